What follows belongs to an exercise in optimizing a design on an open flow for small area; a production flow would make more cautious choices.
At most, simulation tests tie the RTL to the original design; equivalence was not proved.
The runs stand in the order in which they began. Some may have run side by side, so a run need not build on the results above it, and the first need not be the original design.
Not every run is shown, and edits may drop behaviour that the tests do not exercise.
Only the layout flow was run in runs 4 to 6; the RTL was not checked for function there.

### config.mk
export PLATFORM = sky130hd
export DESIGN_NAME = rgb_led_fade_blink_driver_core
export DESIGN_NICKNAME = rgb_led_fade_blink_driver_core
export VERILOG_FILES = /design/flow/design.v
export SDC_FILE = /design/flow/constraint.sdc
export NUM_CORES = 4
export LEC_CHECK = 0
export ABC_AREA = 1
export CAP_MARGIN = 20
export CORE_MARGIN = 2
export CORE_UTILIZATION = 40
export SLEW_MARGIN = 20
### constraint.sdc
create_clock -name core_clock -period 10.0 [get_ports {clk}]
set_input_delay 2.0000 -clock core_clock [delete_from_list [all_inputs] [get_ports {clk}]]
set_output_delay 2.0000 -clock core_clock [all_outputs]
set_load 0.01 [all_outputs]
### design.v
package rlfb_pkg;
  localparam int NUM_CH = 3;
  localparam int CH_W   = 8;
  localparam logic [6:0]  PCT_MAX     = 7'd100;
  localparam logic [12:0] RECIP_100   = 13'd5243;
  localparam int          RECIP_SHIFT = 19;
  localparam logic [2:0] CMD_TICK      = 3'd0;
  localparam logic [2:0] CMD_SET       = 3'd1;
  localparam logic [2:0] CMD_INTENSITY = 3'd2;
  localparam logic [2:0] CMD_BLINK     = 3'd3;
  localparam logic [2:0] CMD_FADE_IN   = 3'd4;
  localparam logic [2:0] CMD_FADE_OUT  = 3'd5;
  localparam logic [2:0] CMD_OFF       = 3'd6;
  localparam logic [2:0] CMD_NOP       = 3'd7;
  localparam logic [2:0] SEQ_IDLE      = 3'd0;
  localparam logic [2:0] SEQ_BLINK_ON  = 3'd1;
  localparam logic [2:0] SEQ_BLINK_OFF = 3'd2;
  localparam logic [2:0] SEQ_FADE_IN   = 3'd3;
  localparam logic [2:0] SEQ_FADE_OUT  = 3'd4;
  localparam logic [2:0] ST_IDLE = 3'd0;
  localparam logic [2:0] ST_FDIV = 3'd1;
  localparam logic [2:0] ST_LVL  = 3'd2;
  localparam logic [2:0] ST_MUL  = 3'd3;
  localparam logic [2:0] ST_DONE = 3'd4;
endpackage
module rgb_led_fade_blink_driver_core #(
  parameter int TICK_BITS = 16,
  parameter int STEP_BITS = 8
) (
  input  logic        clk,
  input  logic        rst_n,
  input  logic        cfg_we,
  input  logic        cfg_wdata,
  input  logic        in_tvalid,
  output logic        in_tready,
  input  logic [71:0] in_tdata,
  input  logic [2:0]  in_tuser,
  output logic        out_tvalid,
  input  logic        out_tready,
  output logic [23:0] out_tdata,
  output logic [1:0]  out_tuser
);
  localparam logic [4:0] S_CLR  = 5'd0;
  localparam logic [4:0] S_IDLE = 5'd1;
  localparam logic [4:0] S_FLIP = 5'd2;
  localparam logic [4:0] S_DZ   = 5'd3;
  localparam logic [4:0] S_DC   = 5'd4;
  localparam logic [4:0] S_DEC  = 5'd5;
  localparam logic [4:0] S_BL2  = 5'd6;
  localparam logic [4:0] S_BL3  = 5'd7;
  localparam logic [4:0] S_FDIV = 5'd8;
  localparam logic [4:0] S_FD2  = 5'd9;
  localparam logic [4:0] S_FD3  = 5'd10;
  localparam logic [4:0] S_ELD  = 5'd11;
  localparam logic [4:0] S_LMUL = 5'd12;
  localparam logic [4:0] S_LDIV = 5'd13;
  localparam logic [4:0] S_CMUL = 5'd14;
  localparam logic [4:0] S_CDIV = 5'd15;
  localparam logic [4:0] S_OUT  = 5'd16;
  localparam logic [4:0] S_FIN  = 5'd17;
  localparam logic [2:0] M_IDLE = 3'b000;
  localparam logic [2:0] M_BON  = 3'b100;
  localparam logic [2:0] M_BOFF = 3'b101;
  logic [4:0]  st, st_n;
  logic [4:0]  cnt, cnt_n;
  logic [1:0]  ch, ch_n;
  logic [2:0]  mode, mode_n;
  logic        ovalid;
  logic        inv, pol, pol_n;
  logic        rej, rej_n;
  logic        bw, bw_n;
  logic [23:0] drive;
  logic [23:0] base;
  logic [15:0] cd, cd_n;
  logic [15:0] wt, wt_n;
  logic [7:0]  idx, idx_n;
  logic [7:0]  tot, tot_n;
  logic [7:0]  r, r_n;
  logic [7:0]  z, z_n;
  logic [2:0]  cmd;
  logic [23:0] in_rgb;
  logic [6:0]  in_pct;
  logic [7:0]  p_c;
  logic [15:0] on_t;
  logic [15:0] dur_t;
  logic [7:0]  steps_c;
  logic        busy;
  logic        fade;
  logic        cd_hi0, cd_is0, cd_is1;
  logic        drv_sh, drv_x;
  logic        base_ld, base_rot;
  logic [7:0]  a_op;
  logic [7:0]  d_op;
  logic [8:0]  s;
  logic        zin;
  logic [8:0]  t;
  logic [9:0]  tdiff;
  logic        ge;
  logic [7:0]  rdiv;
  assign cmd     = in_tuser;
  assign in_rgb  = in_tdata[23:0];
  assign in_pct  = in_tdata[30:24];
  assign on_t    = in_tdata[46:31];
  assign dur_t   = in_tdata[62:47];
  assign steps_c = {in_tdata[70:64], in_tdata[63] | (in_tdata[70:64] == 7'd0)};
  assign p_c     = (in_pct > 7'd100) ? 8'd100 : {1'b0, in_pct};
  assign busy    = mode[2];
  assign fade    = ~cmd[1];
  assign cd_hi0  = (cd[15:1] == 15'd0);
  assign cd_is0  = cd_hi0 & ~cd[0];
  assign cd_is1  = cd_hi0 & cd[0];
  assign a_op  = (st == S_LMUL) ? idx : base[7:0];
  assign s     = {1'b0, r} + (z[0] ? {1'b0, a_op} : 9'd0);
  assign d_op  = (st == S_FDIV || st == S_LDIV) ? tot : (cmd[1] ? 8'd100 : 8'd255);
  assign zin   = (st == S_FDIV) ? wt[15] : z[7];
  assign t     = {r, zin};
  assign tdiff = {1'b0, t} - {2'b00, d_op};
  assign ge    = ~tdiff[9];
  assign rdiv  = ge ? tdiff[7:0] : t[7:0];
  always_comb begin
    case (st)
      S_FLIP:  drv_x = ~drive[0];
      S_DC:    drv_x = base[0] ^ pol;
      S_OUT:   drv_x = z[0] ^ pol;
      default: drv_x = pol;
    endcase
  end
  assign drv_sh   = (st == S_CLR) || (st == S_FLIP) || (st == S_DZ) || (st == S_DC) ||
                    (st == S_OUT);
  assign base_rot = (st == S_DC) || (st == S_OUT);
  always_comb begin
    st_n    = st;
    cnt_n   = cnt + 5'd1;
    ch_n    = ch;
    mode_n  = mode;
    pol_n   = pol;
    rej_n   = rej;
    bw_n    = bw;
    cd_n    = cd;
    wt_n    = wt;
    idx_n   = idx;
    tot_n   = tot;
    base_ld = 1'b0;
    in_tready = 1'b0;
    r_n     = s[8:1];
    z_n     = {s[0], z[7:1]};
    case (st)
      S_CLR: begin
        if (cnt == 5'd23) st_n = S_IDLE;
      end
      S_IDLE: begin
        r_n   = 8'd0;
        cnt_n = 5'd0;
        ch_n  = 2'd0;
        bw_n  = 1'b1;
        if (pol != inv) begin
          st_n = S_FLIP;
        end else if (in_tvalid && !ovalid) begin
          st_n  = S_FIN;
          rej_n = 1'b0;
          if (cmd == rlfb_pkg::CMD_TICK) begin
            if (busy) begin
              if (!cd_is1) begin
                st_n = S_DEC;
              end else if (!mode[1]) begin
                if (!mode[0]) begin
                  cd_n = wt;
                  st_n = S_BL3;
                end else begin
                  mode_n = M_IDLE;
                end
              end else begin
                st_n = S_ELD;
              end
            end
          end else if (cmd == rlfb_pkg::CMD_NOP) begin
          end else if (busy) begin
            rej_n = 1'b1;
          end else begin
            case (cmd)
              rlfb_pkg::CMD_SET: begin
                base_ld = 1'b1;
                st_n    = S_DC;
              end
              rlfb_pkg::CMD_INTENSITY: begin
                base_ld = 1'b1;
                st_n    = S_ELD;
              end
              rlfb_pkg::CMD_BLINK: begin
                base_ld = 1'b1;
                wt_n    = dur_t;
                cd_n    = on_t;
                st_n    = S_BL2;
              end
              rlfb_pkg::CMD_FADE_IN, rlfb_pkg::CMD_FADE_OUT: begin
                base_ld = 1'b1;
                wt_n    = dur_t;
                tot_n   = steps_c;
                st_n    = S_FDIV;
              end
              default: begin
                st_n = S_DZ;
              end
            endcase
          end
        end
      end
      S_FLIP: begin
        if (cnt == 5'd23) begin
          pol_n = ~pol;
          st_n  = S_IDLE;
        end
      end
      S_DZ, S_DC: begin
        if (cnt == 5'd23) st_n = S_FIN;
      end
      S_DEC: begin
        cd_n = {cd[0] ^ bw, cd[15:1]};
        bw_n = bw & ~cd[0];
        if (cnt == 5'd15) st_n = S_FIN;
      end
      S_BL2: begin
        cnt_n = 5'd0;
        if (cd_is0) begin
          cd_n = wt;
          st_n = S_BL3;
        end else begin
          mode_n = M_BON;
          st_n   = S_DC;
        end
      end
      S_BL3: begin
        cnt_n  = 5'd0;
        mode_n = cd_is0 ? M_IDLE : M_BOFF;
        st_n   = S_DZ;
      end
      S_FDIV: begin
        r_n  = rdiv;
        wt_n = {wt[14:0], ge};
        if (cnt == 5'd15) st_n = S_FD2;
      end
      S_FD2: begin
        cd_n = wt;
        st_n = S_FD3;
      end
      S_FD3: begin
        cnt_n = 5'd0;
        if (cd_is0) begin
          st_n = cmd[0] ? S_DZ : S_DC;
        end else begin
          mode_n = {2'b11, cmd[0]};
          idx_n  = cmd[0] ? tot : 8'd0;
          st_n   = cmd[0] ? S_DC : S_DZ;
        end
      end
      S_ELD: begin
        cnt_n = 5'd0;
        r_n   = 8'd0;
        z_n   = fade ? 8'hff : p_c;
        if (fade && ch == 2'd0) idx_n = mode[0] ? idx - 8'd1 : idx + 8'd1;
        st_n  = fade ? S_LMUL : S_CMUL;
      end
      S_LMUL: begin
        if (cnt == 5'd7) begin
          cnt_n = 5'd0;
          st_n  = S_LDIV;
        end
      end
      S_LDIV: begin
        r_n = rdiv;
        z_n = {z[6:0], ge};
        if (cnt == 5'd7) begin
          r_n   = 8'd0;
          cnt_n = 5'd0;
          st_n  = S_CMUL;
        end
      end
      S_CMUL: begin
        if (cnt == 5'd0 && mode[1] && (mode[0] ? (z == 8'h00) : (z == 8'hff)))
          mode_n = M_IDLE;
        if (cnt == 5'd7) begin
          cnt_n = 5'd0;
          st_n  = S_CDIV;
        end
      end
      S_CDIV: begin
        r_n = rdiv;
        z_n = {z[6:0], ge};
        if (cnt == 5'd7) begin
          cnt_n = 5'd0;
          st_n  = S_OUT;
        end
      end
      S_OUT: begin
        if (cnt == 5'd7) begin
          cnt_n = 5'd0;
          ch_n  = ch + 2'd1;
          if (ch == 2'd2) begin
            if (fade) cd_n = wt;
            st_n = S_FIN;
          end else begin
            st_n = S_ELD;
          end
        end
      end
      S_FIN: begin
        in_tready = 1'b1;
        st_n      = S_IDLE;
      end
      default: begin
        st_n = S_IDLE;
      end
    endcase
  end
  always_ff @(posedge clk) begin
    if (!rst_n) begin
      st     <= S_CLR;
      cnt    <= 5'd0;
      mode   <= M_IDLE;
      ovalid <= 1'b0;
      inv    <= 1'b0;
      pol    <= 1'b0;
    end else begin
      st     <= st_n;
      cnt    <= cnt_n;
      mode   <= mode_n;
      pol    <= pol_n;
      if (st == S_FIN) ovalid <= 1'b1;
      else if (out_tready) ovalid <= 1'b0;
      if (cfg_we) inv <= cfg_wdata;
    end
  end
  always_ff @(posedge clk) begin
    ch  <= ch_n;
    rej <= rej_n;
    bw  <= bw_n;
    cd  <= cd_n;
    wt  <= wt_n;
    idx <= idx_n;
    tot <= tot_n;
    r   <= r_n;
    z   <= z_n;
    if (drv_sh) drive <= {drv_x, drive[23:1]};
    if (base_ld) base <= in_rgb;
    else if (base_rot) base <= {base[0], base[23:1]};
  end
  assign out_tvalid = ovalid;
  assign out_tdata  = drive;
  assign out_tuser  = {rej, busy};
endmodule
### run.sh
#!/bin/bash
# synth_recipe.tcl (not shown) runs the flow's synth.tcl, then flattens the netlist and writes it again
# the make line also repeats each setting of config.mk as NAME=value (left out here)
make -C /OpenROAD-flow-scripts/flow DESIGN_CONFIG=/design/flow/config.mk WORK_HOME=/design/flow/orfs CLKGATE_MAP_FILE= SYNTH_SCRIPT=/design/flow/synth_recipe.tcl finish
==> run summary, run 1 <==
# TYPE chip_impl_metric gauge
chip_impl_metric{name="synth.avg_cell_area",unit="sq um"} 8.71
chip_impl_metric{name="rows",unit=""} 50
chip_impl_metric{name="synth.yosys.seq_area_share",unit="%"} 47.9
chip_impl_metric{name="synth_enable_flop_cells",unit=""} 100
chip_impl_metric{name="postSynthCellCount",unit=""} 872
chip_impl_info{name="setup.worst_path.class",value="in -> reg"} 1
chip_impl_metric{name="post-synth-top-area-fraction",unit="%"} 39.5
chip_impl_metric{name="max_cap_viol_count",unit=""} 0
chip_impl_metric{name="die_height",unit="um"} 142
chip_impl_metric{name="proportion_of_layout_cells_with_a_drive_suffix_above_1",unit="%"} 8.74
chip_impl_metric{name="nFillCells",unit=""} 1771
chip_impl_metric{name="worst_ep_arrival_time",unit="ns"} 5.10
chip_impl_metric{name="final_period_minus_worst_setup_slack",unit="ns"} 5.06
chip_impl_metric{name="final_report_setup_violation_count",unit=""} 0
chip_impl_metric{name="design.portCount",unit=""} 109
chip_impl_metric{name="synth.ff_latch_count",unit=""} 132
chip_impl_metric{name="initial_antenna_violation_count",unit=""} 0
chip_impl_metric{name="initial_core_utilization",unit="%"} 40.8
chip_impl_metric{name="yosysUniqueCellTypes",unit=""} 48
chip_impl_metric{name="clock_slew_seen_by_the_registers_of_the_worst_setup_and_hold_paths",unit="ns"} 0.06
chip_impl_metric{name="hold_viol_final",unit=""} 0
chip_impl_metric{name="max_freq",unit="MHz"} 198
chip_impl_metric{name="post_cts.repair.setup_buffers",unit=""} 0
chip_impl_metric{name="area_growth_syn_to_layout",unit="%"} 25.1
chip_impl_metric{name="tns",unit="ns"} 0
chip_impl_metric{name="first_global_vias",unit=""} 6262
chip_impl_metric{name="first_pass_iters",unit=""} 5
chip_impl_metric{name="port_buffers",unit=""} 107
chip_impl_metric{name="detailed_route_vias_per_instance",unit=""} 5.19
chip_impl_metric{name="synthesis.nets",unit=""} 984
chip_impl_metric{name="antenna-diode-count",unit=""} 0
chip_impl_metric{name="cts_hold_repair.buffers",unit=""} 0
chip_impl_metric{name="die_width",unit="um"} 142
chip_impl_metric{name="global_route.overflow_total",unit=""} 0
chip_impl_metric{name="ant_nets",unit=""} 0
chip_impl_metric{name="timing.slew.headroom",unit="%"} 30.0
chip_impl_metric{name="synthesis.area",unit="sq um"} 7600
chip_impl_info{name="worstPathCellList",value="clkdlybuf4s50_1 -> nor2_1 -> nand2_1 -> buf_4 -> inv_1 -> nor3_2 -> nand2_4 -> nand2_1"} 1
chip_impl_metric{name="grt_max_degree",unit=""} 41
chip_impl_metric{name="fin_skew",unit="ns"} 0.0117
chip_impl_info{name="critical_path.startpoint_type",value="input port"} 1
chip_impl_info{name="run_status",value="no timing/DRC/antenna violations"} 1
chip_impl_metric{name="place.gp.congestion",unit=""} 0.899
chip_impl_metric{name="routed_wire_length_per_instance",unit="um"} 15.5
chip_impl_metric{name="clkLatencyLatePin",unit="ns"} 0.43
chip_impl_metric{name="first_pass_grt_wire_length",unit="mm"} 31.3
chip_impl_metric{name="tritoncts_num_sinks",unit=""} 132
chip_impl_metric{name="yosysWarningCount",unit=""} 1
chip_impl_metric{name="timing_max_transition_violations_final",unit=""} 0
chip_impl_metric{name="postCtsResizedCells",unit=""} 0
chip_impl_info{name="crit_path_end_kind",value="register"} 1
chip_impl_metric{name="crit_fanout",unit=""} 40
chip_impl_metric{name="gr-usage-all-layers",unit="%"} 19.9
chip_impl_metric{name="cp.required",unit="ns"} 10.04
chip_impl_metric{name="drc",unit=""} 0
chip_impl_info{name="critPathSlowestCell",value="sky130_fd_sc_hd__nand2_1"} 1
chip_impl_metric{name="cts-buffers-inserted",unit=""} 17
chip_impl_metric{name="multiInputGateArea",unit="sq um"} 3450
chip_impl_metric{name="period_share",unit="%"} 50.6
chip_impl_info{name="cts_tree",value="built"} 1
chip_impl_info{name="yosys.area.top_type",value="sky130_fd_sc_hd__edfxtp_1"} 1
chip_impl_metric{name="route.final.wire_length",unit="mm"} 19.0
chip_impl_metric{name="detailroute.via_count",unit=""} 6379
chip_impl_info{name="rsz0062_at_grt",value="false"} 1
chip_impl_metric{name="cts.htree.levels",unit=""} 4
chip_impl_metric{name="finalNetCount",unit=""} 1094
chip_impl_info{name="library_cell_appearing_most_often_on_the_critical_path",value="sky130_fd_sc_hd__nand2_1"} 1
chip_impl_metric{name="worst_path_largest_cell_delay",unit="ns"} 0.88
chip_impl_metric{name="sequential_cell_area",unit="sq um"} 3640
chip_impl_metric{name="drt-initial-drc-count",unit=""} 451
chip_impl_metric{name="die_area",unit="sq um"} 20100
chip_impl_info{name="clockRootBuffer",value="sky130_fd_sc_hd__clkbuf_16"} 1
chip_impl_metric{name="worst_pin_slew",unit="ns"} 1.05
chip_impl_info{name="synth.area.top_cells",value="sky130_fd_sc_hd__edfxtp_1 (40%), sky130_fd_sc_hd__nand2_1 (9.8%), sky130_fd_sc_hd__dfxtp_1 (8.4%), sky130_fd_sc_hd__o21ai_0 (5.0%), sky130_fd_sc_hd__inv_1 (4.7%)"} 1
chip_impl_metric{name="synth_async_sr_flop_share",unit="%"} 0
chip_impl_info{name="worstHoldPathType",value="reg -> reg"} 1
chip_impl_metric{name="dp_hpwl",unit="mm"} 14.2
chip_impl_metric{name="clockBufferDepth",unit=""} 2
chip_impl_info{name="ys_dominant_reg_cell",value="sky130_fd_sc_hd__edfxtp_1"} 1
chip_impl_metric{name="coreArea",unit="sq um"} 18600
-- flip-flops by register name (all words and copies together), names as in the netlist, 2 cells and up --
name,count
base,24
cd,16
ch,2
cnt,5
drive,24
idx,8
mode,3
r,8
st,5
tot,8
wt,16
z,8
-- area by class of cell --
type                       count  share of cell area (%)
clock buffer                  19                    4.55
clock inverter                13                    1.92
inverter                     105                    4.15
multi-input combinational    614                    36.3
sequential                   132                    38.3
tap                          234                    3.08
timing repair buffer         112                    11.7
-- per-stage QoR --
step	cells	hold slack [ns]	cell area [sq um]	util, %	setup WS [ns]
after floorplan	872	0.430	7600	-	6.03
after global placement	1197	0.432	8880	47.7	4.49
after detailed placement	1197	0.437	8880	47.7	4.48
after CTS	1229	0.455	9500	51.0	4.92
after global routing	1229	0.468	9510	51.0	4.62
final	1229	0.450	9510	51.0	4.94
-- synth_stat cells, types with 3 or more instances --
cell and n:
sky130_fd_sc_hd__buf_4 5, sky130_fd_sc_hd__clkbuf_1 10, sky130_fd_sc_hd__o221ai_1 8, sky130_fd_sc_hd__a211oi_1 3, sky130_fd_sc_hd__o31ai_1 3, sky130_fd_sc_hd__inv_2 9
sky130_fd_sc_hd__nand3_1 37, sky130_fd_sc_hd__inv_1 96, sky130_fd_sc_hd__ha_1 28, sky130_fd_sc_hd__xnor2_1 4, sky130_fd_sc_hd__o22ai_1 3, sky130_fd_sc_hd__mux2_2 5
sky130_fd_sc_hd__a21oi_1 40, sky130_fd_sc_hd__fa_1 3, sky130_fd_sc_hd__nor3_1 21, sky130_fd_sc_hd__nor2_4 4, sky130_fd_sc_hd__dfxtp_1 32, sky130_fd_sc_hd__o21ai_1 3
sky130_fd_sc_hd__nand4_1 6, sky130_fd_sc_hd__nand2_1 198, sky130_fd_sc_hd__xor2_1 5, sky130_fd_sc_hd__a31oi_1 4, sky130_fd_sc_hd__edfxtp_1 100, sky130_fd_sc_hd__nor2_1 95
sky130_fd_sc_hd__nor2_2 6, sky130_fd_sc_hd__o211ai_1 18, sky130_fd_sc_hd__mux2_4 19, sky130_fd_sc_hd__o21ai_0 76
-- per-layer routing --
layer  vias up  GRT usage [%]  share of wire [%]
li1       3213              -                  -
met1      2975           27.5                 47
met2       167           31.0                 46
met3        24           4.32                5.9
met4         0           6.79                1.6
met5         -              0                  0
-- worst paths after layout --
kind / endpoint / depth (start not counted) / start / slack, ns
max: base[9] / 8 / in_tuser[0] / 4.94
min: drive[0] / 0 / drive[1] / 0.45
max reg2reg: r[6] / 14 / st[1] / 6.50
min reg2reg: drive[0] / 0 / drive[1] / 0.45
-- worst max-delay path: cells and delay by family --
kind                   cells  cell delay [ns]
AND/OR/NAND/NOR            5             1.71
buffers and inverters      3             1.34
-- cells by family (layout without fill, tap and decap cells) --
kind of cell / after synthesis / after routing / synth area share, %
flops: 132 / 132 / 47.9
simple gates: 381 / 381 / 21.5
mux: 24 / 24 / 4.50
buf+inv: 126 / 249 / 6.70
xor+xnor: 9 / 9 / 1.04
compound gates: 169 / 169 / 12.9
fa+ha+maj: 31 / 31 / 5.40
-- placed cells by master (no fill, tap or decap), drive strengths merged, types with 5 or more instances in the layout --
cell type	instances
a21oi	40
buf	5
clkbuf	19
clkdlybuf4s50	107
clkinv	5
dfxtp	32
edfxtp	100
ha	28
inv	106
mux2	24
nand2	201
nand3	39
nand4	6
nor2	105
nor3	23
o211ai	18
o21ai	79
o221ai	8
xor2	5
Power of run 1 is not shown: the default activity estimate is doubtful for this run.
==> run 2: changes to the inputs <==
--- a/config.mk
+++ b/config.mk
@@ -9,4 +9,6 @@
 export CAP_MARGIN = 20
 export CORE_MARGIN = 2
 export CORE_UTILIZATION = 40
+export CTS_BUF_LIST = sky130_fd_sc_hd__clkbuf_2 sky130_fd_sc_hd__clkbuf_4 sky130_fd_sc_hd__clkbuf_8
+export CTS_CLUSTER_SIZE = 30
 export SLEW_MARGIN = 20
==> run summary, run 2 <==
# TYPE chip_impl_metric gauge
chip_impl_info{name="run_status",value="no timing/DRC/antenna violations"} 1
chip_impl_metric{name="worst_ep_arrival_time",unit="ns"} 5.09
chip_impl_info{name="crit_path_end_kind",value="register"} 1
chip_impl_metric{name="final_period_minus_worst_setup_slack",unit="ns"} 5.02
chip_impl_info{name="rsz0062_at_grt",value="false"} 1
chip_impl_metric{name="die_height",unit="um"} 142
chip_impl_metric{name="routed_wire_length_per_instance",unit="um"} 15.4
chip_impl_metric{name="initial_antenna_violation_count",unit=""} 0
chip_impl_metric{name="timing_max_transition_violations_final",unit=""} 0
chip_impl_metric{name="drt-initial-drc-count",unit=""} 385
chip_impl_metric{name="fin_skew",unit="ns"} 0.0140
chip_impl_metric{name="first_pass_grt_wire_length",unit="mm"} 31.2
chip_impl_metric{name="preCtsSetupSlack",unit="ns"} 4.48
chip_impl_metric{name="cts_hold_repair.buffers",unit=""} 0
chip_impl_info{name="cts_tree",value="built"} 1
chip_impl_info{name="layout.cells.most_common",value="sky130_fd_sc_hd__nand2_1"} 1
chip_impl_info{name="critical_path.startpoint_type",value="input port"} 1
chip_impl_metric{name="grt_max_degree",unit=""} 41
chip_impl_metric{name="cts-buffers-inserted",unit=""} 17
chip_impl_info{name="synth.most_common_cell",value="sky130_fd_sc_hd__nand2_1"} 1
chip_impl_metric{name="finalNetCount",unit=""} 1094
chip_impl_metric{name="route.final.wire_length",unit="mm"} 19.0
chip_impl_metric{name="antenna-diode-count",unit=""} 0
chip_impl_info{name="ys_dominant_reg_cell",value="sky130_fd_sc_hd__edfxtp_1"} 1
chip_impl_metric{name="final_area",unit="sq um"} 9320
chip_impl_info{name="worstPathCellList",value="clkdlybuf4s50_1 -> nor2_1 -> nand2_1 -> buf_4 -> inv_1 -> nor3_2 -> nand2_4 -> nand2_1"} 1
chip_impl_metric{name="proportion_of_layout_cells_with_a_drive_suffix_above_1",unit="%"} 8.94
chip_impl_metric{name="period_share",unit="%"} 50.2
chip_impl_metric{name="die_area",unit="sq um"} 20100
chip_impl_metric{name="hold_ws",unit="ns"} 0.453
chip_impl_metric{name="final_critical_path_setup_slack",unit="ns"} 4.98
chip_impl_metric{name="crit_fanout",unit=""} 40
chip_impl_info{name="largest_registers",value="base: 24 flops, drive: 24 flops"} 1
chip_impl_info{name="synth.area.top_cells",value="sky130_fd_sc_hd__edfxtp_1 (40%), sky130_fd_sc_hd__nand2_1 (9.8%), sky130_fd_sc_hd__dfxtp_1 (8.4%), sky130_fd_sc_hd__o21ai_0 (5.0%), sky130_fd_sc_hd__inv_1 (4.7%)"} 1
chip_impl_metric{name="dp_hpwl",unit="mm"} 14.2
chip_impl_metric{name="tritoncts_num_sinks",unit=""} 132
chip_impl_metric{name="synth.ff_latch_count",unit=""} 132
chip_impl_metric{name="area_growth_syn_to_layout",unit="%"} 22.7
chip_impl_metric{name="post-synth-top-area-fraction",unit="%"} 39.5
chip_impl_metric{name="coreArea",unit="sq um"} 18600
chip_impl_metric{name="first_global_vias",unit=""} 6216
chip_impl_metric{name="clockBufferDepth",unit=""} 2
chip_impl_metric{name="max_freq",unit="MHz"} 199
chip_impl_metric{name="timing.slew.headroom",unit="%"} 30.7
chip_impl_metric{name="tns",unit="ns"} 0
chip_impl_metric{name="crit_buf_inv",unit=""} 3
chip_impl_metric{name="port_buffers",unit=""} 107
chip_impl_metric{name="gr-usage-all-layers",unit="%"} 19.8
chip_impl_metric{name="design.portCount",unit=""} 109
chip_impl_metric{name="yosysUniqueCellTypes",unit=""} 48
chip_impl_metric{name="final_report_setup_violation_count",unit=""} 0
chip_impl_metric{name="post_dp_cell_area",unit="sq um"} 8880
chip_impl_info{name="setup.worst_path.class",value="in -> reg"} 1
chip_impl_metric{name="first_pass_iters",unit=""} 5
chip_impl_info{name="highest_count_cells_in_the_layout_ignoring_fill_and_taps",value="sky130_fd_sc_hd__nand2_1 (198), sky130_fd_sc_hd__clkdlybuf4s50_1 (107), sky130_fd_sc_hd__edfxtp_1 (100), sky130_fd_sc_hd__inv_1 (96), sky130_fd_sc_hd__nor2_1 (95)"} 1
chip_impl_info{name="crit_family",value="simple AND/OR/NAND/NOR gates"} 1
chip_impl_metric{name="post_cts.repair.setup_buffers",unit=""} 0
chip_impl_info{name="critPathSlowestCell",value="sky130_fd_sc_hd__nand2_1"} 1
chip_impl_metric{name="clkLatencyLatePin",unit="ns"} 0.45
chip_impl_metric{name="postCtsResizedCells",unit=""} 0
chip_impl_metric{name="clock_slew_seen_by_the_registers_of_the_worst_setup_and_hold_paths",unit="ns"} 0.08
chip_impl_metric{name="synth.avg_cell_area",unit="sq um"} 8.71
chip_impl_metric{name="ant_nets",unit=""} 0
chip_impl_metric{name="place.gp.congestion",unit=""} 0.899
chip_impl_metric{name="regToRegSetupSlack",unit="ns"} 6.47
chip_impl_metric{name="yosysWarningCount",unit=""} 1
chip_impl_metric{name="global_route.overflow_total",unit=""} 0
chip_impl_info{name="worstHoldPathType",value="reg -> reg"} 1
chip_impl_metric{name="postSynthCellCount",unit=""} 872
chip_impl_metric{name="detailroute.via_count",unit=""} 6384
chip_impl_metric{name="cts.htree.levels",unit=""} 4
chip_impl_metric{name="synthesis.nets",unit=""} 984
chip_impl_metric{name="synth.yosys.seq_area_share",unit="%"} 47.9
chip_impl_metric{name="detailed_route_vias_per_instance",unit=""} 5.19
chip_impl_metric{name="synthesis.area",unit="sq um"} 7600
chip_impl_metric{name="worst_pin_slew",unit="ns"} 1.04
chip_impl_metric{name="synth_async_sr_flop_share",unit="%"} 0
chip_impl_info{name="netlist_top_cells_count",value="sky130_fd_sc_hd__nand2_1 (198), sky130_fd_sc_hd__edfxtp_1 (100), sky130_fd_sc_hd__inv_1 (96)"} 1
chip_impl_info{name="yosys.area.top_type",value="sky130_fd_sc_hd__edfxtp_1"} 1
chip_impl_metric{name="die_width",unit="um"} 142
chip_impl_metric{name="worst_path_largest_cell_delay",unit="ns"} 0.87
chip_impl_metric{name="rows",unit=""} 50
chip_impl_metric{name="max_cap_viol_count",unit=""} 0
chip_impl_info{name="clockRootBuffer",value="sky130_fd_sc_hd__clkbuf_8"} 1
chip_impl_metric{name="initial_core_utilization",unit="%"} 40.8
chip_impl_metric{name="synth_enable_flop_cells",unit=""} 100
chip_impl_metric{name="drc",unit=""} 0
chip_impl_info{name="library_cell_appearing_most_often_on_the_critical_path",value="sky130_fd_sc_hd__nand2_1"} 1
chip_impl_metric{name="cp.required",unit="ns"} 10.07
chip_impl_metric{name="hold_viol_final",unit=""} 0
[run 2: cell count changes in the layout (fill, tap and decap cells not counted)]
cell                        delta
sky130_fd_sc_hd__clkbuf_1      -2
sky130_fd_sc_hd__clkbuf_4      +2
sky130_fd_sc_hd__clkbuf_16    -17
sky130_fd_sc_hd__clkbuf_8     +17
[run 2: path summary, 6_finish.rpt]
kind / start / end / cells after the start
setup / recovery: in_tuser[0] / base[9] / 8
hold / removal: drive[6] / drive[5] / 0
setup reg to reg: st[1] / r[6] / 14
hold reg to reg: drive[6] / drive[5] / 0
[run 2: logic make-up (layout without fill, tap and decap cells)]
family / after synthesis / count (layout) / share of synthesized area, %
muxes: 24 / 24 / 4.50
adders and majority gates: 31 / 31 / 5.40
AOI/OAI and AO/OA: 169 / 169 / 12.9
and+or+nand+nor: 381 / 381 / 21.5
DFF: 132 / 132 / 47.9
buffers and inverters: 126 / 249 / 6.70
xor gates and xnor gates: 9 / 9 / 1.04
[run 2: final cells by class]
type | instances | area [sq um]
Sequential cell | 132 | 3640
Multi-Input combinational cell | 614 | 3450
Clock inverter | 13 | 183
Timing Repair Buffer | 112 | 1110
Clock buffer | 19 | 249
Fill cell | 1806 | 9320
Inverter | 105 | 394
Tap cell | 234 | 293
[run 2: per-stage QoR]
step	util [%]	cells
after floorplan	-	872
after global placement	47.7	1197
after detailed placement	47.7	1197
after CTS	50.0	1229
after global routing	50.0	1229
final	50.0	1229
[run 2: routing by layer]
metal	global-route usage, %	share of wire, %	vias to the layer above
met2	31.0	45	164
met5	0	0	-
met3	4.35	5.8	14
li1	-	-	3210
met4	6.26	1.1	0
met1	27.6	48	2996
Power of run 2 is not shown: the default activity estimate is doubtful for this run.
==> run 3: changes to the inputs <==
==> flow/run.sh (new file) <==
#!/bin/bash
# Standard layout with two changes: ports are buffered with the smallest buffer
# (buf_1) instead of the default, and CTS inserts no dummy balancing loads.
bash standard.sh \
  'BUFFER_PORTS_ARGS=-buffer_cell sky130_fd_sc_hd__buf_1' \
  'CTS_ARGS=-sink_clustering_enable -repair_clock_nets -dont_use_dummy_load -sink_clustering_size 30 -buf_list {sky130_fd_sc_hd__clkbuf_2 sky130_fd_sc_hd__clkbuf_4 sky130_fd_sc_hd__clkbuf_8}' \
  finish > standard.log 2>&1
==> standard.sh (new file) <==
#!/bin/bash
# synth_recipe.tcl (not shown) runs the flow's synth.tcl, then flattens the netlist and writes it again
# the make line also repeats each setting of config.mk as NAME=value (left out here)
make -C /OpenROAD-flow-scripts/flow DESIGN_CONFIG=/design/flow/config.mk WORK_HOME=/design/flow/orfs CLKGATE_MAP_FILE= SYNTH_SCRIPT=/design/flow/synth_recipe.tcl "${@:-finish}"
removed: run.sh
==> run summary, run 3 <==
# TYPE chip_impl_metric gauge
chip_impl_metric{name="coreArea",unit="sq um"} 18600
chip_impl_metric{name="first_pass_grt_wire_length",unit="mm"} 29.8
chip_impl_metric{name="initial_antenna_violation_count",unit=""} 0
chip_impl_metric{name="worst_pin_slew",unit="ns"} 0.950
chip_impl_metric{name="postCtsResizedCells",unit=""} 0
chip_impl_metric{name="synthMuxAreaShare",unit="%"} 4.50
chip_impl_info{name="library_cell_appearing_most_often_on_the_critical_path",value="sky130_fd_sc_hd__nand2_1"} 1
chip_impl_info{name="synth.most_common_cell",value="sky130_fd_sc_hd__nand2_1"} 1
chip_impl_metric{name="nFillCells",unit=""} 1874
chip_impl_metric{name="cts_hold_repair.buffers",unit=""} 0
chip_impl_metric{name="die_area",unit="sq um"} 20100
chip_impl_info{name="main_combinational_cell_family_by_area_after_synthesis",value="simple AND/OR/NAND/NOR gates"} 1
chip_impl_metric{name="die_width",unit="um"} 142
chip_impl_info{name="setup.worst_path.class",value="in -> reg"} 1
chip_impl_metric{name="max_cap_viol_count",unit=""} 0
chip_impl_metric{name="cp.required",unit="ns"} 10.13
chip_impl_info{name="origin_of_the_worst_min_delay_path",value="drive[15]"} 1
chip_impl_metric{name="post-synth-top-area-fraction",unit="%"} 39.5
chip_impl_metric{name="hold_ws",unit="ns"} 0.442
chip_impl_metric{name="synth_enable_flop_cells",unit=""} 100
chip_impl_info{name="launching_point_of_the_worst_reg2reg_path",value="st[1]"} 1
chip_impl_info{name="run_status",value="no timing/DRC/antenna violations"} 1
chip_impl_metric{name="final_period_minus_worst_setup_slack",unit="ns"} 4.41
chip_impl_metric{name="area_growth_syn_to_layout",unit="%"} 11.6
chip_impl_info{name="synth.area.top_cells",value="sky130_fd_sc_hd__edfxtp_1 (40%), sky130_fd_sc_hd__nand2_1 (9.8%), sky130_fd_sc_hd__dfxtp_1 (8.4%), sky130_fd_sc_hd__o21ai_0 (5.0%), sky130_fd_sc_hd__inv_1 (4.7%)"} 1
chip_impl_metric{name="final_critical_path_setup_slack",unit="ns"} 5.59
chip_impl_info{name="clockRootBuffer",value="sky130_fd_sc_hd__clkbuf_8"} 1
chip_impl_metric{name="post_cts.repair.setup_buffers",unit=""} 0
chip_impl_metric{name="synthesis.area",unit="sq um"} 7600
chip_impl_metric{name="die_height",unit="um"} 142
chip_impl_metric{name="crit_buf_inv",unit=""} 5
chip_impl_metric{name="synth_xor_xnor_area_share",unit="%"} 1.04
chip_impl_metric{name="detailed_route_vias_per_instance",unit=""} 5.15
chip_impl_metric{name="first_pass_iters",unit=""} 5
chip_impl_metric{name="grt_max_degree",unit=""} 41
chip_impl_metric{name="synth.avg_cell_area",unit="sq um"} 8.71
chip_impl_info{name="worstHoldPathType",value="reg -> reg"} 1
chip_impl_metric{name="yosysUniqueCellTypes",unit=""} 48
chip_impl_metric{name="worst_ep_arrival_time",unit="ns"} 4.54
chip_impl_metric{name="port_buffers",unit=""} 107
chip_impl_metric{name="global_route.overflow_total",unit=""} 0
chip_impl_metric{name="antenna-diode-count",unit=""} 0
chip_impl_metric{name="drt-initial-drc-count",unit=""} 414
chip_impl_metric{name="timing.slew.headroom",unit="%"} 36.6
chip_impl_metric{name="sequential_cell_area",unit="sq um"} 3640
chip_impl_info{name="largest_registers",value="base: 24 flops, drive: 24 flops"} 1
chip_impl_metric{name="max_freq",unit="MHz"} 227
chip_impl_metric{name="synthesis.nets",unit=""} 984
chip_impl_metric{name="gr-usage-all-layers",unit="%"} 19.1
chip_impl_info{name="highest_count_cells_in_the_layout_ignoring_fill_and_taps",value="sky130_fd_sc_hd__nand2_1 (198), sky130_fd_sc_hd__buf_1 (107), sky130_fd_sc_hd__edfxtp_1 (100), sky130_fd_sc_hd__inv_1 (96), sky130_fd_sc_hd__nor2_1 (95)"} 1
chip_impl_metric{name="worst_path_largest_cell_delay",unit="ns"} 0.50
chip_impl_info{name="netlist_top_cells_count",value="sky130_fd_sc_hd__nand2_1 (198), sky130_fd_sc_hd__edfxtp_1 (100), sky130_fd_sc_hd__inv_1 (96)"} 1
chip_impl_metric{name="route.final.wire_length",unit="mm"} 18.4
chip_impl_metric{name="synth.ff_latch_count",unit=""} 132
chip_impl_info{name="critical_path.startpoint_type",value="input port"} 1
chip_impl_metric{name="initial_core_utilization",unit="%"} 40.8
chip_impl_metric{name="detailroute.via_count",unit=""} 6273
chip_impl_metric{name="stdcell_count",unit=""} 1217
chip_impl_metric{name="cts-buffers-inserted",unit=""} 17
chip_impl_metric{name="design.portCount",unit=""} 109
chip_impl_metric{name="tns",unit="ns"} 0
chip_impl_info{name="layout.cells.most_common",value="sky130_fd_sc_hd__nand2_1"} 1
chip_impl_metric{name="yosys.area_share.simple",unit="%"} 21.5
chip_impl_metric{name="total_placed_cells_including_tap_cells",unit=""} 1199
chip_impl_metric{name="drc",unit=""} 0
chip_impl_metric{name="post_synth_fa_ha_maj_area_fraction",unit="%"} 5.40
chip_impl_metric{name="yosysWarningCount",unit=""} 1
chip_impl_info{name="ys_dominant_reg_cell",value="sky130_fd_sc_hd__edfxtp_1"} 1
chip_impl_info{name="crit_path_end_kind",value="register"} 1
chip_impl_info{name="cts_tree",value="built"} 1
chip_impl_metric{name="period_share",unit="%"} 44.1
chip_impl_metric{name="synth_async_sr_flop_share",unit="%"} 0
chip_impl_metric{name="proportion_of_layout_cells_with_a_drive_suffix_above_1",unit="%"} 7.93
chip_impl_metric{name="cts.htree.levels",unit=""} 4
chip_impl_info{name="crit_family",value="buffers and inverters"} 1
chip_impl_metric{name="rows",unit=""} 50
chip_impl_metric{name="finalNetCount",unit=""} 1097
chip_impl_info{name="startpoint",value="in_tuser[1]"} 1
chip_impl_metric{name="routed_wire_length_per_instance",unit="um"} 15.1
chip_impl_metric{name="synth.yosys.seq_area_share",unit="%"} 47.9
chip_impl_metric{name="place.gp.congestion",unit=""} 0.882
chip_impl_metric{name="final_report_setup_violation_count",unit=""} 0
chip_impl_metric{name="preCtsSetupSlack",unit="ns"} 4.90
chip_impl_metric{name="clkLatencyLatePin",unit="ns"} 0.45
chip_impl_metric{name="hold_viol_final",unit=""} 0
chip_impl_metric{name="multiInputGateArea",unit="sq um"} 3450
chip_impl_metric{name="postSynthCellCount",unit=""} 872
chip_impl_metric{name="dp_hpwl",unit="mm"} 13.7
chip_impl_info{name="rsz0062_at_grt",value="false"} 1
chip_impl_metric{name="timing_max_transition_violations_final",unit=""} 0
chip_impl_metric{name="tritoncts_num_sinks",unit=""} 132
chip_impl_metric{name="ant_nets",unit=""} 0
chip_impl_metric{name="post_synthesis_compound_gate_area_fraction",unit="%"} 12.9
chip_impl_info{name="critPathSlowestCell",value="sky130_fd_sc_hd__nand2_1"} 1
chip_impl_metric{name="first_global_vias",unit=""} 6043
chip_impl_info{name="yosys.area.top_type",value="sky130_fd_sc_hd__edfxtp_1"} 1
chip_impl_info{name="worstPathCellList",value="buf_1 -> inv_2 -> nand2_1 -> buf_4 -> inv_1 -> nor3_2 -> nand2_4 -> nand2_1 -> buf_8"} 1
chip_impl_metric{name="fin_skew",unit="ns"} 0.0261
chip_impl_metric{name="crit_fanout",unit=""} 40
chip_impl_metric{name="clockBufferDepth",unit=""} 2
chip_impl_metric{name="clock_slew_seen_by_the_registers_of_the_worst_setup_and_hold_paths",unit="ns"} 0.08
## run 3: cell count changes in the layout (fill, tap and decap cells not counted), moves of 2 or more
cell                              change
sky130_fd_sc_hd__clkinv_2             -2
sky130_fd_sc_hd__bufinv_16            -4
sky130_fd_sc_hd__clkinvlp_4           -3
sky130_fd_sc_hd__clkbuf_4             -2
sky130_fd_sc_hd__buf_1              +107
sky130_fd_sc_hd__clkinv_4             -2
sky130_fd_sc_hd__buf_4                +2
sky130_fd_sc_hd__clkdlybuf4s50_1    -107
## run 3: worst paths after layout
kind	to	slack (ns)	depth (start not counted)
min reg2reg	drive[14]	0.44	0
max reg2reg	r[6]	6.37	12
min	drive[14]	0.44	0
max	base[4]	5.59	9
## run 3: area by class of cell
| type | instances | area share, % |
|---|---|---|
| clock buffers | 17 | 2.76 |
| inverters | 105 | 4.65 |
| multi-input cells | 614 | 40.6 |
| flip-flops and latches | 132 | 43.0 |
| well taps | 234 | 3.45 |
| repair buffers | 115 | 5.53 |
## run 3: worst register-to-register path, delay by kind of cell, from the launching register on
kind	cells	cell delay, ns
AND/OR/NAND/NOR	7	1.57
AO/OA/AOI/OAI	3	1.01
flip-flops	1	0.46
adder cells (fa/ha/maj)	1	0.29
buffers and inverters	1	0.15
## run 3: cells by family after synthesis
kind of cell / after synthesis
buffers and inverters: 126
DFF: 132
adders and majority gates: 31
muxes: 24
and+or+nand+nor: 381
AOI/OAI and AO/OA: 169
xor gates and xnor gates: 9
## run 3: metrics by stage
| step | utilization, % | instance area (sq um) |
|---|---|---|
| floorplan | - | 7600 |
| global route | 45.5 | 8480 |
| finish | 45.5 | 8480 |
| CTS | 45.4 | 8460 |
| global placement | 44.1 | 8230 |
| detailed placement | 44.1 | 8230 |
## run 3: layer usage
metal | track usage, % | wire length [um] | vias up
met5 | 0 | 0 | -
met3 | 4.86 | 968 | 11
li1 | - | - | 3199
met2 | 30.1 | 8390 | 155
met4 | 5.00 | 161 | 0
met1 | 26.3 | 8850 | 2908
Power of run 3 is not shown: the default activity estimate is doubtful for this run.
==> run 4: changes to the inputs <==
==> design.v (replaced) <==
package rlfb_pkg;
  localparam int NUM_CH = 3;
  localparam int CH_W   = 8;
  localparam logic [6:0]  PCT_MAX     = 7'd100;
  localparam logic [12:0] RECIP_100   = 13'd5243;
  localparam int          RECIP_SHIFT = 19;
  localparam logic [2:0] CMD_TICK      = 3'd0;
  localparam logic [2:0] CMD_SET       = 3'd1;
  localparam logic [2:0] CMD_INTENSITY = 3'd2;
  localparam logic [2:0] CMD_BLINK     = 3'd3;
  localparam logic [2:0] CMD_FADE_IN   = 3'd4;
  localparam logic [2:0] CMD_FADE_OUT  = 3'd5;
  localparam logic [2:0] CMD_OFF       = 3'd6;
  localparam logic [2:0] CMD_NOP       = 3'd7;
  localparam logic [2:0] SEQ_IDLE      = 3'd0;
  localparam logic [2:0] SEQ_BLINK_ON  = 3'd1;
  localparam logic [2:0] SEQ_BLINK_OFF = 3'd2;
  localparam logic [2:0] SEQ_FADE_IN   = 3'd3;
  localparam logic [2:0] SEQ_FADE_OUT  = 3'd4;
  localparam logic [2:0] ST_IDLE = 3'd0;
  localparam logic [2:0] ST_FDIV = 3'd1;
  localparam logic [2:0] ST_LVL  = 3'd2;
  localparam logic [2:0] ST_MUL  = 3'd3;
  localparam logic [2:0] ST_DONE = 3'd4;
endpackage
module rgb_led_fade_blink_driver_core #(
  parameter int TICK_BITS = 16,
  parameter int STEP_BITS = 8
) (
  input  logic        clk,
  input  logic        rst_n,
  input  logic        cfg_we,
  input  logic        cfg_wdata,
  input  logic        in_tvalid,
  output logic        in_tready,
  input  logic [71:0] in_tdata,
  input  logic [2:0]  in_tuser,
  output logic        out_tvalid,
  input  logic        out_tready,
  output logic [23:0] out_tdata,
  output logic [1:0]  out_tuser
);
  localparam logic [3:0] S_IDLE = 4'd0;
  localparam logic [3:0] S_CLR  = 4'd1;    
  localparam logic [3:0] S_FLIP = 4'd2;    
  localparam logic [3:0] S_DZ   = 4'd3;    
  localparam logic [3:0] S_DC   = 4'd4;    
  localparam logic [3:0] S_DEC  = 4'd5;    
  localparam logic [3:0] S_FDIV = 4'd6;    
  localparam logic [3:0] S_LMUL = 4'd7;    
  localparam logic [3:0] S_LDIV = 4'd8;    
  localparam logic [3:0] S_CMUL = 4'd9;    
  localparam logic [3:0] S_CDIV = 4'd10;   
  localparam logic [3:0] S_ELD  = 4'd11;
  localparam logic [3:0] S_BL2  = 4'd12;
  localparam logic [3:0] S_BL3  = 4'd13;
  localparam logic [3:0] S_FD3  = 4'd14;
  localparam logic [3:0] S_FIN  = 4'd15;
  localparam logic [4:0] S_FD2  = 5'd16;
  localparam logic [2:0] M_IDLE = 3'b000;
  localparam logic [2:0] M_BON  = 3'b100;
  localparam logic [2:0] M_BOFF = 3'b101;
  logic [4:0]  st, st_n;
  logic [2:0]  cnt;
  logic [1:0]  ch, ch_n;
  logic [2:0]  mode, mode_n;
  logic        ovalid;
  logic        inv, pol, pol_n;
  logic        rej, rej_n;
  logic        bw, bw_n;
  logic [23:0] drive;
  logic [23:0] base;
  logic [15:0] cd, cd_n;
  logic [15:0] wt, wt_n;
  logic [7:0]  idx, idx_n;
  logic [7:0]  tot, tot_n;
  logic [2:0]  cmd;
  logic [23:0] in_rgb;
  logic [6:0]  in_pct;
  logic [7:0]  p_c;
  logic [15:0] on_t;
  logic [15:0] dur_t;
  logic [7:0]  steps_c;
  logic        busy;
  logic        fade;
  logic        cd_hi0, cd_is0, cd_is1;
  logic        last;
  logic        multi;
  logic [4:0]  pos;
  logic        in_bit;
  logic        drv_sh, drv_x;
  logic        base_sh;
  logic [7:0]  r, z;
  logic [7:0]  a_op;
  logic [7:0]  d_op;
  logic [8:0]  s;
  logic        zin;
  logic [8:0]  t;
  logic [9:0]  tdiff;
  logic        ge;
  logic [7:0]  rdiv;
  logic [15:0] sh_val;
  logic [15:0] div_val;
  logic [15:0] eld_val;
  assign cmd     = in_tuser;
  assign in_rgb  = in_tdata[23:0];
  assign in_pct  = in_tdata[30:24];
  assign on_t    = in_tdata[46:31];
  assign dur_t   = in_tdata[62:47];
  assign steps_c = {in_tdata[70:64], in_tdata[63] | (in_tdata[70:64] == 7'd0)};
  assign p_c     = (in_pct > 7'd100) ? 8'd100 : {1'b0, in_pct};
  assign busy    = mode[2];
  assign fade    = ~cmd[1];
  assign cd_hi0  = (cd[15:1] == 15'd0);
  assign cd_is0  = cd_hi0 & ~cd[0];
  assign cd_is1  = cd_hi0 & cd[0];
  assign last    = (cnt == 3'd7);
  assign pos     = {ch, cnt};
  assign in_bit  = in_rgb[5'd23 - pos];
  assign r       = cd[15:8];
  assign z       = cd[7:0];
  assign a_op    = (st == S_LMUL) ? idx : base[23:16];
  assign s       = {1'b0, r} + ((z[0] && (st == S_LMUL || st == S_CMUL)) ? {1'b0, a_op} : 9'd0);
  assign d_op    = (st == S_FDIV || st == S_LDIV) ? tot : (cmd[1] ? 8'd100 : 8'd255);
  assign zin     = (st == S_FDIV) ? wt[15] : z[7];
  assign t       = {r, zin};
  assign tdiff   = {1'b0, t} - {2'b00, d_op};
  assign ge      = ~tdiff[9];
  assign rdiv    = ge ? tdiff[7:0] : t[7:0];
  assign sh_val  = {(st == S_DEC) ? (cd[0] ^ bw) : s[8], s[7:0], cd[7:1]};
  assign div_val = {rdiv, z[6:0], ge};
  assign eld_val = {8'd0, fade ? 8'hff : p_c};
  always_comb begin
    case (st)
      S_FLIP:  drv_x = ~drive[23];
      S_DC:    drv_x = in_bit ^ pol;
      S_CDIV:  drv_x = ge ^ pol;
      default: drv_x = pol;
    endcase
  end
  assign drv_sh  = (st == S_CLR) || (st == S_FLIP) || (st == S_DZ) || (st == S_DC) ||
                   (st == S_CDIV);
  assign base_sh = (st == S_DZ) || (st == S_DC) || (st == S_CDIV);
  assign multi   = (st >= S_CLR) && (st <= S_CDIV);
  always_comb begin
    st_n    = st;
    ch_n    = ch;
    mode_n  = mode;
    pol_n   = pol;
    rej_n   = rej;
    bw_n    = bw;
    cd_n    = cd;
    wt_n    = wt;
    idx_n   = idx;
    tot_n   = tot;
    in_tready = 1'b0;
    case (st)
      S_IDLE: begin
        ch_n = 2'd0;
        bw_n = 1'b1;
        if (pol != inv) begin
          st_n = S_FLIP;
        end else if (in_tvalid && !ovalid) begin
          st_n  = S_FIN;
          rej_n = 1'b0;
          if (cmd == rlfb_pkg::CMD_TICK) begin
            if (busy) begin
              if (!cd_is1) begin
                st_n = S_DEC;
              end else if (!mode[1]) begin
                if (!mode[0]) begin
                  cd_n = wt;
                  st_n = S_BL3;
                end else begin
                  mode_n = M_IDLE;
                end
              end else begin
                st_n = S_ELD;
              end
            end
          end else if (cmd == rlfb_pkg::CMD_NOP) begin
          end else if (busy) begin
            rej_n = 1'b1;
          end else begin
            case (cmd)
              rlfb_pkg::CMD_SET: begin
                st_n = S_DC;
              end
              rlfb_pkg::CMD_BLINK: begin
                wt_n = dur_t;
                cd_n = on_t;
                st_n = S_BL2;
              end
              rlfb_pkg::CMD_FADE_IN, rlfb_pkg::CMD_FADE_OUT: begin
                wt_n  = dur_t;
                tot_n = steps_c;
                cd_n  = eld_val;
                st_n  = S_FDIV;
              end
              default: begin
                st_n = S_DZ;
              end
            endcase
          end
        end
      end
      S_CLR, S_FLIP, S_DZ, S_DC: begin
        if (last) begin
          ch_n = ch + 2'd1;
          if (ch == 2'd2) begin
            ch_n = 2'd0;
            if (st == S_FLIP) pol_n = ~pol;
            if (st == S_CLR || st == S_FLIP) st_n = S_IDLE;
            else if (st == S_DZ && cmd == rlfb_pkg::CMD_INTENSITY) st_n = S_ELD;
            else st_n = S_FIN;
          end
        end
      end
      S_DEC: begin
        cd_n = sh_val;
        bw_n = bw & ~cd[0];
        if (last) begin
          ch_n = ch + 2'd1;
          if (ch[0]) begin
            ch_n = 2'd0;
            st_n = S_FIN;
          end
        end
      end
      S_FDIV: begin
        wt_n = {wt[14:0], ge};
        cd_n = div_val;
        if (last) begin
          ch_n = ch + 2'd1;
          if (ch[0]) begin
            ch_n = 2'd0;
            st_n = S_FD2;
          end
        end
      end
      S_FD2: begin
        cd_n = wt;
        st_n = S_FD3;
      end
      S_FD3: begin
        if (cd_is0) begin
          st_n = cmd[0] ? S_DZ : S_DC;
        end else begin
          mode_n = {2'b11, cmd[0]};
          idx_n  = cmd[0] ? tot : 8'd0;
          st_n   = cmd[0] ? S_DC : S_DZ;
        end
      end
      S_BL2: begin
        if (cd_is0) begin
          cd_n = wt;
          st_n = S_BL3;
        end else begin
          mode_n = M_BON;
          st_n   = S_DC;
        end
      end
      S_BL3: begin
        mode_n = cd_is0 ? M_IDLE : M_BOFF;
        st_n   = S_DZ;
      end
      S_ELD: begin
        cd_n = eld_val;
        if (fade && ch == 2'd0) idx_n = mode[0] ? idx - 8'd1 : idx + 8'd1;
        st_n = fade ? S_LMUL : S_CMUL;
      end
      S_LMUL: begin
        cd_n = sh_val;
        if (last) st_n = S_LDIV;
      end
      S_LDIV: begin
        cd_n = div_val;
        if (last) begin
          cd_n[15:8] = 8'd0;
          st_n = S_CMUL;
        end
      end
      S_CMUL: begin
        cd_n = sh_val;
        if (cnt == 3'd0 && mode[1] && (mode[0] ? (z == 8'h00) : (z == 8'hff)))
          mode_n = M_IDLE;
        if (last) st_n = S_CDIV;
      end
      S_CDIV: begin
        cd_n = div_val;
        if (last) begin
          ch_n = ch + 2'd1;
          st_n = S_ELD;
          if (ch == 2'd2) begin
            ch_n = 2'd0;
            cd_n = wt;
            st_n = S_FIN;
          end
        end
      end
      S_FIN: begin
        in_tready = 1'b1;
        st_n      = S_IDLE;
      end
      default: begin
        st_n = S_IDLE;
      end
    endcase
  end
  always_ff @(posedge clk) begin
    if (!rst_n) begin
      st     <= {1'b0, S_CLR};
      cnt    <= 3'd0;
      ch     <= 2'd0;
      mode   <= M_IDLE;
      ovalid <= 1'b0;
      inv    <= 1'b0;
      pol    <= 1'b0;
    end else begin
      st     <= st_n;
      cnt    <= multi ? cnt + 3'd1 : 3'd0;
      ch     <= ch_n;
      mode   <= mode_n;
      pol    <= pol_n;
      if (st == S_FIN) ovalid <= 1'b1;
      else if (out_tready) ovalid <= 1'b0;
      if (cfg_we) inv <= cfg_wdata;
    end
  end
  always_ff @(posedge clk) begin
    rej <= rej_n;
    bw  <= bw_n;
    cd  <= cd_n;
    wt  <= wt_n;
    idx <= idx_n;
    tot <= tot_n;
    if (drv_sh) drive <= {drive[22:0], drv_x};
    if (base_sh) base <= {base[22:0], (st == S_CDIV) ? base[23] : in_bit};
  end
  assign out_tvalid = ovalid;
  assign out_tdata  = drive;
  assign out_tuser  = {rej, busy};
endmodule
==> flow/run.sh (replaced) <==
#!/bin/bash
bash standard.sh \
  'BUFFER_PORTS_ARGS=-buffer_cell sky130_fd_sc_hd__buf_1' \
  'CTS_ARGS=-sink_clustering_enable -repair_clock_nets -dont_use_dummy_load -sink_clustering_size 40 -sink_clustering_max_diameter 300 -buf_list {sky130_fd_sc_hd__clkbuf_4 sky130_fd_sc_hd__clkbuf_8}' \
  finish > standard.log 2>&1
==> run summary, run 4 <==
# TYPE chip_impl_metric gauge
chip_impl_metric{name="tns",unit="ns"} 0
chip_impl_info{name="highest_count_cells_in_the_layout_ignoring_fill_and_taps",value="sky130_fd_sc_hd__nand2_1 (200), sky130_fd_sc_hd__buf_1 (107), sky130_fd_sc_hd__nor2_1 (102), sky130_fd_sc_hd__edfxtp_1 (98), sky130_fd_sc_hd__inv_1 (90)"} 1
chip_impl_metric{name="gr-usage-all-layers",unit="%"} 21.6
chip_impl_metric{name="grt_max_degree",unit=""} 35
chip_impl_metric{name="period_share",unit="%"} 43.4
chip_impl_metric{name="rows",unit=""} 48
chip_impl_metric{name="clockBufferDepth",unit=""} 2
chip_impl_info{name="clockRootBuffer",value="sky130_fd_sc_hd__clkbuf_8"} 1
chip_impl_metric{name="synth.ff_latch_count",unit=""} 114
chip_impl_info{name="worstHoldPathType",value="reg -> reg"} 1
chip_impl_metric{name="final_period_minus_worst_setup_slack",unit="ns"} 4.34
chip_impl_info{name="rsz0062_at_grt",value="false"} 1
chip_impl_metric{name="first_global_vias",unit=""} 6023
chip_impl_info{name="yosys.area.top_type",value="sky130_fd_sc_hd__edfxtp_1"} 1
chip_impl_metric{name="die_width",unit="um"} 137
chip_impl_info{name="largest_registers",value="base: 24 flops, drive: 24 flops"} 1
chip_impl_metric{name="synth_enable_flop_cells",unit=""} 98
chip_impl_metric{name="cts-buffers-inserted",unit=""} 17
chip_impl_metric{name="design.portCount",unit=""} 109
chip_impl_metric{name="first_pass_grt_wire_length",unit="mm"} 30.8
chip_impl_info{name="layout.cells.most_common",value="sky130_fd_sc_hd__nand2_1"} 1
chip_impl_info{name="critical_path.startpoint_type",value="input port"} 1
chip_impl_metric{name="cts_hold_repair.buffers",unit=""} 0
chip_impl_metric{name="crit_fanout",unit=""} 34
chip_impl_info{name="setup.worst_path.class",value="in -> reg"} 1
chip_impl_info{name="run_status",value="no timing/DRC/antenna violations"} 1
chip_impl_metric{name="finalNetCount",unit=""} 1103
chip_impl_metric{name="die_area",unit="sq um"} 18800
chip_impl_metric{name="max_freq",unit="MHz"} 230
chip_impl_metric{name="final_report_setup_violation_count",unit=""} 0
chip_impl_metric{name="worst_ep_arrival_time",unit="ns"} 4.40
chip_impl_info{name="netlist_top_cells_count",value="sky130_fd_sc_hd__nand2_1 (200), sky130_fd_sc_hd__nor2_1 (102), sky130_fd_sc_hd__edfxtp_1 (98)"} 1
chip_impl_metric{name="clkLatencyLatePin",unit="ns"} 0.45
chip_impl_metric{name="final_util",unit="%"} 46.0
chip_impl_metric{name="postCtsResizedCells",unit=""} 0
chip_impl_metric{name="detailed_route_vias_per_instance",unit=""} 5.24
chip_impl_metric{name="synthesis.area",unit="sq um"} 7090
chip_impl_metric{name="detailroute.via_count",unit=""} 6346
chip_impl_metric{name="dp_hpwl",unit="mm"} 14.6
chip_impl_metric{name="port_buffers",unit=""} 107
chip_impl_metric{name="worst_pin_slew",unit="ns"} 0.995
chip_impl_metric{name="synthesis.nets",unit=""} 994
chip_impl_metric{name="synth.avg_cell_area",unit="sq um"} 8.06
chip_impl_metric{name="synth_async_sr_flop_share",unit="%"} 0
chip_impl_metric{name="drt-initial-drc-count",unit=""} 444
chip_impl_metric{name="timing.slew.headroom",unit="%"} 33.6
chip_impl_metric{name="antenna-diode-count",unit=""} 0
chip_impl_info{name="crit_path_end_kind",value="register"} 1
chip_impl_metric{name="place.gp.congestion",unit=""} 0.935
chip_impl_metric{name="post-synth-top-area-fraction",unit="%"} 41.5
chip_impl_metric{name="max_cap_viol_count",unit=""} 0
chip_impl_metric{name="postSynthCellCount",unit=""} 880
chip_impl_metric{name="cp.required",unit="ns"} 10.06
chip_impl_info{name="synth.most_common_cell",value="sky130_fd_sc_hd__nand2_1"} 1
chip_impl_metric{name="area_growth_syn_to_layout",unit="%"} 12.0
chip_impl_metric{name="fin_skew",unit="ns"} 0.0340
chip_impl_metric{name="routed_wire_length_per_instance",unit="um"} 16.0
chip_impl_metric{name="post_cts.repair.setup_buffers",unit=""} 0
chip_impl_metric{name="ant_nets",unit=""} 0
chip_impl_metric{name="synth.yosys.seq_area_share",unit="%"} 46.0
chip_impl_info{name="ys_dominant_reg_cell",value="sky130_fd_sc_hd__edfxtp_1"} 1
chip_impl_metric{name="proportion_of_layout_cells_with_a_drive_suffix_above_1",unit="%"} 6.08
chip_impl_metric{name="coreArea",unit="sq um"} 17300
chip_impl_info{name="synth.area.top_cells",value="sky130_fd_sc_hd__edfxtp_1 (41%), sky130_fd_sc_hd__nand2_1 (11%), sky130_fd_sc_hd__o21ai_0 (5.5%), sky130_fd_sc_hd__nor2_1 (5.4%), sky130_fd_sc_hd__ha_1 (5.3%)"} 1
chip_impl_metric{name="die_height",unit="um"} 137
chip_impl_metric{name="tritoncts_num_sinks",unit=""} 114
chip_impl_metric{name="initial_core_utilization",unit="%"} 41.0
chip_impl_metric{name="cts.htree.levels",unit=""} 4
chip_impl_metric{name="yosysWarningCount",unit=""} 1
chip_impl_metric{name="yosysUniqueCellTypes",unit=""} 45
chip_impl_metric{name="timing_max_transition_violations_final",unit=""} 0
chip_impl_metric{name="route.final.wire_length",unit="mm"} 19.4
chip_impl_metric{name="hold_viol_final",unit=""} 0
chip_impl_metric{name="global_route.overflow_total",unit=""} 0
chip_impl_metric{name="initial_antenna_violation_count",unit=""} 0
chip_impl_metric{name="clock_slew_seen_by_the_registers_of_the_worst_setup_and_hold_paths",unit="ns"} 0.06
chip_impl_info{name="cts_tree",value="built"} 1
chip_impl_metric{name="first_pass_iters",unit=""} 5
chip_impl_metric{name="drc",unit=""} 0
run 4: cell count changes after synthesis, sizes merged, moves of 6 or more:
cell and delta:
nor3 -8, o221ai -8, nor2 +9, dfxtp -16, mux2 -24, a21oi +21, o21ai +6, nand3 +23
run 4: layer usage:
layer	vias to the layer above	GRT usage, %	share of wire, %
li1	3215	-	-
met4	0	7.22	1.6
met3	24	4.05	4.8
met2	180	34.1	47
met1	2927	29.8	46
met5	-	0	0
run 4: cells by family after synthesis:
family / after synthesis / synth area share [%]
flops: 114 / 46.0
fa+ha+maj: 33 / 6.14
simple gates: 413 / 25.2
xor+xnor: 8 / 0.988
buf+inv: 127 / 7.05
compound gates: 185 / 14.7
run 4: final timing paths:
check,startpoint,to,slack (ns),cells after the start
worst max-delay path,in_tuser[0],tot[2],5.66,5
worst min-delay path,base[1],base[2],0.42,0
worst max register to register,st[0],ch[0],6.63,10
worst min register to register,base[1],base[2],0.42,0
run 4: stage by stage:
| stage | instances | cell area [sq um] | setup WS, ns | hold WS (ns) |
|---|---|---|---|---|
| global placement | 1195 | 7710 | 5.19 | 0.403 |
| finish | 1212 | 7950 | 5.66 | 0.417 |
| CTS | 1212 | 7950 | 5.70 | 0.417 |
| floorplan | 880 | 7090 | 5.91 | 0.400 |
| global route | 1212 | 7950 | 5.37 | 0.425 |
| detailed placement | 1195 | 7710 | 5.19 | 0.405 |
run 4: layout make-up:
cell class / count / area [sq um]
multi-input cells: 639 / 3340
fillers: 1774 / 9350
repair buffers: 111 / 432
clock buffers: 17 / 234
well taps: 225 / 282
flip-flops and latches: 114 / 3260
inverters: 106 / 398
run 4: worst max-delay path, cell delays in order:
cell and delay, ns:
sky130_fd_sc_hd__buf_1 0.57, sky130_fd_sc_hd__nor3_2 0.22, sky130_fd_sc_hd__inv_1 0.65, sky130_fd_sc_hd__nand2_1 0.20, sky130_fd_sc_hd__nor3_2 0.77
Power of run 4 is not shown: the default activity estimate is doubtful for this run.
==> run 5: changes to the inputs <==
==> flow/run.sh (replaced) <==
#!/bin/bash
bash standard.sh \
  'BUFFER_PORTS_ARGS=-buffer_cell sky130_fd_sc_hd__buf_1' \
  'CTS_ARGS=-sink_clustering_enable -repair_clock_nets -dont_use_dummy_load -sink_clustering_size 100 -sink_clustering_max_diameter 500 -root_buf sky130_fd_sc_hd__clkbuf_16 -buf_list {sky130_fd_sc_hd__clkbuf_16}' \
  finish > standard.log 2>&1
==> run summary, run 5 <==
# TYPE chip_impl_metric gauge
chip_impl_info{name="run_status",value="no timing/DRC/antenna violations"} 1
chip_impl_metric{name="proportion_of_layout_cells_with_a_drive_suffix_above_1",unit="%"} 6.08
chip_impl_info{name="worstPathCellList",value="buf_1 -> nor3_2 -> inv_1 -> nand2_1 -> nor3_2"} 1
chip_impl_metric{name="yosysUniqueCellTypes",unit=""} 45
chip_impl_info{name="synth.area.top_cells",value="sky130_fd_sc_hd__edfxtp_1 (41%), sky130_fd_sc_hd__nand2_1 (11%), sky130_fd_sc_hd__o21ai_0 (5.5%), sky130_fd_sc_hd__nor2_1 (5.4%), sky130_fd_sc_hd__ha_1 (5.3%)"} 1
chip_impl_info{name="clockRootBuffer",value="sky130_fd_sc_hd__clkbuf_16"} 1
chip_impl_metric{name="die_height",unit="um"} 137
chip_impl_info{name="critical_path.startpoint_type",value="input port"} 1
chip_impl_info{name="yosys.area.top_type",value="sky130_fd_sc_hd__edfxtp_1"} 1
chip_impl_metric{name="fin_skew",unit="ns"} 0.0238
chip_impl_info{name="worstSetupEndpoint",value="tot[1]"} 1
chip_impl_info{name="layout.cells.most_common",value="sky130_fd_sc_hd__nand2_1"} 1
chip_impl_metric{name="synth_async_sr_flop_share",unit="%"} 0
chip_impl_metric{name="period_share",unit="%"} 44.3
chip_impl_metric{name="detailed_route_vias_per_instance",unit=""} 5.25
chip_impl_metric{name="preCtsSetupSlack",unit="ns"} 5.19
chip_impl_metric{name="dp_hpwl",unit="mm"} 14.6
chip_impl_info{name="origin_of_the_worst_min_delay_path",value="base[15]"} 1
chip_impl_info{name="startpoint",value="in_tuser[0]"} 1
chip_impl_metric{name="synthesis.nets",unit=""} 994
chip_impl_metric{name="drt-initial-drc-count",unit=""} 470
chip_impl_info{name="worstHoldPathType",value="reg -> reg"} 1
chip_impl_metric{name="worst_ep_arrival_time",unit="ns"} 4.47
chip_impl_metric{name="final_report_setup_violation_count",unit=""} 0
chip_impl_metric{name="drc",unit=""} 0
chip_impl_info{name="setup.worst_path.class",value="in -> reg"} 1
chip_impl_metric{name="max_freq",unit="MHz"} 226
chip_impl_metric{name="worst_path_largest_cell_delay",unit="ns"} 0.77
chip_impl_metric{name="cts-buffers-inserted",unit=""} 17
chip_impl_metric{name="clockBufferDepth",unit=""} 2
chip_impl_metric{name="design.portCount",unit=""} 109
chip_impl_info{name="library_cell_appearing_most_often_on_the_critical_path",value="sky130_fd_sc_hd__nor3_2"} 1
chip_impl_metric{name="yosysWarningCount",unit=""} 1
chip_impl_info{name="cts_tree",value="built"} 1
chip_impl_metric{name="post-synth-top-area-fraction",unit="%"} 41.5
chip_impl_info{name="ys_dominant_reg_cell",value="sky130_fd_sc_hd__edfxtp_1"} 1
chip_impl_metric{name="initial_antenna_violation_count",unit=""} 0
chip_impl_metric{name="synthesis.area",unit="sq um"} 7090
chip_impl_metric{name="postSynthCellCount",unit=""} 880
chip_impl_metric{name="regToRegSetupSlack",unit="ns"} 6.65
chip_impl_metric{name="final_area",unit="sq um"} 8140
chip_impl_metric{name="ant_nets",unit=""} 0
chip_impl_metric{name="global_route.overflow_total",unit=""} 0
chip_impl_metric{name="gr-usage-all-layers",unit="%"} 21.5
chip_impl_metric{name="post_cts.repair.setup_buffers",unit=""} 0
chip_impl_metric{name="clkLatencyLatePin",unit="ns"} 0.42
chip_impl_info{name="largest_registers",value="base: 24 flops, drive: 24 flops"} 1
chip_impl_metric{name="hold_viol_final",unit=""} 0
chip_impl_metric{name="crit_fanout",unit=""} 34
chip_impl_metric{name="synth.yosys.seq_area_share",unit="%"} 46.0
chip_impl_metric{name="die_width",unit="um"} 137
chip_impl_metric{name="first_pass_grt_wire_length",unit="mm"} 30.8
chip_impl_metric{name="coreArea",unit="sq um"} 17300
chip_impl_metric{name="synth.avg_cell_area",unit="sq um"} 8.06
chip_impl_metric{name="place.gp.congestion",unit=""} 0.935
chip_impl_metric{name="rows",unit=""} 48
chip_impl_metric{name="max_cap_viol_count",unit=""} 0
chip_impl_metric{name="first_global_vias",unit=""} 6012
chip_impl_info{name="rsz0062_at_grt",value="false"} 1
chip_impl_metric{name="final_period_minus_worst_setup_slack",unit="ns"} 4.43
chip_impl_metric{name="timing.slew.headroom",unit="%"} 33.4
chip_impl_metric{name="initial_core_utilization",unit="%"} 41.0
chip_impl_info{name="netlist_top_cells_count",value="sky130_fd_sc_hd__nand2_1 (200), sky130_fd_sc_hd__nor2_1 (102), sky130_fd_sc_hd__edfxtp_1 (98)"} 1
chip_impl_metric{name="post_dp_cell_area",unit="sq um"} 7710
chip_impl_metric{name="finalNetCount",unit=""} 1103
chip_impl_info{name="crit_path_end_kind",value="register"} 1
chip_impl_info{name="launching_point_of_the_worst_reg2reg_path",value="st[0]"} 1
chip_impl_metric{name="port_buffers",unit=""} 107
chip_impl_metric{name="r2r_cells",unit=""} 10
chip_impl_metric{name="final_critical_path_setup_slack",unit="ns"} 5.57
chip_impl_metric{name="tritoncts_num_sinks",unit=""} 114
chip_impl_metric{name="tns",unit="ns"} 0
chip_impl_info{name="highest_count_cells_in_the_layout_ignoring_fill_and_taps",value="sky130_fd_sc_hd__nand2_1 (200), sky130_fd_sc_hd__buf_1 (107), sky130_fd_sc_hd__nor2_1 (102), sky130_fd_sc_hd__edfxtp_1 (98), sky130_fd_sc_hd__inv_1 (90)"} 1
chip_impl_metric{name="clock_slew_seen_by_the_registers_of_the_worst_setup_and_hold_paths",unit="ns"} 0.05
chip_impl_metric{name="cp.required",unit="ns"} 10.04
chip_impl_metric{name="routed_wire_length_per_instance",unit="um"} 16.1
chip_impl_metric{name="area_growth_syn_to_layout",unit="%"} 14.7
chip_impl_metric{name="route.final.wire_length",unit="mm"} 19.5
chip_impl_metric{name="synth.ff_latch_count",unit=""} 114
chip_impl_metric{name="die_area",unit="sq um"} 18800
chip_impl_metric{name="worst_pin_slew",unit="ns"} 0.999
chip_impl_metric{name="synth_enable_flop_cells",unit=""} 98
chip_impl_metric{name="nFillCells",unit=""} 1748
chip_impl_info{name="synth.most_common_cell",value="sky130_fd_sc_hd__nand2_1"} 1
chip_impl_info{name="reg_to_reg_critical_path_endpoint",value="ch[0]"} 1
chip_impl_metric{name="grt_max_degree",unit=""} 35
chip_impl_metric{name="timing_max_transition_violations_final",unit=""} 0
chip_impl_metric{name="detailroute.via_count",unit=""} 6366
chip_impl_metric{name="antenna-diode-count",unit=""} 0
chip_impl_metric{name="first_pass_iters",unit=""} 5
chip_impl_metric{name="cts_hold_repair.buffers",unit=""} 0
chip_impl_metric{name="postCtsResizedCells",unit=""} 0
chip_impl_info{name="critPathSlowestCell",value="sky130_fd_sc_hd__nor3_2"} 1
chip_impl_metric{name="cts.htree.levels",unit=""} 4
[run 5: how the worst min path moves through the flow]
stage,slack (ns),to,cells after the start
after global placement,0.40,base[11],0
after detailed placement,0.40,base[2],0
after CTS,0.42,base[2],0
final,0.42,base[16],0
after global routing,0.42,base[2],0
after floorplan,0.40,base[10],0
[run 5: logic make-up (layout without fill, tap and decap cells)]
| group | count (synthesis) | count (layout) | synth area share, % |
|---|---|---|---|
| simple gates | 413 | 413 | 25.2 |
| compound gates | 185 | 185 | 14.7 |
| buf+inv | 127 | 234 | 7.05 |
| flops | 114 | 114 | 46.0 |
| fa+ha+maj | 33 | 33 | 6.14 |
| xor+xnor | 8 | 8 | 0.988 |
[run 5: cell type report]
type / instances / area (sq um) / share of cell area, %
multi-input cells: 639 / 3340 / 41.0
clock buffers: 17 / 425 / 5.23
repair buffers: 111 / 432 / 5.30
inverters: 106 / 398 / 4.89
well taps: 225 / 282 / 3.46
flip-flops and latches: 114 / 3260 / 40.1
[run 5: worst max-delay path, delay by kind of cell]
kind	cells	cell delay (ns)
AND/OR/NAND/NOR	3	1.19
buffers and inverters	2	1.27
[run 5: metal layers]
layer	global-route usage, %	share of wire, %	wire [um]	vias up
met5	0	0	0	-
met4	7.10	1.7	328	0
met3	3.53	3.8	742	26
met2	34.3	48	9260	155
met1	29.9	47	9120	2967
li1	-	-	-	3218
[run 5: through the flow]
step,util [%],instances,hold slack [ns]
finish,47.1,1212,0.416
global route,47.1,1212,0.421
CTS,47.1,1212,0.416
floorplan,-,880,0.400
detailed placement,44.6,1195,0.405
global placement,44.6,1195,0.403
Power of run 5 is not shown: the default activity estimate is doubtful for this run.
==> run 6: changes to the inputs <==
==> flow/run.sh (replaced) <==
#!/bin/bash
# Layout with the standard ORFS flow (standard.sh) and these changes:
#  - synthesis: synth_recipe.tcl unchanged, but ABC maps with an area script
#    (flow/area.script; see flow/my_synth.tcl)
#  - ports are buffered with sky130_fd_sc_hd__buf_1 instead of the default cell
#  - CTS inserts no dummy balancing loads
# Each tool's output goes to standard.log; ORFS's own per-step logs are under orfs/logs.
set -e
here=$(pwd)
export FLOW_SYNTH_TCL=$here/synth_recipe.tcl
export MY_ABC_SCRIPT=$here/flow/area.script
bash standard.sh \
  "SYNTH_SCRIPT=$here/flow/my_synth.tcl" \
  'BUFFER_PORTS_ARGS=-buffer_cell sky130_fd_sc_hd__buf_1' \
  'CTS_ARGS=-sink_clustering_enable -repair_clock_nets -dont_use_dummy_load -sink_clustering_size 30 -buf_list {sky130_fd_sc_hd__clkbuf_2 sky130_fd_sc_hd__clkbuf_4 sky130_fd_sc_hd__clkbuf_8}' \
  finish > standard.log 2>&1
==> flow/area.script (new file) <==
strash
&get -n
&deepsyn -T 60
&put
dch -f
map -a
mfs2
strash
dch -f
map -a
topo
stime -c
==> flow/my_synth.tcl (new file) <==
# The standard synthesis (synth_recipe.tcl, sourced unchanged) with one
# change: ABC maps the logic with the area-oriented script named in
# MY_ABC_SCRIPT instead of ORFS's abc_area.script. Registers are mapped by
# dfflibmap before ABC runs, so they are the same as in the standard synthesis.
proc abc {args} {
  set i [lsearch $args -script]
  if {$i >= 0} {
    lset args [expr {$i + 1}] $::env(MY_ABC_SCRIPT)
  }
  yosys abc {*}$args
}
source $::env(FLOW_SYNTH_TCL)
==> run summary, run 6 <==
# TYPE chip_impl_metric gauge
chip_impl_metric{name="stdcell_count",unit=""} 977
chip_impl_metric{name="post-synth-top-area-fraction",unit="%"} 47.1
chip_impl_metric{name="first_pass_grt_wire_length",unit="mm"} 27.0
chip_impl_metric{name="post_cts.repair.setup_buffers",unit=""} 0
chip_impl_metric{name="total_placed_cells_including_tap_cells",unit=""} 960
chip_impl_metric{name="post_synth_fa_ha_maj_area_fraction",unit="%"} 6.98
chip_impl_metric{name="clock_slew_seen_by_the_registers_of_the_worst_setup_and_hold_paths",unit="ns"} 0.07
chip_impl_metric{name="die_area",unit="sq um"} 16600
chip_impl_info{name="cts_tree",value="built"} 1
chip_impl_info{name="crit_path_end_kind",value="register"} 1
chip_impl_metric{name="synth.yosys.seq_area_share",unit="%"} 52.3
chip_impl_metric{name="nFillCells",unit=""} 1468
chip_impl_metric{name="final_report_setup_violation_count",unit=""} 0
chip_impl_metric{name="crit_buf_inv",unit=""} 5
chip_impl_info{name="rsz0062_at_grt",value="false"} 1
chip_impl_metric{name="cts.htree.levels",unit=""} 4
chip_impl_metric{name="antenna-diode-count",unit=""} 0
chip_impl_info{name="synth.most_common_cell",value="sky130_fd_sc_hd__clkinv_1"} 1
chip_impl_metric{name="route.final.wire_length",unit="mm"} 17.1
chip_impl_metric{name="detailroute.via_count",unit=""} 5435
chip_impl_metric{name="cp.required",unit="ns"} 10.21
chip_impl_metric{name="port_buffers",unit=""} 107
chip_impl_metric{name="fin_skew",unit="ns"} 0.0249
chip_impl_metric{name="synthMuxAreaShare",unit="%"} 0
chip_impl_metric{name="yosysWarningCount",unit=""} 1
chip_impl_metric{name="synth_enable_flop_cells",unit=""} 98
chip_impl_metric{name="max_cap_viol_count",unit=""} 0
chip_impl_metric{name="finalNetCount",unit=""} 905
chip_impl_metric{name="clockBufferDepth",unit=""} 2
chip_impl_metric{name="synth.avg_cell_area",unit="sq um"} 9.39
chip_impl_metric{name="period_share",unit="%"} 58.4
chip_impl_metric{name="synth_async_sr_flop_share",unit="%"} 0
chip_impl_info{name="crit_family",value="simple AND/OR/NAND/NOR gates"} 1
chip_impl_metric{name="grt_max_degree",unit=""} 26
chip_impl_metric{name="place.gp.congestion",unit=""} 0.914
chip_impl_metric{name="hold_viol_final",unit=""} 0
chip_impl_metric{name="detailed_route_vias_per_instance",unit=""} 5.56
chip_impl_metric{name="synthesis.nets",unit=""} 779
chip_impl_metric{name="crit_fanout",unit=""} 7
chip_impl_metric{name="clkLatencyLatePin",unit="ns"} 0.44
chip_impl_metric{name="post_synthesis_compound_gate_area_fraction",unit="%"} 16.7
chip_impl_info{name="critical_path.startpoint_type",value="input port"} 1
chip_impl_metric{name="design.portCount",unit=""} 109
chip_impl_info{name="ys_dominant_reg_cell",value="sky130_fd_sc_hd__edfxtp_1"} 1
chip_impl_metric{name="dp_hpwl",unit="mm"} 13.3
chip_impl_info{name="layout.cells.most_common",value="sky130_fd_sc_hd__buf_1"} 1
chip_impl_info{name="yosys.area.top_type",value="sky130_fd_sc_hd__edfxtp_1"} 1
chip_impl_metric{name="worst_ep_arrival_time",unit="ns"} 6.05
chip_impl_metric{name="cts-buffers-inserted",unit=""} 17
chip_impl_metric{name="postSynthCellCount",unit=""} 665
chip_impl_metric{name="cts_hold_repair.buffers",unit=""} 0
chip_impl_metric{name="hold_ws",unit="ns"} 0.403
chip_impl_info{name="clockRootBuffer",value="sky130_fd_sc_hd__clkbuf_8"} 1
chip_impl_info{name="worstHoldPathType",value="reg -> reg"} 1
chip_impl_metric{name="drc",unit=""} 0
chip_impl_info{name="run_status",value="no timing/DRC/antenna violations"} 1
chip_impl_metric{name="tns",unit="ns"} 0
chip_impl_metric{name="yosys.area_share.simple",unit="%"} 16.7
chip_impl_metric{name="coreArea",unit="sq um"} 15200
chip_impl_metric{name="drt-initial-drc-count",unit=""} 373
chip_impl_metric{name="tritoncts_num_sinks",unit=""} 114
chip_impl_metric{name="yosysUniqueCellTypes",unit=""} 43
chip_impl_metric{name="first_global_vias",unit=""} 5280
chip_impl_metric{name="first_pass_iters",unit=""} 5
chip_impl_info{name="largest_registers",value="base: 24 flops, drive: 24 flops"} 1
chip_impl_info{name="critPathSlowestCell",value="sky130_fd_sc_hd__nor2_1"} 1
chip_impl_metric{name="worst_path_largest_cell_delay",unit="ns"} 0.44
chip_impl_info{name="netlist_top_cells_count",value="sky130_fd_sc_hd__clkinv_1 (101), sky130_fd_sc_hd__edfxtp_1 (98), sky130_fd_sc_hd__nand2_1 (85)"} 1
chip_impl_metric{name="worst_pin_slew",unit="ns"} 0.955
chip_impl_metric{name="timing_max_transition_violations_final",unit=""} 0
chip_impl_info{name="highest_count_cells_in_the_layout_ignoring_fill_and_taps",value="sky130_fd_sc_hd__buf_1 (107), sky130_fd_sc_hd__clkinv_1 (101), sky130_fd_sc_hd__edfxtp_1 (98), sky130_fd_sc_hd__nand2_1 (85), sky130_fd_sc_hd__nor2_1 (78)"} 1
chip_impl_info{name="worstPathCellList",value="buf_1 -> clkinv_1 -> nor2_1 -> clkinv_1 -> o21ai_0 -> ha_1 -> a21oi_1 -> o21ai_0 -> clkinv_1 -> nor2_1 -> nor2_1 -> nor2_1 -> nor2_1 -> o21ai_0 -> a21oi_1 -> nor2_1 -> nor2_1 -> clkinv_1 -> nor2_1 -> a22oi_1 -> o311ai_0"} 1
chip_impl_info{name="library_cell_appearing_most_often_on_the_critical_path",value="sky130_fd_sc_hd__nor2_1"} 1
chip_impl_metric{name="rows",unit=""} 45
chip_impl_metric{name="synthesis.area",unit="sq um"} 6240
chip_impl_metric{name="routed_wire_length_per_instance",unit="um"} 17.5
chip_impl_info{name="synth.area.top_cells",value="sky130_fd_sc_hd__edfxtp_1 (47%), sky130_fd_sc_hd__clkinv_1 (6.1%), sky130_fd_sc_hd__ha_1 (6.0%), sky130_fd_sc_hd__dfxtp_1 (5.1%), sky130_fd_sc_hd__nand2_1 (5.1%)"} 1
chip_impl_metric{name="synth.ff_latch_count",unit=""} 114
chip_impl_metric{name="area_growth_syn_to_layout",unit="%"} 14.2
chip_impl_metric{name="die_width",unit="um"} 129
chip_impl_metric{name="die_height",unit="um"} 129
chip_impl_info{name="setup.worst_path.class",value="in -> reg"} 1
chip_impl_metric{name="initial_antenna_violation_count",unit=""} 0
chip_impl_metric{name="postCtsResizedCells",unit=""} 0
chip_impl_metric{name="ant_nets",unit=""} 0
chip_impl_metric{name="initial_core_utilization",unit="%"} 41.1
chip_impl_metric{name="final_period_minus_worst_setup_slack",unit="ns"} 5.84
chip_impl_metric{name="synth_xor_xnor_area_share",unit="%"} 0.982
chip_impl_metric{name="proportion_of_layout_cells_with_a_drive_suffix_above_1",unit="%"} 4.18
chip_impl_metric{name="global_route.overflow_total",unit=""} 0
chip_impl_metric{name="gr-usage-all-layers",unit="%"} 21.4
chip_impl_info{name="main_combinational_cell_family_by_area_after_synthesis",value="compound AO/OA/AOI/OAI gates"} 1
chip_impl_metric{name="max_freq",unit="MHz"} 171
chip_impl_metric{name="timing.slew.headroom",unit="%"} 36.2
run 6: cell types whose count changed after synthesis, sizes merged, moves of 8 or more:
cell / change
nand3: -36
clkbuf: -11
o21ai: -40
nor3: +20
o22ai: +8
o211ai: -9
nor2: -35
clkinv: +99
inv: -104
a21oi: -20
nand2: -118
nand4: -8
run 6: stage by stage:
step	cell area, sq um	utilization [%]	worst slack, ns
after floorplan	6240	-	5.14
after global placement	6890	45.3	3.97
after detailed placement	6890	45.3	3.80
after CTS	7130	46.9	4.24
after global routing	7130	46.9	3.64
final	7130	46.9	4.16
run 6: path summary, 6_finish.rpt:
path	end	slack (ns)	cells past startpoint	start
max	cd[9]	4.16	21	in_tuser[1]
min	base[11]	0.40	0	base[10]
max reg2reg	idx[6]	4.27	18	st[0]
min reg2reg	base[11]	0.40	0	base[10]
run 6: cell type report:
cell class / instances / area (sq um) / area share [%]
Sequential cell: 114 / 3260 / 45.8
Timing Repair Buffer: 110 / 424 / 5.95
Clock buffer: 17 / 234 / 3.28
Multi-Input combinational cell: 447 / 2590 / 36.4
Inverter: 101 / 379 / 5.32
Tap cell: 188 / 235 / 3.30
run 6: cells by family after synthesis:
group	Yosys count
adders and majority gates	33
AOI/OAI and AO/OA	164
and+or+nand+nor	243
xor gates and xnor gates	7
DFF	114
buffers and inverters	104
run 6: routing by layer:
metal	part of all wire, %	GRT usage (%)	vias to the layer above
li1	-	-	2636
met4	2.7	7.42	0
met3	7.0	6.36	42
met2	46	33.1	218
met5	0	0	-
met1	45	28.7	2539
Power of run 6 is not shown: the default activity estimate is doubtful for this run.
==> run 7: changes to the inputs <==
--- a/design.v
+++ b/design.v
@@ -57,6 +57,7 @@
   localparam logic [3:0] S_FD3  = 4'd14;
   localparam logic [3:0] S_FIN  = 4'd15;
   localparam logic [4:0] S_FD2  = 5'd16;
+  localparam logic [4:0] S_STEP = 5'd17;   
   localparam logic [2:0] M_IDLE = 3'b000;
   localparam logic [2:0] M_BON  = 3'b100;
   localparam logic [2:0] M_BOFF = 3'b101;
@@ -96,7 +97,11 @@
   logic [8:0]  s;
   logic        zin;
   logic [8:0]  t;
-  logic [9:0]  tdiff;
+  logic [8:0]  tdiff;
+  logic [7:0]  ag;
+  logic [8:0]  ac;
+  logic [8:0]  nd;
+  logic [9:0]  sc;
   logic        ge;
   logic [7:0]  rdiv;
   logic [15:0] sh_val;
@@ -119,17 +124,28 @@
   assign in_bit  = in_rgb[5'd23 - pos];
   assign r       = cd[15:8];
   assign z       = cd[7:0];
-  assign a_op    = (st == S_LMUL) ? idx : base[23:16];
-  assign s       = {1'b0, r} + ((z[0] && (st == S_LMUL || st == S_CMUL)) ? {1'b0, a_op} : 9'd0);
+  assign a_op    = (st == S_LMUL || st == S_STEP) ? idx : base[23:16];
+  assign ag      = ((z[0] && (st == S_LMUL || st == S_CMUL)) || st == S_STEP) ? a_op : 8'd0;
+  assign ac[0]   = (st == S_STEP) && !mode[0];
+  for (genvar i = 0; i < 8; i++) begin : g_add
+    assign s[i]    = r[i] ^ ag[i] ^ ac[i];
+    assign ac[i+1] = (r[i] & ag[i]) | (r[i] & ac[i]) | (ag[i] & ac[i]);
+  end
+  assign s[8]    = ac[8];
   assign d_op    = (st == S_FDIV || st == S_LDIV) ? tot : (cmd[1] ? 8'd100 : 8'd255);
   assign zin     = (st == S_FDIV) ? wt[15] : z[7];
   assign t       = {r, zin};
-  assign tdiff   = {1'b0, t} - {2'b00, d_op};
-  assign ge      = ~tdiff[9];
+  assign nd      = {1'b1, ~d_op};
+  assign sc[0]   = 1'b1;
+  for (genvar i = 0; i < 9; i++) begin : g_sub
+    assign tdiff[i] = t[i] ^ nd[i] ^ sc[i];
+    assign sc[i+1]  = (t[i] & nd[i]) | (t[i] & sc[i]) | (nd[i] & sc[i]);
+  end
+  assign ge      = sc[9];
   assign rdiv    = ge ? tdiff[7:0] : t[7:0];
   assign sh_val  = {(st == S_DEC) ? (cd[0] ^ bw) : s[8], s[7:0], cd[7:1]};
   assign div_val = {rdiv, z[6:0], ge};
-  assign eld_val = {8'd0, fade ? 8'hff : p_c};
+  assign eld_val = {{8{(st == S_IDLE) && mode[0]}}, fade ? 8'hff : p_c};
   always_comb begin
     case (st)
       S_FLIP:  drv_x = ~drive[23];
@@ -175,7 +191,8 @@
                   mode_n = M_IDLE;
                 end
               end else begin
-                st_n = S_ELD;
+                cd_n = eld_val;
+                st_n = S_STEP;
               end
             end
           end else if (cmd == rlfb_pkg::CMD_NOP) begin
@@ -266,9 +283,12 @@
       end
       S_ELD: begin
         cd_n = eld_val;
-        if (fade && ch == 2'd0) idx_n = mode[0] ? idx - 8'd1 : idx + 8'd1;
         st_n = fade ? S_LMUL : S_CMUL;
       end
+      S_STEP: begin
+        idx_n = s[7:0];
+        st_n  = S_ELD;
+      end
       S_LMUL: begin
         cd_n = sh_val;
         if (last) st_n = S_LDIV;
==> flow/area.script (replaced) <==
strash
&get -n
&deepsyn -T 60
&put
dch -f
amap
mfs2
strash
dch -f
amap
topo
stime -c
==> run summary, run 7 <==
# TYPE chip_impl_metric gauge
chip_impl_info{name="yosys.area.top_type",value="sky130_fd_sc_hd__edfxtp_1"} 1
chip_impl_metric{name="synthesis.nets",unit=""} 629
chip_impl_metric{name="fin_skew",unit="ns"} 0.0256
chip_impl_metric{name="ant_nets",unit=""} 0
chip_impl_metric{name="tritoncts_num_sinks",unit=""} 114
chip_impl_metric{name="initial_antenna_violation_count",unit=""} 0
chip_impl_metric{name="worst_ep_arrival_time",unit="ns"} 6.38
chip_impl_metric{name="detailed_route_vias_per_instance",unit=""} 5.75
chip_impl_metric{name="dp_hpwl",unit="mm"} 12.2
chip_impl_info{name="layout.cells.most_common",value="sky130_fd_sc_hd__buf_1"} 1
chip_impl_metric{name="finalNetCount",unit=""} 765
chip_impl_metric{name="tns",unit="ns"} 0
chip_impl_metric{name="hold_viol_final",unit=""} 0
chip_impl_metric{name="final_report_setup_violation_count",unit=""} 0
chip_impl_metric{name="die_area",unit="sq um"} 15400
chip_impl_metric{name="timing_max_transition_violations_final",unit=""} 0
chip_impl_metric{name="gr-usage-all-layers",unit="%"} 21.5
chip_impl_metric{name="clkLatencyLatePin",unit="ns"} 0.45
chip_impl_metric{name="place.gp.congestion",unit=""} 0.883
chip_impl_metric{name="cp.required",unit="ns"} 10.25
chip_impl_metric{name="coreArea",unit="sq um"} 14000
chip_impl_info{name="run_status",value="no timing/DRC/antenna violations"} 1
chip_impl_info{name="ys_dominant_reg_cell",value="sky130_fd_sc_hd__edfxtp_1"} 1
chip_impl_metric{name="first_global_vias",unit=""} 4672
chip_impl_metric{name="postCtsResizedCells",unit=""} 0
chip_impl_metric{name="synth.yosys.seq_area_share",unit="%"} 56.6
chip_impl_metric{name="post_cts.repair.setup_buffers",unit=""} 0
chip_impl_metric{name="initial_core_utilization",unit="%"} 41.2
chip_impl_info{name="crit_path_end_kind",value="register"} 1
chip_impl_metric{name="clockBufferDepth",unit=""} 2
chip_impl_info{name="synth.most_common_cell",value="sky130_fd_sc_hd__edfxtp_1"} 1
chip_impl_metric{name="drt-initial-drc-count",unit=""} 544
chip_impl_info{name="setup.worst_path.class",value="in -> reg"} 1
chip_impl_info{name="rsz0062_at_grt",value="false"} 1
chip_impl_metric{name="crit_fanout",unit=""} 11
chip_impl_metric{name="first_pass_iters",unit=""} 6
chip_impl_metric{name="design.portCount",unit=""} 109
chip_impl_metric{name="timing.slew.headroom",unit="%"} 36.8
chip_impl_metric{name="total_placed_cells_including_tap_cells",unit=""} 822
chip_impl_info{name="critical_path.startpoint_type",value="input port"} 1
chip_impl_metric{name="die_height",unit="um"} 124
chip_impl_info{name="netlist_top_cells_count",value="sky130_fd_sc_hd__edfxtp_1 (98), sky130_fd_sc_hd__clkinv_1 (79), sky130_fd_sc_hd__nor2_1 (66)"} 1
chip_impl_metric{name="drc",unit=""} 0
chip_impl_metric{name="global_route.overflow_total",unit=""} 0
chip_impl_info{name="clockRootBuffer",value="sky130_fd_sc_hd__clkbuf_8"} 1
chip_impl_metric{name="route.final.wire_length",unit="mm"} 16.0
chip_impl_metric{name="first_pass_grt_wire_length",unit="mm"} 24.4
chip_impl_info{name="highest_count_cells_in_the_layout_ignoring_fill_and_taps",value="sky130_fd_sc_hd__buf_1 (107), sky130_fd_sc_hd__edfxtp_1 (98), sky130_fd_sc_hd__clkinv_1 (79), sky130_fd_sc_hd__nor2_1 (66), sky130_fd_sc_hd__o21ai_0 (30)"} 1
chip_impl_metric{name="worst_pin_slew",unit="ns"} 0.942
chip_impl_metric{name="yosysUniqueCellTypes",unit=""} 41
chip_impl_metric{name="antenna-diode-count",unit=""} 0
chip_impl_metric{name="rows",unit=""} 43
chip_impl_metric{name="max_freq",unit="MHz"} 163
chip_impl_metric{name="synth_async_sr_flop_share",unit="%"} 0
chip_impl_metric{name="period_share",unit="%"} 61.3
chip_impl_metric{name="die_width",unit="um"} 124
chip_impl_metric{name="yosysWarningCount",unit=""} 1
chip_impl_metric{name="cts_hold_repair.buffers",unit=""} 0
chip_impl_metric{name="synth_enable_flop_cells",unit=""} 98
chip_impl_metric{name="detailroute.via_count",unit=""} 4827
chip_impl_metric{name="postSynthCellCount",unit=""} 525
chip_impl_metric{name="proportion_of_layout_cells_with_a_drive_suffix_above_1",unit="%"} 4.86
chip_impl_info{name="cts_tree",value="built"} 1
chip_impl_metric{name="max_cap_viol_count",unit=""} 0
chip_impl_metric{name="port_buffers",unit=""} 107
chip_impl_metric{name="stdcell_count",unit=""} 839
chip_impl_info{name="worstHoldPathType",value="reg -> reg"} 1
chip_impl_info{name="synth.area.top_cells",value="sky130_fd_sc_hd__edfxtp_1 (51%), sky130_fd_sc_hd__dfxtp_1 (5.6%), sky130_fd_sc_hd__fa_1 (5.2%), sky130_fd_sc_hd__clkinv_1 (5.1%), sky130_fd_sc_hd__nor2_1 (4.3%)"} 1
chip_impl_metric{name="routed_wire_length_per_instance",unit="um"} 19.0
chip_impl_metric{name="grt_max_degree",unit=""} 28
chip_impl_metric{name="final_period_minus_worst_setup_slack",unit="ns"} 6.13
chip_impl_info{name="largest_registers",value="base: 24 flops, drive: 24 flops"} 1
chip_impl_metric{name="final_util",unit="%"} 48.0
chip_impl_metric{name="synth.avg_cell_area",unit="sq um"} 11.0
chip_impl_metric{name="area_growth_syn_to_layout",unit="%"} 16.5
chip_impl_metric{name="synthesis.area",unit="sq um"} 5770
chip_impl_metric{name="synth.ff_latch_count",unit=""} 114
chip_impl_metric{name="post-synth-top-area-fraction",unit="%"} 51.0
chip_impl_metric{name="cts.htree.levels",unit=""} 4
chip_impl_metric{name="cts-buffers-inserted",unit=""} 17
chip_impl_metric{name="clock_slew_seen_by_the_registers_of_the_worst_setup_and_hold_paths",unit="ns"} 0.06
## run 7: cell count changes after synthesis, sizes merged, moves of 13 or more
cell,previous run,this run
nand3,26,7
o21ai,45,32
clkinv,101,79
nor3,35,16
ha,30,8
nand2,85,25
a21oi,41,26
nor2,79,66
## run 7: kinds of logic (layout without fill, tap and decap cells)
family	after synthesis	count (layout)	synth area share [%]
DFF	114	114	56.6
adders and majority gates	23	23	6.94
and+or+nand+nor	138	138	10.6
AOI/OAI and AO/OA	168	168	20.4
buffers and inverters	82	216	5.47
## run 7: per-stage QoR
| stage | instance area [sq um] | hold slack (ns) | setup WS (ns) |
|---|---|---|---|
| 6_report | 6720 | 0.415 | 3.87 |
| 5_1_grt | 6720 | 0.421 | 3.58 |
| 4_1_cts | 6720 | 0.417 | 3.90 |
| 3_5_place_dp | 6480 | 0.405 | 3.45 |
| 3_3_place_gp | 6480 | 0.407 | 3.47 |
| 2_1_floorplan | 5770 | 0.400 | 4.29 |
## run 7: path summary, 6_finish.rpt
path                    start  endpoint  slack (ns)  depth (start not counted)
setup reg to reg        st[0]    cd[15]        4.13                         27
hold reg to reg       base[2]   base[3]        0.42                          0
setup / recovery  in_tuser[1]    cd[15]        3.87                         23
hold / removal        base[2]   base[3]        0.42                          0
## run 7: per-layer routing
layer  global-route usage [%]  up-vias  routed length, um  share of wire, %
met5                        0        -                  0                 0
met4                     8.08        0                353               2.2
met3                     5.27       29                918               5.7
met2                     32.4      184               7370                46
met1                     30.0     2344               7330                46
li1                         -     2270                  -                 -
## run 7: worst max-delay path, cell delays in order
cell and delay, ns:
sky130_fd_sc_hd__buf_1 0.06, sky130_fd_sc_hd__buf_4 0.18, sky130_fd_sc_hd__nand2_1 0.12, sky130_fd_sc_hd__o21a_1 0.13, sky130_fd_sc_hd__ha_1 0.17, sky130_fd_sc_hd__clkinv_1 0.06, sky130_fd_sc_hd__fa_1 0.16, sky130_fd_sc_hd__clkinv_1 0.08
sky130_fd_sc_hd__fa_1 0.39, sky130_fd_sc_hd__clkinv_1 0.07, sky130_fd_sc_hd__fa_1 0.19, sky130_fd_sc_hd__fa_1 0.18, sky130_fd_sc_hd__clkinv_1 0.08, sky130_fd_sc_hd__fa_1 0.41, sky130_fd_sc_hd__fa_1 0.42, sky130_fd_sc_hd__fa_1 0.39
sky130_fd_sc_hd__nand2_1 0.22, sky130_fd_sc_hd__nand2_1 0.12, sky130_fd_sc_hd__nor2_1 0.35, sky130_fd_sc_hd__clkinv_1 0.26, sky130_fd_sc_hd__nor2_1 0.14, sky130_fd_sc_hd__a21oi_1 0.05, sky130_fd_sc_hd__o311ai_0 0.13
## run 7: cell type report
| cell class | instances | area (sq um) |
|---|---|---|
| fill | 1350 | 7270 |
| timing repair buffer | 120 | 499 |
| sequential | 114 | 3260 |
| tap | 180 | 225 |
| clock buffer | 17 | 234 |
| multi-input combinational | 329 | 2200 |
| inverter | 79 | 297 |
Power of run 7 is not shown: the default activity estimate is doubtful for this run.
==> run 8: changes to the inputs <==
==> design.v (replaced) <==
package rlfb_pkg;
  localparam int NUM_CH = 3;
  localparam int CH_W   = 8;
  localparam logic [6:0]  PCT_MAX     = 7'd100;
  localparam logic [12:0] RECIP_100   = 13'd5243;
  localparam int          RECIP_SHIFT = 19;
  localparam logic [2:0] CMD_TICK      = 3'd0;
  localparam logic [2:0] CMD_SET       = 3'd1;
  localparam logic [2:0] CMD_INTENSITY = 3'd2;
  localparam logic [2:0] CMD_BLINK     = 3'd3;
  localparam logic [2:0] CMD_FADE_IN   = 3'd4;
  localparam logic [2:0] CMD_FADE_OUT  = 3'd5;
  localparam logic [2:0] CMD_OFF       = 3'd6;
  localparam logic [2:0] CMD_NOP       = 3'd7;
  localparam logic [2:0] SEQ_IDLE      = 3'd0;
  localparam logic [2:0] SEQ_BLINK_ON  = 3'd1;
  localparam logic [2:0] SEQ_BLINK_OFF = 3'd2;
  localparam logic [2:0] SEQ_FADE_IN   = 3'd3;
  localparam logic [2:0] SEQ_FADE_OUT  = 3'd4;
  localparam logic [2:0] ST_IDLE = 3'd0;
  localparam logic [2:0] ST_FDIV = 3'd1;
  localparam logic [2:0] ST_LVL  = 3'd2;
  localparam logic [2:0] ST_MUL  = 3'd3;
  localparam logic [2:0] ST_DONE = 3'd4;
endpackage
module rgb_led_fade_blink_driver_core #(
  parameter int TICK_BITS = 16,
  parameter int STEP_BITS = 8
) (
  input  logic        clk,
  input  logic        rst_n,
  input  logic        cfg_we,
  input  logic        cfg_wdata,
  input  logic        in_tvalid,
  output logic        in_tready,
  input  logic [71:0] in_tdata,
  input  logic [2:0]  in_tuser,
  output logic        out_tvalid,
  input  logic        out_tready,
  output logic [23:0] out_tdata,
  output logic [1:0]  out_tuser
);
  localparam logic [3:0] S_IDLE = 4'd0;
  localparam logic [3:0] S_CLR  = 4'd1;    
  localparam logic [3:0] S_FLIP = 4'd2;    
  localparam logic [3:0] S_DZ   = 4'd3;    
  localparam logic [3:0] S_DC   = 4'd4;    
  localparam logic [3:0] S_DEC  = 4'd5;    
  localparam logic [3:0] S_FDIV = 4'd6;    
  localparam logic [3:0] S_LMUL = 4'd7;    
  localparam logic [3:0] S_LDIV = 4'd8;    
  localparam logic [3:0] S_CMUL = 4'd9;    
  localparam logic [3:0] S_CDIV = 4'd10;   
  localparam logic [3:0] S_FD2  = 4'd11;
  localparam logic [3:0] S_FD3  = 4'd12;
  localparam logic [3:0] S_BL2  = 4'd13;
  localparam logic [3:0] S_BL3  = 4'd14;
  localparam logic [3:0] S_FIN  = 4'd15;
  localparam logic [2:0] M_IDLE = 3'b000;
  localparam logic [2:0] M_BON  = 3'b100;
  localparam logic [2:0] M_BOFF = 3'b101;
  logic [3:0]  st, st_n;
  logic [2:0]  cnt;
  logic [1:0]  ch, ch_n;
  logic [2:0]  mode, mode_n;
  logic        ovalid;
  logic        inv, pol;
  logic        rej;
  logic        bw;
  logic [23:0] drive;
  logic [23:0] base;
  logic [15:0] cd, cd_n;
  logic [15:0] wt;
  logic [7:0]  idx;
  logic [7:0]  tot;
  logic [2:0]  cmd;
  logic [23:0] in_rgb;
  logic [6:0]  in_pct;
  logic [7:0]  p_c;
  logic [15:0] on_t;
  logic [15:0] dur_t;
  logic [7:0]  steps_c;
  logic        busy;
  logic        fade;
  logic        cd_hi0, cd_is0, cd_is1;
  logic        last;
  logic        multi;
  logic        grp_end;
  logic [4:0]  pos;
  logic        in_bit;
  logic        s_idle, s_clr, s_flip, s_dz, s_dc, s_dec, s_fdiv, s_lmul, s_ldiv;
  logic        s_cmul, s_cdiv, s_fd2, s_fd3, s_bl2, s_bl3, s_fin;
  logic        disp, d_tick, d_nop, d_rej, d_step, d_bon_end, d_boff_end, d_dec;
  logic        d_set, d_div, d_dz;
  logic        drv_sh, drv_x;
  logic        base_sh;
  logic [7:0]  r, z;
  logic [7:0]  a_op;
  logic [7:0]  rx;
  logic [7:0]  ag;
  logic [8:0]  ac;
  logic [8:0]  s;
  logic [7:0]  d_op;
  logic        zin;
  logic [8:0]  t;
  logic [8:0]  nd;
  logic [9:0]  sc;
  logic [8:0]  tdiff;
  logic        ge;
  logic [7:0]  rdiv;
  logic [15:0] sh_val;
  logic [15:0] div_val;
  logic [15:0] eld_val;
  logic        sel_on, sel_wt, sel_sh, sel_div, sel_eld, clr_r;
  assign cmd     = in_tuser;
  assign in_rgb  = in_tdata[23:0];
  assign in_pct  = in_tdata[30:24];
  assign on_t    = in_tdata[46:31];
  assign dur_t   = in_tdata[62:47];
  assign steps_c = {in_tdata[70:64], in_tdata[63] | (in_tdata[70:64] == 7'd0)};
  assign p_c     = (in_pct > 7'd100) ? 8'd100 : {1'b0, in_pct};
  assign busy    = mode[2];
  assign fade    = ~cmd[1];
  assign cd_hi0  = (cd[15:1] == 15'd0);
  assign cd_is0  = cd_hi0 & ~cd[0];
  assign cd_is1  = cd_hi0 & cd[0];
  assign last    = (cnt == 3'd7);
  assign pos     = {ch, cnt};
  assign in_bit  = in_rgb[5'd23 - pos];
  assign s_idle = (st == S_IDLE);
  assign s_clr  = (st == S_CLR);
  assign s_flip = (st == S_FLIP);
  assign s_dz   = (st == S_DZ);
  assign s_dc   = (st == S_DC);
  assign s_dec  = (st == S_DEC);
  assign s_fdiv = (st == S_FDIV);
  assign s_lmul = (st == S_LMUL);
  assign s_ldiv = (st == S_LDIV);
  assign s_cmul = (st == S_CMUL);
  assign s_cdiv = (st == S_CDIV);
  assign s_fd2  = (st == S_FD2);
  assign s_fd3  = (st == S_FD3);
  assign s_bl2  = (st == S_BL2);
  assign s_bl3  = (st == S_BL3);
  assign s_fin  = (st == S_FIN);
  assign multi  = (st != S_IDLE) && (st <= S_CDIV);
  assign disp       = s_idle && (pol == inv) && in_tvalid && !ovalid;
  assign d_tick     = disp && (cmd == rlfb_pkg::CMD_TICK);
  assign d_nop      = disp && (cmd == rlfb_pkg::CMD_NOP);
  assign d_rej      = disp && busy && (cmd != rlfb_pkg::CMD_TICK) && (cmd != rlfb_pkg::CMD_NOP);
  assign d_dec      = d_tick && busy && !cd_is1;
  assign d_step     = d_tick && cd_is1 && mode[1];
  assign d_bon_end  = d_tick && cd_is1 && busy && !mode[1] && !mode[0];
  assign d_boff_end = d_tick && cd_is1 && busy && !mode[1] && mode[0];
  assign d_set      = disp && !busy && (cmd == rlfb_pkg::CMD_SET);
  assign d_div      = disp && !busy && (cmd == rlfb_pkg::CMD_BLINK || cmd[2:1] == 2'b10);
  assign d_dz       = disp && !busy && (cmd == rlfb_pkg::CMD_INTENSITY ||
                                        cmd == rlfb_pkg::CMD_OFF);
  assign r       = cd[15:8];
  assign z       = cd[7:0];
  assign a_op    = (s_lmul || s_idle) ? idx : base[23:16];
  assign rx      = r | {8{s_idle && mode[0]}};
  assign ag      = (z[0] && (s_lmul || s_cmul || s_idle)) ? a_op : 8'd0;
  assign ac[0]   = s_idle && !mode[0];
  for (genvar i = 0; i < 8; i++) begin : g_add
    assign s[i]    = rx[i] ^ ag[i] ^ ac[i];
    assign ac[i+1] = (rx[i] & ag[i]) | (rx[i] & ac[i]) | (ag[i] & ac[i]);
  end
  assign s[8]    = ac[8];
  assign d_op    = (s_fdiv || s_ldiv) ? tot : (cmd[1] ? 8'd100 : 8'd255);
  assign zin     = s_fdiv ? dur_t[4'd15 - pos[3:0]] : z[7];
  assign t       = {r, zin};
  assign nd      = {1'b1, ~d_op};
  assign sc[0]   = 1'b1;
  for (genvar i = 0; i < 9; i++) begin : g_sub
    assign tdiff[i] = t[i] ^ nd[i] ^ sc[i];
    assign sc[i+1]  = (t[i] & nd[i]) | (t[i] & sc[i]) | (nd[i] & sc[i]);
  end
  assign ge      = sc[9];
  assign rdiv    = ge ? tdiff[7:0] : t[7:0];
  assign sh_val  = {s_dec ? (cd[0] ^ bw) : s[8], s[7:0], cd[7:1]};
  assign div_val = {rdiv & {8{!clr_r}}, z[6:0], ge};
  assign eld_val = {8'd0, fade ? 8'hff : p_c};
  always_comb begin
    if (s_dec || s_fdiv) grp_end = last && ch[0];
    else                 grp_end = last && (ch == 2'd2) &&
                                   (s_clr || s_flip || s_dz || s_dc || s_cdiv);
  end
  assign sel_on  = s_fd2 && !cmd[2];
  assign sel_wt  = d_bon_end || (s_bl2 && cd_is0) || (s_fd2 && cmd[2]) || (s_cdiv && grp_end);
  assign sel_sh  = s_dec || s_lmul || s_cmul;
  assign sel_div = s_fdiv || s_ldiv || (s_cdiv && !(last));
  assign sel_eld = d_div || d_step || (s_dz && grp_end && cmd == rlfb_pkg::CMD_INTENSITY) || (s_cdiv && last && !grp_end);
  assign clr_r   = s_ldiv && last;
  always_comb begin
    cd_n = ({16{sel_on}}  & on_t)    |
           ({16{sel_wt}}  & wt)      |
           ({16{sel_sh}}  & sh_val)  |
           ({16{sel_div}} & div_val) |
           ({16{sel_eld}} & eld_val);
  end
  always_comb begin
    case (st)
      S_FLIP:  drv_x = ~drive[23];
      S_DC:    drv_x = in_bit ^ pol;
      S_CDIV:  drv_x = ge ^ pol;
      default: drv_x = pol;
    endcase
  end
  assign drv_sh  = s_clr || s_flip || s_dz || s_dc || s_cdiv;
  assign base_sh = s_dz || s_dc || s_cdiv;
  always_comb begin
    st_n = st;
    case (st)
      S_IDLE: begin
        if (pol != inv)   st_n = S_FLIP;
        else if (d_dec)   st_n = S_DEC;
        else if (d_step)  st_n = S_LMUL;
        else if (d_bon_end) st_n = S_BL3;
        else if (d_set)   st_n = S_DC;
        else if (d_div)   st_n = S_FDIV;
        else if (d_dz)    st_n = S_DZ;
        else if (disp)    st_n = S_FIN;
      end
      S_CLR, S_FLIP: if (grp_end) st_n = S_IDLE;
      S_DZ: if (grp_end) st_n = (cmd == rlfb_pkg::CMD_INTENSITY) ? S_CMUL : S_FIN;
      S_DC, S_DEC: if (grp_end) st_n = S_FIN;
      S_FDIV: if (grp_end) st_n = S_FD2;
      S_FD2:  st_n = cmd[2] ? S_FD3 : S_BL2;
      S_FD3:  st_n = (cmd[0] ^ cd_is0) ? S_DC : S_DZ;
      S_BL2:  st_n = cd_is0 ? S_BL3 : S_DC;
      S_BL3:  st_n = S_DZ;
      S_LMUL: if (last) st_n = S_LDIV;
      S_LDIV: if (last) st_n = S_CMUL;
      S_CMUL: if (last) st_n = S_CDIV;
      S_CDIV: if (last) st_n = grp_end ? S_FIN : (fade ? S_LMUL : S_CMUL);
      default: st_n = S_IDLE;
    endcase
  end
  always_comb begin
    ch_n = ch;
    if (s_idle || s_fd2 || s_fd3 || s_bl2 || s_bl3 || s_fin || grp_end) ch_n = 2'd0;
    else if (last && (s_clr || s_flip || s_dz || s_dc || s_dec || s_fdiv || s_cdiv))
      ch_n = ch + 2'd1;
  end
  always_comb begin
    mode_n = mode;
    if (d_boff_end) mode_n = M_IDLE;
    if (s_bl2 && !cd_is0) mode_n = M_BON;
    if (s_bl3) mode_n = cd_is0 ? M_IDLE : M_BOFF;
    if (s_fd3 && !cd_is0) mode_n = {2'b11, cmd[0]};
    if (s_cmul && cnt == 3'd0 && mode[1] && (mode[0] ? (z == 8'h00) : (z == 8'hff)))
      mode_n = M_IDLE;
  end
  assign in_tready = s_fin;
  always_ff @(posedge clk) begin
    if (!rst_n) begin
      st     <= S_CLR;
      cnt    <= 3'd0;
      ch     <= 2'd0;
      mode   <= M_IDLE;
      ovalid <= 1'b0;
      inv    <= 1'b0;
      pol    <= 1'b0;
    end else begin
      st     <= st_n;
      cnt    <= multi ? cnt + 3'd1 : 3'd0;
      ch     <= ch_n;
      mode   <= mode_n;
      if (s_flip && grp_end) pol <= ~pol;
      if (s_fin) ovalid <= 1'b1;
      else if (out_tready) ovalid <= 1'b0;
      if (cfg_we) inv <= cfg_wdata;
    end
  end
  always_ff @(posedge clk) begin
    if (disp) rej <= d_rej;
    if (s_idle) bw <= 1'b1;
    else if (s_dec) bw <= bw & ~cd[0];
    if (sel_on || sel_wt || sel_sh || sel_div || sel_eld) cd <= cd_n;
    if (s_fdiv) wt <= {wt[14:0], ge};
    if (d_step) idx <= s[7:0];
    else if (s_fd3 && !cd_is0) idx <= cmd[0] ? tot : 8'd0;
    if (d_div) tot <= cmd[2] ? steps_c : 8'd1;
    if (drv_sh) drive <= {drive[22:0], drv_x};
    if (base_sh) base <= {base[22:0], s_cdiv ? base[23] : in_bit};
  end
  assign out_tvalid = ovalid;
  assign out_tdata  = drive;
  assign out_tuser  = {rej, busy};
endmodule
==> flow/area.script (replaced) <==
strash
dch -f
amap
mfs2
strash
dch -f
amap
topo
stime -c
==> run summary, run 8 <==
# TYPE chip_impl_metric gauge
chip_impl_info{name="run_status",value="no timing/DRC/antenna violations"} 1
chip_impl_metric{name="yosysWarningCount",unit=""} 1
chip_impl_metric{name="post-synth-top-area-fraction",unit="%"} 52.4
chip_impl_metric{name="rows",unit=""} 43
chip_impl_metric{name="crit_fanout",unit=""} 10
chip_impl_metric{name="timing.hold.worst_path_depth",unit=""} 0
chip_impl_metric{name="global_route.overflow_total",unit=""} 0
chip_impl_metric{name="worst_pin_slew",unit="ns"} 1.00
chip_impl_metric{name="dp_hpwl",unit="mm"} 11.3
chip_impl_metric{name="cts_hold_repair.buffers",unit=""} 0
chip_impl_metric{name="detailroute.via_count",unit=""} 4656
chip_impl_info{name="clockRootBuffer",value="sky130_fd_sc_hd__clkbuf_8"} 1
chip_impl_info{name="synth.area.top_cells",value="sky130_fd_sc_hd__edfxtp_1 (52%), sky130_fd_sc_hd__dfxtp_1 (5.8%), sky130_fd_sc_hd__fa_1 (5.4%), sky130_fd_sc_hd__o22ai_1 (4.3%), sky130_fd_sc_hd__clkinv_1 (4.1%)"} 1
chip_impl_metric{name="worst_ep_arrival_time",unit="ns"} 7.22
chip_impl_metric{name="gr-usage-all-layers",unit="%"} 21.0
chip_impl_metric{name="synth.ff_latch_count",unit=""} 113
chip_impl_metric{name="cts.htree.levels",unit=""} 4
chip_impl_info{name="critPathSlowestCell",value="sky130_fd_sc_hd__a21oi_1"} 1
chip_impl_info{name="cts_tree",value="built"} 1
chip_impl_metric{name="timing_max_transition_violations_final",unit=""} 0
chip_impl_metric{name="cp.required",unit="ns"} 10.18
chip_impl_metric{name="synthesis.nets",unit=""} 590
chip_impl_info{name="worstPathCellList",value="clkinv_1 -> nor2_1 -> clkinv_1 -> nor2_1 -> nor2_1 -> a21oi_1 -> o221ai_1 -> fa_1 -> fa_1 -> fa_1 -> fa_1 -> fa_1 -> fa_1 -> fa_1 -> clkinv_1 -> fa_1 -> nand2_1 -> o21ai_0"} 1
chip_impl_metric{name="initial_core_utilization",unit="%"} 40.5
chip_impl_metric{name="clkLatencyLatePin",unit="ns"} 0.44
chip_impl_metric{name="die_height",unit="um"} 122
chip_impl_metric{name="timing.slew.headroom",unit="%"} 33.2
chip_impl_metric{name="total_placed_cells_including_tap_cells",unit=""} 778
chip_impl_metric{name="max_cap_viol_count",unit=""} 0
chip_impl_metric{name="post_dp_cell_area",unit="sq um"} 6210
chip_impl_metric{name="ant_nets",unit=""} 0
chip_impl_metric{name="synth_async_sr_flop_share",unit="%"} 0
chip_impl_metric{name="proportion_of_layout_cells_with_a_drive_suffix_above_1",unit="%"} 3.90
chip_impl_metric{name="first_pass_grt_wire_length",unit="mm"} 23.4
chip_impl_metric{name="fin_skew",unit="ns"} 0.0255
chip_impl_metric{name="antenna-diode-count",unit=""} 0
chip_impl_metric{name="hold_viol_final",unit=""} 0
chip_impl_metric{name="area_growth_syn_to_layout",unit="%"} 16.2
chip_impl_metric{name="max_freq",unit="MHz"} 142
chip_impl_info{name="synth.most_common_cell",value="sky130_fd_sc_hd__edfxtp_1"} 1
chip_impl_info{name="reg_to_reg_critical_path_endpoint",value="idx[7]"} 1
chip_impl_metric{name="synth_enable_flop_cells",unit=""} 97
chip_impl_metric{name="worst_path_largest_cell_delay",unit="ns"} 0.57
chip_impl_info{name="crit_path_end_kind",value="register"} 1
chip_impl_info{name="yosys.area.top_type",value="sky130_fd_sc_hd__edfxtp_1"} 1
chip_impl_metric{name="tritoncts_num_sinks",unit=""} 113
chip_impl_metric{name="stdcell_count",unit=""} 795
chip_impl_info{name="netlist_top_cells_count",value="sky130_fd_sc_hd__edfxtp_1 (97), sky130_fd_sc_hd__clkinv_1 (60), sky130_fd_sc_hd__nor2_1 (57)"} 1
chip_impl_metric{name="coreArea",unit="sq um"} 13700
chip_impl_metric{name="r2r_cells",unit=""} 18
chip_impl_metric{name="final_area",unit="sq um"} 6450
chip_impl_metric{name="synth.yosys.seq_area_share",unit="%"} 58.2
chip_impl_metric{name="postSynthCellCount",unit=""} 488
chip_impl_info{name="launching_point_of_the_worst_reg2reg_path",value="st[0]"} 1
chip_impl_metric{name="cts-buffers-inserted",unit=""} 17
chip_impl_info{name="rsz0062_at_grt",value="false"} 1
chip_impl_info{name="worstHoldPathType",value="reg -> reg"} 1
chip_impl_metric{name="design.portCount",unit=""} 109
chip_impl_metric{name="route.final.wire_length",unit="mm"} 15.3
chip_impl_metric{name="yosysUniqueCellTypes",unit=""} 38
chip_impl_info{name="library_cell_appearing_most_often_on_the_critical_path",value="sky130_fd_sc_hd__fa_1"} 1
chip_impl_metric{name="postCtsResizedCells",unit=""} 0
chip_impl_metric{name="drc",unit=""} 0
chip_impl_metric{name="detailed_route_vias_per_instance",unit=""} 5.86
chip_impl_metric{name="crit_buf_inv",unit=""} 3
chip_impl_info{name="critical_path.startpoint_type",value="register"} 1
chip_impl_metric{name="synthesis.area",unit="sq um"} 5550
chip_impl_metric{name="first_pass_iters",unit=""} 6
chip_impl_metric{name="final_report_setup_violation_count",unit=""} 0
chip_impl_metric{name="initial_antenna_violation_count",unit=""} 0
chip_impl_metric{name="nFillCells",unit=""} 1346
chip_impl_metric{name="synth.avg_cell_area",unit="sq um"} 11.4
chip_impl_info{name="ys_dominant_reg_cell",value="sky130_fd_sc_hd__edfxtp_1"} 1
chip_impl_metric{name="finalNetCount",unit=""} 719
chip_impl_info{name="crit_family",value="adder cells"} 1
chip_impl_metric{name="first_global_vias",unit=""} 4509
chip_impl_metric{name="clock_slew_seen_by_the_registers_of_the_worst_setup_and_hold_paths",unit="ns"} 0.07
chip_impl_info{name="layout.cells.most_common",value="sky130_fd_sc_hd__buf_1"} 1
chip_impl_metric{name="period_share",unit="%"} 70.4
chip_impl_metric{name="port_buffers",unit=""} 107
chip_impl_metric{name="die_width",unit="um"} 122
chip_impl_info{name="setup.worst_path.class",value="reg -> reg"} 1
chip_impl_metric{name="routed_wire_length_per_instance",unit="um"} 19.2
chip_impl_info{name="largest_registers",value="base: 24 flops, drive: 24 flops"} 1
chip_impl_info{name="highest_count_cells_in_the_layout_ignoring_fill_and_taps",value="sky130_fd_sc_hd__buf_1 (107), sky130_fd_sc_hd__edfxtp_1 (97), sky130_fd_sc_hd__clkinv_1 (60), sky130_fd_sc_hd__nor2_1 (57), sky130_fd_sc_hd__o22ai_1 (38)"} 1
chip_impl_metric{name="tns",unit="ns"} 0
chip_impl_metric{name="final_period_minus_worst_setup_slack",unit="ns"} 7.04
chip_impl_metric{name="post_cts.repair.setup_buffers",unit=""} 0
chip_impl_info{name="hold-path-endpoint",value="base[4]"} 1
chip_impl_metric{name="grt_max_degree",unit=""} 26
chip_impl_metric{name="clockBufferDepth",unit=""} 2
chip_impl_metric{name="place.gp.congestion",unit=""} 0.948
chip_impl_metric{name="die_area",unit="sq um"} 14800
chip_impl_metric{name="regToRegSetupSlack",unit="ns"} 2.96
chip_impl_metric{name="drt-initial-drc-count",unit=""} 454
chip_impl_info{name="origin_of_the_worst_min_delay_path",value="base[3]"} 1
==> run 8: cell count changes after synthesis, sizes merged, moves of 12 or more <==
cell	previous run	this run
o22ai	18	38
o22a	12	0
a221oi	4	17
a31oi	18	2
clkinv	79	60
o221ai	4	16
==> run 8: worst max path at each step <==
stage	cells after the start	slack [ns]	end	start
2_1_floorplan	22	3.70	cd[11]	in_tdata[54]
3_5_place_dp	18	3.11	idx[7]	st[0]
6_report	18	2.96	idx[7]	st[0]
5_1_grt	18	2.67	cd[14]	st[0]
4_1_cts	18	3.06	idx[7]	st[0]
3_3_place_gp	18	3.18	idx[7]	st[0]
==> run 8: through the flow <==
stage | utilization (%) | setup WS [ns] | hold WS (ns)
floorplan | - | 3.70 | 0.400
global placement | 45.3 | 3.18 | 0.404
detailed placement | 45.3 | 3.11 | 0.406
CTS | 47.0 | 3.06 | 0.409
global route | 47.0 | 2.67 | 0.423
finish | 47.0 | 2.96 | 0.407
==> run 8: cell families (layout without fill, tap and decap cells) <==
| kind of cell | Yosys count | after routing | share of synthesized area, % |
|---|---|---|---|
| AOI/OAI and AO/OA | 152 | 152 | 19.3 |
| and+or+nand+nor | 140 | 140 | 11.4 |
| DFF | 113 | 113 | 58.2 |
| buffers and inverters | 62 | 189 | 4.33 |
| adders and majority gates | 21 | 21 | 6.76 |
==> run 8: area by class of cell <==
cell class	count	area [sq um]	area share [%]
repair buffers	112	439	6.80
multi-input cells	313	2100	32.5
inverters	60	225	3.49
flip-flops and latches	113	3230	50.1
well taps	180	225	3.49
clock buffers	17	234	3.62
==> run 8: layer usage <==
layer  vias to the layer above  global-route usage (%)  routed length, um
li1                       2149                       -                  -
met1                      2276                    27.6               6640
met2                       200                    33.6               7400
met3                        31                    4.17                915
met4                         0                    9.99                300
met5                         -                       0                  0
Power of run 8 is not shown: the default activity estimate is doubtful for this run.
==> run 9: changes to the inputs <==
--- a/design.v
+++ b/design.v
@@ -111,7 +111,9 @@
   logic [15:0] sh_val;
   logic [15:0] div_val;
   logic [15:0] eld_val;
-  logic        sel_on, sel_wt, sel_sh, sel_div, sel_eld, clr_r;
+  logic        idx_init;
+  assign idx_init = s_fd3 && !cd_is0;
+  logic        sel_on, sel_wt, sel_sh, sel_div, sel_eld, clr_r, cd_hold;
   assign cmd     = in_tuser;
   assign in_rgb  = in_tdata[23:0];
   assign in_pct  = in_tdata[30:24];
@@ -197,8 +199,10 @@
            ({16{sel_wt}}  & wt)      |
            ({16{sel_sh}}  & sh_val)  |
            ({16{sel_div}} & div_val) |
-           ({16{sel_eld}} & eld_val);
-  end
+           ({16{sel_eld}} & eld_val) |
+           ({16{cd_hold}} & cd);
+  end
+  assign cd_hold = !(sel_on || sel_wt || sel_sh || sel_div || sel_eld);
   always_comb begin
     case (st)
       S_FLIP:  drv_x = ~drive[23];
@@ -277,10 +281,10 @@
     if (disp) rej <= d_rej;
     if (s_idle) bw <= 1'b1;
     else if (s_dec) bw <= bw & ~cd[0];
-    if (sel_on || sel_wt || sel_sh || sel_div || sel_eld) cd <= cd_n;
+    cd <= cd_n;
     if (s_fdiv) wt <= {wt[14:0], ge};
-    if (d_step) idx <= s[7:0];
-    else if (s_fd3 && !cd_is0) idx <= cmd[0] ? tot : 8'd0;
+    idx <= ({8{d_step}} & s[7:0]) | ({8{idx_init && cmd[0]}} & tot) |
+           ({8{!(d_step || idx_init)}} & idx);
     if (d_div) tot <= cmd[2] ? steps_c : 8'd1;
     if (drv_sh) drive <= {drive[22:0], drv_x};
     if (base_sh) base <= {base[22:0], s_cdiv ? base[23] : in_bit};
--- a/flow/run.sh
+++ b/flow/run.sh
@@ -12,5 +12,5 @@
 bash standard.sh \
   "SYNTH_SCRIPT=$here/flow/my_synth.tcl" \
   'BUFFER_PORTS_ARGS=-buffer_cell sky130_fd_sc_hd__buf_1' \
-  'CTS_ARGS=-sink_clustering_enable -repair_clock_nets -dont_use_dummy_load -sink_clustering_size 30 -buf_list {sky130_fd_sc_hd__clkbuf_2 sky130_fd_sc_hd__clkbuf_4 sky130_fd_sc_hd__clkbuf_8}' \
+  'CTS_ARGS=-sink_clustering_enable -repair_clock_nets -dont_use_dummy_load -sink_clustering_size 30 -root_buf sky130_fd_sc_hd__clkbuf_8 -buf_list {sky130_fd_sc_hd__clkbuf_4}' \
   finish > standard.log 2>&1
--- a/config.mk
+++ b/config.mk
@@ -8,7 +8,6 @@
 export ABC_AREA = 1
 export CAP_MARGIN = 20
 export CORE_MARGIN = 2
-export CORE_UTILIZATION = 40
-export CTS_BUF_LIST = sky130_fd_sc_hd__clkbuf_2 sky130_fd_sc_hd__clkbuf_4 sky130_fd_sc_hd__clkbuf_8
-export CTS_CLUSTER_SIZE = 30
+export CORE_UTILIZATION = 65
+export PLACE_DENSITY = 0.8
 export SLEW_MARGIN = 20
==> run summary, run 9 <==
# TYPE chip_impl_metric gauge
chip_impl_metric{name="synth.ff_latch_count",unit=""} 113
chip_impl_metric{name="die_height",unit="um"} 96.1
chip_impl_metric{name="hold_viol_final",unit=""} 0
chip_impl_info{name="launching_point_of_the_worst_reg2reg_path",value="st[0]"} 1
chip_impl_info{name="largest_registers",value="base: 24 flops, drive: 24 flops"} 1
chip_impl_metric{name="regToRegSetupSlack",unit="ns"} 3.37
chip_impl_info{name="yosys.area.top_type",value="sky130_fd_sc_hd__edfxtp_1"} 1
chip_impl_metric{name="place.gp.congestion",unit=""} 0.926
chip_impl_metric{name="worst_path_largest_cell_delay",unit="ns"} 0.42
chip_impl_metric{name="die_width",unit="um"} 96.1
chip_impl_metric{name="die_area",unit="sq um"} 9230
chip_impl_info{name="reg_to_reg_critical_path_endpoint",value="idx[7]"} 1
chip_impl_metric{name="detailroute.via_count",unit=""} 4923
chip_impl_metric{name="final_report_setup_violation_count",unit=""} 0
chip_impl_metric{name="ant_nets",unit=""} 0
chip_impl_metric{name="nFillCells",unit=""} 574
chip_impl_metric{name="yosysUniqueCellTypes",unit=""} 38
chip_impl_metric{name="grt_use_met2",unit="%"} 52.2
chip_impl_metric{name="grt_max_degree",unit=""} 26
chip_impl_info{name="worstPathCellList",value="buf_1 -> nor2_1 -> o32ai_1 -> o221a_1 -> o21ai_0 -> o21a_1 -> ha_1 -> clkinv_1 -> fa_1 -> clkinv_1 -> fa_1 -> clkinv_1 -> fa_1 -> fa_1 -> clkinv_1 -> fa_1 -> fa_1 -> fa_1 -> nand2_1 -> clkinv_1 -> o21ai_0 -> nor2_1 -> a21oi_1 -> o221ai_1"} 1
chip_impl_metric{name="synth_async_sr_flop_share",unit="%"} 0
chip_impl_metric{name="yosysWarningCount",unit=""} 1
chip_impl_metric{name="postCtsResizedCells",unit=""} 0
chip_impl_metric{name="rows",unit=""} 33
chip_impl_info{name="synth.area.top_cells",value="sky130_fd_sc_hd__edfxtp_1 (40%), sky130_fd_sc_hd__dfxtp_1 (15%), sky130_fd_sc_hd__fa_1 (5.5%), sky130_fd_sc_hd__clkinv_1 (4.8%), sky130_fd_sc_hd__nor2_1 (3.7%)"} 1
chip_impl_metric{name="detailed_route_vias_per_instance",unit=""} 6.57
chip_impl_metric{name="design.portCount",unit=""} 109
chip_impl_metric{name="postSynthCellCount",unit=""} 518
chip_impl_metric{name="first_global_vias",unit=""} 4598
chip_impl_metric{name="worst_ep_arrival_time",unit="ns"} 7.03
chip_impl_metric{name="max_cap_viol_count",unit=""} 0
chip_impl_metric{name="first_pass_iters",unit=""} 10
chip_impl_metric{name="clockBufferDepth",unit=""} 2
chip_impl_info{name="layout.cells.most_common",value="sky130_fd_sc_hd__buf_1"} 1
chip_impl_metric{name="port_buffers",unit=""} 107
chip_impl_metric{name="initial_antenna_violation_count",unit=""} 0
chip_impl_metric{name="gr-usage-all-layers",unit="%"} 32.3
chip_impl_metric{name="fin_skew",unit="ns"} 0.0420
chip_impl_metric{name="final_period_minus_worst_setup_slack",unit="ns"} 6.89
chip_impl_info{name="grt.busiest_layer",value="met2"} 1
chip_impl_metric{name="timing.hold.worst_path_depth",unit=""} 0
chip_impl_metric{name="synth.yosys.seq_area_share",unit="%"} 54.3
chip_impl_metric{name="first_pass_grt_wire_length",unit="mm"} 22.3
chip_impl_metric{name="drc",unit=""} 0
chip_impl_metric{name="multiInputGateArea",unit="sq um"} 2260
chip_impl_metric{name="post_cts.repair.setup_buffers",unit=""} 0
chip_impl_info{name="worstHoldPathType",value="reg -> reg"} 1
chip_impl_info{name="clockRootBuffer",value="sky130_fd_sc_hd__clkbuf_8"} 1
chip_impl_metric{name="cts-buffers-inserted",unit=""} 17
chip_impl_metric{name="tns",unit="ns"} 0
chip_impl_info{name="rsz0062_at_grt",value="false"} 1
chip_impl_metric{name="finalNetCount",unit=""} 748
chip_impl_metric{name="initial_core_utilization",unit="%"} 67.0
chip_impl_metric{name="synth_enable_flop_cells",unit=""} 73
chip_impl_metric{name="tritoncts_num_sinks",unit=""} 113
chip_impl_metric{name="routed_wire_length_per_instance",unit="um"} 19.4
chip_impl_metric{name="clkLatencyLatePin",unit="ns"} 0.41
chip_impl_metric{name="sequential_cell_area",unit="sq um"} 2990
chip_impl_metric{name="synthesis.area",unit="sq um"} 5510
chip_impl_metric{name="max_freq",unit="MHz"} 145
chip_impl_info{name="critical_path.startpoint_type",value="input port"} 1
chip_impl_metric{name="cts_hold_repair.buffers",unit=""} 0
chip_impl_info{name="netlist_top_cells_count",value="sky130_fd_sc_hd__edfxtp_1 (73), sky130_fd_sc_hd__clkinv_1 (70), sky130_fd_sc_hd__nor2_1 (55)"} 1
chip_impl_metric{name="global_route.overflow_total",unit=""} 0
chip_impl_metric{name="dp_hpwl",unit="mm"} 10.8
chip_impl_metric{name="synth.avg_cell_area",unit="sq um"} 10.6
chip_impl_info{name="crit_family",value="adder cells"} 1
chip_impl_info{name="cts_tree",value="built"} 1
chip_impl_metric{name="cts.htree.levels",unit=""} 4
chip_impl_info{name="crit_path_end_kind",value="register"} 1
chip_impl_metric{name="cp.required",unit="ns"} 10.13
chip_impl_metric{name="synthesis.nets",unit=""} 620
chip_impl_metric{name="worst_pin_slew",unit="ns"} 1.15
chip_impl_metric{name="area_growth_syn_to_layout",unit="%"} 12.7
chip_impl_metric{name="grt_use_met1",unit="%"} 42.6
chip_impl_metric{name="post-synth-top-area-fraction",unit="%"} 39.8
chip_impl_metric{name="clock_slew_seen_by_the_registers_of_the_worst_setup_and_hold_paths",unit="ns"} 0.11
chip_impl_metric{name="critical_path_cell_count",unit=""} 24
chip_impl_metric{name="proportion_of_layout_cells_with_a_drive_suffix_above_1",unit="%"} 3.57
chip_impl_info{name="hold-path-endpoint",value="base[6]"} 1
chip_impl_metric{name="period_share",unit="%"} 68.9
chip_impl_info{name="critPathSlowestCell",value="sky130_fd_sc_hd__fa_1"} 1
chip_impl_metric{name="antenna-diode-count",unit=""} 0
chip_impl_info{name="origin_of_the_worst_min_delay_path",value="base[5]"} 1
chip_impl_metric{name="final_area",unit="sq um"} 6210
chip_impl_metric{name="r2r_cells",unit=""} 17
chip_impl_info{name="highest_count_cells_in_the_layout_ignoring_fill_and_taps",value="sky130_fd_sc_hd__buf_1 (107), sky130_fd_sc_hd__edfxtp_1 (73), sky130_fd_sc_hd__clkinv_1 (70), sky130_fd_sc_hd__nor2_1 (55), sky130_fd_sc_hd__dfxtp_1 (40)"} 1
chip_impl_info{name="run_status",value="no timing/DRC/antenna violations"} 1
chip_impl_metric{name="crit_fanout",unit=""} 11
chip_impl_metric{name="timing.slew.headroom",unit="%"} 22.8
chip_impl_info{name="synth.most_common_cell",value="sky130_fd_sc_hd__edfxtp_1"} 1
chip_impl_info{name="library_cell_appearing_most_often_on_the_critical_path",value="sky130_fd_sc_hd__fa_1"} 1
chip_impl_metric{name="route.final.wire_length",unit="mm"} 14.5
chip_impl_metric{name="coreArea",unit="sq um"} 8220
chip_impl_info{name="setup.worst_path.class",value="in -> reg"} 1
chip_impl_info{name="ys_dominant_reg_cell",value="sky130_fd_sc_hd__edfxtp_1"} 1
chip_impl_metric{name="timing_max_transition_violations_final",unit=""} 0
chip_impl_metric{name="crit_buf_inv",unit=""} 6
chip_impl_metric{name="post_dp_cell_area",unit="sq um"} 6070
chip_impl_metric{name="groute.layer.met3.usage",unit="%"} 7.36
chip_impl_metric{name="drt-initial-drc-count",unit=""} 558
-- run 9: stage by stage --
stage / worst slack, ns / util (%) / cells / hold slack, ns
global placement: 2.77 / 73.8 / 732 / 0.406
global route: 2.88 / 75.6 / 749 / 0.427
finish: 3.11 / 75.6 / 749 / 0.418
detailed placement: 2.72 / 73.8 / 732 / 0.406
CTS: 3.15 / 75.5 / 749 / 0.417
floorplan: 3.52 / - / 518 / 0.400
-- run 9: worst reg2reg max path: stages, from the launching register on --
cell and delay, ns:
sky130_fd_sc_hd__dfxtp_1 0.38, sky130_fd_sc_hd__clkinv_1 0.23, sky130_fd_sc_hd__nor2_1 0.15, sky130_fd_sc_hd__clkinv_1 0.11, sky130_fd_sc_hd__nor2_1 0.07, sky130_fd_sc_hd__nor2_1 0.55
sky130_fd_sc_hd__clkinv_1 0.46, sky130_fd_sc_hd__o221a_1 0.38, sky130_fd_sc_hd__fa_1 0.44, sky130_fd_sc_hd__fa_1 0.47, sky130_fd_sc_hd__fa_1 0.46, sky130_fd_sc_hd__fa_1 0.46
sky130_fd_sc_hd__fa_1 0.46, sky130_fd_sc_hd__fa_1 0.48, sky130_fd_sc_hd__fa_1 0.45, sky130_fd_sc_hd__fa_1 0.52, sky130_fd_sc_hd__a222oi_1 0.34, sky130_fd_sc_hd__clkinv_1 0.10
-- run 9: logic make-up after synthesis --
group | count (synthesis) | synth area share, %
flip-flops | 113 | 54.3
AND/OR/NAND/NOR | 142 | 11.9
adder cells (fa/ha/maj) | 21 | 6.81
buffers and inverters | 72 | 5.04
AO/OA/AOI/OAI | 170 | 21.9
-- run 9: how the worst max path moves through the flow --
stage / from / end / slack (ns)
2_1_floorplan: in_tdata[59] / drive[0] / 3.52
3_3_place_gp: in_tdata[55] / drive[0] / 2.77
3_5_place_dp: in_tdata[55] / drive[0] / 2.72
4_1_cts: in_tdata[55] / drive[0] / 3.15
5_1_grt: in_tdata[55] / drive[0] / 2.88
6_report: in_tdata[55] / drive[0] / 3.11
-- run 9: metal layers --
layer / vias up / share of wire, %
met4: 0 / 2.4
li1: 2251 / -
met3: 41 / 9.2
met1: 2316 / 41
met5: - / 0
met2: 315 / 47
-- run 9: layout make-up --
type                       instances  area share (%)
clock buffer                      17            2.16
inverter                          70            4.23
multi-input combinational        333            36.3
sequential                       113            48.2
tap                              105            2.12
timing repair buffer             111            6.95
Power of run 9 is not shown: the default activity estimate is doubtful for this run.
==> run 10: changes to the inputs <==
--- a/config.mk
+++ b/config.mk
@@ -8,6 +8,7 @@
 export ABC_AREA = 1
 export CAP_MARGIN = 20
 export CORE_MARGIN = 2
-export CORE_UTILIZATION = 65
-export PLACE_DENSITY = 0.8
+export CORE_UTILIZATION = 40
+export CTS_BUF_LIST = sky130_fd_sc_hd__clkbuf_2 sky130_fd_sc_hd__clkbuf_4 sky130_fd_sc_hd__clkbuf_8
+export CTS_CLUSTER_SIZE = 30
 export SLEW_MARGIN = 20
==> run summary, run 10 <==
# TYPE chip_impl_metric gauge
chip_impl_metric{name="yosysWarningCount",unit=""} 1
chip_impl_info{name="cts_tree",value="built"} 1
chip_impl_metric{name="synth_async_sr_flop_share",unit="%"} 0
chip_impl_metric{name="sequential_cell_area",unit="sq um"} 2990
chip_impl_info{name="crit_path_end_kind",value="register"} 1
chip_impl_metric{name="yosysUniqueCellTypes",unit=""} 38
chip_impl_metric{name="post_synth_fa_ha_maj_area_fraction",unit="%"} 6.81
chip_impl_info{name="critical_path.startpoint_type",value="input port"} 1
chip_impl_metric{name="synthesis.nets",unit=""} 620
chip_impl_metric{name="timing_max_transition_violations_final",unit=""} 0
chip_impl_metric{name="worst_pin_slew",unit="ns"} 0.963
chip_impl_info{name="synth.most_common_cell",value="sky130_fd_sc_hd__edfxtp_1"} 1
chip_impl_metric{name="die_area",unit="sq um"} 14700
chip_impl_metric{name="route.final.wire_length",unit="mm"} 14.5
chip_impl_metric{name="drt-initial-drc-count",unit=""} 503
chip_impl_metric{name="initial_core_utilization",unit="%"} 41.3
chip_impl_info{name="clockRootBuffer",value="sky130_fd_sc_hd__clkbuf_8"} 1
chip_impl_metric{name="die_height",unit="um"} 121
chip_impl_metric{name="port_buffers",unit=""} 107
chip_impl_metric{name="synth_xor_xnor_area_share",unit="%"} 0
chip_impl_metric{name="ant_nets",unit=""} 0
chip_impl_info{name="largest_registers",value="base: 24 flops, drive: 24 flops"} 1
chip_impl_metric{name="cts-buffers-inserted",unit=""} 17
chip_impl_metric{name="detailed_route_vias_per_instance",unit=""} 5.76
chip_impl_info{name="launching_point_of_the_worst_reg2reg_path",value="st[0]"} 1
chip_impl_metric{name="regToRegSetupSlack",unit="ns"} 3.49
chip_impl_metric{name="cp.required",unit="ns"} 10.09
chip_impl_metric{name="hold_viol_final",unit=""} 0
chip_impl_metric{name="multiInputGateArea",unit="sq um"} 2260
chip_impl_metric{name="clkLatencyLatePin",unit="ns"} 0.42
chip_impl_metric{name="synth.ff_latch_count",unit=""} 113
chip_impl_metric{name="timing.hold.worst_path_depth",unit=""} 0
chip_impl_metric{name="cts_hold_repair.buffers",unit=""} 0
chip_impl_info{name="origin_of_the_worst_min_delay_path",value="base[13]"} 1
chip_impl_metric{name="area_growth_syn_to_layout",unit="%"} 14.6
chip_impl_metric{name="coreArea",unit="sq um"} 13300
chip_impl_info{name="synth.area.top_cells",value="sky130_fd_sc_hd__edfxtp_1 (40%), sky130_fd_sc_hd__dfxtp_1 (15%), sky130_fd_sc_hd__fa_1 (5.5%), sky130_fd_sc_hd__clkinv_1 (4.8%), sky130_fd_sc_hd__nor2_1 (3.7%)"} 1
chip_impl_info{name="yosys.area.top_type",value="sky130_fd_sc_hd__edfxtp_1"} 1
chip_impl_metric{name="final_report_setup_violation_count",unit=""} 0
chip_impl_metric{name="crit_fanout",unit=""} 11
chip_impl_metric{name="grt_max_degree",unit=""} 26
chip_impl_metric{name="postCtsResizedCells",unit=""} 0
chip_impl_metric{name="cts.htree.levels",unit=""} 4
chip_impl_info{name="rsz0062_at_grt",value="false"} 1
chip_impl_metric{name="dp_hpwl",unit="mm"} 10.9
chip_impl_metric{name="design.portCount",unit=""} 109
chip_impl_metric{name="finalNetCount",unit=""} 749
chip_impl_metric{name="synthMuxAreaShare",unit="%"} 0
chip_impl_metric{name="rows",unit=""} 42
chip_impl_metric{name="timing.slew.headroom",unit="%"} 35.6
chip_impl_info{name="setup.worst_path.class",value="in -> reg"} 1
chip_impl_metric{name="post_cts.repair.setup_buffers",unit=""} 0
chip_impl_metric{name="clockBufferDepth",unit=""} 2
chip_impl_info{name="grt.busiest_layer",value="met2"} 1
chip_impl_info{name="netlist_top_cells_count",value="sky130_fd_sc_hd__edfxtp_1 (73), sky130_fd_sc_hd__clkinv_1 (70), sky130_fd_sc_hd__nor2_1 (55)"} 1
chip_impl_metric{name="worst_ep_arrival_time",unit="ns"} 7.07
chip_impl_metric{name="proportion_of_layout_cells_with_a_drive_suffix_above_1",unit="%"} 3.88
chip_impl_metric{name="period_share",unit="%"} 69.8
chip_impl_metric{name="global_route.overflow_total",unit=""} 0
chip_impl_metric{name="synth_enable_flop_cells",unit=""} 73
chip_impl_metric{name="max_freq",unit="MHz"} 143
chip_impl_info{name="highest_count_cells_in_the_layout_ignoring_fill_and_taps",value="sky130_fd_sc_hd__buf_1 (107), sky130_fd_sc_hd__edfxtp_1 (73), sky130_fd_sc_hd__clkinv_1 (70), sky130_fd_sc_hd__nor2_1 (55), sky130_fd_sc_hd__dfxtp_1 (40)"} 1
chip_impl_metric{name="die_width",unit="um"} 121
chip_impl_metric{name="gr-usage-all-layers",unit="%"} 20.4
chip_impl_info{name="main_combinational_cell_family_by_area_after_synthesis",value="compound AO/OA/AOI/OAI gates"} 1
chip_impl_metric{name="post_synthesis_compound_gate_area_fraction",unit="%"} 21.9
chip_impl_metric{name="routed_wire_length_per_instance",unit="um"} 17.7
chip_impl_info{name="layout.cells.most_common",value="sky130_fd_sc_hd__buf_1"} 1
chip_impl_metric{name="nFillCells",unit=""} 1321
chip_impl_metric{name="yosys.area_share.simple",unit="%"} 11.9
chip_impl_metric{name="tritoncts_num_sinks",unit=""} 113
chip_impl_metric{name="synth.yosys.seq_area_share",unit="%"} 54.3
chip_impl_metric{name="initial_antenna_violation_count",unit=""} 0
chip_impl_metric{name="first_global_vias",unit=""} 4596
chip_impl_info{name="worstHoldPathType",value="reg -> reg"} 1
chip_impl_metric{name="post-synth-top-area-fraction",unit="%"} 39.8
chip_impl_info{name="reg_to_reg_critical_path_endpoint",value="drive[0]"} 1
chip_impl_metric{name="grt_use_met1",unit="%"} 28.1
chip_impl_info{name="run_status",value="no timing/DRC/antenna violations"} 1
chip_impl_metric{name="max_cap_viol_count",unit=""} 0
chip_impl_metric{name="r2r_cells",unit=""} 25
chip_impl_metric{name="final_period_minus_worst_setup_slack",unit="ns"} 6.98
chip_impl_metric{name="hold_ws",unit="ns"} 0.401
chip_impl_metric{name="grt_use_met2",unit="%"} 30.8
chip_impl_metric{name="first_pass_grt_wire_length",unit="mm"} 23.2
chip_impl_metric{name="place.gp.congestion",unit=""} 0.893
chip_impl_info{name="hold-path-endpoint",value="base[14]"} 1
chip_impl_metric{name="drc",unit=""} 0
chip_impl_metric{name="synthesis.area",unit="sq um"} 5510
chip_impl_metric{name="groute.layer.met3.usage",unit="%"} 5.50
chip_impl_metric{name="tns",unit="ns"} 0
chip_impl_metric{name="clock_slew_seen_by_the_registers_of_the_worst_setup_and_hold_paths",unit="ns"} 0.11
chip_impl_metric{name="detailroute.via_count",unit=""} 4730
chip_impl_metric{name="synth.avg_cell_area",unit="sq um"} 10.6
chip_impl_info{name="ys_dominant_reg_cell",value="sky130_fd_sc_hd__edfxtp_1"} 1
chip_impl_metric{name="fin_skew",unit="ns"} 0.0445
chip_impl_metric{name="postSynthCellCount",unit=""} 518
chip_impl_metric{name="first_pass_iters",unit=""} 7
chip_impl_metric{name="antenna-diode-count",unit=""} 0
run 10: cell types whose count changed in the layout (fill, tap and decap cells not counted):
cell and delta:
sky130_fd_sc_hd__a311oi_1 -1, sky130_fd_sc_hd__a311oi_2 +1, sky130_fd_sc_hd__buf_4 +1
run 10: cell families after synthesis:
family          count (synthesis)
compound gates                170
fa+ha+maj                      21
buf+inv                        72
flops                         113
simple gates                  142
run 10: worst max path at each step:
stage | startpoint | endpoint | slack [ns] | depth (start not counted)
3_3_place_gp | in_tdata[55] | drive[0] | 2.72 | 24
5_1_grt | in_tdata[51] | drive[0] | 2.66 | 25
3_5_place_dp | in_tdata[55] | drive[0] | 2.65 | 24
6_report | in_tdata[55] | drive[0] | 3.02 | 24
2_1_floorplan | in_tdata[59] | drive[0] | 3.52 | 23
4_1_cts | in_tdata[55] | drive[0] | 3.05 | 24
run 10: metal layers:
metal | wire (um) | part of all wire (%)
met1 | 6690 | 46
met2 | 6470 | 45
met3 | 1110 | 7.6
met4 | 248 | 1.7
met5 | 0 | 0
run 10: layout make-up:
cell class              count  share of cell area, %
well taps                 176                   3.49
flip-flops and latches    113                   47.4
multi-input cells         333                   35.8
clock buffers              17                   2.12
repair buffers            112                   6.96
inverters                  70                   4.16
run 10: through the flow:
step	setup WS [ns]	instances	instance area (sq um)	util, %
after floorplan	3.52	518	5510	-
after global placement	2.72	804	6160	46.2
after detailed placement	2.65	804	6180	46.3
after CTS	3.05	821	6310	47.3
after global routing	2.66	821	6310	47.3
final	3.02	821	6310	47.3
run 10: critical path, stage by stage:
cell,delay (ns)
sky130_fd_sc_hd__buf_1,0.07
sky130_fd_sc_hd__nor2_1,0.04
sky130_fd_sc_hd__o32ai_1,0.31
sky130_fd_sc_hd__o221a_1,0.22
sky130_fd_sc_hd__o21ai_0,0.15
sky130_fd_sc_hd__o21a_1,0.18
sky130_fd_sc_hd__ha_1,0.20
sky130_fd_sc_hd__clkinv_1,0.06
sky130_fd_sc_hd__fa_1,0.16
sky130_fd_sc_hd__clkinv_1,0.08
sky130_fd_sc_hd__fa_1,0.40
sky130_fd_sc_hd__clkinv_1,0.07
sky130_fd_sc_hd__fa_1,0.19
sky130_fd_sc_hd__fa_1,0.18
sky130_fd_sc_hd__clkinv_1,0.08
sky130_fd_sc_hd__fa_1,0.42
sky130_fd_sc_hd__fa_1,0.43
sky130_fd_sc_hd__fa_1,0.40
sky130_fd_sc_hd__nand2_1,0.27
sky130_fd_sc_hd__clkinv_1,0.39
sky130_fd_sc_hd__o21ai_0,0.44
sky130_fd_sc_hd__nor2_1,0.07
sky130_fd_sc_hd__a21oi_1,0.12
sky130_fd_sc_hd__o221ai_1,0.12
Power of run 10 is not shown: the default activity estimate is doubtful for this run.
==> run 11: changes to the inputs <==
--- a/design.v
+++ b/design.v
@@ -41,21 +41,21 @@
   output logic [1:0]  out_tuser
 );
   localparam logic [3:0] S_IDLE = 4'd0;
-  localparam logic [3:0] S_CLR  = 4'd1;    
-  localparam logic [3:0] S_FLIP = 4'd2;    
-  localparam logic [3:0] S_DZ   = 4'd3;    
-  localparam logic [3:0] S_DC   = 4'd4;    
-  localparam logic [3:0] S_DEC  = 4'd5;    
-  localparam logic [3:0] S_FDIV = 4'd6;    
-  localparam logic [3:0] S_LMUL = 4'd7;    
-  localparam logic [3:0] S_LDIV = 4'd8;    
-  localparam logic [3:0] S_CMUL = 4'd9;    
-  localparam logic [3:0] S_CDIV = 4'd10;   
-  localparam logic [3:0] S_FD2  = 4'd11;
-  localparam logic [3:0] S_FD3  = 4'd12;
-  localparam logic [3:0] S_BL2  = 4'd13;
-  localparam logic [3:0] S_BL3  = 4'd14;
-  localparam logic [3:0] S_FIN  = 4'd15;
+  localparam logic [3:0] S_CLR  = 4'd6;    
+  localparam logic [3:0] S_FLIP = 4'd7;    
+  localparam logic [3:0] S_DZ   = 4'd8;    
+  localparam logic [3:0] S_DC   = 4'd9;    
+  localparam logic [3:0] S_DEC  = 4'd10;    
+  localparam logic [3:0] S_FDIV = 4'd11;    
+  localparam logic [3:0] S_LMUL = 4'd12;    
+  localparam logic [3:0] S_LDIV = 4'd14;    
+  localparam logic [3:0] S_CMUL = 4'd13;    
+  localparam logic [3:0] S_CDIV = 4'd15;   
+  localparam logic [3:0] S_FD2  = 4'd2;
+  localparam logic [3:0] S_FD3  = 4'd3;
+  localparam logic [3:0] S_BL2  = 4'd4;
+  localparam logic [3:0] S_BL3  = 4'd5;
+  localparam logic [3:0] S_FIN  = 4'd1;
   localparam logic [2:0] M_IDLE = 3'b000;
   localparam logic [2:0] M_BON  = 3'b100;
   localparam logic [2:0] M_BOFF = 3'b101;
@@ -145,7 +145,7 @@
   assign s_bl2  = (st == S_BL2);
   assign s_bl3  = (st == S_BL3);
   assign s_fin  = (st == S_FIN);
-  assign multi  = (st != S_IDLE) && (st <= S_CDIV);
+  assign multi  = st[3] || s_clr || s_flip;
   assign disp       = s_idle && (pol == inv) && in_tvalid && !ovalid;
   assign d_tick     = disp && (cmd == rlfb_pkg::CMD_TICK);
   assign d_nop      = disp && (cmd == rlfb_pkg::CMD_NOP);
==> flow/area.script (replaced) <==
strash
&get -n
&deepsyn -T 60
&put
dch -f
amap
mfs2
strash
dch -f
amap
topo
stime -c
==> run summary, run 11 <==
# TYPE chip_impl_metric gauge
chip_impl_info{name="run_status",value="no timing/DRC/antenna violations"} 1
chip_impl_metric{name="design.portCount",unit=""} 109
chip_impl_metric{name="proportion_of_layout_cells_with_a_drive_suffix_above_1",unit="%"} 3.70
chip_impl_metric{name="clockBufferDepth",unit=""} 2
chip_impl_metric{name="dp_hpwl",unit="mm"} 11.0
chip_impl_metric{name="timing_max_transition_violations_final",unit=""} 0
chip_impl_info{name="critical_path.startpoint_type",value="register"} 1
chip_impl_metric{name="clock_slew_seen_by_the_registers_of_the_worst_setup_and_hold_paths",unit="ns"} 0.11
chip_impl_info{name="highest_count_cells_in_the_layout_ignoring_fill_and_taps",value="sky130_fd_sc_hd__buf_1 (107), sky130_fd_sc_hd__clkinv_1 (84), sky130_fd_sc_hd__edfxtp_1 (73), sky130_fd_sc_hd__nor2_1 (60), sky130_fd_sc_hd__o21ai_0 (49)"} 1
chip_impl_metric{name="area_growth_syn_to_layout",unit="%"} 14.6
chip_impl_metric{name="post_cts.repair.setup_buffers",unit=""} 0
chip_impl_metric{name="post-synth-top-area-fraction",unit="%"} 40.5
chip_impl_metric{name="global_route.overflow_total",unit=""} 0
chip_impl_info{name="cts_tree",value="built"} 1
chip_impl_metric{name="synth_enable_flop_cells",unit=""} 73
chip_impl_metric{name="port_buffers",unit=""} 107
chip_impl_info{name="clockRootBuffer",value="sky130_fd_sc_hd__clkbuf_8"} 1
chip_impl_metric{name="cts_hold_repair.buffers",unit=""} 0
chip_impl_metric{name="drc",unit=""} 0
chip_impl_info{name="synth.most_common_cell",value="sky130_fd_sc_hd__clkinv_1"} 1
chip_impl_metric{name="place.gp.congestion",unit=""} 0.923
chip_impl_metric{name="max_cap_viol_count",unit=""} 0
chip_impl_metric{name="period_share",unit="%"} 71.8
chip_impl_metric{name="total_placed_cells_including_tap_cells",unit=""} 807
chip_impl_metric{name="yosysUniqueCellTypes",unit=""} 34
chip_impl_metric{name="detailroute.via_count",unit=""} 4618
chip_impl_metric{name="hold_ws",unit="ns"} 0.409
chip_impl_metric{name="rows",unit=""} 42
chip_impl_metric{name="die_height",unit="um"} 120
chip_impl_info{name="library_cell_appearing_most_often_on_the_critical_path",value="sky130_fd_sc_hd__clkinv_1"} 1
chip_impl_metric{name="max_freq",unit="MHz"} 139
chip_impl_metric{name="stdcell_count",unit=""} 824
chip_impl_metric{name="postSynthCellCount",unit=""} 520
chip_impl_info{name="largest_registers",value="base: 24 flops, drive: 24 flops"} 1
chip_impl_metric{name="fin_skew",unit="ns"} 0.0328
chip_impl_info{name="netlist_top_cells_count",value="sky130_fd_sc_hd__clkinv_1 (84), sky130_fd_sc_hd__edfxtp_1 (73), sky130_fd_sc_hd__nor2_1 (60)"} 1
chip_impl_metric{name="hold_viol_final",unit=""} 0
chip_impl_metric{name="ant_nets",unit=""} 0
chip_impl_metric{name="yosysWarningCount",unit=""} 1
chip_impl_info{name="yosys.area.top_type",value="sky130_fd_sc_hd__edfxtp_1"} 1
chip_impl_metric{name="gr-usage-all-layers",unit="%"} 20.9
chip_impl_metric{name="first_pass_grt_wire_length",unit="mm"} 23.4
chip_impl_info{name="rsz0062_at_grt",value="false"} 1
chip_impl_metric{name="synth.ff_latch_count",unit=""} 113
chip_impl_metric{name="die_area",unit="sq um"} 14500
chip_impl_metric{name="antenna-diode-count",unit=""} 0
chip_impl_metric{name="initial_antenna_violation_count",unit=""} 0
chip_impl_metric{name="synth.yosys.seq_area_share",unit="%"} 55.3
chip_impl_info{name="crit_path_end_kind",value="register"} 1
chip_impl_metric{name="cts-buffers-inserted",unit=""} 17
chip_impl_metric{name="worst_ep_arrival_time",unit="ns"} 7.48
chip_impl_metric{name="cts.htree.levels",unit=""} 4
chip_impl_metric{name="worst_pin_slew",unit="ns"} 1.00
chip_impl_metric{name="clkLatencyLatePin",unit="ns"} 0.42
chip_impl_info{name="ys_dominant_reg_cell",value="sky130_fd_sc_hd__edfxtp_1"} 1
chip_impl_metric{name="route.final.wire_length",unit="mm"} 14.4
chip_impl_metric{name="timing.slew.headroom",unit="%"} 33.0
chip_impl_metric{name="drt-initial-drc-count",unit=""} 310
chip_impl_info{name="critPathSlowestCell",value="sky130_fd_sc_hd__or3_1"} 1
chip_impl_metric{name="crit_fanout",unit=""} 14
chip_impl_metric{name="die_width",unit="um"} 120
chip_impl_metric{name="synth_async_sr_flop_share",unit="%"} 0
chip_impl_metric{name="worst_path_largest_cell_delay",unit="ns"} 0.62
chip_impl_metric{name="coreArea",unit="sq um"} 13200
chip_impl_metric{name="first_global_vias",unit=""} 4668
chip_impl_info{name="worstHoldPathType",value="reg -> reg"} 1
chip_impl_metric{name="synth.avg_cell_area",unit="sq um"} 10.4
chip_impl_metric{name="final_period_minus_worst_setup_slack",unit="ns"} 7.18
chip_impl_metric{name="first_pass_iters",unit=""} 7
chip_impl_metric{name="postCtsResizedCells",unit=""} 0
chip_impl_metric{name="grt_max_degree",unit=""} 26
chip_impl_metric{name="nFillCells",unit=""} 1317
chip_impl_metric{name="tns",unit="ns"} 0
chip_impl_metric{name="final_report_setup_violation_count",unit=""} 0
chip_impl_info{name="synth.area.top_cells",value="sky130_fd_sc_hd__edfxtp_1 (40%), sky130_fd_sc_hd__dfxtp_1 (15%), sky130_fd_sc_hd__clkinv_1 (5.8%), sky130_fd_sc_hd__fa_1 (5.5%), sky130_fd_sc_hd__o21ai_0 (4.6%)"} 1
chip_impl_metric{name="synthesis.area",unit="sq um"} 5410
chip_impl_metric{name="synthesis.nets",unit=""} 622
chip_impl_metric{name="routed_wire_length_per_instance",unit="um"} 17.5
chip_impl_metric{name="initial_core_utilization",unit="%"} 40.9
chip_impl_metric{name="detailed_route_vias_per_instance",unit=""} 5.60
chip_impl_info{name="layout.cells.most_common",value="sky130_fd_sc_hd__buf_1"} 1
chip_impl_metric{name="finalNetCount",unit=""} 752
chip_impl_metric{name="regToRegSetupSlack",unit="ns"} 2.82
chip_impl_metric{name="cp.required",unit="ns"} 10.30
chip_impl_info{name="setup.worst_path.class",value="reg -> reg"} 1
chip_impl_metric{name="tritoncts_num_sinks",unit=""} 113
run 11: worst max-delay path, delay by kind of cell (launching register included):
kind | cells | cell delay (ns)
and+or+nand+nor | 8 | 1.98
AOI/OAI and AO/OA | 6 | 0.78
DFF | 1 | 0.42
buffers and inverters | 9 | 1.53
adders and majority gates | 8 | 2.35
run 11: final timing paths:
kind | start | endpoint | depth (start not counted)
worst min-delay path | base[1] | base[2] | 0
worst max-delay path | st[2] | cd[10] | 31
worst max register to register | st[2] | cd[10] | 31
worst min register to register | base[1] | base[2] | 0
run 11: routing by layer:
| metal | up-vias | track usage (%) | share of wire (%) |
|---|---|---|---|
| met4 | 0 | 8.14 | 1.8 |
| met1 | 2186 | 28.2 | 46 |
| li1 | 2202 | - | - |
| met5 | - | 0 | 0 |
| met2 | 200 | 32.4 | 46 |
| met3 | 30 | 5.52 | 6.6 |
run 11: cells by family (layout without fill, tap and decap cells):
kind of cell / after synthesis / count (layout) / synth area share, %
DFF: 113 / 113 / 55.3
and+or+nand+nor: 132 / 132 / 11.0
buffers and inverters: 86 / 214 / 6.10
AOI/OAI and AO/OA: 168 / 168 / 20.7
adders and majority gates: 21 / 21 / 6.93
run 11: area by class of cell:
cell class                 count  area (sq um)  area share, %
inverter                      84           315           5.08
timing repair buffer         113           447           7.20
multi-input combinational    321          2100           33.8
clock buffer                  17           134           2.16
sequential                   113          2990           48.2
tap                          176           220           3.55
run 11: metrics by stage:
step           area [sq um]  setup slack (ns)  utilization (%)
2_1_floorplan          5410              3.73                -
4_1_cts                6200              2.86             46.9
6_report               6200              2.82             46.9
5_1_grt                6200              2.28             46.9
3_3_place_gp           6070              2.94             45.8
3_5_place_dp           6070              2.87             45.8
Power of run 11 is not shown: the default activity estimate is doubtful for this run.
==> run 12: changes to the inputs <==
==> flow/area.script (replaced) <==
strash
dch -f
amap
mfs2
strash
dch -f
amap
topo
stime -c
==> config.mk (replaced) <==
export PLATFORM = sky130hd
export DESIGN_NAME = rgb_led_fade_blink_driver_core
export DESIGN_NICKNAME = rgb_led_fade_blink_driver_core
export VERILOG_FILES = /design/flow/design.v
export SDC_FILE = /design/flow/constraint.sdc
export NUM_CORES = 4
export LEC_CHECK = 0
export ABC_AREA = 1
export CAP_MARGIN = 0
export CORE_MARGIN = 2
export CORE_UTILIZATION = 40
export SLEW_MARGIN = 0
==> run summary, run 12 <==
# TYPE chip_impl_metric gauge
chip_impl_metric{name="route.final.wire_length",unit="mm"} 14.6
chip_impl_metric{name="worst_ep_arrival_time",unit="ns"} 7.25
chip_impl_metric{name="postCtsResizedCells",unit=""} 0
chip_impl_info{name="synth.most_common_cell",value="sky130_fd_sc_hd__edfxtp_1"} 1
chip_impl_metric{name="gr-usage-all-layers",unit="%"} 20.9
chip_impl_metric{name="yosysUniqueCellTypes",unit=""} 37
chip_impl_metric{name="synth.ff_latch_count",unit=""} 113
chip_impl_metric{name="die_height",unit="um"} 121
chip_impl_metric{name="synth.avg_cell_area",unit="sq um"} 10.9
chip_impl_info{name="hold-path-endpoint",value="base[10]"} 1
chip_impl_metric{name="synthesis.nets",unit=""} 602
chip_impl_metric{name="area_growth_syn_to_layout",unit="%"} 14.6
chip_impl_metric{name="cts_hold_repair.buffers",unit=""} 0
chip_impl_metric{name="global_route.overflow_total",unit=""} 0
chip_impl_metric{name="regToRegSetupSlack",unit="ns"} 3.02
chip_impl_metric{name="cts.htree.levels",unit=""} 4
chip_impl_metric{name="period_share",unit="%"} 69.8
chip_impl_metric{name="place.gp.congestion",unit=""} 0.911
chip_impl_metric{name="synth_enable_flop_cells",unit=""} 73
chip_impl_metric{name="hold_viol_final",unit=""} 0
chip_impl_metric{name="clock_slew_seen_by_the_registers_of_the_worst_setup_and_hold_paths",unit="ns"} 0.11
chip_impl_metric{name="initial_core_utilization",unit="%"} 41.0
chip_impl_metric{name="first_global_vias",unit=""} 4438
chip_impl_metric{name="synth.yosys.seq_area_share",unit="%"} 54.9
chip_impl_metric{name="crit_buf_inv",unit=""} 4
chip_impl_metric{name="cp.required",unit="ns"} 10.26
chip_impl_info{name="crit_family",value="adder cells"} 1
chip_impl_metric{name="port_buffers",unit=""} 107
chip_impl_metric{name="finalNetCount",unit=""} 733
chip_impl_metric{name="nFillCells",unit=""} 1277
chip_impl_metric{name="rows",unit=""} 42
chip_impl_metric{name="dp_hpwl",unit="mm"} 11.3
chip_impl_info{name="ys_dominant_reg_cell",value="sky130_fd_sc_hd__edfxtp_1"} 1
chip_impl_metric{name="first_pass_grt_wire_length",unit="mm"} 23.2
chip_impl_info{name="reg_to_reg_critical_path_endpoint",value="cd[14]"} 1
chip_impl_metric{name="die_area",unit="sq um"} 14600
chip_impl_info{name="synth.area.top_cells",value="sky130_fd_sc_hd__edfxtp_1 (40%), sky130_fd_sc_hd__dfxtp_1 (15%), sky130_fd_sc_hd__fa_1 (5.5%), sky130_fd_sc_hd__clkinv_1 (4.1%), sky130_fd_sc_hd__nor2_1 (3.8%)"} 1
chip_impl_metric{name="clockBufferDepth",unit=""} 2
chip_impl_metric{name="crit_fanout",unit=""} 13
chip_impl_info{name="crit_path_end_kind",value="register"} 1
chip_impl_info{name="worstPathCellList",value="nor2_1 -> clkinv_1 -> nor2_1 -> clkinv_1 -> o21ai_0 -> buf_4 -> clkinv_1 -> o221a_1 -> fa_1 -> fa_1 -> fa_1 -> fa_1 -> fa_1 -> fa_1 -> fa_1 -> fa_1 -> a221o_1 -> a21oi_1 -> o21ai_0"} 1
chip_impl_info{name="worstHoldPathType",value="reg -> reg"} 1
chip_impl_metric{name="hold_ws",unit="ns"} 0.425
chip_impl_metric{name="max_cap_viol_count",unit=""} 0
chip_impl_metric{name="yosysWarningCount",unit=""} 1
chip_impl_metric{name="grt_max_degree",unit=""} 26
chip_impl_info{name="rsz0062_at_grt",value="false"} 1
chip_impl_metric{name="cts-buffers-inserted",unit=""} 17
chip_impl_metric{name="total_placed_cells_including_tap_cells",unit=""} 788
chip_impl_metric{name="design.portCount",unit=""} 109
chip_impl_info{name="netlist_top_cells_count",value="sky130_fd_sc_hd__edfxtp_1 (73), sky130_fd_sc_hd__clkinv_1 (59), sky130_fd_sc_hd__nor2_1 (55)"} 1
chip_impl_metric{name="final_period_minus_worst_setup_slack",unit="ns"} 6.98
chip_impl_metric{name="drc",unit=""} 0
chip_impl_metric{name="initial_antenna_violation_count",unit=""} 0
chip_impl_metric{name="synth_async_sr_flop_share",unit="%"} 0
chip_impl_metric{name="timing.slew.headroom",unit="%"} 27.9
chip_impl_info{name="critPathSlowestCell",value="sky130_fd_sc_hd__fa_1"} 1
chip_impl_info{name="library_cell_appearing_most_often_on_the_critical_path",value="sky130_fd_sc_hd__fa_1"} 1
chip_impl_info{name="run_status",value="no timing/DRC/antenna violations"} 1
chip_impl_metric{name="clkLatencyLatePin",unit="ns"} 0.43
chip_impl_metric{name="post_cts.repair.setup_buffers",unit=""} 0
chip_impl_metric{name="tns",unit="ns"} 0
chip_impl_info{name="setup.worst_path.class",value="reg -> reg"} 1
chip_impl_metric{name="timing_max_transition_violations_final",unit=""} 0
chip_impl_info{name="layout.cells.most_common",value="sky130_fd_sc_hd__buf_1"} 1
chip_impl_metric{name="fin_skew",unit="ns"} 0.0318
chip_impl_info{name="cts_tree",value="built"} 1
chip_impl_metric{name="tritoncts_num_sinks",unit=""} 113
chip_impl_metric{name="ant_nets",unit=""} 0
chip_impl_info{name="origin_of_the_worst_min_delay_path",value="base[9]"} 1
chip_impl_metric{name="detailed_route_vias_per_instance",unit=""} 5.76
chip_impl_info{name="largest_registers",value="base: 24 flops, drive: 24 flops"} 1
chip_impl_metric{name="r2r_cells",unit=""} 19
chip_impl_info{name="highest_count_cells_in_the_layout_ignoring_fill_and_taps",value="sky130_fd_sc_hd__buf_1 (107), sky130_fd_sc_hd__edfxtp_1 (73), sky130_fd_sc_hd__clkinv_1 (59), sky130_fd_sc_hd__nor2_1 (55), sky130_fd_sc_hd__dfxtp_1 (40)"} 1
chip_impl_metric{name="final_report_setup_violation_count",unit=""} 0
chip_impl_metric{name="timing.hold.worst_path_depth",unit=""} 0
chip_impl_metric{name="drt-initial-drc-count",unit=""} 391
chip_impl_metric{name="stdcell_count",unit=""} 805
chip_impl_metric{name="worst_pin_slew",unit="ns"} 1.07
chip_impl_info{name="clockRootBuffer",value="sky130_fd_sc_hd__clkbuf_8"} 1
chip_impl_metric{name="antenna-diode-count",unit=""} 0
chip_impl_metric{name="detailroute.via_count",unit=""} 4634
chip_impl_metric{name="routed_wire_length_per_instance",unit="um"} 18.2
chip_impl_metric{name="max_freq",unit="MHz"} 143
chip_impl_metric{name="coreArea",unit="sq um"} 13300
chip_impl_metric{name="post-synth-top-area-fraction",unit="%"} 40.2
chip_impl_metric{name="die_width",unit="um"} 121
chip_impl_info{name="critical_path.startpoint_type",value="register"} 1
chip_impl_info{name="launching_point_of_the_worst_reg2reg_path",value="st[0]"} 1
chip_impl_metric{name="postSynthCellCount",unit=""} 500
chip_impl_metric{name="first_pass_iters",unit=""} 9
chip_impl_metric{name="worst_path_largest_cell_delay",unit="ns"} 0.55
chip_impl_metric{name="synthesis.area",unit="sq um"} 5450
chip_impl_metric{name="proportion_of_layout_cells_with_a_drive_suffix_above_1",unit="%"} 3.97
chip_impl_info{name="yosys.area.top_type",value="sky130_fd_sc_hd__edfxtp_1"} 1
-- run 12: worst register-to-register path, delay by kind of cell, from the launching register on --
family	cells	cell delay (ns)
buffers and inverters	4	0.99
AND/OR/NAND/NOR	2	0.55
AO/OA/AOI/OAI	5	1.06
adder cells (fa/ha/maj)	8	3.83
flip-flops	1	0.42
-- run 12: kinds of logic after synthesis --
group,after synthesis,share of synthesized area (%)
AOI/OAI and AO/OA,164,21.9
and+or+nand+nor,141,11.9
DFF,113,54.9
buffers and inverters,61,4.34
adders and majority gates,21,6.89
-- run 12: area by class of cell --
cell class	instances	area [sq um]	share of cell area (%)
Clock buffer	17	134	2.14
Inverter	59	221	3.54
Multi-Input combinational cell	326	2220	35.6
Sequential cell	113	2990	47.9
Tap cell	176	220	3.52
Timing Repair Buffer	114	454	7.27
-- run 12: how the worst max path moves through the flow --
stage / startpoint / slack, ns / to / depth (start not counted)
finish: st[0] / 3.02 / cd[14] / 19
global route: st[0] / 2.65 / cd[14] / 19
CTS: in_tdata[58] / 2.98 / drive[0] / 24
floorplan: in_tdata[59] / 3.60 / drive[0] / 23
global placement: in_tdata[59] / 2.60 / drive[0] / 24
detailed placement: in_tdata[58] / 2.56 / drive[0] / 24
-- run 12: metrics by stage --
step                util, %  cell area [sq um]  worst slack [ns]
finish                 47.0               6250              3.02
global route           47.0               6250              2.65
CTS                    47.0               6250              2.98
detailed placement     46.0               6110              2.56
global placement       46.0               6110              2.60
floorplan                 -               5450              3.60
-- run 12: per-layer routing --
metal  GRT usage, %  share of wire, %  vias up
met1           28.0                45     2182
met4           6.61               1.5        0
li1               -                 -     2223
met5              0                 0        -
met2           31.9                45      208
met3           7.31               8.2       21
Power of run 12 is not shown: the default activity estimate is doubtful for this run.
==> run 13: changes to the inputs <==
--- a/config.mk
+++ b/config.mk
@@ -6,7 +6,8 @@
 export NUM_CORES = 4
 export LEC_CHECK = 0
 export ABC_AREA = 1
-export CAP_MARGIN = 0
+export CAP_MARGIN = 20
 export CORE_MARGIN = 2
 export CORE_UTILIZATION = 40
-export SLEW_MARGIN = 0
+export GPL_TIMING_DRIVEN = 0
+export SLEW_MARGIN = 20
==> run summary, run 13 <==
# TYPE chip_impl_metric gauge
chip_impl_info{name="run_status",value="no timing/DRC/antenna violations"} 1
chip_impl_metric{name="rows",unit=""} 42
chip_impl_metric{name="first_pass_iters",unit=""} 5
chip_impl_info{name="synth.most_common_cell",value="sky130_fd_sc_hd__edfxtp_1"} 1
chip_impl_metric{name="crit_fanout",unit=""} 13
chip_impl_metric{name="postSynthCellCount",unit=""} 500
chip_impl_metric{name="gr-usage-all-layers",unit="%"} 21.0
chip_impl_info{name="clockRootBuffer",value="sky130_fd_sc_hd__clkbuf_8"} 1
chip_impl_metric{name="initial_antenna_violation_count",unit=""} 0
chip_impl_info{name="worstHoldPathType",value="reg -> reg"} 1
chip_impl_metric{name="fin_skew",unit="ns"} 0.0408
chip_impl_info{name="cts_tree",value="built"} 1
chip_impl_metric{name="coreArea",unit="sq um"} 13300
chip_impl_info{name="netlist_top_cells_count",value="sky130_fd_sc_hd__edfxtp_1 (73), sky130_fd_sc_hd__clkinv_1 (59), sky130_fd_sc_hd__nor2_1 (55)"} 1
chip_impl_metric{name="port_buffers",unit=""} 107
chip_impl_metric{name="die_width",unit="um"} 121
chip_impl_metric{name="timing_max_transition_violations_final",unit=""} 0
chip_impl_metric{name="postCtsResizedCells",unit=""} 0
chip_impl_metric{name="wl_met1",unit="mm"} 6.85
chip_impl_metric{name="tns",unit="ns"} 0
chip_impl_info{name="ys_dominant_reg_cell",value="sky130_fd_sc_hd__edfxtp_1"} 1
chip_impl_metric{name="period_share",unit="%"} 72.8
chip_impl_metric{name="yosysUniqueCellTypes",unit=""} 37
chip_impl_metric{name="worst_pin_slew",unit="ns"} 0.948
chip_impl_metric{name="area_growth_syn_to_layout",unit="%"} 15.5
chip_impl_info{name="critical_path.startpoint_type",value="register"} 1
chip_impl_metric{name="design.portCount",unit=""} 109
chip_impl_metric{name="synth_enable_flop_cells",unit=""} 73
chip_impl_metric{name="final_report_setup_violation_count",unit=""} 0
chip_impl_info{name="synth.area.top_cells",value="sky130_fd_sc_hd__edfxtp_1 (40%), sky130_fd_sc_hd__dfxtp_1 (15%), sky130_fd_sc_hd__fa_1 (5.5%), sky130_fd_sc_hd__clkinv_1 (4.1%), sky130_fd_sc_hd__nor2_1 (3.8%)"} 1
chip_impl_metric{name="cts_hold_repair.buffers",unit=""} 0
chip_impl_metric{name="hold_viol_final",unit=""} 0
chip_impl_info{name="highest_count_cells_in_the_layout_ignoring_fill_and_taps",value="sky130_fd_sc_hd__buf_1 (107), sky130_fd_sc_hd__edfxtp_1 (73), sky130_fd_sc_hd__clkinv_1 (59), sky130_fd_sc_hd__nor2_1 (53), sky130_fd_sc_hd__dfxtp_1 (40)"} 1
chip_impl_metric{name="synth.ff_latch_count",unit=""} 113
chip_impl_metric{name="finalNetCount",unit=""} 732
chip_impl_metric{name="synth_async_sr_flop_share",unit="%"} 0
chip_impl_metric{name="detailed_route_vias_per_instance",unit=""} 5.74
chip_impl_metric{name="dp_hpwl",unit="mm"} 11.2
chip_impl_metric{name="detailroute.via_count",unit=""} 4616
chip_impl_metric{name="first_global_vias",unit=""} 4514
chip_impl_metric{name="clock_slew_seen_by_the_registers_of_the_worst_setup_and_hold_paths",unit="ns"} 0.10
chip_impl_metric{name="max_cap_viol_count",unit=""} 0
chip_impl_info{name="rsz0062_at_grt",value="false"} 1
chip_impl_metric{name="routed_wire_length_per_instance",unit="um"} 18.0
chip_impl_metric{name="drc",unit=""} 0
chip_impl_metric{name="grt_max_degree",unit=""} 26
chip_impl_metric{name="die_height",unit="um"} 121
chip_impl_metric{name="worst_ep_arrival_time",unit="ns"} 7.55
chip_impl_metric{name="place.gp.congestion",unit=""} 0.919
chip_impl_info{name="crit_path_end_kind",value="register"} 1
chip_impl_metric{name="max_freq",unit="MHz"} 137
chip_impl_metric{name="yosysWarningCount",unit=""} 1
chip_impl_metric{name="proportion_of_layout_cells_with_a_drive_suffix_above_1",unit="%"} 4.46
chip_impl_metric{name="post_cts.repair.setup_buffers",unit=""} 0
chip_impl_info{name="route.top_layer_used",value="met4"} 1
chip_impl_metric{name="routed-wl-met3",unit="um"} 916
chip_impl_metric{name="ant_nets",unit=""} 0
chip_impl_metric{name="tritoncts_num_sinks",unit=""} 113
chip_impl_metric{name="clkLatencyLatePin",unit="ns"} 0.42
chip_impl_metric{name="wl_met2",unit="mm"} 6.45
chip_impl_metric{name="synthesis.nets",unit=""} 602
chip_impl_metric{name="nFillCells",unit=""} 1304
chip_impl_info{name="largest_registers",value="base: 24 flops, drive: 24 flops"} 1
chip_impl_metric{name="die_area",unit="sq um"} 14600
chip_impl_metric{name="synth.avg_cell_area",unit="sq um"} 10.9
chip_impl_metric{name="route.final.wire_length",unit="mm"} 14.5
chip_impl_metric{name="initial_core_utilization",unit="%"} 41.0
chip_impl_metric{name="antenna-diode-count",unit=""} 0
chip_impl_metric{name="post-synth-top-area-fraction",unit="%"} 40.2
chip_impl_info{name="setup.worst_path.class",value="reg -> reg"} 1
chip_impl_metric{name="synthesis.area",unit="sq um"} 5450
chip_impl_metric{name="clockBufferDepth",unit=""} 2
chip_impl_info{name="layout.cells.most_common",value="sky130_fd_sc_hd__buf_1"} 1
chip_impl_metric{name="drt-initial-drc-count",unit=""} 365
chip_impl_metric{name="cts.htree.levels",unit=""} 4
chip_impl_metric{name="cts-buffers-inserted",unit=""} 17
chip_impl_metric{name="timing.slew.headroom",unit="%"} 36.1
chip_impl_info{name="yosys.area.top_type",value="sky130_fd_sc_hd__edfxtp_1"} 1
chip_impl_metric{name="global_route.overflow_total",unit=""} 0
chip_impl_metric{name="first_pass_grt_wire_length",unit="mm"} 23.5
chip_impl_metric{name="synth.yosys.seq_area_share",unit="%"} 54.9
chip_impl_metric{name="cp.required",unit="ns"} 10.27
chip_impl_metric{name="final_period_minus_worst_setup_slack",unit="ns"} 7.28
[run 13: cell counts after synthesis]
No cell type changed its count.
[run 13: metal layers]
metal,vias up,track usage (%)
li1,2217,-
met1,2202,29.2
met2,176,30.6
met3,21,6.46
met4,0,7.99
met5,-,0
[run 13: final cells by class]
type                    count  area, sq um  share of cell area [%]
multi-input cells         326         2250                    35.7
flip-flops and latches    113         2990                    47.6
well taps                 176          220                    3.50
clock buffers              17          134                    2.13
repair buffers            111          464                    7.38
inverters                  59          221                    3.52
plain buffers               2         15.0                   0.239
[run 13: worst paths after layout]
path         startpoint       to  depth (start not counted)  slack (ns)
max               st[0]   cd[14]                         18        2.72
min             base[4]  base[5]                          0        0.42
max reg2reg       st[0]   cd[14]                         18        2.72
min reg2reg     base[4]  base[5]                          0        0.42
[run 13: critical path: stages (launching register included)]
cell and delay (ns):
sky130_fd_sc_hd__dfxtp_1 0.40, sky130_fd_sc_hd__nor2_1 0.21, sky130_fd_sc_hd__clkinv_1 0.15, sky130_fd_sc_hd__nor2_1 0.32, sky130_fd_sc_hd__clkinv_1 0.40, sky130_fd_sc_hd__o21ai_1 0.52
sky130_fd_sc_hd__clkinv_1 0.43, sky130_fd_sc_hd__o221a_1 0.37, sky130_fd_sc_hd__fa_1 0.47, sky130_fd_sc_hd__fa_1 0.47, sky130_fd_sc_hd__fa_1 0.46, sky130_fd_sc_hd__fa_1 0.47
sky130_fd_sc_hd__fa_1 0.47, sky130_fd_sc_hd__fa_1 0.46, sky130_fd_sc_hd__fa_1 0.47, sky130_fd_sc_hd__fa_1 0.54, sky130_fd_sc_hd__a221o_1 0.35, sky130_fd_sc_hd__a21oi_1 0.12
sky130_fd_sc_hd__o21ai_0 0.10
[run 13: cell families after synthesis]
group	share of synthesized area (%)
AOI/OAI and AO/OA	21.9
and+or+nand+nor	11.9
DFF	54.9
buffers and inverters	4.34
adders and majority gates	6.89
[run 13: per-stage QoR]
| stage | setup slack (ns) | instance area, sq um | utilization, % | std cells | hold slack, ns |
|---|---|---|---|---|---|
| 2_1_floorplan | 3.60 | 5450 | - | 500 | 0.400 |
| 3_3_place_gp | 2.24 | 6070 | 45.7 | 783 | 0.404 |
| 3_5_place_dp | 2.58 | 6160 | 46.3 | 787 | 0.405 |
| 4_1_cts | 2.58 | 6290 | 47.3 | 804 | 0.425 |
| 5_1_grt | 2.27 | 6290 | 47.3 | 804 | 0.434 |
| 6_report | 2.72 | 6290 | 47.3 | 804 | 0.419 |
Power of run 13 is not shown: the default activity estimate is doubtful for this run.
==> run 14: changes to the inputs <==
--- a/design.v
+++ b/design.v
@@ -102,10 +102,7 @@
   logic [8:0]  s;
   logic [7:0]  d_op;
   logic        zin;
-  logic [8:0]  t;
-  logic [8:0]  nd;
-  logic [9:0]  sc;
-  logic [8:0]  tdiff;
+  logic        dv;
   logic        ge;
   logic [7:0]  rdiv;
   logic [15:0] sh_val;
@@ -162,8 +159,10 @@
   assign z       = cd[7:0];
   assign a_op    = (s_lmul || s_idle) ? idx : base[23:16];
   assign rx      = r | {8{s_idle && mode[0]}};
-  assign ag      = (z[0] && (s_lmul || s_cmul || s_idle)) ? a_op : 8'd0;
-  assign ac[0]   = s_idle && !mode[0];
+  assign dv      = s_fdiv || s_ldiv || s_cdiv;
+  assign ag      = dv ? {1'b1, ~d_op[7:1]} :
+                   ((z[0] && (s_lmul || s_cmul || s_idle)) ? a_op : 8'd0);
+  assign ac[0]   = dv ? !(d_op[0] && !zin) : (s_idle && !mode[0]);
   for (genvar i = 0; i < 8; i++) begin : g_add
     assign s[i]    = rx[i] ^ ag[i] ^ ac[i];
     assign ac[i+1] = (rx[i] & ag[i]) | (rx[i] & ac[i]) | (ag[i] & ac[i]);
@@ -171,15 +170,8 @@
   assign s[8]    = ac[8];
   assign d_op    = (s_fdiv || s_ldiv) ? tot : (cmd[1] ? 8'd100 : 8'd255);
   assign zin     = s_fdiv ? dur_t[4'd15 - pos[3:0]] : z[7];
-  assign t       = {r, zin};
-  assign nd      = {1'b1, ~d_op};
-  assign sc[0]   = 1'b1;
-  for (genvar i = 0; i < 9; i++) begin : g_sub
-    assign tdiff[i] = t[i] ^ nd[i] ^ sc[i];
-    assign sc[i+1]  = (t[i] & nd[i]) | (t[i] & sc[i]) | (nd[i] & sc[i]);
-  end
-  assign ge      = sc[9];
-  assign rdiv    = ge ? tdiff[7:0] : t[7:0];
+  assign ge      = s[8];
+  assign rdiv    = ge ? {s[6:0], zin ^ d_op[0]} : {r[6:0], zin};
   assign sh_val  = {s_dec ? (cd[0] ^ bw) : s[8], s[7:0], cd[7:1]};
   assign div_val = {rdiv & {8{!clr_r}}, z[6:0], ge};
   assign eld_val = {8'd0, fade ? 8'hff : p_c};
--- a/config.mk
+++ b/config.mk
@@ -9,5 +9,6 @@
 export CAP_MARGIN = 20
 export CORE_MARGIN = 2
 export CORE_UTILIZATION = 40
-export GPL_TIMING_DRIVEN = 0
+export CTS_BUF_LIST = sky130_fd_sc_hd__clkbuf_2 sky130_fd_sc_hd__clkbuf_4 sky130_fd_sc_hd__clkbuf_8
+export CTS_CLUSTER_SIZE = 30
 export SLEW_MARGIN = 20
==> run summary, run 14 <==
# TYPE chip_impl_metric gauge
chip_impl_metric{name="post-synth-top-area-fraction",unit="%"} 41.1
chip_impl_info{name="highest_count_cells_in_the_layout_ignoring_fill_and_taps",value="sky130_fd_sc_hd__buf_1 (107), sky130_fd_sc_hd__edfxtp_1 (73), sky130_fd_sc_hd__nor2_1 (67), sky130_fd_sc_hd__clkinv_1 (66), sky130_fd_sc_hd__o21ai_0 (43)"} 1
chip_impl_metric{name="crit_buf_inv",unit=""} 3
chip_impl_info{name="netlist_top_cells_count",value="sky130_fd_sc_hd__edfxtp_1 (73), sky130_fd_sc_hd__nor2_1 (67), sky130_fd_sc_hd__clkinv_1 (66)"} 1
chip_impl_metric{name="global_route.overflow_total",unit=""} 0
chip_impl_metric{name="synth_async_sr_flop_share",unit="%"} 0
chip_impl_metric{name="wl_met1",unit="mm"} 6.77
chip_impl_metric{name="place.gp.congestion",unit=""} 0.928
chip_impl_metric{name="post_synthesis_compound_gate_area_fraction",unit="%"} 21.9
chip_impl_info{name="run_status",value="no timing/DRC/antenna violations"} 1
chip_impl_metric{name="final_period_minus_worst_setup_slack",unit="ns"} 7.58
chip_impl_info{name="startpoint",value="in_tdata[47]"} 1
chip_impl_metric{name="cts_hold_repair.buffers",unit=""} 0
chip_impl_info{name="crit_path_end_kind",value="register"} 1
chip_impl_metric{name="area_growth_syn_to_layout",unit="%"} 14.9
chip_impl_metric{name="route.final.wire_length",unit="mm"} 14.1
chip_impl_metric{name="port_buffers",unit=""} 107
chip_impl_metric{name="finalNetCount",unit=""} 746
chip_impl_metric{name="clock_slew_seen_by_the_registers_of_the_worst_setup_and_hold_paths",unit="ns"} 0.08
chip_impl_metric{name="synth.avg_cell_area",unit="sq um"} 10.3
chip_impl_metric{name="regToRegSetupSlack",unit="ns"} 2.91
chip_impl_metric{name="yosysUniqueCellTypes",unit=""} 36
chip_impl_metric{name="antenna-diode-count",unit=""} 0
chip_impl_metric{name="fin_skew",unit="ns"} 0.0325
chip_impl_metric{name="routed-wl-met3",unit="um"} 972
chip_impl_metric{name="post_synth_fa_ha_maj_area_fraction",unit="%"} 4.41
chip_impl_metric{name="detailed_route_vias_per_instance",unit=""} 5.64
chip_impl_metric{name="period_share",unit="%"} 75.8
chip_impl_metric{name="synthMuxAreaShare",unit="%"} 0
chip_impl_metric{name="drc",unit=""} 0
chip_impl_metric{name="cts.htree.levels",unit=""} 4
chip_impl_metric{name="synthesis.nets",unit=""} 615
chip_impl_info{name="synth.area.top_cells",value="sky130_fd_sc_hd__edfxtp_1 (41%), sky130_fd_sc_hd__dfxtp_1 (15%), sky130_fd_sc_hd__nor2_1 (4.7%), sky130_fd_sc_hd__clkinv_1 (4.6%), sky130_fd_sc_hd__o22ai_1 (4.2%)"} 1
chip_impl_metric{name="crit_fanout",unit=""} 11
chip_impl_metric{name="ant_nets",unit=""} 0
chip_impl_metric{name="timing_max_transition_violations_final",unit=""} 0
chip_impl_info{name="crit_family",value="adder cells"} 1
chip_impl_metric{name="timing.slew.headroom",unit="%"} 32.2
chip_impl_metric{name="tns",unit="ns"} 0
chip_impl_metric{name="max_freq",unit="MHz"} 132
chip_impl_metric{name="final_report_setup_violation_count",unit=""} 0
chip_impl_metric{name="worst_ep_arrival_time",unit="ns"} 7.82
chip_impl_metric{name="drt-initial-drc-count",unit=""} 485
chip_impl_metric{name="wl_met2",unit="mm"} 6.11
chip_impl_info{name="rsz0062_at_grt",value="false"} 1
chip_impl_metric{name="yosys.area_share.simple",unit="%"} 12.6
chip_impl_metric{name="nFillCells",unit=""} 1289
chip_impl_metric{name="cp.required",unit="ns"} 10.24
chip_impl_metric{name="synth_enable_flop_cells",unit=""} 73
chip_impl_metric{name="die_area",unit="sq um"} 14300
chip_impl_metric{name="r2r_cells",unit=""} 20
chip_impl_metric{name="initial_core_utilization",unit="%"} 40.6
chip_impl_metric{name="hold_viol_final",unit=""} 0
chip_impl_metric{name="die_width",unit="um"} 119
chip_impl_metric{name="first_pass_iters",unit=""} 5
chip_impl_metric{name="worst_path_largest_cell_delay",unit="ns"} 0.64
chip_impl_info{name="worstSetupEndpoint",value="cd[8]"} 1
chip_impl_metric{name="first_pass_grt_wire_length",unit="mm"} 22.5
chip_impl_metric{name="synth.yosys.seq_area_share",unit="%"} 56.1
chip_impl_metric{name="rows",unit=""} 42
chip_impl_metric{name="clkLatencyLatePin",unit="ns"} 0.41
chip_impl_metric{name="yosysWarningCount",unit=""} 1
chip_impl_info{name="clockRootBuffer",value="sky130_fd_sc_hd__clkbuf_8"} 1
chip_impl_info{name="route.top_layer_used",value="met4"} 1
chip_impl_info{name="synth.most_common_cell",value="sky130_fd_sc_hd__edfxtp_1"} 1
chip_impl_metric{name="tritoncts_num_sinks",unit=""} 113
chip_impl_metric{name="design.portCount",unit=""} 109
chip_impl_metric{name="max_cap_viol_count",unit=""} 0
chip_impl_info{name="ys_dominant_reg_cell",value="sky130_fd_sc_hd__edfxtp_1"} 1
chip_impl_metric{name="coreArea",unit="sq um"} 13100
chip_impl_metric{name="critical_path_cell_count",unit=""} 21
chip_impl_metric{name="proportion_of_layout_cells_with_a_drive_suffix_above_1",unit="%"} 3.85
chip_impl_metric{name="initial_antenna_violation_count",unit=""} 0
chip_impl_info{name="main_combinational_cell_family_by_area_after_synthesis",value="compound AO/OA/AOI/OAI gates"} 1
chip_impl_info{name="reg_to_reg_critical_path_endpoint",value="cd[8]"} 1
chip_impl_info{name="yosys.area.top_type",value="sky130_fd_sc_hd__edfxtp_1"} 1
chip_impl_metric{name="detailroute.via_count",unit=""} 4650
chip_impl_metric{name="synth_xor_xnor_area_share",unit="%"} 0
chip_impl_metric{name="dp_hpwl",unit="mm"} 10.7
chip_impl_metric{name="cts-buffers-inserted",unit=""} 17
chip_impl_metric{name="worst_pin_slew",unit="ns"} 1.01
chip_impl_info{name="worstHoldPathType",value="reg -> reg"} 1
chip_impl_metric{name="routed_wire_length_per_instance",unit="um"} 17.1
chip_impl_info{name="critPathSlowestCell",value="sky130_fd_sc_hd__fa_1"} 1
chip_impl_metric{name="clockBufferDepth",unit=""} 2
chip_impl_metric{name="postSynthCellCount",unit=""} 520
chip_impl_info{name="worstPathCellList",value="buf_1 -> o22ai_1 -> o22ai_1 -> a22oi_1 -> o21ai_0 -> o22ai_1 -> ha_1 -> o22ai_1 -> fa_1 -> clkinv_1 -> fa_1 -> fa_1 -> fa_1 -> fa_1 -> fa_1 -> fa_1 -> fa_1 -> clkinv_1 -> o22ai_1 -> a222oi_1 -> o221ai_1"} 1
chip_impl_metric{name="synthesis.area",unit="sq um"} 5330
chip_impl_metric{name="postCtsResizedCells",unit=""} 0
chip_impl_info{name="cts_tree",value="built"} 1
chip_impl_info{name="launching_point_of_the_worst_reg2reg_path",value="cnt[1]"} 1
chip_impl_metric{name="gr-usage-all-layers",unit="%"} 20.4
chip_impl_info{name="largest_registers",value="base: 24 flops, drive: 24 flops"} 1
chip_impl_metric{name="post_cts.repair.setup_buffers",unit=""} 0
chip_impl_info{name="setup.worst_path.class",value="in -> reg"} 1
chip_impl_info{name="library_cell_appearing_most_often_on_the_critical_path",value="sky130_fd_sc_hd__fa_1"} 1
chip_impl_metric{name="synth.ff_latch_count",unit=""} 113
chip_impl_metric{name="first_global_vias",unit=""} 4353
chip_impl_info{name="layout.cells.most_common",value="sky130_fd_sc_hd__buf_1"} 1
chip_impl_metric{name="die_height",unit="um"} 119
chip_impl_info{name="critical_path.startpoint_type",value="input port"} 1
chip_impl_metric{name="grt_max_degree",unit=""} 25
-- run 14: cell types whose count changed after synthesis, moves of 5 or more --
cell / previous run / this run
sky130_fd_sc_hd__clkinv_1: 59 / 66
sky130_fd_sc_hd__nand2_1: 29 / 38
sky130_fd_sc_hd__o21ai_0: 36 / 44
sky130_fd_sc_hd__a222oi_1: 10 / 4
sky130_fd_sc_hd__and3_1: 6 / 0
sky130_fd_sc_hd__a21oi_1: 14 / 21
sky130_fd_sc_hd__fa_1: 15 / 8
sky130_fd_sc_hd__o22ai_1: 25 / 36
sky130_fd_sc_hd__nor2_1: 55 / 67
sky130_fd_sc_hd__a31oi_1: 4 / 10
sky130_fd_sc_hd__a221oi_1: 11 / 6
-- run 14: kinds of logic (layout without fill, tap and decap cells) --
kind of cell               after synthesis  in the layout
and+or+nand+nor                        152            152
buffers and inverters                   68            197
AOI/OAI and AO/OA                      173            173
adders and majority gates               14             14
DFF                                    113            113
-- run 14: per-layer routing --
metal,vias to the layer above,global-route usage [%]
met5,-,0
met4,0,7.79
met3,21,5.65
met2,185,29.5
met1,2194,29.1
li1,2250,-
-- run 14: per-stage QoR --
step / instance area [sq um] / setup slack [ns] / hold WS (ns) / util [%] / instances
finish: 6130 / 2.42 / 0.428 / 46.7 / 825
global route: 6130 / 2.08 / 0.439 / 46.7 / 825
CTS: 6130 / 2.40 / 0.435 / 46.7 / 825
detailed placement: 6000 / 1.99 / 0.406 / 45.6 / 808
global placement: 6000 / 2.00 / 0.409 / 45.6 / 808
floorplan: 5330 / 2.58 / 0.400 / - / 520
-- run 14: worst min path at each step --
stage	slack (ns)	end	depth (start not counted)	start
after floorplan	0.40	base[10]	0	base[9]
after global placement	0.41	base[4]	0	base[3]
after detailed placement	0.41	base[13]	0	base[12]
after CTS	0.44	base[4]	0	base[3]
after global routing	0.44	base[4]	0	base[3]
final	0.43	base[4]	0	base[3]
-- run 14: final cells by class --
type / count / area (sq um) / area share, %
Clock buffer: 17 / 134 / 2.18
Timing Repair Buffer: 114 / 454 / 7.41
Inverter: 66 / 248 / 4.04
Tap cell: 176 / 220 / 3.59
Sequential cell: 113 / 2990 / 48.8
Multi-Input combinational cell: 339 / 2080 / 33.9
Power of run 14 is not shown: the default activity estimate is doubtful for this run.
==> run 15: changes to the inputs <==
--- a/flow/run.sh
+++ b/flow/run.sh
@@ -3,7 +3,8 @@
 #  - synthesis: synth_recipe.tcl unchanged, but ABC maps with an area script
 #    (flow/area.script; see flow/my_synth.tcl)
 #  - ports are buffered with sky130_fd_sc_hd__buf_1 instead of the default cell
-#  - CTS inserts no dummy balancing loads
+#  - CTS inserts no dummy balancing loads, and uses clkbuf_4 leaf buffers under a
+#    clkbuf_8 root instead of clkbuf_8 throughout
 # Each tool's output goes to standard.log; ORFS's own per-step logs are under orfs/logs.
 set -e
 here=$(pwd)
==> run summary, run 15 <==
# TYPE chip_impl_metric gauge
chip_impl_metric{name="die_area",unit="sq um"} 14300
chip_impl_info{name="synth.area.top_cells",value="sky130_fd_sc_hd__edfxtp_1 (41%), sky130_fd_sc_hd__dfxtp_1 (15%), sky130_fd_sc_hd__nor2_1 (4.7%), sky130_fd_sc_hd__clkinv_1 (4.6%), sky130_fd_sc_hd__o22ai_1 (4.2%)"} 1
chip_impl_metric{name="crit_buf_inv",unit=""} 3
chip_impl_metric{name="design.portCount",unit=""} 109
chip_impl_info{name="ys_dominant_reg_cell",value="sky130_fd_sc_hd__edfxtp_1"} 1
chip_impl_metric{name="timing_max_transition_violations_final",unit=""} 0
chip_impl_metric{name="dp_hpwl",unit="mm"} 10.7
chip_impl_metric{name="first_pass_iters",unit=""} 5
chip_impl_metric{name="first_global_vias",unit=""} 4353
chip_impl_info{name="rsz0062_at_grt",value="false"} 1
chip_impl_metric{name="routed_wire_length_per_instance",unit="um"} 17.1
chip_impl_metric{name="cts-buffers-inserted",unit=""} 17
chip_impl_metric{name="antenna-diode-count",unit=""} 0
chip_impl_metric{name="tns",unit="ns"} 0
chip_impl_metric{name="gr-usage-all-layers",unit="%"} 20.4
chip_impl_info{name="setup.worst_path.class",value="in -> reg"} 1
chip_impl_metric{name="fin_skew",unit="ns"} 0.0325
chip_impl_metric{name="period_share",unit="%"} 75.8
chip_impl_metric{name="initial_core_utilization",unit="%"} 40.6
chip_impl_metric{name="rows",unit=""} 42
chip_impl_metric{name="synth_enable_flop_cells",unit=""} 73
chip_impl_metric{name="cp.required",unit="ns"} 10.24
chip_impl_metric{name="postCtsResizedCells",unit=""} 0
chip_impl_metric{name="synthesis.nets",unit=""} 615
chip_impl_metric{name="detailed_route_vias_per_instance",unit=""} 5.64
chip_impl_metric{name="die_height",unit="um"} 119
chip_impl_metric{name="worst_path_largest_cell_delay",unit="ns"} 0.64
chip_impl_metric{name="post-synth-top-area-fraction",unit="%"} 41.1
chip_impl_info{name="highest_count_cells_in_the_layout_ignoring_fill_and_taps",value="sky130_fd_sc_hd__buf_1 (107), sky130_fd_sc_hd__edfxtp_1 (73), sky130_fd_sc_hd__nor2_1 (67), sky130_fd_sc_hd__clkinv_1 (66), sky130_fd_sc_hd__o21ai_0 (43)"} 1
chip_impl_metric{name="die_width",unit="um"} 119
chip_impl_metric{name="clock_slew_seen_by_the_registers_of_the_worst_setup_and_hold_paths",unit="ns"} 0.08
chip_impl_metric{name="ant_nets",unit=""} 0
chip_impl_info{name="critPathSlowestCell",value="sky130_fd_sc_hd__fa_1"} 1
chip_impl_info{name="yosys.area.top_type",value="sky130_fd_sc_hd__edfxtp_1"} 1
chip_impl_metric{name="max_freq",unit="MHz"} 132
chip_impl_metric{name="nFillCells",unit=""} 1289
chip_impl_info{name="worstPathCellList",value="buf_1 -> o22ai_1 -> o22ai_1 -> a22oi_1 -> o21ai_0 -> o22ai_1 -> ha_1 -> o22ai_1 -> fa_1 -> clkinv_1 -> fa_1 -> fa_1 -> fa_1 -> fa_1 -> fa_1 -> fa_1 -> fa_1 -> clkinv_1 -> o22ai_1 -> a222oi_1 -> o221ai_1"} 1
chip_impl_info{name="critical_path.startpoint_type",value="input port"} 1
chip_impl_metric{name="synth.avg_cell_area",unit="sq um"} 10.3
chip_impl_metric{name="synth.ff_latch_count",unit=""} 113
chip_impl_metric{name="route.final.wire_length",unit="mm"} 14.1
chip_impl_metric{name="cts_hold_repair.buffers",unit=""} 0
chip_impl_metric{name="port_buffers",unit=""} 107
chip_impl_metric{name="yosysWarningCount",unit=""} 1
chip_impl_metric{name="worst_ep_arrival_time",unit="ns"} 7.82
chip_impl_info{name="run_status",value="no timing/DRC/antenna violations"} 1
chip_impl_info{name="synth.most_common_cell",value="sky130_fd_sc_hd__edfxtp_1"} 1
chip_impl_metric{name="synth_async_sr_flop_share",unit="%"} 0
chip_impl_metric{name="max_cap_viol_count",unit=""} 0
chip_impl_metric{name="tritoncts_num_sinks",unit=""} 113
chip_impl_info{name="largest_registers",value="base: 24 flops, drive: 24 flops"} 1
chip_impl_info{name="crit_family",value="adder cells"} 1
chip_impl_metric{name="timing.slew.headroom",unit="%"} 32.2
chip_impl_metric{name="area_growth_syn_to_layout",unit="%"} 14.9
chip_impl_info{name="library_cell_appearing_most_often_on_the_critical_path",value="sky130_fd_sc_hd__fa_1"} 1
chip_impl_metric{name="final_period_minus_worst_setup_slack",unit="ns"} 7.58
chip_impl_info{name="cts_tree",value="built"} 1
chip_impl_metric{name="cts.htree.levels",unit=""} 4
chip_impl_metric{name="initial_antenna_violation_count",unit=""} 0
chip_impl_metric{name="grt_max_degree",unit=""} 25
chip_impl_metric{name="finalNetCount",unit=""} 746
chip_impl_metric{name="worst_pin_slew",unit="ns"} 1.01
chip_impl_metric{name="postSynthCellCount",unit=""} 520
chip_impl_metric{name="global_route.overflow_total",unit=""} 0
chip_impl_metric{name="coreArea",unit="sq um"} 13100
chip_impl_metric{name="clockBufferDepth",unit=""} 2
chip_impl_metric{name="post_cts.repair.setup_buffers",unit=""} 0
chip_impl_metric{name="synthesis.area",unit="sq um"} 5330
chip_impl_info{name="clockRootBuffer",value="sky130_fd_sc_hd__clkbuf_8"} 1
chip_impl_info{name="crit_path_end_kind",value="register"} 1
chip_impl_metric{name="sequential_cell_area",unit="sq um"} 2990
chip_impl_metric{name="synth.yosys.seq_area_share",unit="%"} 56.1
chip_impl_metric{name="detailroute.via_count",unit=""} 4650
chip_impl_metric{name="multiInputGateArea",unit="sq um"} 2080
chip_impl_info{name="layout.cells.most_common",value="sky130_fd_sc_hd__buf_1"} 1
chip_impl_metric{name="crit_fanout",unit=""} 11
chip_impl_metric{name="proportion_of_layout_cells_with_a_drive_suffix_above_1",unit="%"} 3.85
chip_impl_metric{name="hold_viol_final",unit=""} 0
chip_impl_metric{name="clkLatencyLatePin",unit="ns"} 0.41
chip_impl_metric{name="yosysUniqueCellTypes",unit=""} 36
chip_impl_metric{name="final_report_setup_violation_count",unit=""} 0
chip_impl_info{name="worstHoldPathType",value="reg -> reg"} 1
chip_impl_metric{name="drt-initial-drc-count",unit=""} 485
chip_impl_metric{name="drc",unit=""} 0
chip_impl_metric{name="place.gp.congestion",unit=""} 0.928
chip_impl_metric{name="first_pass_grt_wire_length",unit="mm"} 22.5
chip_impl_info{name="netlist_top_cells_count",value="sky130_fd_sc_hd__edfxtp_1 (73), sky130_fd_sc_hd__nor2_1 (67), sky130_fd_sc_hd__clkinv_1 (66)"} 1
==> run 15: cell counts in the layout (fill, tap and decap cells not counted) <==
Identical to the previous run, type by type.
==> run 15: cell type report <==
class | count | share of cell area (%)
clock buffers | 17 | 2.18
inverters | 66 | 4.04
multi-input cells | 339 | 33.9
flip-flops and latches | 113 | 48.8
well taps | 176 | 3.59
repair buffers | 114 | 7.41
==> run 15: final timing paths <==
check | startpoint | endpoint | slack (ns) | depth (start not counted)
setup / recovery | in_tdata[47] | cd[8] | 2.42 | 21
hold / removal | base[3] | base[4] | 0.43 | 0
setup reg to reg | cnt[1] | cd[8] | 2.91 | 20
hold reg to reg | base[3] | base[4] | 0.43 | 0
==> run 15: stage by stage <==
step	utilization [%]	area, sq um	cells	hold WS [ns]	worst slack, ns
2_1_floorplan	-	5330	520	0.400	2.58
5_1_grt	46.7	6130	825	0.439	2.08
3_3_place_gp	45.6	6000	808	0.409	2.00
4_1_cts	46.7	6130	825	0.435	2.40
6_report	46.7	6130	825	0.428	2.42
3_5_place_dp	45.6	6000	808	0.406	1.99
==> run 15: cells by family (layout without fill, tap and decap cells) <==
family	count (synthesis)	count (layout)	share of synthesized area, %
compound gates	173	173	21.9
fa+ha+maj	14	14	4.41
buf+inv	68	197	4.93
flops	113	113	56.1
simple gates	152	152	12.6
==> run 15: per-layer routing <==
metal	track usage [%]	part of all wire, %	vias to the layer above
li1	-	-	2250
met1	29.1	48	2194
met2	29.5	43	185
met3	5.65	6.9	21
met4	7.79	2.0	0
met5	0	0	-
Power of run 15 is not shown: the default activity estimate is doubtful for this run.

-- static timing again, ports no longer ideal --
How much do the figures lean on ideal ports? The routed layouts below were timed once more, with nothing changed but the port constraints.
Step 1, drivers: a clkbuf_16 drives clk and a buf_2 each remaining input, both assumed.
Step 2, shift: input delay + t, output delay - t, t = (earliest + latest rising clock arrival at the registers) / 2. This alone moves slack from input paths to output paths.
a / b / c = no drivers / after step 1 / after step 2; a / b = the first two.
| run | shift t [ns] | setup WS [ns] | worst hold slack (ns) | worst setup path at the end | slew at the worst register clock pin (ns) |
|---|---|---|---|---|---|
| run 1 | 0.461 | 4.939 / 4.951 / 4.490 | 0.450 / 0.450 / 0.450 | input to register | 0.06 / 0.06 |
| run 2 | 0.486 | 4.982 / 4.993 / 4.507 | 0.453 / 0.453 / 0.453 | input to register | 0.09 / 0.09 |
| run 3 | 0.475 | 5.589 / 5.561 / 5.087 | 0.442 / 0.442 / 0.442 | input to register | 0.08 / 0.08 |
| run 4 | 0.472 | 5.659 / 5.670 / 5.198 | 0.417 / 0.417 / 0.417 | input to register | 0.08 / 0.08 |
| run 5 | 0.456 | 5.566 / 5.581 / 5.125 | 0.416 / 0.416 / 0.416 | input to register | 0.06 / 0.06 |
| run 6 | 0.468 | 4.158 / 4.173 / 3.706 | 0.403 / 0.403 / 0.403 | input to register | 0.07 / 0.07 |
| run 7 | 0.475 | 3.874 / 3.889 / 3.414 | 0.415 / 0.415 / 0.415 | input to register | 0.07 / 0.07 |
| run 8 | 0.464 | 2.961 / 2.961 / 2.961 | 0.407 / 0.407 / 0.407 | register to register | 0.07 / 0.07 |
| run 9 | 0.428 | 3.105 / 3.118 / 2.690 | 0.418 / 0.418 / 0.418 | input to register | 0.11 / 0.11 |
| run 10 | 0.436 | 3.024 / 3.031 / 2.595 | 0.401 / 0.401 / 0.401 | input to register | 0.11 / 0.11 |
| run 11 | 0.435 | 2.824 / 2.824 / 2.753 | 0.409 / 0.409 / 0.409 | input to register | 0.11 / 0.11 |
| run 12 | 0.447 | 3.017 / 3.017 / 2.587 | 0.425 / 0.425 / 0.425 | input to register | 0.11 / 0.11 |
| run 13 | 0.428 | 2.722 / 2.722 / 2.582 | 0.419 / 0.419 / 0.419 | input to register | 0.10 / 0.10 |
| run 14 | 0.429 | 2.424 / 2.437 / 2.008 | 0.428 / 0.428 / 0.428 | input to register | 0.10 / 0.10 |
| run 15 | 0.429 | 2.424 / 2.437 / 2.008 | 0.428 / 0.428 / 0.428 | input to register | 0.10 / 0.10 |
After both steps every run listed still meets setup and hold. The setup slack of run 3, which loses most, moves by -0.028 ns with the drivers and by -0.502 ns with both steps.
